Context: an optimization exercise on an open-source flow, tuned for a short achievable clock period. The choices shown serve that exercise and are no tape-out recipe. Function was checked by simulation only, so behaviour that the tests miss may differ from the original. Order is by start time. A run may have started before the one above it ended, and the first run may already hold edits. Some runs may be left out. An edit can pass the tests and still lose a function that they never use. Power and IR drop assume default switching activity.

==> flow/design.v <==
package icmp_pkg;
    localparam int MAX_PACKET = 2047;
    localparam int CNT_W      = $clog2(MAX_PACKET + 1);
    localparam int LEN_W      = 11;
    localparam int CFG_IDX_W  = 1;
    localparam int CFG_DATA_W = 16;
    localparam logic [CFG_IDX_W-1:0] CFG_ECHO_ID      = CFG_IDX_W'(0);
    localparam logic [CFG_IDX_W-1:0] CFG_REPORT_OTHER = CFG_IDX_W'(1);
    localparam logic [CNT_W-1:0] POS_VER_IHL = CNT_W'(0);
    localparam logic [CNT_W-1:0] POS_TTL     = CNT_W'(8);
    localparam logic [CNT_W-1:0] POS_PROTO   = CNT_W'(9);
    localparam logic [CNT_W-1:0] OFF_TYPE    = CNT_W'(0);
    localparam logic [CNT_W-1:0] OFF_CODE    = CNT_W'(1);
    localparam logic [CNT_W-1:0] OFF_ID_LO   = CNT_W'(4);
    localparam logic [CNT_W-1:0] OFF_ID_HI   = CNT_W'(5);
    localparam logic [CNT_W-1:0] OFF_SEQ_LO  = CNT_W'(6);
    localparam logic [CNT_W-1:0] OFF_SEQ_HI  = CNT_W'(7);
    localparam logic [CNT_W-1:0] OFF_SEC_LO  = CNT_W'(8);
    localparam logic [CNT_W-1:0] OFF_SEC_HI  = CNT_W'(11);
    localparam logic [CNT_W-1:0] OFF_USEC_LO = CNT_W'(12);
    localparam logic [CNT_W-1:0] OFF_USEC_HI = CNT_W'(15);
    localparam logic [7:0]       PROTO_ICMP      = 8'd1;
    localparam logic [7:0]       ICMP_ECHO_REPLY = 8'd0;
    localparam logic [CNT_W-1:0] MIN_IP_LEN      = CNT_W'(20);
    localparam logic [CNT_W-1:0] ICMP_HDR_LEN    = CNT_W'(8);
    localparam logic [CNT_W-1:0] ICMP_ECHO_LEN   = CNT_W'(16);
    localparam logic [19:0]      USEC_PER_SEC    = 20'd1000000;
    typedef enum logic [1:0] {
        KIND_DROP  = 2'd0,
        KIND_ECHO  = 2'd1,
        KIND_OTHER = 2'd2
    } t_kind;
    typedef struct packed {
        logic [7:0]         data_byte;
        logic               last_byte;
        logic signed [31:0] recv_sec;
        logic [19:0]        recv_usec;
    } t_in;
    typedef struct packed {
        t_kind              kind;
        logic [LEN_W-1:0]   icmp_len;
        logic [7:0]         msg_type;
        logic [7:0]         msg_code;
        logic [15:0]        seq;
        logic [7:0]         ttl;
        logic signed [31:0] rtt_sec;
        logic [19:0]        rtt_usec;
    } t_out;
    typedef struct packed {
        logic [15:0] echo_id;
        logic        report_other;
    } t_cfg;
    typedef struct packed {
        logic [CNT_W-1:0] byte_count;
        logic [5:0]       hdr_len;
        logic [7:0]       protocol;
        logic [7:0]       ttl;
        logic [7:0]       msg_type;
        logic [7:0]       msg_code;
        logic [15:0]      id;
        logic [15:0]      seq;
        logic [31:0]      send_sec;
        logic [31:0]      send_usec;
    } t_pkt;
    typedef struct packed {
        t_kind            kind;
        logic [LEN_W-1:0] icmp_len;
        logic [7:0]       msg_type;
        logic [7:0]       msg_code;
        logic [15:0]      seq;
        logic [7:0]       ttl;
        logic [31:0]      send_sec;
        logic [31:0]      send_usec;
        logic [31:0]      recv_sec;
        logic [19:0]      recv_usec;
    } t_job;
endpackage
module icmp_front (
    input  logic           i_clk,
    input  logic           i_rst_n,
    input  logic           i_valid,
    output logic           o_ready,
    input  icmp_pkg::t_in  i_data,
    input  icmp_pkg::t_cfg i_cfg,
    output logic           o_job_valid,
    input  logic           i_job_ready,
    output icmp_pkg::t_job o_job
);
    icmp_pkg::t_pkt r_pkt;
    icmp_pkg::t_pkt n_pkt;
    icmp_pkg::t_pkt c_pkt;
    logic                       accept;
    logic [icmp_pkg::CNT_W-1:0] pos;
    logic [icmp_pkg::CNT_W-1:0] off;
    logic [icmp_pkg::CNT_W-1:0] hl;
    logic [icmp_pkg::CNT_W-1:0] len;
    logic [icmp_pkg::CNT_W-1:0] ilen;
    logic                       icmp_ok;
    icmp_pkg::t_kind            kind;
    assign o_ready     = i_job_ready;
    assign accept      = i_valid && o_ready;
    assign o_job_valid = i_valid && i_data.last_byte;
    always_comb begin
        c_pkt = r_pkt;
        pos   = r_pkt.byte_count;
        off   = '0;
        if (accept && (r_pkt.byte_count < icmp_pkg::CNT_W'(icmp_pkg::MAX_PACKET))) begin
            if (pos == icmp_pkg::POS_VER_IHL) c_pkt.hdr_len = {i_data.data_byte[3:0], 2'b00};
            if (pos == icmp_pkg::POS_TTL)     c_pkt.ttl = i_data.data_byte;
            if (pos == icmp_pkg::POS_PROTO)   c_pkt.protocol = i_data.data_byte;
            if (pos >= icmp_pkg::CNT_W'(c_pkt.hdr_len)) begin
                off = pos - icmp_pkg::CNT_W'(c_pkt.hdr_len);
                case (off)
                    icmp_pkg::OFF_TYPE:   c_pkt.msg_type = i_data.data_byte;
                    icmp_pkg::OFF_CODE:   c_pkt.msg_code = i_data.data_byte;
                    icmp_pkg::OFF_ID_LO:  c_pkt.id[7:0] = i_data.data_byte;
                    icmp_pkg::OFF_ID_HI:  c_pkt.id[15:8] = i_data.data_byte;
                    icmp_pkg::OFF_SEQ_LO: c_pkt.seq[7:0] = i_data.data_byte;
                    icmp_pkg::OFF_SEQ_HI: c_pkt.seq[15:8] = i_data.data_byte;
                    default: begin
                        if ((off >= icmp_pkg::OFF_SEC_LO) && (off <= icmp_pkg::OFF_SEC_HI)) begin
                            c_pkt.send_sec[{off[1:0], 3'b000} +: 8] = i_data.data_byte;
                        end else if ((off >= icmp_pkg::OFF_USEC_LO)
                                     && (off <= icmp_pkg::OFF_USEC_HI)) begin
                            c_pkt.send_usec[{off[1:0], 3'b000} +: 8] = i_data.data_byte;
                        end
                    end
                endcase
            end
            c_pkt.byte_count = r_pkt.byte_count + 1'b1;
        end
        len     = c_pkt.byte_count;
        hl      = icmp_pkg::CNT_W'(c_pkt.hdr_len);
        ilen    = len - hl;
        icmp_ok = (c_pkt.protocol == icmp_pkg::PROTO_ICMP) && (len >= icmp_pkg::MIN_IP_LEN)
                  && (len >= hl + icmp_pkg::ICMP_HDR_LEN);
        kind    = icmp_pkg::KIND_DROP;
        if (icmp_ok) begin
            if (c_pkt.msg_type == icmp_pkg::ICMP_ECHO_REPLY) begin
                if ((c_pkt.id == i_cfg.echo_id) && (ilen >= icmp_pkg::ICMP_ECHO_LEN)) begin
                    kind = icmp_pkg::KIND_ECHO;
                end
            end else if (i_cfg.report_other) begin
                kind = icmp_pkg::KIND_OTHER;
            end
        end
        o_job.kind      = kind;
        o_job.icmp_len  = icmp_pkg::LEN_W'(ilen);
        o_job.msg_type  = c_pkt.msg_type;
        o_job.msg_code  = c_pkt.msg_code;
        o_job.seq       = c_pkt.seq;
        o_job.ttl       = c_pkt.ttl;
        o_job.send_sec  = c_pkt.send_sec;
        o_job.send_usec = c_pkt.send_usec;
        o_job.recv_sec  = i_data.recv_sec;
        o_job.recv_usec = i_data.recv_usec;
        n_pkt = (accept && i_data.last_byte) ? '0 : c_pkt;
    end
    always_ff @(posedge i_clk) begin
        if (!i_rst_n) begin
            r_pkt <= '0;
        end else begin
            r_pkt <= n_pkt;
        end
    end
endmodule
module icmp_queue (
    input  logic           i_clk,
    input  logic           i_rst_n,
    input  logic           i_valid,
    output logic           o_ready,
    input  icmp_pkg::t_job i_job,
    output logic           o_valid,
    input  logic           i_ready,
    output icmp_pkg::t_job o_job
);
    icmp_pkg::t_job r_head;
    icmp_pkg::t_job r_tail;
    logic           r_head_v;
    logic           r_tail_v;
    logic           push;
    logic           pop;
    assign o_ready = !r_tail_v;
    assign o_valid = r_head_v;
    assign o_job   = r_head;
    assign push    = i_valid && o_ready;
    assign pop     = r_head_v && i_ready;
    always_ff @(posedge i_clk) begin
        if (!i_rst_n) begin
            r_head_v <= 1'b0;
            r_tail_v <= 1'b0;
        end else if (pop) begin
            if (r_tail_v) begin
                r_tail_v <= 1'b0;
            end else begin
                r_head_v <= push;
            end
        end else if (push) begin
            if (r_head_v) begin
                r_tail_v <= 1'b1;
            end else begin
                r_head_v <= 1'b1;
            end
        end
    end
    always_ff @(posedge i_clk) begin
        if (pop) begin
            if (r_tail_v) begin
                r_head <= r_tail;
            end else if (push) begin
                r_head <= i_job;
            end
        end else if (push) begin
            if (r_head_v) begin
                r_tail <= i_job;
            end else begin
                r_head <= i_job;
            end
        end
    end
endmodule
module icmp_back (
    input  logic           i_clk,
    input  logic           i_rst_n,
    input  logic           i_valid,
    output logic           o_ready,
    input  icmp_pkg::t_job i_job,
    output logic           o_valid,
    input  logic           i_ready,
    output icmp_pkg::t_out o_data
);
    icmp_pkg::t_out     r_out;
    icmp_pkg::t_out     n_out;
    logic               r_out_v;
    logic signed [33:0] usec_diff;
    logic               borrow;
    logic [19:0]        rtt_usec;
    logic [31:0]        rtt_sec;
    assign o_ready = !r_out_v || i_ready;
    assign o_valid = r_out_v;
    assign o_data  = r_out;
    always_comb begin
        usec_diff = $signed({14'd0, i_job.recv_usec})
                    - $signed({{2{i_job.send_usec[31]}}, i_job.send_usec});
        borrow    = usec_diff[33];
        rtt_usec  = usec_diff[19:0] + (borrow ? icmp_pkg::USEC_PER_SEC : 20'd0);
        rtt_sec   = i_job.recv_sec - i_job.send_sec - {31'd0, borrow};
        n_out = '0;
        case (i_job.kind)
            icmp_pkg::KIND_ECHO: begin
                n_out.kind      = icmp_pkg::KIND_ECHO;
                n_out.icmp_len  = i_job.icmp_len;
                n_out.msg_type  = i_job.msg_type;
                n_out.msg_code  = i_job.msg_code;
                n_out.seq       = i_job.seq;
                n_out.ttl       = i_job.ttl;
                n_out.rtt_sec   = $signed(rtt_sec);
                n_out.rtt_usec  = rtt_usec;
            end
            icmp_pkg::KIND_OTHER: begin
                n_out.kind      = icmp_pkg::KIND_OTHER;
                n_out.icmp_len  = i_job.icmp_len;
                n_out.msg_type  = i_job.msg_type;
                n_out.msg_code  = i_job.msg_code;
            end
            default: n_out = '0;
        endcase
    end
    always_ff @(posedge i_clk) begin
        if (!i_rst_n) begin
            r_out_v <= 1'b0;
        end else if (o_ready) begin
            r_out_v <= i_valid;
        end
    end
    always_ff @(posedge i_clk) begin
        if (i_valid && o_ready) begin
            r_out <= n_out;
        end
    end
endmodule
module icmp_echo_reply_parser (
    input  logic                                i_clk,
    input  logic                                i_rst_n,
    input  logic                                i_valid,
    output logic                                o_ready,
    input  icmp_pkg::t_in                       i_data,
    output logic                                o_valid,
    input  logic                                i_ready,
    output icmp_pkg::t_out                      o_data,
    input  logic                                i_cfg_we,
    input  logic [icmp_pkg::CFG_IDX_W-1:0]      i_cfg_idx,
    input  logic [icmp_pkg::CFG_DATA_W-1:0]     i_cfg_data
);
    icmp_pkg::t_cfg r_cfg;
    icmp_pkg::t_job front_job;
    icmp_pkg::t_job back_job;
    logic           front_valid;
    logic           front_ready;
    logic           back_valid;
    logic           back_ready;
    always_ff @(posedge i_clk) begin
        if (!i_rst_n) begin
            r_cfg.echo_id      <= 16'd0;
            r_cfg.report_other <= 1'b1;
        end else if (i_cfg_we) begin
            case (i_cfg_idx)
                icmp_pkg::CFG_ECHO_ID:      r_cfg.echo_id <= i_cfg_data[15:0];
                icmp_pkg::CFG_REPORT_OTHER: r_cfg.report_other <= i_cfg_data[0];
                default: ;
            endcase
        end
    end
    icmp_front u_front (
        .i_clk       (i_clk),
        .i_rst_n     (i_rst_n),
        .i_valid     (i_valid),
        .o_ready     (o_ready),
        .i_data      (i_data),
        .i_cfg       (r_cfg),
        .o_job_valid (front_valid),
        .i_job_ready (front_ready),
        .o_job       (front_job)
    );
    icmp_queue u_queue (
        .i_clk   (i_clk),
        .i_rst_n (i_rst_n),
        .i_valid (front_valid),
        .o_ready (front_ready),
        .i_job   (front_job),
        .o_valid (back_valid),
        .i_ready (back_ready),
        .o_job   (back_job)
    );
    icmp_back u_back (
        .i_clk   (i_clk),
        .i_rst_n (i_rst_n),
        .i_valid (back_valid),
        .o_ready (back_ready),
        .i_job   (back_job),
        .o_valid (o_valid),
        .i_ready (i_ready),
        .o_data  (o_data)
    );
endmodule
==> flow/run.sh <==
#!/bin/bash
# synth_recipe.tcl (not shown) runs the flow's synth.tcl, then flattens the netlist and writes it again
# the make line also repeats each setting of config.mk as NAME=value (left out here)
make -C /OpenROAD-flow-scripts/flow DESIGN_CONFIG=/design/flow/config.mk WORK_HOME=/design/flow/orfs CLKGATE_MAP_FILE= SYNTH_SCRIPT=/design/flow/synth_recipe.tcl finish
==> flow/config.mk <==
export PLATFORM = sky130hd
export DESIGN_NAME = icmp_echo_reply_parser
export DESIGN_NICKNAME = icmp_echo_reply_parser
export VERILOG_FILES = /design/flow/design.v
export SDC_FILE = /design/flow/constraint.sdc
export NUM_CORES = 4
export LEC_CHECK = 0
export CAP_MARGIN = 20
export CORE_MARGIN = 2
export CORE_UTILIZATION = 40
export SLEW_MARGIN = 20
==> flow/constraint.sdc <==
create_clock -name core_clock -period 6.0 [get_ports {i_clk}]
set_input_delay 1.2000 -clock core_clock [delete_from_list [all_inputs] [get_ports {i_clk}]]
set_output_delay 1.2000 -clock core_clock [all_outputs]
set_load 0.01 [all_outputs]
==> run notes, run 1 <==
Outcome: complete, no violations
Vias: 18,530
EDFF count, synth: 443
Worst-Margin Slew: 1.071 ns
Worst Skew: 0.02487 ns
N_diodes: 0
Port buffer count: 189
1st-iter DRT viols: 1,092
Power per cell area: 294.0 nW/um2
Worst setup margin: 0.4106 ns
Post-DRT Antenna Nets: 0
Die area: 70,820 um2
Setup crit end kind: flop
Avg Inst Size Synth: 10.90 um2
Fin. Hold Viols: 0
Total number of yosys warnings: 4
Netlist cell types: 76
Vias in the first global route: 18,550
Grt ovf: 0
Fill count: 6,122
Multi-input logic area: 9573 um2
RSZ-0062 raised after global routing: false
Dpl cells: 3,525
Clock latency (worst-skew pair): 0.61 ns
Cts hold-fix bufs: 0
Sequential fraction of the synthesis area: 60.42%
CTS clk-pin slew, worst paths: 0.06 ns
First-pass GRT wire length: 100,800 um
Startpoint Class: flop
Hold_ws: 0.4659 ns
Vias per cell: 5.078
Largest net degree at the start of global routing: 170
Final Instance Count excl. Fillers: 3,650
Initial antenna violation count: 0
Worst hold-check path type: flop to flop
Max-slew headroom: 28.60%
Rows: 96
Period utilization: 93.16%
Max-Cap Viols: 0
Share of cells above drive strength 1: 6.322%
Synth Instances: 2,521
WL final: 63,960 um
Post-DP HPWL: 41,870 um
Synth Cell Area: 27,480 um2
CTS tree: built
Arrival @ worst endpoint: 5.92 ns
Die width: 266.1 um
DRT Pass-1 Iters: 5
Starting Density: 40.21%
Clk sink count: 608
Core Area: 68,350 um2
Worst-path maximum fanout: 4
Root Driver: clkbuf_16
Register area: 16,610 um2
GR Util All Layers: 18.04%
RePlAce Congestion: 0.8413
P&R area growth vs syn: 19.00%
Ys flop type: edfxtp_1
Post-synthesis register bit count: 608
Fraction of registers with async set/reset: 0%
Die Ht: 266.1 um
DP Worst Slack: -0.08821 ns
Peak VDD IR: 173.5 uV
Leakage power: 0.01364 uW
Inserted Clock Buffers: 67
Fmax achieved: 178.9 MHz
DRC Markers: 0
Setup CP Type: flop to flop
Final setup fails: 0
WP data required: 6.33 ns
Avg WL per Cell: 17.52 um
Fin. max-slew vios: 0
Min Tclk post-route: 5.589 ns
Clock buffer depth: 3
Layout net count: 2,919
H-Tree Depth: 3
IO Pins: 190
layer usage:
layer,vias up,GRT usage (%),routed length [um],share of wire [%]
li1,9131,-,-,-
met1,8977,22.38,27710,43
met2,346,31.98,32310,51
met3,80,2.782,2470,3.9
met4,0,6.149,1470,2.3
met5,-,0,0,0
through the flow:
stage                     instance area (um2)  utilization (%)  total power [uW]  setup TNS [ns]
after floorplan                         27500                -              5259               0
after global placement                  30410            44.49              5542       -0.002882
after detailed placement                30410            44.49              5563        -0.08821
after CTS                               32670            47.81              9726               0
after global routing                    32710            47.85              9998               0
final                                   32710            47.85              9614               0
worst max-delay path, cell delays in order (launching register included):
cell and delay [ns]:
edfxtp_1 0.36, ha_1 0.22, fa_1 0.41, nor2b_2 0.18, o31ai_2 0.10, a21o_1 0.21
a211oi_2 0.30, o21ai_2 0.13, a211oi_1 0.23, nor2_1 0.11, fa_1 0.52, inv_1 0.05
ha_1 0.18, or2_2 0.28, fa_1 0.38, nand2b_1 0.18, a21oi_2 0.16, o21ai_1 0.12
a21oi_2 0.18, o2111ai_2 0.19, a21oi_2 0.24, o21ai_1 0.13, a41oi_1 0.23, xor2_1 0.17
nor2_1 0.05
flip-flops by register name (all words and copies together), names as in the netlist:
signal            count
u_queue.r_head      169
u_queue.r_head_v      1
u_queue.r_tail_v      1
u_back.r_out        105
r_cfg                17
u_queue.r_tail      169
u_front.r_pkt       145
u_back.r_out_v        1
logic make-up after synthesis:
logic type / share of synthesized area, %
buf+inv: 5.067
compound gates: 9.757
xor+xnor: 2.199
fa+ha+maj: 5.736
mux: 2.795
simple gates: 14.02
flops: 60.42
layout make-up:
class                      instances  share of cell area, %
multi-input combinational       1545                  29.27
sequential                       608                  50.77
inverter                         271                  3.110
timing repair buffer             220                  6.573
clock inverter                    29                 0.9411
clock buffer                      95                  5.957
tap                              882                  3.374
Yosys cell counts, drive strengths merged, types with 5 or more instances:
| cell type | count | area (um2) |
|---|---|---|
| a211oi | 12 | 95.09 |
| a21boi | 20 | 150.1 |
| a21o | 23 | 172.7 |
| a21oi | 173 | 865.8 |
| a22oi | 65 | 488.0 |
| a31oi | 11 | 68.82 |
| and2 | 40 | 250.2 |
| and3 | 19 | 118.9 |
| buf | 6 | 33.78 |
| clkbuf | 91 | 341.6 |
| dfxtp | 165 | 3303 |
| edfxtp | 443 | 13300 |
| fa | 5 | 100.1 |
| ha | 118 | 1476 |
| inv | 271 | 1017 |
| mux2i | 73 | 734.5 |
| nand2 | 274 | 1028 |
| nand2b | 17 | 106.4 |
| nand3 | 34 | 170.2 |
| nand4 | 10 | 62.56 |
| nor2 | 339 | 1272 |
| nor2b | 50 | 312.8 |
| nor3 | 19 | 95.09 |
| nor3b | 6 | 45.04 |
| nor4 | 22 | 156.4 |
| o2111ai | 5 | 43.79 |
| o211ai | 5 | 37.54 |
| o21a | 14 | 105.1 |
| o21ai | 36 | 180.2 |
| o311ai | 5 | 51.31 |
| or2 | 9 | 56.31 |
| or3 | 6 | 37.54 |
| or4 | 7 | 52.55 |
| xnor2 | 42 | 367.9 |
| xor2 | 27 | 236.5 |
repair_timing:
item / in CTS / in global routing
setup buffers: 0 / 0
pin swaps: 0 / 4
endpoints found under the hold margin: 0 / 0
setup endpoints to repair: 2 / 9
gates resized for setup: 3 / 8
power breakdown:
part           total [uW]  switching [uW]  leakage (uW)  internal, uW
registers            4620            33.9       0.00552          4590
logic                 855             505       0.00702           351
clock network        4140            1710       0.00110          2430
total                9610            2240        0.0136          7370
layout by cell type, fill, tap and decap left out, drive strengths merged, types with 6 or more instances in the layout:
cell type	instances
clkbuf	95
a22oi	65
or3	6
clkdlybuf4s50	184
clkinv	21
mux2i	73
or4	7
nor3b	6
o21ai	36
nor3	19
or2	9
xnor2	42
nand4	10
inv	275
dfxtp	165
nor4	22
a21oi	173
nand2	274
nor2b	50
buf	36
and3	19
a21boi	20
nor2	339
xor2	27
a31oi	11
and2	40
nand2b	17
ha	118
o21a	14
a21o	23
edfxtp	443
a211oi	12
nand3	34
path summary, 6_finish.rpt:
kind,cells after the start,from,to,slack [ns]
worst min-delay path,2,u_front.r_pkt[83],u_front.r_pkt[83],0.47
worst max-delay path,24,u_queue.r_head[52],u_back.r_out[48],0.41
worst max register to register,24,u_queue.r_head[52],u_back.r_out[48],0.41
worst min register to register,2,u_front.r_pkt[83],u_front.r_pkt[83],0.47
==> run 2: changes to the inputs <==
==> flow/design.v (replaced) <==
package icmp_pkg;
    localparam int MAX_PACKET = 2047;
    localparam int CNT_W      = $clog2(MAX_PACKET + 1);
    localparam int LEN_W      = 11;
    localparam int CFG_IDX_W  = 1;
    localparam int CFG_DATA_W = 16;
    localparam logic [CFG_IDX_W-1:0] CFG_ECHO_ID      = CFG_IDX_W'(0);
    localparam logic [CFG_IDX_W-1:0] CFG_REPORT_OTHER = CFG_IDX_W'(1);
    localparam logic [CNT_W-1:0] POS_VER_IHL = CNT_W'(0);
    localparam logic [CNT_W-1:0] POS_TTL     = CNT_W'(8);
    localparam logic [CNT_W-1:0] POS_PROTO   = CNT_W'(9);
    localparam logic [CNT_W-1:0] OFF_TYPE    = CNT_W'(0);
    localparam logic [CNT_W-1:0] OFF_CODE    = CNT_W'(1);
    localparam logic [CNT_W-1:0] OFF_ID_LO   = CNT_W'(4);
    localparam logic [CNT_W-1:0] OFF_ID_HI   = CNT_W'(5);
    localparam logic [CNT_W-1:0] OFF_SEQ_LO  = CNT_W'(6);
    localparam logic [CNT_W-1:0] OFF_SEQ_HI  = CNT_W'(7);
    localparam logic [CNT_W-1:0] OFF_SEC_LO  = CNT_W'(8);
    localparam logic [CNT_W-1:0] OFF_SEC_HI  = CNT_W'(11);
    localparam logic [CNT_W-1:0] OFF_USEC_LO = CNT_W'(12);
    localparam logic [CNT_W-1:0] OFF_USEC_HI = CNT_W'(15);
    localparam logic [7:0]       PROTO_ICMP      = 8'd1;
    localparam logic [7:0]       ICMP_ECHO_REPLY = 8'd0;
    localparam logic [CNT_W-1:0] MIN_IP_LEN      = CNT_W'(20);
    localparam logic [CNT_W-1:0] ICMP_HDR_LEN    = CNT_W'(8);
    localparam logic [CNT_W-1:0] ICMP_ECHO_LEN   = CNT_W'(16);
    localparam logic [19:0]      USEC_PER_SEC    = 20'd1000000;
    typedef enum logic [1:0] {
        KIND_DROP  = 2'd0,
        KIND_ECHO  = 2'd1,
        KIND_OTHER = 2'd2
    } t_kind;
    typedef struct packed {
        logic [7:0]         data_byte;
        logic               last_byte;
        logic signed [31:0] recv_sec;
        logic [19:0]        recv_usec;
    } t_in;
    typedef struct packed {
        t_kind              kind;
        logic [LEN_W-1:0]   icmp_len;
        logic [7:0]         msg_type;
        logic [7:0]         msg_code;
        logic [15:0]        seq;
        logic [7:0]         ttl;
        logic signed [31:0] rtt_sec;
        logic [19:0]        rtt_usec;
    } t_out;
    typedef struct packed {
        logic [15:0] echo_id;
        logic        report_other;
    } t_cfg;
    typedef struct packed {
        logic [CNT_W-1:0] byte_count;
        logic [5:0]       hdr_len;
        logic [7:0]       protocol;
        logic [7:0]       ttl;
        logic [7:0]       msg_type;
        logic [7:0]       msg_code;
        logic [15:0]      id;
        logic [15:0]      seq;
        logic [31:0]      send_sec;
        logic [31:0]      send_usec;
    } t_pkt;
    typedef struct packed {
        t_kind            kind;
        logic [LEN_W-1:0] icmp_len;
        logic [7:0]       msg_type;
        logic [7:0]       msg_code;
        logic [15:0]      seq;
        logic [7:0]       ttl;
        logic [31:0]      send_sec;
        logic [31:0]      send_usec;
        logic [31:0]      recv_sec;
        logic [19:0]      recv_usec;
    } t_job;
endpackage
module icmp_rtt (
    input  logic [31:0] i_rs,
    input  logic [31:0] i_nss,
    input  logic [31:0] i_mss,
    input  logic [19:0] i_ru,
    input  logic [19:0] i_su,
    input  logic [19:0] i_nsu,
    input  logic [19:0] i_ksu,
    input  logic [11:0] i_suhi,
    output logic [31:0] o_sec,
    output logic [19:0] o_usec
);
    logic        borrow;
    logic [31:0] sec0;
    logic [31:0] sec1;
    logic [19:0] usec0;
    logic [19:0] usec1;
    always_comb begin
        borrow = !i_suhi[11] && ((|i_suhi[10:0]) || (i_ru < i_su));
        sec0   = i_rs + i_mss;
        sec1   = i_rs + i_nss;
        usec0  = i_ru + i_nsu;
        usec1  = i_ru + i_ksu;
        o_sec  = borrow ? sec1 : sec0;
        o_usec = borrow ? usec1 : usec0;
    end
endmodule
module icmp_echo_reply_parser (
    input  logic                                i_clk,
    input  logic                                i_rst_n,
    input  logic                                i_valid,
    output logic                                o_ready,
    input  icmp_pkg::t_in                       i_data,
    output logic                                o_valid,
    input  logic                                i_ready,
    output icmp_pkg::t_out                      o_data,
    input  logic                                i_cfg_we,
    input  logic [icmp_pkg::CFG_IDX_W-1:0]      i_cfg_idx,
    input  logic [icmp_pkg::CFG_DATA_W-1:0]     i_cfg_data
);
    localparam int NS = 3;
    logic [15:0] r_echo_id;
    logic        r_report_other;
    always_ff @(posedge i_clk) begin
        if (!i_rst_n) begin
            r_echo_id      <= 16'd0;
            r_report_other <= 1'b1;
        end else if (i_cfg_we) begin
            if (i_cfg_idx == icmp_pkg::CFG_ECHO_ID) r_echo_id <= i_cfg_data[15:0];
            else                                    r_report_other <= i_cfg_data[0];
        end
    end
    logic          r_full;
    logic          r_empty;
    logic          r_out_v;
    logic [NS-1:0] r_rp;
    logic [NS-1:0] r_wp;
    logic [10:0]   r_pos;
    logic [3:0]    r_nib;
    logic accept;
    logic push;
    logic bready;
    logic pop;
    assign accept  = i_valid && !r_full;
    assign push    = accept && i_data.last_byte;
    assign bready  = !r_out_v || i_ready;
    assign pop     = !r_empty && bready;
    assign o_ready = !r_full;
    assign o_valid = r_out_v;
    always_ff @(posedge i_clk) begin
        if (!i_rst_n) begin
            r_full  <= 1'b0;
            r_empty <= 1'b1;
            r_out_v <= 1'b0;
            r_rp    <= NS'(1);
            r_wp    <= NS'(1);
            r_pos   <= 11'd0;
            r_nib   <= 4'd0;
        end else begin
            if (push && !pop) begin
                r_empty <= 1'b0;
                r_full  <= !r_empty;
            end else if (pop && !push) begin
                r_full  <= 1'b0;
                r_empty <= !r_full;
            end
            if (bready) r_out_v <= !r_empty;
            if (pop)  r_rp <= {r_rp[NS-2:0], r_rp[NS-1]};
            if (push) r_wp <= {r_wp[NS-2:0], r_wp[NS-1]};
            if (accept) begin
                if (i_data.last_byte)     r_pos <= 11'd0;
                else if (r_pos != 11'd2047) r_pos <= r_pos + 11'd1;
                if (r_pos == 11'd0)       r_nib <= i_data.data_byte[3:0];
            end
        end
    end
    logic [10:0] hl;
    logic [10:0] off;
    logic        sel_type, sel_code, sel_ttl, sel_proto;
    logic [1:0]  sel_id, sel_seq;
    logic [3:0]  sel_ss, sel_su;
    assign hl  = {5'd0, r_nib, 2'b00};
    assign off = r_pos - hl;
    always_comb begin
        sel_type  = (off == 11'd0) || (r_pos == 11'd0);
        sel_code  = (off == 11'd1);
        sel_id    = {off == 11'd5, off == 11'd4};
        sel_seq   = {off == 11'd7, off == 11'd6};
        sel_ttl   = (r_pos == 11'd8);
        sel_proto = (r_pos == 11'd9);
        for (int i = 0; i < 4; i++) begin
            sel_ss[i] = (off == 11'(8 + i));
            sel_su[i] = (off == 11'(12 + i));
        end
    end
    logic [7:0]  byte_in;
    logic [7:0]  a_type, a_code, a_ttl, a_proto;
    logic [15:0] a_id, a_seq;
    logic [31:0] a_ss, a_su;
    logic [7:0]  d_type, d_code, d_ttl, d_proto;
    logic [15:0] d_id, d_seq;
    logic [31:0] d_ss, d_su;
    assign byte_in = i_data.data_byte;
    always_comb begin
        d_type  = sel_type  ? byte_in : a_type;
        d_code  = sel_code  ? byte_in : a_code;
        d_ttl   = sel_ttl   ? byte_in : a_ttl;
        d_proto = sel_proto ? byte_in : a_proto;
        for (int i = 0; i < 2; i++) begin
            d_id[8*i +: 8]  = sel_id[i]  ? byte_in : a_id[8*i +: 8];
            d_seq[8*i +: 8] = sel_seq[i] ? byte_in : a_seq[8*i +: 8];
        end
        for (int i = 0; i < 4; i++) begin
            d_ss[8*i +: 8] = sel_ss[i] ? byte_in : a_ss[8*i +: 8];
            d_su[8*i +: 8] = sel_su[i] ? byte_in : a_su[8*i +: 8];
        end
    end
    always_ff @(posedge i_clk) begin
        a_type  <= d_type;
        a_code  <= d_code;
        a_ttl   <= d_ttl;
        a_proto <= d_proto;
        a_id    <= d_id;
        a_seq   <= d_seq;
        a_ss    <= d_ss;
        a_su    <= d_su;
    end
    logic [10:0] len;
    logic [10:0] ilen;
    logic        icmp_ok;
    logic        c_echo;
    logic        c_other;
    logic        c_keep;
    always_comb begin
        len     = (r_pos == 11'd2047) ? 11'd2047 : r_pos + 11'd1;
        ilen    = len - hl;
        icmp_ok = (a_proto == icmp_pkg::PROTO_ICMP) && (len >= icmp_pkg::MIN_IP_LEN)
                  && (len >= hl + icmp_pkg::ICMP_HDR_LEN);
        c_echo  = icmp_ok && (a_type == icmp_pkg::ICMP_ECHO_REPLY) && (a_id == r_echo_id)
                  && (ilen >= icmp_pkg::ICMP_ECHO_LEN);
        c_other = icmp_ok && (a_type != icmp_pkg::ICMP_ECHO_REPLY) && r_report_other;
        c_keep  = c_echo || c_other;
    end
    logic [1:0]  s_kind [NS];
    logic [10:0] s_ilen [NS];
    logic [7:0]  s_type [NS];
    logic [7:0]  s_code [NS];
    logic [15:0] s_seq  [NS];
    logic [7:0]  s_ttl  [NS];
    logic        s_echo [NS];
    logic [31:0] s_rs   [NS];
    logic [31:0] s_nss  [NS];
    logic [31:0] s_mss  [NS];
    logic [19:0] s_ru   [NS];
    logic [19:0] s_su   [NS];
    logic [19:0] s_nsu  [NS];
    logic [19:0] s_ksu  [NS];
    logic [11:0] s_suhi [NS];
    logic [31:0] rtt_sec  [NS];
    logic [19:0] rtt_usec [NS];
    for (genvar k = 0; k < NS; k++) begin : g_slot
        always_ff @(posedge i_clk) begin
            if (r_wp[k]) begin
                s_kind[k] <= c_echo ? icmp_pkg::KIND_ECHO
                           : (c_other ? icmp_pkg::KIND_OTHER : icmp_pkg::KIND_DROP);
                s_ilen[k] <= c_keep ? ilen : 11'd0;
                s_type[k] <= c_keep ? a_type : 8'd0;
                s_code[k] <= c_keep ? a_code : 8'd0;
                s_seq[k]  <= c_echo ? a_seq : 16'd0;
                s_ttl[k]  <= c_echo ? a_ttl : 8'd0;
                s_echo[k] <= c_echo;
                s_rs[k]   <= i_data.recv_sec;
                s_ru[k]   <= i_data.recv_usec;
                s_nss[k]  <= ~a_ss;
                s_mss[k]  <= -a_ss;
                s_su[k]   <= a_su[19:0];
                s_nsu[k]  <= -a_su[19:0];
                s_ksu[k]  <= icmp_pkg::USEC_PER_SEC - a_su[19:0];
                s_suhi[k] <= {d_su[31:24], a_su[23:20]};
            end
        end
        icmp_rtt u_rtt (
            .i_rs   (s_rs[k]),
            .i_nss  (s_nss[k]),
            .i_mss  (s_mss[k]),
            .i_ru   (s_ru[k]),
            .i_su   (s_su[k]),
            .i_nsu  (s_nsu[k]),
            .i_ksu  (s_ksu[k]),
            .i_suhi (s_suhi[k]),
            .o_sec  (rtt_sec[k]),
            .o_usec (rtt_usec[k])
        );
    end
    logic [1:0]  n_kind;
    logic [10:0] n_ilen;
    logic [7:0]  n_type, n_code, n_ttl;
    logic [15:0] n_seq;
    logic [31:0] n_sec;
    logic [19:0] n_usec;
    logic [104:0] r_out;
    always_comb begin
        n_kind = '0; n_ilen = '0; n_type = '0; n_code = '0;
        n_seq  = '0; n_ttl  = '0; n_sec  = '0; n_usec = '0;
        for (int k = 0; k < NS; k++) begin
            if (r_rp[k]) begin
                n_kind = n_kind | s_kind[k];
                n_ilen = n_ilen | s_ilen[k];
                n_type = n_type | s_type[k];
                n_code = n_code | s_code[k];
                n_seq  = n_seq | s_seq[k];
                n_ttl  = n_ttl | s_ttl[k];
            end
            if (r_rp[k] && s_echo[k]) begin
                n_sec  = n_sec | rtt_sec[k];
                n_usec = n_usec | rtt_usec[k];
            end
        end
    end
    always_ff @(posedge i_clk) begin
        if (bready) r_out <= {n_kind, n_ilen, n_type, n_code, n_seq, n_ttl, n_sec, n_usec};
    end
    assign o_data = r_out;
endmodule
--- a/flow/config.mk
+++ b/flow/config.mk
@@ -5,7 +5,9 @@
 export SDC_FILE = /design/flow/constraint.sdc
 export NUM_CORES = 4
 export LEC_CHECK = 0
+export ABC_CLOCK_PERIOD_IN_PS = 2000
 export CAP_MARGIN = 20
 export CORE_MARGIN = 2
 export CORE_UTILIZATION = 40
+export SETUP_SLACK_MARGIN = 3.8
 export SLEW_MARGIN = 20
==> run 2 against run 1 <==
Worst setup slack gained 0.72 ns. Critical endpoint is now r_out[41]. Global-route usage grew 3.6 points. Non-clock buffer count grew 259. Clock power grew 68%. Critical path depth shrank 5. Power grew 81%. Core utilization grew 4.7 points. Design area grew 77%. Via count grew 53%.
==> run notes, run 2 <==
Avg WL per Cell: 23.85 um (+36%)
Post-synthesis register bit count: 976 (+61%)
Setup CP Type: flop to flop
Grt ovf: 0 (unchanged)
RSZ-0062 raised after global routing: true
Worst Skew: 0.03617 ns (+0.01130 ns)
R2R Path End: r_out[41]
Fmax achieved: 205.2 MHz (+15%)
R2R setup slack: 1.13 ns (+0.72 ns)
Largest reg by FF count: r_out
Worst-Margin Slew: 1.143 ns (+0.07189 ns)
Largest net degree at the start of global routing: 151 (-11%)
CP Launch Point: s_ru[2][1]
Clock latency (worst-skew pair): 0.71 ns (+0.10 ns)
GR Util All Layers: 21.62% (+3.6 points)
Clk sink count: 976 (+61%)
Final Util: 52.60% (+4.7 points)
Multiplexer share of the synthesized area: 3.974% (+1.2 points)
Fin. max-slew vios: 0 (unchanged)
IO Pins: 190 (unchanged)
Total number of yosys warnings: 34 (+30)
Simple logic cell fraction of the synthesized area: 7.603% (-6.4 points)
Avg Inst Size Synth: 13.98 um2 (+28%)
WL final: 125,200 um (+96%)
RR Startpoint: s_ru[2][1]
Post-DRT Antenna Nets: 0 (unchanged)
Max incr delay on CP: 0.54 ns (+0.02 ns)
CP max stage cell: or4_4
N_diodes: 0 (unchanged)
Worst Setup EP: r_out[41]
H-Tree Depth: 3 (unchanged)
Setup crit end kind: flop
RePlAce Congestion: 0.8818 (+4.8%)
Rows: 122 (+27%)
Sequential fraction of the synthesis area: 65.10% (+4.7 points)
EDFF count, synth: 927 (+110%)
Max-slew headroom: 23.54% (-5.1 points)
Vias in the first global route: 27,630 (+49%)
Max-Cap Viols: 0 (unchanged)
Ys flop type: edfxtp_1
Outcome: complete, no violations
Fin. Hold Viols: 0 (unchanged)
Core Area: 110,200 um2 (+61%)
Power per cell area: 300.8 nW/um2 (+2.3%)
Worst hold-check path type: flop to flop
Vias per cell: 5.387 (+6.1%)
1st-iter DRT viols: 2,545 (+130%)
Synth top area share: 62.88% (+14 points)
Xor and xnor area share after synthesis: 4.353% (+2.2 points)
Min Tclk post-route: 4.874 ns (-0.7155 ns)
Crit-path cells: ha_1 > nor2b_1 > nor3_1 > o211ai_1 > and4b_1 > or4_4 > buf_12 > mux2_2 > ha_4 > a211o_1 > a21oi_2 > o211ai_1 > a21bo_2 > o21ai_4 > nand2b_1 > a21o_1 > a21oi_2 > mux2_4 > o21ai_2
DRT Pass-1 Iters: 6 (+1)
Synth area leaders: edfxtp_1 (63%), ha_1 (6.7%), mux2_2 (3.6%), xnor2_1 (2.9%), dfxtp_1 (2.2%)
Final setup fails: 0 (unchanged)
Cts hold-fix bufs: 0 (unchanged)
Most frequent cell after synthesis: edfxtp_1
Port buffer count: 189 (unchanged)
Period utilization: 81.23% (-12 points)
Largest family of logic cells by synthesized area: compound AO/OA/AOI/OAI gates
Vias: 28,280 (+53%)
Critical path depth in cells: 19 (-21%)
Worst-path maximum fanout: 8 (+4)
Starting Density: 40.17% (-0.046 points)
Inserted Clock Buffers: 106 (+58%)
Fraction of registers with async set/reset: 0% (unchanged)
Die Ht: 336.7 um (+27%)
Layout net count: 4,001 (+37%)
Initial antenna violation count: 12 (+12)
Die width: 336.7 um (+27%)
Synth Cell Area: 44,270 um2 (+61%)
Netlist cell types: 80 (+5.3%)
Peak VDD IR: 225.1 uV (+30%)
Leakage power: 0.02161 uW (+58%)
Share of cells above drive strength 1: 33.15% (+27 points)
TNS Setup: 0 ns (unchanged)
Synth area leader: edfxtp_1
Synth Instances: 3,166 (+26%)
Commonest cells in the netlist: edfxtp_1 (927), ha_1 (237), inv_1 (202)
Die area: 113,300 um2 (+60%)
Arrival @ worst endpoint: 5.38 ns (-0.54 ns)
Most frequent cells in the layout: edfxtp_1 (927), inv_1 (195), buf_4 (185), nand2_1 (159), ha_1 (151)
Most common cell after layout, fill and taps aside: edfxtp_1
Clock buffer depth: 3 (unchanged)
DRC Markers: 0 (unchanged)
Post-synthesis compound-gate area fraction: 9.449% (-0.31 points)
Adder-Cell Fraction of Synth Area: 7.061% (+1.3 points)
CTS clk-pin slew, worst paths: 0.06 ns (about the same)
Root Driver: clkbuf_16
P&R area growth vs syn: 30.96%
CTS tree: built
First-pass GRT wire length: 180,400 um (+79%)
Startpoint Class: flop
Crit-path leading delay family: compound AO/OA/AOI/OAI gates
Max reg flops: 105
Buf/Inv on CP: 1 (unchanged)
WP data required: 6.51 ns (+0.18 ns)
Post-DP HPWL: 77,780 um (+86%)
FF-to-FF path depth: 19 (-21%)
run 2: worst min path at each step:
stage | start | end | slack [ns] | cells past startpoint
final | a_su[20] | s_suhi[0][0] | 0.48 | 0
after global routing | r_echo_id[0] | r_echo_id[0] | 0.50 | 2
after CTS | r_echo_id[11] | r_echo_id[11] | 0.48 | 2
after detailed placement | r_echo_id[11] | r_echo_id[11] | 0.47 | 2
after global placement | a_su[20] | s_suhi[1][0] | 0.46 | 0
after floorplan | r_report_other | r_report_other | 0.44 | 2
run 2: logic make-up after synthesis:
group / after synthesis
buffers and inverters: 286
multiplexers: 158
AND/OR/NAND/NOR: 664
adder cells (fa/ha/maj): 245
AO/OA/AOI/OAI: 617
flip-flops: 976
XOR/XNOR: 220
run 2: cell type report:
class                   instances  area, um2
clock buffers                 116       2690
clock inverters                81       1021
fillers                      9150      52240
inverters                     202      763.2
multi-input cells            1908      18360
flip-flops and latches        976      28860
well taps                    1488       1862
repair buffers                479       4417
run 2: through the flow:
| step | power [uW] | instance area [um2] | std cells | hold slack (ns) | setup WS (ns) |
|---|---|---|---|---|---|
| after floorplan | 9333 | 45210 | 3166 | 0.4389 | 1.614 |
| after global placement | 10260 | 49000 | 4811 | 0.4637 | 0.1852 |
| after detailed placement | 10270 | 49000 | 4811 | 0.4740 | 0.2198 |
| after CTS | 17420 | 56410 | 5181 | 0.4823 | 1.033 |
| after global routing | 18030 | 57970 | 5250 | 0.5007 | 0.9766 |
| final | 17440 | 57970 | 5250 | 0.4775 | 1.126 |
run 2: timing repair:
item | 4_1_cts | 5_1_grt
cloned | 15 | 1
pin swaps | 196 | 152
gates resized for setup | 986 | 203
setup buffers | 158 | 68
setup endpoints to repair | 688 | 648
run 2: worst reg2reg max path: stages, from the launching register on:
cell	delay (ns)
edfxtp_1	0.42
ha_1	0.29
nor2b_1	0.13
nor3_1	0.15
o211ai_1	0.16
and4b_1	0.21
or4_4	0.54
buf_12	0.21
mux2_2	0.31
ha_4	0.26
a211o_1	0.28
a21oi_2	0.16
o211ai_1	0.17
a21bo_2	0.25
o21ai_4	0.21
nand2b_1	0.10
a21o_1	0.21
a21oi_2	0.17
mux2_4	0.33
o21ai_2	0.13
run 2: layer usage:
layer | part of all wire (%) | track usage [%] | wire [um]
met2 | 47 | 35.02 | 59290
met5 | 0.050 | 0 | 63
met3 | 6.0 | 3.152 | 7562
met4 | 3.2 | 7.893 | 4061
met1 | 43 | 29.61 | 54230
run 2: where the power goes:
part	internal [uW]	switching, uW
sequential	7840	174
clock	4120	2820
combinational	1090	1400
==> run 3: changes to the inputs <==
--- a/flow/design.v
+++ b/flow/design.v
@@ -76,31 +76,66 @@
     } t_job;
 endpackage
 module icmp_rtt (
-    input  logic [31:0] i_rs,
-    input  logic [31:0] i_nss,
-    input  logic [31:0] i_mss,
-    input  logic [19:0] i_ru,
-    input  logic [19:0] i_su,
-    input  logic [19:0] i_nsu,
-    input  logic [19:0] i_ksu,
-    input  logic [11:0] i_suhi,
+    input  logic [31:0] i_sp,
+    input  logic [31:0] i_sg,
+    input  logic [19:0] i_dp,
+    input  logic [19:0] i_dg,
+    input  logic [19:0] i_ep,
+    input  logic [19:0] i_eg,
+    input  logic        i_hb,
+    input  logic        i_nn,
     output logic [31:0] o_sec,
     output logic [19:0] o_usec
 );
+    logic [31:0] s_gg, s_pp;
+    logic [19:0] d_gg, d_pp;
+    logic [19:0] e_gg, e_pp;
     logic        borrow;
-    logic [31:0] sec0;
-    logic [31:0] sec1;
-    logic [19:0] usec0;
-    logic [19:0] usec1;
-    always_comb begin
-        borrow = !i_suhi[11] && ((|i_suhi[10:0]) || (i_ru < i_su));
-        sec0   = i_rs + i_mss;
-        sec1   = i_rs + i_nss;
-        usec0  = i_ru + i_nsu;
-        usec1  = i_ru + i_ksu;
-        o_sec  = borrow ? sec1 : sec0;
-        o_usec = borrow ? usec1 : usec0;
+    logic [19:0] d_sum, e_sum;
+    icmp_prefix #(.W(32)) u_s (.i_p(i_sp), .i_g(i_sg), .o_g(s_gg), .o_p(s_pp));
+    icmp_prefix #(.W(20)) u_d (.i_p(i_dp), .i_g(i_dg), .o_g(d_gg), .o_p(d_pp));
+    icmp_prefix #(.W(20)) u_e (.i_p(i_ep), .i_g(i_eg), .o_g(e_gg), .o_p(e_pp));
+    always_comb begin
+        borrow = i_hb || (i_nn && !(d_gg[19] || d_pp[19]));
+        o_sec[0] = i_sp[0] ^ !borrow;
+        for (int i = 1; i < 32; i++) begin
+            o_sec[i] = i_sp[i] ^ (s_gg[i-1] || (s_pp[i-1] && !borrow));
+        end
+        d_sum[0] = !i_dp[0];
+        e_sum[0] = i_ep[0];
+        for (int i = 1; i < 20; i++) begin
+            d_sum[i] = i_dp[i] ^ (d_gg[i-1] || d_pp[i-1]);
+            e_sum[i] = i_ep[i] ^ e_gg[i-1];
+        end
+        o_usec = borrow ? e_sum : d_sum;
+    end
+endmodule
+module icmp_prefix #(
+    parameter int W = 32
+) (
+    input  logic [W-1:0] i_p,
+    input  logic [W-1:0] i_g,
+    output logic [W-1:0] o_g,
+    output logic [W-1:0] o_p
+);
+    localparam int L = $clog2(W);
+    logic [W-1:0] g [L+1];
+    logic [W-1:0] p [L+1];
+    assign g[0] = i_g;
+    assign p[0] = i_p;
+    for (genvar l = 0; l < L; l++) begin : g_lvl
+        for (genvar i = 0; i < W; i++) begin : g_bit
+            if (i >= (1 << l)) begin : g_op
+                assign g[l+1][i] = g[l][i] | (p[l][i] & g[l][i-(1<<l)]);
+                assign p[l+1][i] = p[l][i] & p[l][i-(1<<l)];
+            end else begin : g_pass
+                assign g[l+1][i] = g[l][i];
+                assign p[l+1][i] = p[l][i];
+            end
+        end
     end
+    assign o_g = g[L];
+    assign o_p = p[L];
 endmodule
 module icmp_echo_reply_parser (
     input  logic                                i_clk,
@@ -115,7 +150,7 @@
     input  logic [icmp_pkg::CFG_IDX_W-1:0]      i_cfg_idx,
     input  logic [icmp_pkg::CFG_DATA_W-1:0]     i_cfg_data
 );
-    localparam int NS = 3;
+    localparam int NS = 4;
     logic [15:0] r_echo_id;
     logic        r_report_other;
     always_ff @(posedge i_clk) begin
@@ -127,67 +162,79 @@
             else                                    r_report_other <= i_cfg_data[0];
         end
     end
-    logic          r_full;
-    logic          r_empty;
+    logic          r_rdy;
+    logic          r_ne;
     logic          r_out_v;
     logic [NS-1:0] r_rp;
     logic [NS-1:0] r_wp;
     logic [10:0]   r_pos;
-    logic [3:0]    r_nib;
-    logic accept;
-    logic push;
-    logic bready;
-    logic pop;
-    assign accept  = i_valid && !r_full;
+    logic          accept;
+    logic          push;
+    logic          bready;
+    logic          pop;
+    logic [NS-1:0] rsel;
+    assign accept  = i_valid && r_rdy;
     assign push    = accept && i_data.last_byte;
     assign bready  = !r_out_v || i_ready;
-    assign pop     = !r_empty && bready;
-    assign o_ready = !r_full;
+    assign pop     = r_ne && bready;
+    assign o_ready = r_rdy;
     assign o_valid = r_out_v;
+    assign rsel    = bready ? r_rp : {r_rp[0], r_rp[NS-1:1]};
     always_ff @(posedge i_clk) begin
         if (!i_rst_n) begin
-            r_full  <= 1'b0;
-            r_empty <= 1'b1;
+            r_rdy   <= 1'b1;
+            r_ne    <= 1'b0;
             r_out_v <= 1'b0;
+        end else begin
+            r_rdy   <= !((!r_rdy && !pop) || (r_rdy && r_ne && push && !pop));
+            r_ne    <= !((!r_ne && !push) || (r_ne && r_rdy && pop && !push));
+            r_out_v <= r_ne || (r_out_v && !i_ready);
+        end
+    end
+    logic              r_first;
+    logic signed [6:0] r_off;
+    logic [10:0]       r_ilen;
+    logic [3:0]        nib;
+    assign nib = i_data.data_byte[3:0];
+    always_ff @(posedge i_clk) begin
+        if (!i_rst_n) begin
             r_rp    <= NS'(1);
             r_wp    <= NS'(1);
             r_pos   <= 11'd0;
-            r_nib   <= 4'd0;
+            r_first <= 1'b1;
+            r_off   <= -7'sd64;
         end else begin
-            if (push && !pop) begin
-                r_empty <= 1'b0;
-                r_full  <= !r_empty;
-            end else if (pop && !push) begin
-                r_full  <= 1'b0;
-                r_empty <= !r_full;
-            end
-            if (bready) r_out_v <= !r_empty;
             if (pop)  r_rp <= {r_rp[NS-2:0], r_rp[NS-1]};
             if (push) r_wp <= {r_wp[NS-2:0], r_wp[NS-1]};
             if (accept) begin
-                if (i_data.last_byte)     r_pos <= 11'd0;
+                r_first <= i_data.last_byte;
+                if (i_data.last_byte)       r_pos <= 11'd0;
                 else if (r_pos != 11'd2047) r_pos <= r_pos + 11'd1;
-                if (r_pos == 11'd0)       r_nib <= i_data.data_byte[3:0];
+                if (i_data.last_byte)       r_off <= -7'sd64;
+                else if (r_first)           r_off <= 7'sd1 - $signed({1'b0, nib, 2'b00});
+                else if (r_off != 7'sd63)   r_off <= r_off + 7'sd1;
             end
         end
     end
-    logic [10:0] hl;
-    logic [10:0] off;
-    logic        sel_type, sel_code, sel_ttl, sel_proto;
+    always_ff @(posedge i_clk) begin
+        if (accept) begin
+            if (r_first)                r_ilen <= 11'd2 - {5'd0, nib, 2'b00};
+            else if (r_pos <= 11'd2045) r_ilen <= r_ilen + 11'd1;
+        end
+    end
+    logic sel_type, sel_code, sel_ttl, sel_proto;
     logic [1:0]  sel_id, sel_seq;
     logic [3:0]  sel_ss, sel_su;
-    assign hl  = {5'd0, r_nib, 2'b00};
-    assign off = r_pos - hl;
     always_comb begin
-        sel_type  = (off == 11'd0) || (r_pos == 11'd0);
-        sel_code  = (off == 11'd1);
-        sel_id    = {off == 11'd5, off == 11'd4};
-        sel_seq   = {off == 11'd7, off == 11'd6};
+        sel_type  = (r_off == 7'sd0) || r_first;
+        sel_code  = (r_off == 7'sd1);
+        sel_id    = {r_off == 7'sd5, r_off == 7'sd4};
+        sel_seq   = {r_off == 7'sd7, r_off == 7'sd6};
         sel_ttl   = (r_pos == 11'd8);
         sel_proto = (r_pos == 11'd9);
         for (int i = 0; i < 4; i++) begin
-            sel_ss[i] = (off == 11'(8 + i));
-            sel_su[i] = (off == 11'(12 + i));
+            sel_ss[i] = (r_off == 7'(8 + i));
+            sel_su[i] = (r_off == 7'(12 + i));
         end
     end
     logic [7:0]  byte_in;
@@ -222,22 +269,43 @@
         a_ss    <= d_ss;
         a_su    <= d_su;
     end
-    logic [10:0] len;
-    logic [10:0] ilen;
-    logic        icmp_ok;
-    logic        c_echo;
-    logic        c_other;
-    logic        c_keep;
-    always_comb begin
-        len     = (r_pos == 11'd2047) ? 11'd2047 : r_pos + 11'd1;
-        ilen    = len - hl;
-        icmp_ok = (a_proto == icmp_pkg::PROTO_ICMP) && (len >= icmp_pkg::MIN_IP_LEN)
-                  && (len >= hl + icmp_pkg::ICMP_HDR_LEN);
+    logic ge19, ge7, ge15;
+    logic icmp_ok;
+    logic c_echo;
+    logic c_other;
+    logic c_keep;
+    always_comb begin
+        ge19    = (r_pos >= 11'd19);            
+        ge7     = (r_off >= 7'sd7);             
+        ge15    = (r_off >= 7'sd15);            
+        icmp_ok = (a_proto == icmp_pkg::PROTO_ICMP) && ge19 && ge7;
         c_echo  = icmp_ok && (a_type == icmp_pkg::ICMP_ECHO_REPLY) && (a_id == r_echo_id)
-                  && (ilen >= icmp_pkg::ICMP_ECHO_LEN);
+                  && ge15;
         c_other = icmp_ok && (a_type != icmp_pkg::ICMP_ECHO_REPLY) && r_report_other;
         c_keep  = c_echo || c_other;
     end
+    localparam logic [19:0] K_E = icmp_pkg::USEC_PER_SEC + 20'd1;
+    logic [31:0] x_sp, x_sg;
+    logic [19:0] x_dp, x_dg, x_ep, x_eg;
+    logic [19:0] e_s, e_c;
+    logic [7:0]  su_top;
+    logic        x_hb, x_nn;
+    always_comb begin
+        x_sp = i_data.recv_sec ^ ~a_ss;
+        x_sg = i_data.recv_sec & ~a_ss;
+        x_dp = i_data.recv_usec ^ ~a_su[19:0];
+        x_dg = i_data.recv_usec & ~a_su[19:0];
+        for (int i = 0; i < 20; i++) begin
+            e_s[i] = i_data.recv_usec[i] ^ !a_su[i] ^ K_E[i];
+            e_c[i] = K_E[i] ? (i_data.recv_usec[i] || !a_su[i])
+                            : (i_data.recv_usec[i] && !a_su[i]);
+        end
+        x_ep = e_s ^ {e_c[18:0], 1'b0};
+        x_eg = e_s & {e_c[18:0], 1'b0};
+        su_top = d_su[31:24];
+        x_nn   = !su_top[7];
+        x_hb   = x_nn && ((|su_top[6:0]) || (|a_su[23:20]));
+    end
     logic [1:0]  s_kind [NS];
     logic [10:0] s_ilen [NS];
     logic [7:0]  s_type [NS];
@@ -245,14 +313,14 @@
     logic [15:0] s_seq  [NS];
     logic [7:0]  s_ttl  [NS];
     logic        s_echo [NS];
-    logic [31:0] s_rs   [NS];
-    logic [31:0] s_nss  [NS];
-    logic [31:0] s_mss  [NS];
-    logic [19:0] s_ru   [NS];
-    logic [19:0] s_su   [NS];
-    logic [19:0] s_nsu  [NS];
-    logic [19:0] s_ksu  [NS];
-    logic [11:0] s_suhi [NS];
+    logic [31:0] s_sp   [NS];
+    logic [31:0] s_sg   [NS];
+    logic [19:0] s_dp   [NS];
+    logic [19:0] s_dg   [NS];
+    logic [19:0] s_ep   [NS];
+    logic [19:0] s_eg   [NS];
+    logic        s_hb   [NS];
+    logic        s_nn   [NS];
     logic [31:0] rtt_sec  [NS];
     logic [19:0] rtt_usec [NS];
     for (genvar k = 0; k < NS; k++) begin : g_slot
@@ -260,62 +328,58 @@
             if (r_wp[k]) begin
                 s_kind[k] <= c_echo ? icmp_pkg::KIND_ECHO
                            : (c_other ? icmp_pkg::KIND_OTHER : icmp_pkg::KIND_DROP);
-                s_ilen[k] <= c_keep ? ilen : 11'd0;
+                s_ilen[k] <= c_keep ? r_ilen : 11'd0;
                 s_type[k] <= c_keep ? a_type : 8'd0;
                 s_code[k] <= c_keep ? a_code : 8'd0;
                 s_seq[k]  <= c_echo ? a_seq : 16'd0;
                 s_ttl[k]  <= c_echo ? a_ttl : 8'd0;
                 s_echo[k] <= c_echo;
-                s_rs[k]   <= i_data.recv_sec;
-                s_ru[k]   <= i_data.recv_usec;
-                s_nss[k]  <= ~a_ss;
-                s_mss[k]  <= -a_ss;
-                s_su[k]   <= a_su[19:0];
-                s_nsu[k]  <= -a_su[19:0];
-                s_ksu[k]  <= icmp_pkg::USEC_PER_SEC - a_su[19:0];
-                s_suhi[k] <= {d_su[31:24], a_su[23:20]};
+                s_sp[k]   <= x_sp;
+                s_sg[k]   <= x_sg;
+                s_dp[k]   <= x_dp;
+                s_dg[k]   <= x_dg;
+                s_ep[k]   <= x_ep;
+                s_eg[k]   <= x_eg;
+                s_hb[k]   <= x_hb;
+                s_nn[k]   <= x_nn;
             end
         end
         icmp_rtt u_rtt (
-            .i_rs   (s_rs[k]),
-            .i_nss  (s_nss[k]),
-            .i_mss  (s_mss[k]),
-            .i_ru   (s_ru[k]),
-            .i_su   (s_su[k]),
-            .i_nsu  (s_nsu[k]),
-            .i_ksu  (s_ksu[k]),
-            .i_suhi (s_suhi[k]),
+            .i_sp   (s_sp[k]),
+            .i_sg   (s_sg[k]),
+            .i_dp   (s_dp[k]),
+            .i_dg   (s_dg[k]),
+            .i_ep   (s_ep[k]),
+            .i_eg   (s_eg[k]),
+            .i_hb   (s_hb[k]),
+            .i_nn   (s_nn[k]),
             .o_sec  (rtt_sec[k]),
             .o_usec (rtt_usec[k])
         );
     end
-    logic [1:0]  n_kind;
-    logic [10:0] n_ilen;
-    logic [7:0]  n_type, n_code, n_ttl;
-    logic [15:0] n_seq;
-    logic [31:0] n_sec;
-    logic [19:0] n_usec;
+    logic [1:0]   n_kind;
+    logic [10:0]  n_ilen;
+    logic [7:0]   n_type, n_code, n_ttl;
+    logic [15:0]  n_seq;
+    logic [31:0]  n_sec;
+    logic [19:0]  n_usec;
     logic [104:0] r_out;
     always_comb begin
         n_kind = '0; n_ilen = '0; n_type = '0; n_code = '0;
         n_seq  = '0; n_ttl  = '0; n_sec  = '0; n_usec = '0;
         for (int k = 0; k < NS; k++) begin
-            if (r_rp[k]) begin
-                n_kind = n_kind | s_kind[k];
-                n_ilen = n_ilen | s_ilen[k];
-                n_type = n_type | s_type[k];
-                n_code = n_code | s_code[k];
-                n_seq  = n_seq | s_seq[k];
-                n_ttl  = n_ttl | s_ttl[k];
-            end
-            if (r_rp[k] && s_echo[k]) begin
-                n_sec  = n_sec | rtt_sec[k];
-                n_usec = n_usec | rtt_usec[k];
-            end
+            n_kind = n_kind | ({2{rsel[k]}} & s_kind[k]);
+            n_ilen = n_ilen | ({11{rsel[k]}} & s_ilen[k]);
+            n_type = n_type | ({8{rsel[k]}} & s_type[k]);
+            n_code = n_code | ({8{rsel[k]}} & s_code[k]);
+            n_seq  = n_seq | ({16{rsel[k]}} & s_seq[k]);
+            n_ttl  = n_ttl | ({8{rsel[k]}} & s_ttl[k]);
+            n_sec  = n_sec | ({32{rsel[k] && s_echo[k]}} & rtt_sec[k]);
+            n_usec = n_usec | ({20{rsel[k] && s_echo[k]}} & rtt_usec[k]);
         end
     end
     always_ff @(posedge i_clk) begin
-        if (bready) r_out <= {n_kind, n_ilen, n_type, n_code, n_seq, n_ttl, n_sec, n_usec};
+        r_out <= {n_kind, n_ilen, n_type, n_code, n_seq, n_ttl, n_sec, n_usec};
     end
     assign o_data = r_out;
 endmodule
--- a/flow/config.mk
+++ b/flow/config.mk
@@ -5,9 +5,8 @@
 export SDC_FILE = /design/flow/constraint.sdc
 export NUM_CORES = 4
 export LEC_CHECK = 0
-export ABC_CLOCK_PERIOD_IN_PS = 2000
 export CAP_MARGIN = 20
 export CORE_MARGIN = 2
 export CORE_UTILIZATION = 40
-export SETUP_SLACK_MARGIN = 3.8
+export SETUP_SLACK_MARGIN = 3.9
 export SLEW_MARGIN = 20
==> run 3 against run 2 <==
Sequential power grew 8.0%. Worst hold slack lost 0.018 ns. Flip-flop and latch count grew 99. Critical path type unchanged. Critical endpoint is now r_out[47]. Largest power group unchanged.
==> run notes, run 3 <==
Outcome: complete, no violations
Sw frac: 23.47% (-1.7 points)
Fin. Hold Viols: 0 (unchanged)
Largest net degree at the start of global routing: 158 (+4.6%)
Min Tclk post-route: 3.211 ns (-1.663 ns)
WL final: 133,000 um (+6.2%)
N_diodes: 0 (unchanged)
Sequential Power Share: 50.2% (+4.3 points)
Busiest grt layer: met2
Synth Instances: 3,487 (+10%)
Rows: 124 (+1.6%)
Ys flop type: edfxtp_1
GR Util All Layers: 22.06% (+0.44 points)
Core Area: 113,900 um2 (+3.3%)
1st-iter DRT viols: 3,283 (+29%)
Dpl cells: 5,121 (+6.4%)
Final setup fails: 0 (unchanged)
P_int: 13,180 uW (+1.0%)
Max reg flops: 128 (+22%)
Clock network fraction of total power: 42.0% (+2.2 points)
Post-DP HPWL: 84,780 um (+9.0%)
Initial antenna violation count: 10 (-2)
Die area: 117,000 um2 (+3.2%)
Avg WL per Cell: 24.02 um (+0.69%)
Fmax achieved: 311.4 MHz (+52%)
Synth area leader: edfxtp_1
Layout net count: 4,103 (+2.5%)
Clk sink count: 1,075 (+10%)
Synth Cell Area: 45,720 um2 (+3.3%)
DRT Pass-1 Iters: 6 (unchanged)
RSZ-0062 raised after global routing: true
Post-synthesis register bit count: 1,075 (+10%)
Most common cell after layout, fill and taps aside: edfxtp_1
Die Ht: 342.1 um (+1.6%)
EDFF count, synth: 915 (-1.3%)
Share of cells above drive strength 1: 27.70% (-5.4 points)
CTS tree: built
Leakage power: 0.02108 uW (-2.4%)
RePlAce Congestion: 0.8717 (-1.1%)
Power per cell area: 294.4 nW/um2 (-2.1%)
Port buffer count: 189 (unchanged)
Worst hold-check path type: flop to flop
Worst Skew: 0.05338 ns (+0.01720 ns)
Global Route met1 Usage: 30.83% (+1.2 points)
Total number of yosys warnings: 40 (+18%)
Vias in the first global route: 29,480 (+6.7%)
Post-DRT Antenna Nets: 0 (unchanged)
IO Pins: 190 (unchanged)
Setup crit end kind: flop
First-pass GRT wire length: 191,700 um (+6.2%)
Die width: 342.1 um (+1.6%)
Max-slew headroom: 40.09% (+17 points)
CTS clk-pin slew, worst paths: 0.06 ns (about the same)
Met2 Use GR: 35.24% (+0.22 points)
Arrival @ worst endpoint: 3.87 ns (-1.51 ns)
Cts hold-fix bufs: 0 (unchanged)
Fraction of registers with async set/reset: 0% (unchanged)
Final Instance Count excl. Fillers: 5,537 (+5.5%)
Period utilization: 53.52% (-28 points)
P&R area growth vs syn: 27.96%
Hold_ws: 0.4593 ns (-0.01821 ns)
Setup CP Type: flop to flop
Commonest cells in the netlist: edfxtp_1 (915), nand2_1 (269), a21oi_1 (230)
Worst-path maximum fanout: 5 (-3)
Vias: 30,550 (+8.0%)
Clock latency (worst-skew pair): 0.74 ns (+0.03 ns)
Starting Density: 40.15% (about the same)
Startpoint Class: flop
TNS Setup: 0 ns (unchanged)
Most frequent cell after synthesis: edfxtp_1
Biggest regs: s_sp x128, s_sg x124, r_out x105
Combinational share of power: 7.7% (-6.6 points)
Largest reg by FF count: s_sp
Sequential fraction of the synthesis area: 67.10% (+2.0 points)
NetSw: 4042 uW (-8.0%)
Peak VDD IR: 258.6 uV (+15%)
Grt met3 use: 3.878% (+0.73 points)
Clock buffer depth: 3 (unchanged)
Grt ovf: 0 (unchanged)
Avg Inst Size Synth: 13.11 um2 (-6.2%)
Vias per cell: 5.518 (+2.4%)
Max-Cap Viols: 0 (unchanged)
H-Tree Depth: 3 (unchanged)
WP data required: 6.66 ns (+0.15 ns)
Most frequent cells in the layout: edfxtp_1 (915), nand2_1 (242), a21oi_1 (174), nor2_1 (149), xnor2_1 (148)
Fin. max-slew vios: 0 (unchanged)
Synth area leaders: edfxtp_1 (60%), dfxtp_1 (7.0%), xnor2_1 (3.0%), ha_1 (2.5%), a21oi_1 (2.5%)
Netlist cell types: 91 (+14%)
Root Driver: clkbuf_16
DRC Markers: 0 (unchanged)
Inserted Clock Buffers: 111 (+4.7%)
Worst-Margin Slew: 0.8986 ns (-0.2442 ns)
Synth top area share: 60.10% (-2.8 points)
[run 3: cell count changes after synthesis, moves of 28 or more]
| cell | before | now |
|---|---|---|
| xor2_1 | 71 | 99 |
| nor2_1 | 127 | 179 |
| mux2_2 | 142 | 14 |
| a22oi_1 | 31 | 116 |
| dfxtp_1 | 49 | 160 |
| inv_1 | 202 | 141 |
| a21oi_1 | 146 | 230 |
| ha_1 | 237 | 93 |
| a21o_1 | 47 | 106 |
| a222oi_1 | 52 | 6 |
| nand2_1 | 183 | 269 |
[run 3: metal layers]
layer  routed length (um)  part of all wire, %
met1                57160                   43
met2                62580                   47
met3                 9761                  7.3
met4                 3433                  2.6
met5                   39                0.029
[run 3: cells by family after synthesis]
logic type,Yosys count,share of synthesized area (%)
AO/OA/AOI/OAI,936,13.68
XOR/XNOR,258,4.942
adder cells (fa/ha/maj),93,2.545
buffers and inverters,239,1.968
flip-flops,1075,67.10
multiplexers,26,0.6075
AND/OR/NAND/NOR,860,9.154
[run 3: power groups by stage]
stage | combinational (uW) | sequential (uW) | clock [uW]
final | 1330 | 8650 | 7240
after global routing | 1430 | 8680 | 7630
after CTS | 1260 | 8650 | 7350
after detailed placement | 1150 | 8790 | 0
after global placement | 1150 | 8790 | 0
after floorplan | 589 | 8780 | 0
[run 3: timing repair]
action,in CTS,in global routing
pin swaps,171,165
gates cloned,16,3
endpoints found under the setup margin,743,614
setup buffers,125,61
resized for setup,912,205
[run 3: worst max-delay path: stages (launching register included)]
cell      delay (ns)
edfxtp_1        0.47
nand4_1         0.26
nor2_2          0.20
nand2_1         0.07
or3_4           0.38
a21oi_4         0.15
buf_12          0.14
a31oi_4         0.13
o31ai_4         0.34
a31oi_4         0.18
buf_12          0.17
or4_4           0.41
a21oi_2         0.15
a2111o_1        0.10
[run 3: path summary, 6_finish.rpt]
kind                     start        end  slack [ns]  cells past startpoint
setup reg to reg   s_dp[0][16]  r_out[47]        2.79                     13
setup / recovery   s_dp[0][16]  r_out[47]        2.79                     13
hold reg to reg   s_type[3][4]  r_out[88]        0.46                      2
hold / removal    s_type[3][4]  r_out[88]        0.46                      2
[run 3: per-stage QoR]
stage,total power [uW],utilization (%),setup WS [ns],cell area [um2]
after floorplan,9368,-,3.113,47340
after global placement,9935,44.32,1.965,50470
after detailed placement,9943,44.32,1.944,50470
after CTS,17260,50.16,2.843,57130
after global routing,17750,51.37,2.684,58500
final,17220,51.37,2.789,58500
[run 3: cell type report]
cell class / instances / area [um2]
clock buffers: 143 / 3050
clock inverters: 68 / 832.0
fillers: 9621 / 55380
inverters: 143 / 583.1
multi-input cells: 2177 / 16760
flip-flops and latches: 1075 / 30850
well taps: 1512 / 1892
repair buffers: 419 / 4534
==> run 4: changes to the inputs <==
--- a/flow/design.v
+++ b/flow/design.v
@@ -75,40 +75,98 @@
         logic [19:0]      recv_usec;
     } t_job;
 endpackage
+module icmp_blk_pre #(
+    parameter int W = 32,
+    parameter int B = 4
+) (
+    input  logic [W-1:0]   i_p,
+    input  logic [W-1:0]   i_g,
+    output logic [W-1:0]   o_s0,
+    output logic [W-1:0]   o_s1,
+    output logic [W/B-1:0] o_bg,
+    output logic [W/B-1:0] o_bp
+);
+    always_comb begin
+        for (int j = 0; j < W / B; j++) begin
+            for (int i = j * B; i <= (j + 1) * B; i++) begin
+                logic c0, pa;
+                c0 = 1'b0;
+                pa = 1'b1;
+                for (int m = i - 1; m >= j * B; m--) begin
+                    c0 = c0 | (pa & i_g[m]);
+                    pa = pa & i_p[m];
+                end
+                if (i < (j + 1) * B) begin
+                    o_s0[i] = i_p[i] ^ c0;
+                    o_s1[i] = i_p[i] ^ (c0 | pa);
+                end else begin
+                    o_bg[j] = c0;
+                    o_bp[j] = c0 | pa;
+                end
+            end
+        end
+    end
+endmodule
+module icmp_blk_sum #(
+    parameter int W = 32,
+    parameter int B = 4
+) (
+    input  logic [W-1:0]   i_s0,
+    input  logic [W-1:0]   i_s1,
+    input  logic [W/B-1:0] i_bg,
+    input  logic [W/B-1:0] i_bp,
+    input  logic           i_c,
+    output logic [W-1:0]   o_s,
+    output logic           o_c
+);
+    localparam int N = W / B;
+    logic [N-1:0] gg, pp;
+    logic [N:0]   cin;
+    icmp_prefix #(.W(N)) u_pfx (.i_p(i_bp), .i_g(i_bg), .o_g(gg), .o_p(pp));
+    always_comb begin
+        cin[0] = i_c;
+        for (int j = 1; j <= N; j++) cin[j] = gg[j-1] | (pp[j-1] & i_c);
+        for (int j = 0; j < N; j++) begin
+            o_s[j*B +: B] = cin[j] ? i_s1[j*B +: B] : i_s0[j*B +: B];
+        end
+        o_c = cin[N];
+    end
+endmodule
 module icmp_rtt (
-    input  logic [31:0] i_sp,
-    input  logic [31:0] i_sg,
-    input  logic [19:0] i_dp,
-    input  logic [19:0] i_dg,
-    input  logic [19:0] i_ep,
-    input  logic [19:0] i_eg,
+    input  logic [31:0] i_s_s0,
+    input  logic [31:0] i_s_s1,
+    input  logic [7:0]  i_s_bg,
+    input  logic [7:0]  i_s_bp,
+    input  logic [19:0] i_d_s0,
+    input  logic [19:0] i_d_s1,
+    input  logic [4:0]  i_d_bg,
+    input  logic [4:0]  i_d_bp,
+    input  logic [19:0] i_e_s0,
+    input  logic [19:0] i_e_s1,
+    input  logic [4:0]  i_e_bg,
+    input  logic [4:0]  i_e_bp,
     input  logic        i_hb,
     input  logic        i_nn,
     output logic [31:0] o_sec,
     output logic [19:0] o_usec
 );
-    logic [31:0] s_gg, s_pp;
-    logic [19:0] d_gg, d_pp;
-    logic [19:0] e_gg, e_pp;
+    logic        d_co, e_co, s_co;
     logic        borrow;
     logic [19:0] d_sum, e_sum;
-    icmp_prefix #(.W(32)) u_s (.i_p(i_sp), .i_g(i_sg), .o_g(s_gg), .o_p(s_pp));
-    icmp_prefix #(.W(20)) u_d (.i_p(i_dp), .i_g(i_dg), .o_g(d_gg), .o_p(d_pp));
-    icmp_prefix #(.W(20)) u_e (.i_p(i_ep), .i_g(i_eg), .o_g(e_gg), .o_p(e_pp));
-    always_comb begin
-        borrow = i_hb || (i_nn && !(d_gg[19] || d_pp[19]));
-        o_sec[0] = i_sp[0] ^ !borrow;
-        for (int i = 1; i < 32; i++) begin
-            o_sec[i] = i_sp[i] ^ (s_gg[i-1] || (s_pp[i-1] && !borrow));
-        end
-        d_sum[0] = !i_dp[0];
-        e_sum[0] = i_ep[0];
-        for (int i = 1; i < 20; i++) begin
-            d_sum[i] = i_dp[i] ^ (d_gg[i-1] || d_pp[i-1]);
-            e_sum[i] = i_ep[i] ^ e_gg[i-1];
-        end
-        o_usec = borrow ? e_sum : d_sum;
-    end
+    icmp_blk_sum #(.W(20)) u_d (
+        .i_s0(i_d_s0), .i_s1(i_d_s1), .i_bg(i_d_bg), .i_bp(i_d_bp),
+        .i_c(1'b1), .o_s(d_sum), .o_c(d_co)
+    );
+    icmp_blk_sum #(.W(20)) u_e (
+        .i_s0(i_e_s0), .i_s1(i_e_s1), .i_bg(i_e_bg), .i_bp(i_e_bp),
+        .i_c(1'b0), .o_s(e_sum), .o_c(e_co)
+    );
+    assign borrow = i_hb || (i_nn && !d_co);
+    icmp_blk_sum #(.W(32)) u_s (
+        .i_s0(i_s_s0), .i_s1(i_s_s1), .i_bg(i_s_bg), .i_bp(i_s_bp),
+        .i_c(!borrow), .o_s(o_sec), .o_c(s_co)
+    );
+    assign o_usec = borrow ? e_sum : d_sum;
 endmodule
 module icmp_prefix #(
     parameter int W = 32
@@ -118,7 +176,7 @@
     output logic [W-1:0] o_g,
     output logic [W-1:0] o_p
 );
-    localparam int L = $clog2(W);
+    localparam int L = (W > 1) ? $clog2(W) : 1;
     logic [W-1:0] g [L+1];
     logic [W-1:0] p [L+1];
     assign g[0] = i_g;
@@ -306,6 +364,19 @@
         x_nn   = !su_top[7];
         x_hb   = x_nn && ((|su_top[6:0]) || (|a_su[23:20]));
     end
+    logic [31:0] x_s_s0, x_s_s1;
+    logic [7:0]  x_s_bg, x_s_bp;
+    logic [19:0] x_d_s0, x_d_s1, x_e_s0, x_e_s1;
+    logic [4:0]  x_d_bg, x_d_bp, x_e_bg, x_e_bp;
+    icmp_blk_pre #(.W(32)) u_pre_s (
+        .i_p(x_sp), .i_g(x_sg), .o_s0(x_s_s0), .o_s1(x_s_s1), .o_bg(x_s_bg), .o_bp(x_s_bp)
+    );
+    icmp_blk_pre #(.W(20)) u_pre_d (
+        .i_p(x_dp), .i_g(x_dg), .o_s0(x_d_s0), .o_s1(x_d_s1), .o_bg(x_d_bg), .o_bp(x_d_bp)
+    );
+    icmp_blk_pre #(.W(20)) u_pre_e (
+        .i_p(x_ep), .i_g(x_eg), .o_s0(x_e_s0), .o_s1(x_e_s1), .o_bg(x_e_bg), .o_bp(x_e_bp)
+    );
     logic [1:0]  s_kind [NS];
     logic [10:0] s_ilen [NS];
     logic [7:0]  s_type [NS];
@@ -313,12 +384,18 @@
     logic [15:0] s_seq  [NS];
     logic [7:0]  s_ttl  [NS];
     logic        s_echo [NS];
-    logic [31:0] s_sp   [NS];
-    logic [31:0] s_sg   [NS];
-    logic [19:0] s_dp   [NS];
-    logic [19:0] s_dg   [NS];
-    logic [19:0] s_ep   [NS];
-    logic [19:0] s_eg   [NS];
+    logic [31:0] s_s_s0 [NS];
+    logic [31:0] s_s_s1 [NS];
+    logic [7:0]  s_s_bg [NS];
+    logic [7:0]  s_s_bp [NS];
+    logic [19:0] s_d_s0 [NS];
+    logic [19:0] s_d_s1 [NS];
+    logic [4:0]  s_d_bg [NS];
+    logic [4:0]  s_d_bp [NS];
+    logic [19:0] s_e_s0 [NS];
+    logic [19:0] s_e_s1 [NS];
+    logic [4:0]  s_e_bg [NS];
+    logic [4:0]  s_e_bp [NS];
     logic        s_hb   [NS];
     logic        s_nn   [NS];
     logic [31:0] rtt_sec  [NS];
@@ -334,23 +411,35 @@
                 s_seq[k]  <= c_echo ? a_seq : 16'd0;
                 s_ttl[k]  <= c_echo ? a_ttl : 8'd0;
                 s_echo[k] <= c_echo;
-                s_sp[k]   <= x_sp;
-                s_sg[k]   <= x_sg;
-                s_dp[k]   <= x_dp;
-                s_dg[k]   <= x_dg;
-                s_ep[k]   <= x_ep;
-                s_eg[k]   <= x_eg;
+                s_s_s0[k] <= x_s_s0;
+                s_s_s1[k] <= x_s_s1;
+                s_s_bg[k] <= x_s_bg;
+                s_s_bp[k] <= x_s_bp;
+                s_d_s0[k] <= x_d_s0;
+                s_d_s1[k] <= x_d_s1;
+                s_d_bg[k] <= x_d_bg;
+                s_d_bp[k] <= x_d_bp;
+                s_e_s0[k] <= x_e_s0;
+                s_e_s1[k] <= x_e_s1;
+                s_e_bg[k] <= x_e_bg;
+                s_e_bp[k] <= x_e_bp;
                 s_hb[k]   <= x_hb;
                 s_nn[k]   <= x_nn;
             end
         end
         icmp_rtt u_rtt (
-            .i_sp   (s_sp[k]),
-            .i_sg   (s_sg[k]),
-            .i_dp   (s_dp[k]),
-            .i_dg   (s_dg[k]),
-            .i_ep   (s_ep[k]),
-            .i_eg   (s_eg[k]),
+            .i_s_s0 (s_s_s0[k]),
+            .i_s_s1 (s_s_s1[k]),
+            .i_s_bg (s_s_bg[k]),
+            .i_s_bp (s_s_bp[k]),
+            .i_d_s0 (s_d_s0[k]),
+            .i_d_s1 (s_d_s1[k]),
+            .i_d_bg (s_d_bg[k]),
+            .i_d_bp (s_d_bp[k]),
+            .i_e_s0 (s_e_s0[k]),
+            .i_e_s1 (s_e_s1[k]),
+            .i_e_bg (s_e_bg[k]),
+            .i_e_bp (s_e_bp[k]),
             .i_hb   (s_hb[k]),
             .i_nn   (s_nn[k]),
             .o_sec  (rtt_sec[k]),
==> run 4 against run 3 <==
Non-clock buffer count grew 1. Worst setup slack better by 0.78 ns. Combinational power up 6%. Synthesized cell count is 15% lower. Largest power group unchanged. Power increased by 8.7%. Area after synthesis rose by 0.94%. Flip-flop and latch count increased by 96. Design area grew 2.5%. Sequential power grew 9.1%. Register-to-register slack improved by 0.80 ns. Die area increased by 0.93%. Still clean.
==> run notes, run 4 <==
Outcome: complete, no violations
Most frequent cell after synthesis: edfxtp_1
Fmax achieved: 412.2 MHz (+32%)
WP data required: 4.80 ns (-1.86 ns)
Worst-Margin Slew: 1.246 ns (+0.3476 ns)
Total number of yosys warnings: 55 (+38%)
Synth Instances: 2,964 (-15%)
IO Pins: 190 (unchanged)
Vias per cell: 5.300 (-3.9%)
Synth area leaders: edfxtp_1 (66%), dfxtp_1 (6.9%), mux2i_1 (3.0%), ha_1 (2.7%), nand2_1 (2.2%)
Sequential fraction of the synthesis area: 72.72% (+5.6 points)
CP Launch Point: r_out[26]
Avg WL per Cell: 24.59 um (+2.4%)
Max incr delay on CP: 0.39 ns (-0.08 ns)
RePlAce Congestion: 0.8023 (-8.0%)
Crit-path cells: buf_6
Die width: 343.7 um (+0.46%)
DP Worst Slack: 1.944 ns (-0.00002000 ns)
P&R area growth vs syn: 29.88%
Buf/Inv on CP: 1 (-1)
Inserted Clock Buffers: 120 (+8.1%)
Arrival @ worst endpoint: 1.23 ns (-2.64 ns)
WL final: 124,100 um (-6.7%)
Leakage power: 0.02185 uW (+3.7%)
Fin. max-slew vios: 0 (unchanged)
Rows: 124 (unchanged)
Fill count: 9,188 (-4.5%)
Power per cell area: 312.3 nW/um2 (+6.1%)
Crit-path leading delay family: flip-flops
Clock latency (worst-skew pair): 0.73 ns (about the same)
Fraction of registers with async set/reset: 0% (unchanged)
Port buffer count: 189 (unchanged)
Multi-input logic area: 15,060 um2 (-10%)
RSZ-0062 raised after global routing: true
DRC Markers: 0 (unchanged)
CTS clk-pin slew, worst paths: 0.06 ns (about the same)
Worst setup margin: 3.574 ns (+0.7847 ns)
DRT Pass-1 Iters: 7 (+1)
H-Tree Depth: 3 (unchanged)
Vias: 26,750 (-12%)
Share of cells above drive strength 1: 36.81% (+9.1 points)
Synth area leader: edfxtp_1
First-pass GRT wire length: 177,800 um (-7.3%)
Commonest cells in the netlist: edfxtp_1 (1,011), nand2_1 (267), dfxtp_1 (160)
Ys flop type: edfxtp_1
Setup crit end kind: output port
Setup CP Type: flop to output port
Fin. Hold Viols: 0 (unchanged)
Register area: 33,770 um2 (+9.5%)
Worst hold-check path type: flop to flop
Synth Cell Area: 46,150 um2 (+0.94%)
EDFF count, synth: 1,011 (+10%)
Core Area: 114,300 um2 (+0.41%)
Die Ht: 343.7 um (+0.46%)
CTS tree: built
Cts hold-fix bufs: 0 (unchanged)
Root Driver: clkbuf_16
Biggest regs: s_s_s0 x128, s_s_s1 x128, r_out x105
Most frequent cells in the layout: edfxtp_1 (1,011), nand2_1 (239), buf_4 (151), mux2i_1 (133), buf_6 (132)
Post-synthesis register bit count: 1,171 (+8.9%)
Synth top area share: 65.78% (+5.7 points)
Hold path start: s_d_s1[0][0]
Worst-path maximum fanout: 1 (-4)
Starting Density: 40.36% (+0.21 points)
Final setup fails: 0 (unchanged)
Most common cell after layout, fill and taps aside: edfxtp_1
Avg Inst Size Synth: 15.57 um2 (+19%)
Max-Cap Viols: 0 (unchanged)
Largest net degree at the start of global routing: 145 (-8.2%)
Post-DRT Antenna Nets: 0 (unchanged)
Min Tclk post-route: 2.426 ns (-0.7847 ns)
Startpoint Class: flop
Post-DP HPWL: 71,470 um (-16%)
Vias in the first global route: 26,510 (-10%)
Grt ovf: 0 (unchanged)
CP max stage cell: dfxtp_4
Peak VDD IR: 295.4 uV (+14%)
Clk sink count: 1,171 (+8.9%)
Layout net count: 3,631 (-12%)
RR Startpoint: s_d_bg[1][0]
Period utilization: 40.44% (-13 points)
Initial antenna violation count: 6 (-4)
GR Util All Layers: 20.70% (-1.4 points)
Die area: 118,100 um2 (+0.93%)
Worst Skew: 0.03649 ns (-0.01689 ns)
Max-slew headroom: 16.92% (-23 points)
Hold_ws: 0.4569 ns (-0.002376 ns)
TNS Setup: 0 ns (unchanged)
1st-iter DRT viols: 2,616 (-20%)
Clock buffer depth: 3 (unchanged)
Netlist cell types: 82 (-9.9%)
run 4: changes by cell type in the layout (fill, tap and decap cells not counted), sizes merged, moves of 82 or more:
| cell | change |
|---|---|
| a21oi | -138 |
| edfxtp | +96 |
| mux2 | +82 |
| mux2i | +126 |
| nor2 | -119 |
| o21ai | -97 |
| xnor2 | -93 |
run 4: cells by family (layout without fill, tap and decap cells):
group	count (synthesis)	after routing	share of synthesized area, %
AO/OA/AOI/OAI	538	538	8.423
XOR/XNOR	116	116	2.201
adder cells (fa/ha/maj)	122	122	3.665
buffers and inverters	238	792	2.104
flip-flops	1171	1171	72.72
multiplexers	226	234	5.173
other	0	1	0
AND/OR/NAND/NOR	553	561	5.710
run 4: area by class of cell:
| cell class | instances | share of cell area (%) |
|---|---|---|
| antenna | 1 | 0.004175 |
| clock buffer | 170 | 5.934 |
| clock inverter | 60 | 1.167 |
| inverter | 142 | 1.044 |
| multi-input combinational | 1571 | 25.13 |
| sequential | 1171 | 56.34 |
| tap | 1512 | 3.156 |
| timing repair buffer | 420 | 7.220 |
run 4: report_power, final:
part	leakage (uW)	switching, uW	total (uW)	internal, uW
Combinational	0.00881	811	1410	595
Sequential	0.0110	178	9440	9260
Clock	0.00207	3120	7870	4760
run 4: path summary, 6_finish.rpt:
kind	slack, ns	cells after the start	to
max	3.57	1	o_data[26]
min	0.46	2	r_out[0]
max reg2reg	3.59	11	r_out[48]
min reg2reg	0.46	2	r_out[0]
run 4: worst register-to-register path: stages, from the launching register on:
cell,delay (ns)
edfxtp_1,0.36
buf_6,0.11
o211ai_4,0.08
a211oi_4,0.34
o2111ai_4,0.20
buf_4,0.18
buf_6,0.11
a31oi_4,0.16
a21o_1,0.22
a21o_4,0.19
mux2_4,0.31
o2111ai_2,0.06
run 4: per-layer routing:
layer | GRT usage, % | vias to the layer above | wire, um | share of wire (%)
met1 | 27.88 | 13550 | 52090 | 42
li1 | - | 12110 | - | -
met5 | 0 | - | 26 | 0.021
met3 | 3.150 | 210 | 7467 | 6.0
met4 | 6.650 | 4 | 3731 | 3.0
met2 | 34.47 | 875 | 60800 | 49
run 4: through the flow:
step                power, uW  instance area, um2  cells  util, %
finish                  18720               59940   5047    52.42
global route            19310               59940   5046    52.42
CTS                     18780               58620   4981    51.27
detailed placement      10800               51440   4595    44.99
global placement        10790               51440   4595    44.99
floorplan               10250               48190   2964        -
run 4: timing repair:
item | CTS | global route
cloned | 25 | 2
gates resized for setup | 1055 | 197
pin swaps | 128 | 108
setup buffers | 131 | 63
endpoints found under the setup margin | 1038 | 639
endpoints found under the hold margin | 0 | 0
==> run 5: changes to the inputs <==
--- a/flow/design.v
+++ b/flow/design.v
@@ -79,13 +79,16 @@
     parameter int W = 32,
     parameter int B = 4
 ) (
-    input  logic [W-1:0]   i_p,
-    input  logic [W-1:0]   i_g,
+    input  logic [W-1:0]   i_a,
+    input  logic [W-1:0]   i_b,
     output logic [W-1:0]   o_s0,
     output logic [W-1:0]   o_s1,
     output logic [W/B-1:0] o_bg,
     output logic [W/B-1:0] o_bp
 );
+    logic [W-1:0] p, g;
+    assign p = i_a ^ i_b;
+    assign g = i_a & i_b;
     always_comb begin
         for (int j = 0; j < W / B; j++) begin
             for (int i = j * B; i <= (j + 1) * B; i++) begin
@@ -93,12 +96,12 @@
                 c0 = 1'b0;
                 pa = 1'b1;
                 for (int m = i - 1; m >= j * B; m--) begin
-                    c0 = c0 | (pa & i_g[m]);
-                    pa = pa & i_p[m];
+                    c0 = c0 | (pa & g[m]);
+                    pa = pa & p[m];
                 end
                 if (i < (j + 1) * B) begin
-                    o_s0[i] = i_p[i] ^ c0;
-                    o_s1[i] = i_p[i] ^ (c0 | pa);
+                    o_s0[i] = p[i] ^ c0;
+                    o_s1[i] = p[i] ^ (c0 | pa);
                 end else begin
                     o_bg[j] = c0;
                     o_bp[j] = c0 | pa;
@@ -107,31 +110,6 @@
         end
     end
 endmodule
-module icmp_blk_sum #(
-    parameter int W = 32,
-    parameter int B = 4
-) (
-    input  logic [W-1:0]   i_s0,
-    input  logic [W-1:0]   i_s1,
-    input  logic [W/B-1:0] i_bg,
-    input  logic [W/B-1:0] i_bp,
-    input  logic           i_c,
-    output logic [W-1:0]   o_s,
-    output logic           o_c
-);
-    localparam int N = W / B;
-    logic [N-1:0] gg, pp;
-    logic [N:0]   cin;
-    icmp_prefix #(.W(N)) u_pfx (.i_p(i_bp), .i_g(i_bg), .o_g(gg), .o_p(pp));
-    always_comb begin
-        cin[0] = i_c;
-        for (int j = 1; j <= N; j++) cin[j] = gg[j-1] | (pp[j-1] & i_c);
-        for (int j = 0; j < N; j++) begin
-            o_s[j*B +: B] = cin[j] ? i_s1[j*B +: B] : i_s0[j*B +: B];
-        end
-        o_c = cin[N];
-    end
-endmodule
 module icmp_rtt (
     input  logic [31:0] i_s_s0,
     input  logic [31:0] i_s_s1,
@@ -150,50 +128,64 @@
     output logic [31:0] o_sec,
     output logic [19:0] o_usec
 );
-    logic        d_co, e_co, s_co;
+    function automatic logic [63:0] icmp_prefix(input logic [31:0] p, input logic [31:0] g,
+                                                 input int n);
+        logic [31:0] gg, pp, g2, p2;
+        gg = g;
+        pp = p;
+        for (int d = 1; d < n; d = d * 2) begin
+            g2 = gg;
+            p2 = pp;
+            for (int i = d; i < n; i++) begin
+                g2[i] = gg[i] | (pp[i] & gg[i-d]);
+                p2[i] = pp[i] & pp[i-d];
+            end
+            gg = g2;
+            pp = p2;
+        end
+        icmp_prefix = {pp, gg};
+    endfunction
+    logic [63:0] s_pfx, d_pfx, e_pfx;
+    logic [7:0]  s_gg, s_pp;
+    logic [4:0]  d_gg, d_pp, e_gg;
     logic        borrow;
     logic [19:0] d_sum, e_sum;
-    icmp_blk_sum #(.W(20)) u_d (
-        .i_s0(i_d_s0), .i_s1(i_d_s1), .i_bg(i_d_bg), .i_bp(i_d_bp),
-        .i_c(1'b1), .o_s(d_sum), .o_c(d_co)
-    );
-    icmp_blk_sum #(.W(20)) u_e (
-        .i_s0(i_e_s0), .i_s1(i_e_s1), .i_bg(i_e_bg), .i_bp(i_e_bp),
-        .i_c(1'b0), .o_s(e_sum), .o_c(e_co)
-    );
-    assign borrow = i_hb || (i_nn && !d_co);
-    icmp_blk_sum #(.W(32)) u_s (
-        .i_s0(i_s_s0), .i_s1(i_s_s1), .i_bg(i_s_bg), .i_bp(i_s_bp),
-        .i_c(!borrow), .o_s(o_sec), .o_c(s_co)
-    );
-    assign o_usec = borrow ? e_sum : d_sum;
+    always_comb begin
+        s_pfx = icmp_prefix({24'd0, i_s_bp}, {24'd0, i_s_bg}, 8);
+        d_pfx = icmp_prefix({27'd0, i_d_bp}, {27'd0, i_d_bg}, 5);
+        e_pfx = icmp_prefix({27'd0, i_e_bp}, {27'd0, i_e_bg}, 5);
+        s_gg  = s_pfx[7:0];
+        s_pp  = s_pfx[39:32];
+        d_gg  = d_pfx[4:0];
+        d_pp  = d_pfx[36:32];
+        e_gg  = e_pfx[4:0];
+        borrow = i_hb || (i_nn && !(d_gg[4] || d_pp[4]));
+        d_sum[3:0] = i_d_s1[3:0];
+        e_sum[3:0] = i_e_s0[3:0];
+        for (int j = 1; j < 5; j++) begin
+            d_sum[4*j +: 4] = (d_gg[j-1] || d_pp[j-1]) ? i_d_s1[4*j +: 4] : i_d_s0[4*j +: 4];
+            e_sum[4*j +: 4] = e_gg[j-1] ? i_e_s1[4*j +: 4] : i_e_s0[4*j +: 4];
+        end
+        o_usec = borrow ? e_sum : d_sum;
+        o_sec[3:0] = borrow ? i_s_s0[3:0] : i_s_s1[3:0];
+        for (int j = 1; j < 8; j++) begin
+            o_sec[4*j +: 4] = (s_gg[j-1] || (s_pp[j-1] && !borrow)) ? i_s_s1[4*j +: 4]
+                                                                    : i_s_s0[4*j +: 4];
+        end
+    end
 endmodule
-module icmp_prefix #(
-    parameter int W = 32
+module icmp_rmux #(
+    parameter int W = 8,
+    parameter int N = 4
 ) (
-    input  logic [W-1:0] i_p,
-    input  logic [W-1:0] i_g,
-    output logic [W-1:0] o_g,
-    output logic [W-1:0] o_p
+    input  logic [N-1:0]   i_sel,
+    input  logic [N*W-1:0] i_d,
+    output logic [W-1:0]   o_y
 );
-    localparam int L = (W > 1) ? $clog2(W) : 1;
-    logic [W-1:0] g [L+1];
-    logic [W-1:0] p [L+1];
-    assign g[0] = i_g;
-    assign p[0] = i_p;
-    for (genvar l = 0; l < L; l++) begin : g_lvl
-        for (genvar i = 0; i < W; i++) begin : g_bit
-            if (i >= (1 << l)) begin : g_op
-                assign g[l+1][i] = g[l][i] | (p[l][i] & g[l][i-(1<<l)]);
-                assign p[l+1][i] = p[l][i] & p[l][i-(1<<l)];
-            end else begin : g_pass
-                assign g[l+1][i] = g[l][i];
-                assign p[l+1][i] = p[l][i];
-            end
-        end
+    always_comb begin
+        o_y = '0;
+        for (int k = 0; k < N; k++) o_y = o_y | ({W{i_sel[k]}} & i_d[k*W +: W]);
     end
-    assign o_g = g[L];
-    assign o_p = p[L];
 endmodule
 module icmp_echo_reply_parser (
     input  logic                                i_clk,
@@ -230,14 +222,12 @@
     logic          push;
     logic          bready;
     logic          pop;
-    logic [NS-1:0] rsel;
     assign accept  = i_valid && r_rdy;
     assign push    = accept && i_data.last_byte;
     assign bready  = !r_out_v || i_ready;
     assign pop     = r_ne && bready;
     assign o_ready = r_rdy;
     assign o_valid = r_out_v;
-    assign rsel    = bready ? r_rp : {r_rp[0], r_rp[NS-1:1]};
     always_ff @(posedge i_clk) begin
         if (!i_rst_n) begin
             r_rdy   <= 1'b1;
@@ -317,6 +307,12 @@
             d_su[8*i +: 8] = sel_su[i] ? byte_in : a_su[8*i +: 8];
         end
     end
+    logic r_type_z;
+    logic r_proto_1;
+    always_ff @(posedge i_clk) begin
+        if (sel_type)  r_type_z  <= (byte_in == icmp_pkg::ICMP_ECHO_REPLY);
+        if (sel_proto) r_proto_1 <= (byte_in == icmp_pkg::PROTO_ICMP);
+    end
     always_ff @(posedge i_clk) begin
         a_type  <= d_type;
         a_code  <= d_code;
@@ -336,30 +332,29 @@
         ge19    = (r_pos >= 11'd19);            
         ge7     = (r_off >= 7'sd7);             
         ge15    = (r_off >= 7'sd15);            
-        icmp_ok = (a_proto == icmp_pkg::PROTO_ICMP) && ge19 && ge7;
-        c_echo  = icmp_ok && (a_type == icmp_pkg::ICMP_ECHO_REPLY) && (a_id == r_echo_id)
-                  && ge15;
-        c_other = icmp_ok && (a_type != icmp_pkg::ICMP_ECHO_REPLY) && r_report_other;
+        icmp_ok = r_proto_1 && ge19 && ge7;
+        c_echo  = icmp_ok && r_type_z && (a_id == r_echo_id) && ge15;
+        c_other = icmp_ok && !r_type_z && r_report_other;
         c_keep  = c_echo || c_other;
     end
     localparam logic [19:0] K_E = icmp_pkg::USEC_PER_SEC + 20'd1;
-    logic [31:0] x_sp, x_sg;
-    logic [19:0] x_dp, x_dg, x_ep, x_eg;
-    logic [19:0] e_s, e_c;
+    logic [19:0] r_ey;
+    logic        r_ey_c8, r_ey_c16;
+    logic [8:0]  ey_lo, ey_mid;
+    logic [3:0]  ey_hi;
+    always_comb begin
+        ey_lo  = {1'b0, ~byte_in} + {1'b0, K_E[7:0]};
+        ey_mid = {1'b0, ~byte_in} + {1'b0, K_E[15:8]} + {8'd0, r_ey_c8};
+        ey_hi  = ~byte_in[3:0] + K_E[19:16] + {3'd0, r_ey_c16};
+    end
+    always_ff @(posedge i_clk) begin
+        if (sel_su[0]) {r_ey_c8, r_ey[7:0]}   <= ey_lo;
+        if (sel_su[1]) {r_ey_c16, r_ey[15:8]} <= ey_mid;
+        if (sel_su[2]) r_ey[19:16]            <= ey_hi;
+    end
     logic [7:0]  su_top;
     logic        x_hb, x_nn;
     always_comb begin
-        x_sp = i_data.recv_sec ^ ~a_ss;
-        x_sg = i_data.recv_sec & ~a_ss;
-        x_dp = i_data.recv_usec ^ ~a_su[19:0];
-        x_dg = i_data.recv_usec & ~a_su[19:0];
-        for (int i = 0; i < 20; i++) begin
-            e_s[i] = i_data.recv_usec[i] ^ !a_su[i] ^ K_E[i];
-            e_c[i] = K_E[i] ? (i_data.recv_usec[i] || !a_su[i])
-                            : (i_data.recv_usec[i] && !a_su[i]);
-        end
-        x_ep = e_s ^ {e_c[18:0], 1'b0};
-        x_eg = e_s & {e_c[18:0], 1'b0};
         su_top = d_su[31:24];
         x_nn   = !su_top[7];
         x_hb   = x_nn && ((|su_top[6:0]) || (|a_su[23:20]));
@@ -369,15 +364,18 @@
     logic [19:0] x_d_s0, x_d_s1, x_e_s0, x_e_s1;
     logic [4:0]  x_d_bg, x_d_bp, x_e_bg, x_e_bp;
     icmp_blk_pre #(.W(32)) u_pre_s (
-        .i_p(x_sp), .i_g(x_sg), .o_s0(x_s_s0), .o_s1(x_s_s1), .o_bg(x_s_bg), .o_bp(x_s_bp)
+        .i_a(i_data.recv_sec), .i_b(~a_ss),
+        .o_s0(x_s_s0), .o_s1(x_s_s1), .o_bg(x_s_bg), .o_bp(x_s_bp)
     );
     icmp_blk_pre #(.W(20)) u_pre_d (
-        .i_p(x_dp), .i_g(x_dg), .o_s0(x_d_s0), .o_s1(x_d_s1), .o_bg(x_d_bg), .o_bp(x_d_bp)
+        .i_a(i_data.recv_usec), .i_b(~a_su[19:0]),
+        .o_s0(x_d_s0), .o_s1(x_d_s1), .o_bg(x_d_bg), .o_bp(x_d_bp)
     );
     icmp_blk_pre #(.W(20)) u_pre_e (
-        .i_p(x_ep), .i_g(x_eg), .o_s0(x_e_s0), .o_s1(x_e_s1), .o_bg(x_e_bg), .o_bp(x_e_bp)
+        .i_a(i_data.recv_usec), .i_b(r_ey),
+        .o_s0(x_e_s0), .o_s1(x_e_s1), .o_bg(x_e_bg), .o_bp(x_e_bp)
     );
-    logic [1:0]  s_kind [NS];
+    logic        s_keep [NS];
     logic [10:0] s_ilen [NS];
     logic [7:0]  s_type [NS];
     logic [7:0]  s_code [NS];
@@ -403,14 +401,13 @@
     for (genvar k = 0; k < NS; k++) begin : g_slot
         always_ff @(posedge i_clk) begin
             if (r_wp[k]) begin
-                s_kind[k] <= c_echo ? icmp_pkg::KIND_ECHO
-                           : (c_other ? icmp_pkg::KIND_OTHER : icmp_pkg::KIND_DROP);
-                s_ilen[k] <= c_keep ? r_ilen : 11'd0;
-                s_type[k] <= c_keep ? a_type : 8'd0;
-                s_code[k] <= c_keep ? a_code : 8'd0;
-                s_seq[k]  <= c_echo ? a_seq : 16'd0;
-                s_ttl[k]  <= c_echo ? a_ttl : 8'd0;
+                s_ilen[k] <= r_ilen;
+                s_type[k] <= a_type;
+                s_code[k] <= a_code;
+                s_seq[k]  <= a_seq;
+                s_ttl[k]  <= a_ttl;
                 s_echo[k] <= c_echo;
+                s_keep[k] <= c_keep;
                 s_s_s0[k] <= x_s_s0;
                 s_s_s1[k] <= x_s_s1;
                 s_s_bg[k] <= x_s_bg;
@@ -446,29 +443,35 @@
             .o_usec (rtt_usec[k])
         );
     end
-    logic [1:0]   n_kind;
-    logic [10:0]  n_ilen;
-    logic [7:0]   n_type, n_code, n_ttl;
-    logic [15:0]  n_seq;
-    logic [31:0]  n_sec;
-    logic [19:0]  n_usec;
-    logic [104:0] r_out;
+    logic [NS-1:0] rp_m1;
+    logic [NS-1:0] sel_hold;
+    logic [NS-1:0] sel_keep, sel_echo;
     always_comb begin
-        n_kind = '0; n_ilen = '0; n_type = '0; n_code = '0;
-        n_seq  = '0; n_ttl  = '0; n_sec  = '0; n_usec = '0;
+        rp_m1    = {r_rp[0], r_rp[NS-1:1]};
+        sel_hold = r_out_v ? rp_m1 : r_rp;
         for (int k = 0; k < NS; k++) begin
-            n_kind = n_kind | ({2{rsel[k]}} & s_kind[k]);
-            n_ilen = n_ilen | ({11{rsel[k]}} & s_ilen[k]);
-            n_type = n_type | ({8{rsel[k]}} & s_type[k]);
-            n_code = n_code | ({8{rsel[k]}} & s_code[k]);
-            n_seq  = n_seq | ({16{rsel[k]}} & s_seq[k]);
-            n_ttl  = n_ttl | ({8{rsel[k]}} & s_ttl[k]);
-            n_sec  = n_sec | ({32{rsel[k] && s_echo[k]}} & rtt_sec[k]);
-            n_usec = n_usec | ({20{rsel[k] && s_echo[k]}} & rtt_usec[k]);
+            sel_keep[k] = i_ready ? (r_rp[k] && s_keep[k]) : (sel_hold[k] && s_keep[k]);
+            sel_echo[k] = i_ready ? (r_rp[k] && s_echo[k]) : (sel_hold[k] && s_echo[k]);
         end
     end
+    logic [NS-1:0]    d_other;
+    logic [NS*27-1:0] d_keep;
+    logic [NS*76-1:0] d_echo;
+    logic             n_other, n_echo;
+    logic [26:0]      n_keep;
+    logic [75:0]      n_echo_f;
+    logic [104:0]     r_out;
+    for (genvar k = 0; k < NS; k++) begin : g_rd
+        assign d_other[k]         = !s_echo[k];
+        assign d_keep[k*27 +: 27] = {s_ilen[k], s_type[k], s_code[k]};
+        assign d_echo[k*76 +: 76] = {s_seq[k], s_ttl[k], rtt_sec[k], rtt_usec[k]};
+    end
+    icmp_rmux #(.W(1), .N(NS))  u_m_other (.i_sel(sel_keep), .i_d(d_other), .o_y(n_other));
+    icmp_rmux #(.W(1), .N(NS))  u_m_echo  (.i_sel(sel_echo), .i_d({NS{1'b1}}), .o_y(n_echo));
+    icmp_rmux #(.W(27), .N(NS)) u_m_keep  (.i_sel(sel_keep), .i_d(d_keep), .o_y(n_keep));
+    icmp_rmux #(.W(76), .N(NS)) u_m_efld  (.i_sel(sel_echo), .i_d(d_echo), .o_y(n_echo_f));
     always_ff @(posedge i_clk) begin
-        r_out <= {n_kind, n_ilen, n_type, n_code, n_seq, n_ttl, n_sec, n_usec};
+        r_out <= {n_other, n_echo, n_keep, n_echo_f};
     end
     assign o_data = r_out;
 endmodule
--- a/flow/config.mk
+++ b/flow/config.mk
@@ -10,3 +10,5 @@
 export CORE_UTILIZATION = 40
 export SETUP_SLACK_MARGIN = 3.9
 export SLEW_MARGIN = 20
+export SYNTH_HIERARCHICAL = 1
+export SYNTH_MINIMUM_KEEP_SIZE = 0
==> run 5 against run 4 <==
Register-to-register slack gained 0.12 ns. Design area grew 2.4%. Routed wire length grew 4.6%. Clock power shrank 4.1%.
==> run notes, run 5 <==
Root Driver: clkbuf_16
WP data required: 4.80 ns (about the same)
Crit-path leading delay family: flip-flops
Most frequent cells in the layout: edfxtp_1 (1,034), nand2_1 (283), inv_1 (154), buf_6 (134), clkbuf_16 (131)
Die width: 350.3 um (+1.9%)
Max-Cap Viols: 0 (unchanged)
CP max stage cell: dfxtp_4
Crit-path cells: buf_6
IO Pins: 190 (unchanged)
Leakage power: 0.02219 uW (+1.6%)
Avg WL per Cell: 24.68 um (+0.36%)
H-Tree Depth: 3 (unchanged)
GR Util All Layers: 20.44% (-0.26 points)
P&R area growth vs syn: 27.96%
Core Area: 119,500 um2 (+4.5%)
First-pass GRT wire length: 183,300 um (+3.1%)
Period utilization: 40.92% (+0.48 points)
Multi-input logic area: 15,450 um2 (+2.6%)
Biggest regs: s_s_s0 x128, s_s_s1 x128, r_out x105
Max-slew headroom: 29.59% (+13 points)
1st-iter DRT viols: 2,376 (-9.2%)
Post-DP HPWL: 75,520 um (+5.7%)
Power per cell area: 304.0 nW/um2 (-2.7%)
RSZ-0062 raised after global routing: true
Worst hold-check path type: flop to flop
Fin. max-slew vios: 0 (unchanged)
Share of cells above drive strength 1: 35.99% (-0.82 points)
Outcome: complete, no violations
Port buffer count: 189 (unchanged)
Setup CP Type: flop to output port
Synth Cell Area: 47,980 um2 (+4.0%)
Starting Density: 40.15% (-0.21 points)
Fmax achieved: 407.3 MHz (-1.2%)
Worst Skew: 0.04259 ns (+0.006105 ns)
Area post-placement: 53,270 um2 (+3.6%)
CTS clk-pin slew, worst paths: 0.06 ns (about the same)
Design area: 61,390 um2 (+2.4%)
Cts hold-fix bufs: 0 (unchanged)
Buf/Inv on CP: 1 (unchanged)
Fin. Hold Viols: 0 (unchanged)
Initial antenna violation count: 8 (+2)
Final setup fails: 0 (unchanged)
Worst-path maximum fanout: 1 (unchanged)
Clock latency (worst-skew pair): 0.72 ns (about the same)
Synth Instances: 3,113 (+5.0%)
DRC Markers: 0 (unchanged)
Fill count: 9,857 (+7.3%)
Final Util: 51.37% (-1.0 points)
Min Tclk post-route: 2.455 ns (+0.02898 ns)
Arrival @ worst endpoint: 1.26 ns (+0.03 ns)
Startpoint Class: flop
Vias in the first global route: 27,390 (+3.3%)
Worst-Margin Slew: 1.056 ns (-0.1901 ns)
Peak VDD IR: 244.8 uV (-17%)
Die area: 122,700 um2 (+3.9%)
Most common cell after layout, fill and taps aside: edfxtp_1
RePlAce Congestion: 0.8067 (+0.55%)
DRT Pass-1 Iters: 5 (-2)
Max incr delay on CP: 0.41 ns (+0.02 ns)
Rows: 127 (+2.4%)
Setup crit end kind: output port
Post-DRT Antenna Nets: 0 (unchanged)
Total number of yosys warnings: 57 (+3.6%)
WL final: 129,800 um (+4.6%)
Clock buffer depth: 3 (unchanged)
Grt ovf: 0 (unchanged)
Largest net degree at the start of global routing: 133 (-8.3%)
Avg Inst Size Synth: 15.41 um2 (-1.0%)
Vias: 27,760 (+3.8%)
Clk sink count: 1,194 (+2.0%)
TNS Setup: 0 ns (unchanged)
Register area: 34,480 um2 (+2.1%)
Inserted Clock Buffers: 119 (-0.83%)
Die Ht: 350.3 um (+1.9%)
Vias per cell: 5.277 (-0.44%)
CTS tree: built
Layout net count: 3,747 (+3.2%)
[run 5: power breakdown]
| group | switching (uW) | internal [uW] | leakage, uW | total (uW) |
|---|---|---|---|---|
| Sequential | 186 | 9420 | 0.0110 | 9610 |
| Clock | 3190 | 4360 | 0.00194 | 7550 |
| Combinational | 855 | 652 | 0.00924 | 1510 |
| Total | 4230 | 14400 | 0.0222 | 18700 |
[run 5: what timing repair did]
item | in CTS | in global routing
gates cloned | 15 | 12
setup endpoints to repair | 864 | 456
resized for setup | 959 | 195
hold endpoints to repair | 0 | 0
setup buffers | 116 | 22
pin swaps | 114 | 116
[run 5: tightest hold or removal path: stages (launching register included)]
cell and delay (ns):
edfxtp_1 0.32, a22oi_1 0.05, nand2_1 0.06
[run 5: worst paths after layout]
check	startpoint	end	slack, ns	depth (start not counted)
max	r_out[0]	o_data[0]	3.54	1
min	s_ilen[1][3]	r_out[95]	0.45	2
max reg2reg	s_d_bg[1][1]	r_out[40]	3.71	8
min reg2reg	s_ilen[1][3]	r_out[95]	0.45	2
[run 5: metrics by stage]
| step | power, uW | setup WS, ns | hold WS [ns] | cells |
|---|---|---|---|---|
| 6_report | 18660 | 3.545 | 0.4528 | 5261 |
| 3_5_place_dp | 11020 | 2.071 | 0.4422 | 4868 |
| 2_1_floorplan | 10430 | 3.621 | 0.4264 | 3116 |
| 5_1_grt | 19220 | 3.526 | 0.4697 | 5260 |
| 4_1_cts | 18690 | 3.512 | 0.4508 | 5226 |
| 3_3_place_gp | 11010 | 2.109 | 0.4315 | 4868 |
[run 5: layout make-up]
cell class | instances | area share (%)
Clock inverter | 54 | 1.025
Antenna cell | 1 | 0.004076
Sequential cell | 1194 | 56.16
Timing Repair Buffer | 391 | 7.421
Inverter | 209 | 1.467
Multi-Input combinational cell | 1627 | 25.17
Tap cell | 1612 | 3.285
Clock buffer | 173 | 5.462
[run 5: metal layers]
| layer | GRT usage (%) | vias up | share of wire, % |
|---|---|---|---|
| li1 | - | 12520 | - |
| met1 | 27.72 | 14210 | 43 |
| met2 | 34.73 | 832 | 49 |
| met3 | 2.640 | 194 | 5.3 |
| met4 | 5.369 | 8 | 2.3 |
| met5 | 0 | - | 0.044 |
==> run 6: changes to the inputs <==
--- a/flow/design.v
+++ b/flow/design.v
@@ -187,6 +187,16 @@
         for (int k = 0; k < N; k++) o_y = o_y | ({W{i_sel[k]}} & i_d[k*W +: W]);
     end
 endmodule
+module icmp_sel #(
+    parameter int W = 4
+) (
+    input  logic         i_s,
+    input  logic [W-1:0] i_a,
+    input  logic [W-1:0] i_b,
+    output logic [W-1:0] o_y
+);
+    assign o_y = i_s ? i_a : i_b;
+endmodule
 module icmp_echo_reply_parser (
     input  logic                                i_clk,
     input  logic                                i_rst_n,
@@ -446,14 +456,21 @@
     logic [NS-1:0] rp_m1;
     logic [NS-1:0] sel_hold;
     logic [NS-1:0] sel_keep, sel_echo;
+    logic [NS-1:0] sel_keep_a, sel_keep_b, sel_echo_a, sel_echo_b;
     always_comb begin
         rp_m1    = {r_rp[0], r_rp[NS-1:1]};
         sel_hold = r_out_v ? rp_m1 : r_rp;
         for (int k = 0; k < NS; k++) begin
-            sel_keep[k] = i_ready ? (r_rp[k] && s_keep[k]) : (sel_hold[k] && s_keep[k]);
-            sel_echo[k] = i_ready ? (r_rp[k] && s_echo[k]) : (sel_hold[k] && s_echo[k]);
+            sel_keep_a[k] = r_rp[k] && s_keep[k];
+            sel_keep_b[k] = sel_hold[k] && s_keep[k];
+            sel_echo_a[k] = r_rp[k] && s_echo[k];
+            sel_echo_b[k] = sel_hold[k] && s_echo[k];
         end
     end
+    icmp_sel #(.W(2*NS)) u_sel (
+        .i_s(i_ready), .i_a({sel_keep_a, sel_echo_a}), .i_b({sel_keep_b, sel_echo_b}),
+        .o_y({sel_keep, sel_echo})
+    );
     logic [NS-1:0]    d_other;
     logic [NS*27-1:0] d_keep;
     logic [NS*76-1:0] d_echo;
--- a/flow/config.mk
+++ b/flow/config.mk
@@ -7,7 +7,8 @@
 export LEC_CHECK = 0
 export CAP_MARGIN = 20
 export CORE_MARGIN = 2
-export CORE_UTILIZATION = 40
+export CORE_UTILIZATION = 60
+export PLACE_DENSITY = 0.75
 export SETUP_SLACK_MARGIN = 3.9
 export SLEW_MARGIN = 20
 export SYNTH_HIERARCHICAL = 1
==> run 6 against run 5 <==
Still clean. Sequential share of layout area rose by 0.69 points. Via count is 4.7% higher. Sequential power hardly changed. Design area shrank 1.4%. Die area fell by 33%. Flip-flop and latch count unchanged. Maximum frequency increased by 2.5%. Synthesized cell count is 0.48% higher. Clock power shrank 2%. Clock skew fell by 0.023 ns. Combinational power rose by 7%. Largest power group unchanged.
==> run notes, run 6 <==
Outcome: complete, no violations
Grt ovf: 0 (unchanged)
Die width: 287.3 um (-18%)
Fill count: 4,337 (-56%)
Synth Instances: 3,128 (+0.48%)
CTS tree: built
Root Driver: clkbuf_16
Max-Cap Viols: 0 (unchanged)
TNS Setup: 0 ns (unchanged)
Sw frac: 22.66% (about the same)
Total number of yosys warnings: 57 (unchanged)
Largest net degree at the start of global routing: 149 (+12%)
Power per cell area: 308.3 nW/um2 (+1.4%)
P_int: 14,430 uW (about the same)
DRT Pass-1 Iters: 5 (unchanged)
Synth Cell Area: 48,160 um2 (+0.39%)
RePlAce Congestion: 0.8645 (+7.2%)
Dpl cells: 4,314 (-11%)
Final Instance Count excl. Fillers: 4,697 (-11%)
Busiest grt layer: met2
Setup CP Type: flop to output port
CP max stage cell: dfxtp_4
Final setup fails: 0 (unchanged)
Post-DP HPWL: 72,700 um (-3.7%)
Worst hold-check path type: flop to flop
Worst-path maximum fanout: 1 (unchanged)
Most common cell after layout, fill and taps aside: edfxtp_1
Clock buffer depth: 3 (unchanged)
Die Ht: 287.3 um (-18%)
Layout net count: 3,749 (+0.053%)
Initial antenna violation count: 1 (-7)
Vias: 29,060 (+4.7%)
Post-DRT Antenna Nets: 0 (unchanged)
Fin. Hold Viols: 0 (unchanged)
Leakage power: 0.02210 uW (-0.41%)
WP data required: 4.80 ns (about the same)
Core Area: 79,260 um2 (-34%)
NetSw: 4228 uW (about the same)
Rows: 103 (-19%)
WL final: 129,500 um (-0.25%)
H-Tree Depth: 3 (unchanged)
Sequential Power Share: 51.6% (about the same)
DRC Markers: 0 (unchanged)
Vias per cell: 6.187 (+17%)
R2R setup slack: 3.69 ns (-0.02 ns)
Final Util: 76.38% (+25 points)
Crit-path cells: buf_6
Fmax achieved: 417.7 MHz (+2.5%)
Avg Inst Size Synth: 15.40 um2 (about the same)
Die area: 82,560 um2 (-33%)
RSZ-0062 raised after global routing: true
1st-iter DRT viols: 2,958 (+24%)
Min Tclk post-route: 2.394 ns (-0.06098 ns)
Inserted Clock Buffers: 114 (-4.2%)
Vias in the first global route: 29,670 (+8.3%)
P&R area growth vs syn: 25.69%
Buf/Inv on CP: 1 (unchanged)
Peak VDD IR: 350.1 uV (+43%)
Starting Density: 60.77% (+21 points)
Most frequent cells in the layout: edfxtp_1 (1,034), nand2_1 (275), a22oi_2 (191), inv_1 (160), clkbuf_16 (121)
Max-slew headroom: 32.04% (+2.5 points)
GR Util All Layers: 30.30% (+9.9 points)
Crit-path leading delay family: flip-flops
Avg WL per Cell: 27.57 um (+12%)
Worst-Margin Slew: 1.019 ns (-0.03679 ns)
Met2 Use GR: 52.73% (+18 points)
First-pass GRT wire length: 184,200 um (+0.47%)
Clock network fraction of total power: 39.7% (-0.7 points)
Port buffer count: 189 (unchanged)
Fin. max-slew vios: 0 (unchanged)
Clock latency (worst-skew pair): 0.70 ns (-0.02 ns)
Max incr delay on CP: 0.39 ns (-0.02 ns)
Startpoint Class: flop
Worst Skew: 0.01980 ns (-0.02280 ns)
Grt met3 use: 3.929% (+1.3 points)
IO Pins: 190 (unchanged)
Combinational share of power: 8.6% (+0.5 points)
Global Route met1 Usage: 39.02% (+11 points)
Clk sink count: 1,194 (unchanged)
Share of cells above drive strength 1: 37.08% (+1.1 points)
Arrival @ worst endpoint: 1.19 ns (-0.07 ns)
Biggest regs: s_s_s0 x128, s_s_s1 x128, r_out x105
Setup crit end kind: output port
CTS clk-pin slew, worst paths: 0.06 ns (about the same)
Period utilization: 39.90% (-1.0 points)
-- run 6: final cells by class --
cell class / instances / area, um2 / share of cell area [%]
Sequential cell: 1194 / 34420 / 56.85
Multi-Input combinational cell: 1642 / 15810 / 26.11
Timing Repair Buffer: 379 / 4195 / 6.930
Clock buffer: 153 / 3139 / 5.186
Tap cell: 1050 / 1314 / 2.170
Inverter: 213 / 912.1 / 1.507
Clock inverter: 65 / 752.0 / 1.242
Antenna cell: 1 / 2.502 / 0.004134
-- run 6: final timing paths --
kind,to,depth (start not counted),from
min reg2reg,r_out[64],2,s_seq[3][4]
min,r_out[64],2,s_seq[3][4]
max,o_data[1],1,r_out[1]
max reg2reg,r_out[6],14,s_d_bp[0][0]
-- run 6: power groups by stage --
stage,Clock [uW],Combinational (uW),Sequential (uW)
2_1_floorplan,0,726,9790
3_3_place_gp,0,1260,9770
3_5_place_dp,0,1300,9780
4_1_cts,7460,1470,9620
5_1_grt,7800,1690,9660
6_report,7410,1610,9630
-- run 6: timing repair --
action	CTS	global route
pin swaps	88	112
gates resized for setup	869	197
hold buffers	0	0
setup buffers	88	54
setup endpoints to repair	935	445
gates cloned	12	10
-- run 6: metal layers --
| metal | share of wire, % | routed length [um] |
|---|---|---|
| met1 | 38 | 48690 |
| met2 | 50 | 65350 |
| met3 | 7.7 | 9933 |
| met4 | 4.3 | 5525 |
| met5 | 0 | 0 |
-- run 6: worst min-delay path: stages, from the launching register on --
cell	delay, ns
edfxtp_1	0.34
a22oi_2	0.05
nand2_1	0.05
-- run 6: stage by stage --
stage	hold slack [ns]	total power [uW]	area, um2	setup WS [ns]
finish	0.4525	18660	60540	3.606
global route	0.4713	19150	60540	3.602
CTS	0.4543	18550	59120	3.599
detailed placement	0.4393	11090	53110	2.243
global placement	0.4368	11030	53110	2.330
floorplan	0.4163	10520	50430	3.396
==> run 7: changes to the inputs <==
==> flow/flow/run.sh (new file) <==
#!/bin/bash
# The standard layout (standard.sh), with the port buffers made as
# sky130_fd_sc_hd__buf_4. On sky130hd the flow's timing repair may only swap
# cells of the same footprint, so port buffers that start out as delay cells
# stay slow; starting from buf_4 avoids that. Everything else is unchanged.
# The make output goes to standard.log; ORFS keeps each step's log under orfs/logs.
set -euo pipefail
bash standard.sh "BUFFER_PORTS_ARGS=-buffer_cell sky130_fd_sc_hd__buf_4" finish > standard.log 2>&1
==> flow/standard.sh (new file) <==
#!/bin/bash
# synth_recipe.tcl (not shown) runs the flow's synth.tcl, then flattens the netlist and writes it again
# the make line also repeats each setting of config.mk as NAME=value (left out here)
make -C /OpenROAD-flow-scripts/flow DESIGN_CONFIG=/design/flow/config.mk WORK_HOME=/design/flow/orfs CLKGATE_MAP_FILE= SYNTH_SCRIPT=/design/flow/synth_recipe.tcl "${@:-finish}"
removed: flow/run.sh
==> run 7 against run 6 <==
Still clean on timing, DRC and antenna. Non-clock buffer count down 38. Critical path depth is the same. Sequential power hardly changed. Largest cell class unchanged.
==> run notes, run 7 <==
Core Area: 79,260 um2 (unchanged)
Sequential Power Share: 51.4% (-0.2 points)
H-Tree Depth: 3 (unchanged)
Post-DP HPWL: 73,760 um (+1.5%)
Hold Path Depth: 2 (unchanged)
Max-slew headroom: 32.64% (+0.60 points)
Vias per cell: 6.162 (-0.40%)
Rows: 103 (unchanged)
Clock network fraction of total power: 40.5% (+0.8 points)
Period utilization: 40.44% (+0.54 points)
Synth Instances: 3,128 (unchanged)
Power per cell area: 312.7 nW/um2 (+1.4%)
Worst-path maximum fanout: 5 (+4)
Worst-Margin Slew: 1.008 ns (-0.01107 ns)
Buf/Inv on CP: 1 (unchanged)
Min Tclk post-route: 2.427 ns (+0.03227 ns)
WL final: 127,500 um (-1.6%)
Total number of yosys warnings: 57 (unchanged)
Most frequent cells in the layout: edfxtp_1 (1,034), nand2_1 (276), a22oi_2 (194), buf_4 (161), inv_1 (160)
Avg WL per Cell: 27.34 um (-0.84%)
Post-DRT Antenna Nets: 0 (unchanged)
Clk sink count: 1,194 (unchanged)
Worst Skew: 0.02638 ns (+0.006584 ns)
Crit-path cells: buf_6
Arrival @ worst endpoint: 1.23 ns (+0.04 ns)
Critical path depth in cells: 1 (unchanged)
Combinational share of power: 8.1% (-0.5 points)
Vias in the first global route: 29,080 (-2.0%)
N_diodes: 0 (-1)
Leakage power: 0.02181 uW (-1.3%)
Multi-input logic area: 15,570 um2 (-1.5%)
Crit-path leading delay family: flip-flops
Grt ovf: 0 (unchanged)
1st-iter DRT viols: 2,866 (-3.1%)
Synth Cell Area: 48,160 um2 (unchanged)
TNS Setup: 0 ns (unchanged)
RSZ-0062 raised after global routing: true
Share of cells above drive strength 1: 37.78% (+0.70 points)
Fmax achieved: 412.1 MHz (-1.3%)
Largest net degree at the start of global routing: 134 (-10%)
Vias: 28,740 (-1.1%)
DRC Markers: 0 (unchanged)
IO Pins: 190 (unchanged)
Startpoint Class: flop
Clock latency (worst-skew pair): 0.71 ns (about the same)
WP data required: 4.80 ns (about the same)
Worst hold-check path type: flop to flop
Final Util: 75.66% (-0.72 points)
RePlAce Congestion: 0.8727 (+0.95%)
P_int: 14,520 uW (+0.59%)
Max incr delay on CP: 0.40 ns (about the same)
Avg Inst Size Synth: 15.40 um2 (unchanged)
CP max stage cell: dfxtp_4
Peak VDD IR: 278.8 uV (-20%)
Final setup fails: 0 (unchanged)
DRT Pass-1 Iters: 6 (+1)
Setup CP Type: flop to output port
Pwr Total: 18,750 uW (+0.47%)
Layout net count: 3,714 (-0.93%)
Register area: 34,450 um2 (+0.10%)
Die area: 82,560 um2 (unchanged)
Max-Cap Viols: 0 (unchanged)
Die Ht: 287.3 um (unchanged)
FF-to-FF path depth: 9 (-5)
Fin. Hold Viols: 0 (unchanged)
Inserted Clock Buffers: 117 (+2.6%)
Outcome: complete, no violations
Clock buffer depth: 3 (unchanged)
Fin. max-slew vios: 0 (unchanged)
Root Driver: clkbuf_16
Cts hold-fix bufs: 0 (unchanged)
First-pass GRT wire length: 182,000 um (-1.2%)
Port buffer count: 189 (unchanged)
Biggest regs: s_s_s0 x128, s_s_s1 x128, r_out x105
Starting Density: 60.77% (unchanged)
CTS tree: built
Fill count: 4,451 (+2.6%)
Sw frac: 22.56% (-0.094 points)
Setup crit end kind: output port
CTS clk-pin slew, worst paths: 0.07 ns (about the same)
Most common cell after layout, fill and taps aside: edfxtp_1
Initial antenna violation count: 2 (+1)
NetSw: 4231 uW (about the same)
P&R area growth vs syn: 24.51%
GR Util All Layers: 30.00% (-0.30 points)
Die width: 287.3 um (unchanged)
## run 7: path summary, 6_finish.rpt
path / from / slack (ns) / end
setup / recovery: r_rdy / 3.57 / o_ready
hold reg to reg: s_seq[1][1] / 0.46 / r_out[61]
setup reg to reg: s_s_bp[2][1] / 3.69 / r_out[47]
hold / removal: s_seq[1][1] / 0.46 / r_out[61]
## run 7: timing repair
| action | in CTS | in global routing |
|---|---|---|
| setup buffers | 72 | 47 |
| endpoints found under the setup margin | 323 | 435 |
| resized for setup | 416 | 120 |
| endpoints found under the hold margin | 0 | 0 |
| pin swaps | 89 | 113 |
| cloned | 11 | 4 |
## run 7: layer usage
layer | routed length [um] | track usage (%)
met2 | 64480 | 51.17
met3 | 9940 | 4.135
met5 | 13 | 0
met4 | 4868 | 11.93
met1 | 48190 | 39.18
## run 7: stage by stage
| stage | instances | worst slack [ns] | hold WS [ns] | cell area (um2) |
|---|---|---|---|---|
| 5_1_grt | 4663 | 3.551 | 0.4783 | 59970 |
| 4_1_cts | 4612 | 3.554 | 0.4584 | 58960 |
| 3_5_place_dp | 4306 | 2.654 | 0.4438 | 52540 |
| 6_report | 4663 | 3.573 | 0.4590 | 59970 |
| 3_3_place_gp | 4306 | 2.675 | 0.4348 | 52540 |
| 2_1_floorplan | 3131 | 3.396 | 0.4163 | 50430 |
## run 7: layout make-up
class	count	share of cell area, %
inverter	213	1.521
multi-input combinational	1642	25.96
tap	1050	2.191
clock buffer	145	5.226
sequential	1194	57.45
timing repair buffer	341	6.099
clock inverter	78	1.559
## run 7: power by group through the flow
stage               clock (uW)  combinational (uW)  sequential, uW
floorplan                    0                 726            9790
global placement             0                1220            9770
detailed placement           0                1260            9790
CTS                       7640                1430            9640
global route              8010                1600            9670
finish                    7590                1510            9650
==> run 8: changes to the inputs <==
--- a/flow/design.v
+++ b/flow/design.v
@@ -25,6 +25,8 @@
     localparam logic [CNT_W-1:0] ICMP_HDR_LEN    = CNT_W'(8);
     localparam logic [CNT_W-1:0] ICMP_ECHO_LEN   = CNT_W'(16);
     localparam logic [19:0]      USEC_PER_SEC    = 20'd1000000;
+    localparam int BLK_SEC  = 8;
+    localparam int BLK_USEC = 5;
     typedef enum logic [1:0] {
         KIND_DROP  = 2'd0,
         KIND_ECHO  = 2'd1,
@@ -110,23 +112,28 @@
         end
     end
 endmodule
-module icmp_rtt (
-    input  logic [31:0] i_s_s0,
-    input  logic [31:0] i_s_s1,
-    input  logic [7:0]  i_s_bg,
-    input  logic [7:0]  i_s_bp,
-    input  logic [19:0] i_d_s0,
-    input  logic [19:0] i_d_s1,
-    input  logic [4:0]  i_d_bg,
-    input  logic [4:0]  i_d_bp,
-    input  logic [19:0] i_e_s0,
-    input  logic [19:0] i_e_s1,
-    input  logic [4:0]  i_e_bg,
-    input  logic [4:0]  i_e_bp,
-    input  logic        i_hb,
-    input  logic        i_nn,
-    output logic [31:0] o_sec,
-    output logic [19:0] o_usec
+module icmp_rtt #(
+    parameter int BS = 8,            
+    parameter int BU = 5,            
+    localparam int NS_ = 32 / BS,
+    localparam int NU_ = 20 / BU
+) (
+    input  logic [31:0]     i_s_s0,
+    input  logic [31:0]     i_s_s1,
+    input  logic [NS_-1:0]  i_s_bg,
+    input  logic [NS_-1:0]  i_s_bp,
+    input  logic [19:0]     i_d_s0,
+    input  logic [19:0]     i_d_s1,
+    input  logic [NU_-1:0]  i_d_bg,
+    input  logic [NU_-1:0]  i_d_bp,
+    input  logic [19:0]     i_e_s0,
+    input  logic [19:0]     i_e_s1,
+    input  logic [NU_-1:0]  i_e_bg,
+    input  logic [NU_-1:0]  i_e_bp,
+    input  logic            i_hb,
+    input  logic            i_nn,
+    output logic [31:0]     o_sec,
+    output logic [19:0]     o_usec
 );
     function automatic logic [63:0] icmp_prefix(input logic [31:0] p, input logic [31:0] g,
                                                  input int n);
@@ -145,32 +152,32 @@
         end
         icmp_prefix = {pp, gg};
     endfunction
-    logic [63:0] s_pfx, d_pfx, e_pfx;
-    logic [7:0]  s_gg, s_pp;
-    logic [4:0]  d_gg, d_pp, e_gg;
-    logic        borrow;
-    logic [19:0] d_sum, e_sum;
+    logic [63:0]    s_pfx, d_pfx, e_pfx;
+    logic [NS_-1:0] s_gg, s_pp;
+    logic [NU_-1:0] d_gg, d_pp, e_gg;
+    logic           borrow;
+    logic [19:0]    d_sum, e_sum;
     always_comb begin
-        s_pfx = icmp_prefix({24'd0, i_s_bp}, {24'd0, i_s_bg}, 8);
-        d_pfx = icmp_prefix({27'd0, i_d_bp}, {27'd0, i_d_bg}, 5);
-        e_pfx = icmp_prefix({27'd0, i_e_bp}, {27'd0, i_e_bg}, 5);
-        s_gg  = s_pfx[7:0];
-        s_pp  = s_pfx[39:32];
-        d_gg  = d_pfx[4:0];
-        d_pp  = d_pfx[36:32];
-        e_gg  = e_pfx[4:0];
-        borrow = i_hb || (i_nn && !(d_gg[4] || d_pp[4]));
-        d_sum[3:0] = i_d_s1[3:0];
-        e_sum[3:0] = i_e_s0[3:0];
-        for (int j = 1; j < 5; j++) begin
-            d_sum[4*j +: 4] = (d_gg[j-1] || d_pp[j-1]) ? i_d_s1[4*j +: 4] : i_d_s0[4*j +: 4];
-            e_sum[4*j +: 4] = e_gg[j-1] ? i_e_s1[4*j +: 4] : i_e_s0[4*j +: 4];
+        s_pfx = icmp_prefix(32'(i_s_bp), 32'(i_s_bg), NS_);
+        d_pfx = icmp_prefix(32'(i_d_bp), 32'(i_d_bg), NU_);
+        e_pfx = icmp_prefix(32'(i_e_bp), 32'(i_e_bg), NU_);
+        s_gg  = s_pfx[NS_-1:0];
+        s_pp  = s_pfx[32 +: NS_];
+        d_gg  = d_pfx[NU_-1:0];
+        d_pp  = d_pfx[32 +: NU_];
+        e_gg  = e_pfx[NU_-1:0];
+        borrow = i_hb || (i_nn && !(d_gg[NU_-1] || d_pp[NU_-1]));
+        d_sum[BU-1:0] = i_d_s1[BU-1:0];
+        e_sum[BU-1:0] = i_e_s0[BU-1:0];
+        for (int j = 1; j < NU_; j++) begin
+            d_sum[BU*j +: BU] = (d_gg[j-1] || d_pp[j-1]) ? i_d_s1[BU*j +: BU] : i_d_s0[BU*j +: BU];
+            e_sum[BU*j +: BU] = e_gg[j-1] ? i_e_s1[BU*j +: BU] : i_e_s0[BU*j +: BU];
         end
         o_usec = borrow ? e_sum : d_sum;
-        o_sec[3:0] = borrow ? i_s_s0[3:0] : i_s_s1[3:0];
-        for (int j = 1; j < 8; j++) begin
-            o_sec[4*j +: 4] = (s_gg[j-1] || (s_pp[j-1] && !borrow)) ? i_s_s1[4*j +: 4]
-                                                                    : i_s_s0[4*j +: 4];
+        o_sec[BS-1:0] = borrow ? i_s_s0[BS-1:0] : i_s_s1[BS-1:0];
+        for (int j = 1; j < NS_; j++) begin
+            o_sec[BS*j +: BS] = (s_gg[j-1] || (s_pp[j-1] && !borrow)) ? i_s_s1[BS*j +: BS]
+                                                                      : i_s_s0[BS*j +: BS];
         end
     end
 endmodule
@@ -370,18 +377,18 @@
         x_hb   = x_nn && ((|su_top[6:0]) || (|a_su[23:20]));
     end
     logic [31:0] x_s_s0, x_s_s1;
-    logic [7:0]  x_s_bg, x_s_bp;
+    logic [32/icmp_pkg::BLK_SEC-1:0] x_s_bg, x_s_bp;
     logic [19:0] x_d_s0, x_d_s1, x_e_s0, x_e_s1;
-    logic [4:0]  x_d_bg, x_d_bp, x_e_bg, x_e_bp;
-    icmp_blk_pre #(.W(32)) u_pre_s (
+    logic [20/icmp_pkg::BLK_USEC-1:0] x_d_bg, x_d_bp, x_e_bg, x_e_bp;
+    icmp_blk_pre #(.W(32), .B(icmp_pkg::BLK_SEC)) u_pre_s (
         .i_a(i_data.recv_sec), .i_b(~a_ss),
         .o_s0(x_s_s0), .o_s1(x_s_s1), .o_bg(x_s_bg), .o_bp(x_s_bp)
     );
-    icmp_blk_pre #(.W(20)) u_pre_d (
+    icmp_blk_pre #(.W(20), .B(icmp_pkg::BLK_USEC)) u_pre_d (
         .i_a(i_data.recv_usec), .i_b(~a_su[19:0]),
         .o_s0(x_d_s0), .o_s1(x_d_s1), .o_bg(x_d_bg), .o_bp(x_d_bp)
     );
-    icmp_blk_pre #(.W(20)) u_pre_e (
+    icmp_blk_pre #(.W(20), .B(icmp_pkg::BLK_USEC)) u_pre_e (
         .i_a(i_data.recv_usec), .i_b(r_ey),
         .o_s0(x_e_s0), .o_s1(x_e_s1), .o_bg(x_e_bg), .o_bp(x_e_bp)
     );
@@ -394,16 +401,16 @@
     logic        s_echo [NS];
     logic [31:0] s_s_s0 [NS];
     logic [31:0] s_s_s1 [NS];
-    logic [7:0]  s_s_bg [NS];
-    logic [7:0]  s_s_bp [NS];
+    logic [32/icmp_pkg::BLK_SEC-1:0] s_s_bg [NS];
+    logic [32/icmp_pkg::BLK_SEC-1:0] s_s_bp [NS];
     logic [19:0] s_d_s0 [NS];
     logic [19:0] s_d_s1 [NS];
-    logic [4:0]  s_d_bg [NS];
-    logic [4:0]  s_d_bp [NS];
+    logic [20/icmp_pkg::BLK_USEC-1:0] s_d_bg [NS];
+    logic [20/icmp_pkg::BLK_USEC-1:0] s_d_bp [NS];
     logic [19:0] s_e_s0 [NS];
     logic [19:0] s_e_s1 [NS];
-    logic [4:0]  s_e_bg [NS];
-    logic [4:0]  s_e_bp [NS];
+    logic [20/icmp_pkg::BLK_USEC-1:0] s_e_bg [NS];
+    logic [20/icmp_pkg::BLK_USEC-1:0] s_e_bp [NS];
     logic        s_hb   [NS];
     logic        s_nn   [NS];
     logic [31:0] rtt_sec  [NS];
@@ -434,7 +441,7 @@
                 s_nn[k]   <= x_nn;
             end
         end
-        icmp_rtt u_rtt (
+        icmp_rtt #(.BS(icmp_pkg::BLK_SEC), .BU(icmp_pkg::BLK_USEC)) u_rtt (
             .i_s_s0 (s_s_s0[k]),
             .i_s_s1 (s_s_s1[k]),
             .i_s_bg (s_s_bg[k]),
==> flow/run.sh (new file) <==
#!/bin/bash
# synth_recipe.tcl (not shown) runs the flow's synth.tcl, then flattens the netlist and writes it again
# the make line also repeats each setting of config.mk as NAME=value (left out here)
make -C /OpenROAD-flow-scripts/flow DESIGN_CONFIG=/design/flow/config.mk WORK_HOME=/design/flow/orfs CLKGATE_MAP_FILE= SYNTH_SCRIPT=/design/flow/synth_recipe.tcl finish
--- a/flow/config.mk
+++ b/flow/config.mk
@@ -8,6 +8,8 @@
 export CAP_MARGIN = 20
 export CORE_MARGIN = 2
 export CORE_UTILIZATION = 60
+export CTS_CLUSTER_DIAMETER = 100
+export CTS_CLUSTER_SIZE = 30
 export PLACE_DENSITY = 0.75
 export SETUP_SLACK_MARGIN = 3.9
 export SLEW_MARGIN = 20
removed: flow/flow/run.sh
removed: flow/standard.sh
==> run 8 against run 7 <==
Critical path depth unchanged. Clock power decreased by 51%. Area after synthesis decreased by 4.3%. Core utilization decreased by 1.4 points. Sequential power decreased by 4.9%. Combinational power increased by 7%. Critical endpoint is now o_data[43]. Largest power group unchanged.
==> run notes, run 8 <==
Root Driver: clkbuf_16
Crit-path cells: buf_6
Post-DRT Antenna Nets: 0 (unchanged)
Biggest regs: s_s_s0 x128, s_s_s1 x128, r_out x105
Inserted Clock Buffers: 43 (-63%)
Power per cell area: 256.9 nW/um2 (-18%)
Fin. max-slew vios: 0 (unchanged)
DRC Markers: 0 (unchanged)
WP data required: 4.80 ns (about the same)
Final Util: 74.27% (-1.4 points)
IO Pins: 190 (unchanged)
Worst-Margin Slew: 1.017 ns (+0.008482 ns)
Arrival @ worst endpoint: 1.14 ns (-0.09 ns)
First-pass GRT wire length: 172,600 um (-5.2%)
Worst setup margin: 3.661 ns (+0.08703 ns)
Leakage power: 0.01993 uW (-8.6%)
GR Util All Layers: 29.63% (-0.38 points)
Setup crit end kind: output port
Outcome: complete, no violations
Layout net count: 3,512 (-5.4%)
RSZ-0062 raised after global routing: true
Fmax achieved: 427.4 MHz (+3.7%)
Most common cell after layout, fill and taps aside: edfxtp_1
Cts hold-fix bufs: 0 (unchanged)
Vias in the first global route: 27,600 (-5.1%)
Port buffer count: 189 (unchanged)
H-Tree Depth: 2 (-1)
Starting Density: 60.68% (-0.094 points)
Synth Instances: 2,976 (-4.9%)
Fill count: 4,439 (-0.27%)
P&R area growth vs syn: 22.40%
Clock buffer depth: 3 (unchanged)
Initial antenna violation count: 7 (+5)
Synth Cell Area: 46,080 um2 (-4.3%)
Min Tclk post-route: 2.340 ns (-0.08703 ns)
Share of cells above drive strength 1: 37.74% (-0.042 points)
Startpoint Class: flop
Core Area: 75,950 um2 (-4.2%)
Die area: 79,040 um2 (-4.3%)
WL final: 119,600 um (-6.2%)
Period utilization: 38.99% (-1.5 points)
Design area: 56,410 um2 (-5.9%)
DP Worst Slack: 2.157 ns (-0.4963 ns)
Vias per cell: 6.185 (+0.37%)
Die width: 281.1 um (-2.2%)
Max-Cap Viols: 0 (unchanged)
Vias: 27,110 (-5.7%)
CTS clk-pin slew, worst paths: 0.11 ns (+0.04 ns)
RePlAce Congestion: 0.8650 (-0.88%)
CTS tree: built
Total number of yosys warnings: 57 (unchanged)
Peak VDD IR: 241.1 uV (-14%)
Worst hold-check path type: flop to flop
TNS Setup: 0 ns (unchanged)
Die Ht: 281.1 um (-2.2%)
Rows: 101 (-1.9%)
CP max stage cell: dfxtp_4
Crit-path leading delay family: flip-flops
Final setup fails: 0 (unchanged)
Max-slew headroom: 32.22% (-0.43 points)
DRT Pass-1 Iters: 6 (unchanged)
1st-iter DRT viols: 2,796 (-2.4%)
Avg WL per Cell: 27.28 um (-0.23%)
Worst-path maximum fanout: 1 (-4)
Grt ovf: 0 (unchanged)
Worst Skew: 0.02892 ns (+0.002540 ns)
Area post-placement: 51,340 um2 (-2.3%)
Fin. Hold Viols: 0 (unchanged)
Post-DP HPWL: 67,910 um (-7.9%)
Clk sink count: 1,138 (-4.7%)
Max incr delay on CP: 0.38 ns (-0.02 ns)
Buf/Inv on CP: 1 (unchanged)
Most frequent cells in the layout: edfxtp_1 (978), nand2_1 (196), a22oi_2 (193), inv_1 (143), buf_4 (127)
Largest net degree at the start of global routing: 132 (-1.5%)
Clock latency (worst-skew pair): 0.65 ns (-0.06 ns)
Avg Inst Size Synth: 15.48 um2 (+0.56%)
Setup CP Type: flop to output port
run 8: area by class of cell:
cell class                 instances  area (um2)  share of cell area, %
sequential                      1138       32740                  58.04
multi-input combinational       1564       16190                  28.69
timing repair buffer             392        4188                  7.424
tap                             1030        1289                  2.285
clock buffer                      78        1251                  2.218
inverter                         180       754.5                  1.338
antenna                            1       2.502               0.004436
run 8: power by group:
part / switching (uW) / internal (uW)
clock network: 2250 / 1440
logic: 910 / 709
registers: 184 / 8990
run 8: final timing paths:
kind | startpoint | endpoint | slack (ns) | cells past startpoint
setup / recovery | r_out[43] | o_data[43] | 3.66 | 1
hold / removal | s_code[1][1] | r_out[77] | 0.47 | 2
setup reg to reg | s_d_bp[2][0] | r_out[46] | 3.74 | 9
hold reg to reg | s_code[1][1] | r_out[77] | 0.47 | 2
run 8: metal layers:
| metal | vias to the layer above | track usage [%] | share of wire (%) |
|---|---|---|---|
| met5 | - | 0 | 0.043 |
| met4 | 8 | 6.911 | 2.6 |
| met3 | 209 | 3.566 | 7.1 |
| met2 | 1119 | 51.64 | 51 |
| met1 | 13940 | 40.03 | 39 |
| li1 | 11840 | - | - |
run 8: what timing repair did:
item	CTS	global route
gates cloned	14	3
hold endpoints to repair	0	0
setup buffers	100	54
pin swaps	143	134
setup endpoints to repair	1090	419
resized for setup	980	201
run 8: through the flow:
stage / hold slack, ns / power, uW / cells
final: 0.4714 / 14490 / 4383
after global routing: 0.4909 / 14900 / 4382
after CTS: 0.4721 / 14410 / 4325
after detailed placement: 0.4471 / 10670 / 4133
after global placement: 0.4307 / 10620 / 4133
after floorplan: 0.4163 / 10110 / 2979
==> run 9: changes to the inputs <==
--- a/flow/config.mk
+++ b/flow/config.mk
@@ -9,7 +9,7 @@
 export CORE_MARGIN = 2
 export CORE_UTILIZATION = 60
 export CTS_CLUSTER_DIAMETER = 100
-export CTS_CLUSTER_SIZE = 30
+export CTS_CLUSTER_SIZE = 25
 export PLACE_DENSITY = 0.75
 export SETUP_SLACK_MARGIN = 3.9
 export SLEW_MARGIN = 20
==> run 9 against run 8 <==
Still clean. Maximum frequency decreased by 0.54%. Flip-flop and latch count unchanged. Worst setup slack got worse by 0.013 ns. Synthesized cell count unchanged. Core utilization increased by 0.66 points. Sequential share of layout area decreased by 0.51 points. Routed wire length increased by 2.2%. Global-route usage increased by 0.19 points. Area after synthesis unchanged. Register-to-register slack got worse by 0.04 ns. Worst hold slack got worse by 0.0092 ns. Critical endpoint is now o_data[73]. Largest power group unchanged. Highest routed layer unchanged.
==> run notes, run 9 <==
Outcome: complete, no violations
First-pass GRT wire length: 173,900 um (+0.74%)
Synth Cell Area: 46,080 um2 (unchanged)
RR Startpoint: s_d_bg[0][0]
Initial antenna violation count: 7 (unchanged)
Vias per cell: 6.199 (+0.22%)
Setup crit end kind: output port
1st-iter DRT viols: 2,604 (-6.9%)
Die width: 281.1 um (unchanged)
Arrival @ worst endpoint: 1.15 ns (about the same)
Fin. Hold Viols: 0 (unchanged)
Layout net count: 3,529 (+0.48%)
Worst-path maximum fanout: 1 (unchanged)
GR Util All Layers: 29.82% (+0.19 points)
Share of cells above drive strength 1: 38.31% (+0.57 points)
Die Ht: 281.1 um (unchanged)
CTS clk-pin slew, worst paths: 0.10 ns (about the same)
Total number of yosys warnings: 57 (unchanged)
Fmax achieved: 425.1 MHz (-0.54%)
Fill count: 4,323 (-2.6%)
Max-Cap Viols: 0 (unchanged)
Worst hold-check path type: flop to flop
Root Driver: clkbuf_16
FF-to-FF path depth: 9 (unchanged)
WP data required: 4.80 ns (about the same)
Starting Density: 60.68% (unchanged)
Hold Path Depth: 2 (unchanged)
DRC Markers: 0 (unchanged)
Min Tclk post-route: 2.352 ns (+0.01266 ns)
Worst hold endpoint: r_out[69]
Rows: 101 (unchanged)
Inserted Clock Buffers: 51 (+19%)
Fin. max-slew vios: 0 (unchanged)
Max-slew headroom: 34.05% (+1.8 points)
Port buffer count: 189 (unchanged)
Biggest regs: s_s_s0 x128, s_s_s1 x128, r_out x105
Crit-path leading delay family: flip-flops
Grt ovf: 0 (unchanged)
Crit-path cells: buf_6
Clock latency (worst-skew pair): 0.66 ns (about the same)
Avg Inst Size Synth: 15.48 um2 (unchanged)
Final setup fails: 0 (unchanged)
Synth Instances: 2,976 (unchanged)
Core Area: 75,950 um2 (unchanged)
Startpoint Class: flop
RSZ-0062 raised after global routing: true
RePlAce Congestion: 0.8650 (unchanged)
Period utilization: 39.20% (+0.21 points)
CTS tree: built
Buf/Inv on CP: 1 (unchanged)
Clk sink count: 1,138 (unchanged)
Max incr delay on CP: 0.37 ns (about the same)
TNS Setup: 0 ns (unchanged)
Most common cell after layout, fill and taps aside: edfxtp_1
DRT Pass-1 Iters: 6 (unchanged)
H-Tree Depth: 2 (unchanged)
Cts hold-fix bufs: 0 (unchanged)
Vias: 27,320 (+0.79%)
R2R setup slack: 3.70 ns (-0.04 ns)
Hold path start: s_seq[1][9]
Die area: 79,040 um2 (unchanged)
IO Pins: 190 (unchanged)
Post-DRT Antenna Nets: 0 (unchanged)
Most frequent cells in the layout: edfxtp_1 (978), nand2_1 (194), a22oi_2 (191), inv_1 (142), buf_4 (130)
Final Instance Count excl. Fillers: 4,408 (+0.57%)
Worst-Margin Slew: 0.9893 ns (-0.02745 ns)
Setup CP Type: flop to output port
Avg WL per Cell: 27.73 um (+1.7%)
Leakage power: 0.02017 uW (+1.2%)
Dpl cells: 4,133 (unchanged)
Clock buffer depth: 3 (unchanged)
Peak VDD IR: 290.1 uV (+20%)
N_diodes: 0 (-1)
WL final: 122,200 um (+2.2%)
Worst Skew: 0.03061 ns (+0.001689 ns)
Vias in the first global route: 27,680 (+0.28%)
CP Launch Point: r_out[73]
P&R area growth vs syn: 23.48%
CP max stage cell: dfxtp_4
Post-DP HPWL: 67,910 um (unchanged)
Power per cell area: 261.7 nW/um2 (+1.9%)
R2R Path End: r_out[42]
Largest net degree at the start of global routing: 132 (unchanged)
[run 9: stage by stage]
step	power (uW)	util, %	cell area, um2	worst slack, ns	hold WS [ns]
global placement	10620	67.59	51330	2.160	0.4307
global route	15290	74.92	56900	3.612	0.4835
CTS	14750	72.81	55300	3.618	0.4689
finish	14890	74.92	56900	3.648	0.4623
floorplan	10110	-	48830	3.317	0.4163
detailed placement	10670	67.59	51340	2.157	0.4471
[run 9: tightest hold or removal path: stages, from the launching register on]
cell	delay [ns]
edfxtp_1	0.35
a22oi_2	0.05
nand2_1	0.05
[run 9: timing repair]
| action | CTS | global route |
|---|---|---|
| gates resized for setup | 984 | 215 |
| setup buffers | 97 | 63 |
| pin swaps | 136 | 113 |
| setup endpoints to repair | 1048 | 406 |
| hold endpoints to repair | 0 | 0 |
| gates cloned | 16 | 4 |
[run 9: power by group]
group	switching, uW	total (uW)	internal, uW
sequential	190	9180	8990
combinational	936	1680	746
clock	2360	4030	1660
total	3490	14900	11400
[run 9: how the worst max path moves through the flow]
stage / endpoint / slack [ns] / depth (start not counted)
global route: s_s_s0[2][22] / 3.61 / 6
floorplan: s_s_s1[0][23] / 3.32 / 6
CTS: o_data[73] / 3.62 / 1
finish: o_data[73] / 3.65 / 1
detailed placement: r_out[67] / 2.16 / 5
global placement: r_out[25] / 2.16 / 5
[run 9: layout make-up]
cell class	count	area, um2	share of cell area [%]
Inverter	180	754.5	1.326
Timing Repair Buffer	401	4365	7.672
Clock inverter	4	35.03	0.06157
Multi-Input combinational cell	1564	16280	28.60
Clock buffer	91	1448	2.544
Tap cell	1030	1289	2.265
Sequential cell	1138	32740	57.53
[run 9: metal layers]
metal  track usage, %  part of all wire (%)  vias up
li1                 -                     -    11870
met1            40.42                    39    14010
met2            50.99                    50     1204
met3            3.982                   7.5      231
met4            8.117                   3.1        8
met5                0                 0.045        -

## re-timing with driven ports
How much do the figures lean on ideal ports? The routed layouts below were timed once more, with nothing changed but the port constraints.
Step 1 sets driving cells, clkbuf_16 on the clock port and buf_2 on the other inputs (assumed; they add their load-dependent delay and slew).
Step 2 adds t to the input delays and takes it off the output delays; t is the mean of the earliest and latest rising clock arrival at the registers after step 1. Input paths then give back, and output paths get back, about the clock's delay inside the block.
Slacks: ideal ports / drivers / drivers and shift; pairs: ideal ports / drivers.
| run | t (ns) | slack for setup (ns) | latest minus earliest clock arrival (ns) |
|---|---|---|---|
| run 1 | 0.659 | 0.411 / 0.411 / 0.276 | 0.030 / 0.030 |
| run 2 | 0.758 | 1.126 / 1.126 / 1.126 | 0.037 / 0.037 |
| run 3 | 0.782 | 2.789 / 2.789 / 2.732 | 0.056 / 0.056 |
| run 4 | 0.781 | 3.574 / 3.499 / 2.934 | 0.040 / 0.040 |
| run 5 | 0.781 | 3.545 / 3.467 / 3.110 | 0.046 / 0.046 |
| run 6 | 0.760 | 3.606 / 3.537 / 3.108 | 0.019 / 0.020 |
| run 7 | 0.758 | 3.573 / 3.511 / 3.135 | 0.033 / 0.033 |
| run 8 | 0.699 | 3.661 / 3.594 / 3.071 | 0.029 / 0.030 |
| run 9 | 0.716 | 3.648 / 3.577 / 2.983 | 0.037 / 0.037 |
After both steps setup and hold are still met in every run listed. The setup slack of run 9, which loses most, moves by -0.071 ns with the drivers and by -0.665 ns with both steps.
